What follows belongs to an exercise in optimizing a design on an open flow for small area, a short achievable clock period and few clock cycles per item; a production flow would make more cautious choices.
In this exercise RTL edits were held to simulation tests only and were not proved equivalent to the original.
Runs are listed by start time; runs that overlapped did not see each other's results, and the first one shown may already differ from the original design.
Some runs may be left out. An edit can pass the tests and still lose a function that they never use.
Power and IR drop assume default switching activity.

**config.mk**
```make
export PLATFORM = sky130hd
export DESIGN_NAME = sprite_quad_batcher
export DESIGN_NICKNAME = sprite_quad_batcher
export VERILOG_FILES = /design/flow/design.v
export SDC_FILE = /design/flow/constraint.sdc
export NUM_CORES = 4
export LEC_CHECK = 0
export CAP_MARGIN = 20
export CORE_MARGIN = 2
export CORE_UTILIZATION = 40
export SLEW_MARGIN = 20
```
**constraint.sdc**
```tcl
create_clock -name core_clock -period 6.0 [get_ports {clk}]
set_input_delay 1.2000 -clock core_clock [delete_from_list [all_inputs] [get_ports {clk}]]
set_output_delay 1.2000 -clock core_clock [all_outputs]
set_load 0.01 [all_outputs]
```
**design.v**
```verilog
package sqb_pkg;
  localparam int TEXTURE_SLOTS    = 32;
  localparam int VERTEX_CAPACITY  = 262144;
  localparam int INDICES_PER_QUAD = 6;
  localparam int SLOT_W           = 6;
  localparam int IDX_W            = $clog2(TEXTURE_SLOTS);
  localparam int ICOUNT_W         = 19;
  localparam int CUT_INDEX        = (VERTEX_CAPACITY / 4) * INDICES_PER_QUAD;
  localparam logic MODE_END = 1'b1;
  typedef enum logic [1:0] {
    ST_IDLE,
    ST_LOOK,
    ST_EMIT
  } state_t;
  typedef struct packed {
    logic        look;
    logic        clear;
    logic        pre_clear;
    logic [31:0] id;
  } tab_req_t;
  typedef struct packed {
    logic [SLOT_W-1:0] slot;
    logic              cut;
  } tab_rsp_t;
endpackage
import sqb_pkg::*;
module sqb_cell
(
  input  logic        clk,
  input  logic        shift,
  input  logic [31:0] d_in,
  input  logic [31:0] query,
  input  logic        en,
  output logic [31:0] entry,
  output logic        match
);
  always_ff @(posedge clk) begin
    if (shift) begin
      entry <= d_in;
    end
  end
  assign match = en && (entry == query);
endmodule
import sqb_pkg::*;
module sqb_tex_table
(
  input  logic     clk,
  input  logic     rst,
  input  sqb_pkg::tab_req_t req,
  output sqb_pkg::tab_rsp_t rsp
);
  logic [SLOT_W-1:0]        count;
  logic [SLOT_W-1:0]        count_next;
  logic [SLOT_W-1:0]        eff_count;
  logic [TEXTURE_SLOTS-1:0] match;
  logic [31:0]              entry [TEXTURE_SLOTS];
  logic [IDX_W-1:0]         hit_idx;
  logic                     hit;
  logic                     id_zero;
  logic                     shift;
  logic                     full;
  assign eff_count = req.pre_clear ? '0 : count;
  assign id_zero   = (req.id == 32'd0);
  assign full      = (eff_count == SLOT_W'(TEXTURE_SLOTS));
  for (genvar j = 0; j < TEXTURE_SLOTS; j++) begin : g_cell
    sqb_cell u_cell (
      .clk   (clk),
      .shift (shift),
      .d_in  ((j == 0) ? req.id : entry[(j == 0) ? 0 : j - 1]),
      .query (req.id),
      .en    (SLOT_W'(j) < eff_count),
      .entry (entry[j]),
      .match (match[j])
    );
  end
  always_comb begin
    hit_idx = '0;
    for (int j = 0; j < TEXTURE_SLOTS; j++) begin
      if (match[j]) begin
        hit_idx = hit_idx | IDX_W'(j);
      end
    end
  end
  assign hit   = |match;
  assign shift = req.look && !id_zero && !hit;
  always_comb begin
    rsp.cut    = 1'b0;
    rsp.slot   = '0;
    count_next = eff_count;
    if (!id_zero) begin
      if (hit) begin
        rsp.slot = eff_count - {1'b0, hit_idx};
      end else if (full) begin
        rsp.cut    = 1'b1;
        count_next = SLOT_W'(1);
        rsp.slot   = SLOT_W'(1);
      end else begin
        count_next = eff_count + SLOT_W'(1);
        rsp.slot   = count_next;
      end
    end
  end
  always_ff @(posedge clk) begin
    if (rst) begin
      count <= '0;
    end else if (req.clear) begin
      count <= '0;
    end else if (req.look) begin
      count <= count_next;
    end
  end
endmodule
import sqb_pkg::*;
module sprite_quad_batcher
(
  input  logic                clk,
  input  logic                rst,
  input  logic                in_valid,
  output logic                in_stall,
  input  logic                mode,
  input  logic signed [31:0]  pos_x,
  input  logic signed [31:0]  pos_y,
  input  logic signed [31:0]  pos_z,
  input  logic signed [31:0]  quad_width,
  input  logic signed [31:0]  quad_height,
  input  logic [31:0]         rgba_color,
  input  logic [31:0]         uv_corner0,
  input  logic [31:0]         uv_corner1,
  input  logic [31:0]         uv_corner2,
  input  logic [31:0]         uv_corner3,
  input  logic [31:0]         texture_name,
  output logic                out_valid,
  input  logic                out_stall,
  output logic signed [31:0]  vert_x,
  output logic signed [31:0]  vert_y,
  output logic signed [31:0]  vert_z,
  output logic [31:0]         vert_color,
  output logic [15:0]         vert_u,
  output logic [15:0]         vert_v,
  output logic [sqb_pkg::SLOT_W-1:0]   tex_slot,
  output logic                batch_cut,
  output logic [sqb_pkg::ICOUNT_W-1:0] batch_index_count,
  output logic                end_marker,
  output logic                last_of_item
);
  sqb_pkg::state_t state;
  sqb_pkg::state_t state_next;
  logic [ICOUNT_W-1:0] index_count;
  logic [1:0]          vtx;
  logic                is_end;
  logic signed [31:0]  px;
  logic signed [31:0]  py;
  logic signed [31:0]  pz;
  logic signed [31:0]  qw;
  logic signed [31:0]  qh;
  logic [31:0]         color;
  logic [31:0]         uv0;
  logic [31:0]         uv1;
  logic [31:0]         uv2;
  logic [31:0]         uv3;
  logic [31:0]         tex_id;
  logic signed [31:0]  x1s;
  logic signed [31:0]  y1s;
  logic [SLOT_W-1:0]   slot;
  logic                cut;
  logic [ICOUNT_W-1:0] cut_cnt;
  logic     cap_cut;
  logic     cut_any;
  sqb_pkg::tab_req_t tab_req;
  sqb_pkg::tab_rsp_t tab_rsp;
  logic     accept;
  logic     out_take;
  logic [31:0] uv_sel;
  function automatic logic signed [31:0] sat_add(input logic signed [31:0] a,
                                                 input logic signed [31:0] b);
    logic signed [32:0] s;
    s = {a[31], a} + {b[31], b};
    if (s[32] != s[31]) begin
      sat_add = s[32] ? 32'sh8000_0000 : 32'sh7FFF_FFFF;
    end else begin
      sat_add = s[31:0];
    end
  endfunction
  assign accept   = in_valid && !in_stall;
  assign out_take = out_valid && !out_stall;
  assign cap_cut  = !is_end && (index_count >= ICOUNT_W'(CUT_INDEX));
  assign cut_any  = cap_cut || tab_rsp.cut;
  always_comb begin
    tab_req.look      = (state == ST_LOOK) && !is_end;
    tab_req.clear     = (state == ST_LOOK) && is_end;
    tab_req.pre_clear = cap_cut;
    tab_req.id        = tex_id;
  end
  sqb_tex_table u_table (
    .clk (clk),
    .rst (rst),
    .req (tab_req),
    .rsp (tab_rsp)
  );
  always_comb begin
    state_next = state;
    case (state)
      ST_IDLE: begin
        if (accept) begin
          state_next = ST_LOOK;
        end
      end
      ST_LOOK: state_next = ST_EMIT;
      ST_EMIT: begin
        if (!out_stall && (is_end || vtx == 2'd3)) begin
          state_next = ST_IDLE;
        end
      end
      default: state_next = ST_IDLE;
    endcase
  end
  always_comb begin
    in_stall  = 1'b1;
    out_valid = 1'b0;
    case (state)
      ST_IDLE: in_stall = 1'b0;
      ST_LOOK: in_stall = 1'b1;
      ST_EMIT: out_valid = 1'b1;
      default: in_stall = 1'b1;
    endcase
  end
  always_ff @(posedge clk) begin
    if (rst) begin
      state       <= ST_IDLE;
      index_count <= '0;
      vtx         <= '0;
    end else begin
      state <= state_next;
      if (state == ST_LOOK) begin
        if (is_end) begin
          index_count <= '0;
        end else begin
          index_count <= (cut_any ? '0 : index_count) + ICOUNT_W'(INDICES_PER_QUAD);
        end
      end
      if (state == ST_IDLE) begin
        vtx <= '0;
      end else if (out_take) begin
        vtx <= vtx + 2'd1;
      end
    end
  end
  always_ff @(posedge clk) begin
    if (accept) begin
      is_end <= (mode == MODE_END);
      px     <= pos_x;
      py     <= pos_y;
      pz     <= pos_z;
      qw     <= quad_width;
      qh     <= quad_height;
      color  <= rgba_color;
      uv0    <= uv_corner0;
      uv1    <= uv_corner1;
      uv2    <= uv_corner2;
      uv3    <= uv_corner3;
      tex_id <= texture_name;
    end
    if (state == ST_LOOK) begin
      x1s     <= sat_add(px, qw);
      y1s     <= sat_add(py, qh);
      slot    <= tab_rsp.slot;
      cut     <= cut_any;
      cut_cnt <= index_count;
    end
  end
  always_comb begin
    vert_x = px;
    vert_y = py;
    uv_sel = uv0;
    case (vtx)
      2'd0: begin
        vert_x = px;
        vert_y = py;
        uv_sel = uv0;
      end
      2'd1: begin
        vert_x = px;
        vert_y = y1s;
        uv_sel = uv1;
      end
      2'd2: begin
        vert_x = x1s;
        vert_y = y1s;
        uv_sel = uv2;
      end
      2'd3: begin
        vert_x = x1s;
        vert_y = py;
        uv_sel = uv3;
      end
      default: begin
        vert_x = px;
        vert_y = py;
        uv_sel = uv0;
      end
    endcase
    vert_z            = pz;
    vert_color        = color;
    vert_u            = uv_sel[31:16];
    vert_v            = uv_sel[15:0];
    tex_slot          = slot;
    batch_cut         = cut && (vtx == 2'd0);
    batch_index_count = (cut && (vtx == 2'd0)) ? cut_cnt : '0;
    end_marker        = 1'b0;
    last_of_item      = (vtx == 2'd3);
    if (is_end) begin
      vert_x            = '0;
      vert_y            = '0;
      vert_z            = '0;
      vert_color        = '0;
      vert_u            = '0;
      vert_v            = '0;
      tex_slot          = '0;
      batch_cut         = 1'b0;
      batch_index_count = cut_cnt;
      end_marker        = 1'b1;
      last_of_item      = 1'b1;
    end
  end
endmodule
```
**run.sh**
```bash
#!/bin/bash
# synth_recipe.tcl (not shown) runs the flow's synth.tcl, then flattens the netlist and writes it again
# the make line also repeats each setting of config.mk as NAME=value (left out here)
make -C /OpenROAD-flow-scripts/flow DESIGN_CONFIG=/design/flow/config.mk WORK_HOME=/design/flow/orfs CLKGATE_MAP_FILE= SYNTH_SCRIPT=/design/flow/synth_recipe.tcl finish
```
==> results of run 1 <==
-- cells by family after synthesis --
logic type | share of synthesized area
DFF | 0.688
xor gates and xnor gates | 0.146
adders and majority gates | 0.0180
and+or+nand+nor | 0.0803
other | 0.0000579
AOI/OAI and AO/OA | 0.0419
buffers and inverters | 0.0207
muxes | 0.00560
-- area by class of cell --
cell class	instances	area, µm²	share of cell area
Antenna cell	12	30.0	0.000382
Clock buffer	215	4340	0.0551
Clock inverter	78	704	0.00896
Inverter	47	194	0.00247
Multi-Input combinational cell	2569	19000	0.241
Sequential cell	1494	44600	0.567
Tap cell	2160	2700	0.0344
Timing Repair Buffer	690	7130	0.0907
-- cells in the final DEF, fill, tap and decap left out, types with 47 or more instances in the layout --
| cell type | instances |
|---|---|
| ha_1 | 70 |
| clkdlybuf4s50_1 | 545 |
| clkbuf_16 | 164 |
| a21oi_1 | 152 |
| xor2_1 | 486 |
| nand3_1 | 48 |
| nor2_1 | 166 |
| clkbuf_1 | 47 |
| buf_4 | 98 |
| nand4_1 | 177 |
| edfxtp_1 | 1466 |
| nor4_1 | 145 |
| nand2_1 | 129 |
| nor2b_1 | 98 |
| buf_12 | 47 |
| xnor2_1 | 590 |
| nor3_1 | 70 |
-- layer usage --
layer,track usage,vias up
met5,0,-
met1,0.322,20100
met2,0.411,1699
met4,0.0929,2
li1,-,17400
met3,0.0540,327
-- sequential cells by signal, summed over array words and instances, names as in the netlist --
signal	count
u_table.g_cell.u_cell.entry	1024
color	32
px	32
py	32
pz	32
qh	32
qw	32
tex_id	32
uv0	32
uv1	32
uv2	32
uv3	32
x1s	32
y1s	32
cut_cnt	18
index_count	18
slot	6
u_table.count	6
state	2
vtx	2
cut	1
is_end	1
-- final timing paths --
check / start / end / slack [ns] / cells past startpoint
worst max register to register: is_end / u_table.g_cell[5].u_cell.entry[18] / 0.76 / 11
worst min-delay path: u_table.g_cell[26].u_cell.entry[28] / u_table.g_cell[27].u_cell.entry[28] / 0.45 / 0
worst min register to register: u_table.g_cell[26].u_cell.entry[28] / u_table.g_cell[27].u_cell.entry[28] / 0.45 / 0
worst max-delay path: is_end / u_table.g_cell[5].u_cell.entry[18] / 0.76 / 11
-- power by group through the flow --
| stage | Combinational [mW] | Sequential [mW] | Clock (mW) |
|---|---|---|---|
| after CTS | 2.65 | 12.2 | 9.76 |
| after floorplan | 1.53 | 12.6 | 0 |
| after global placement | 2.63 | 12.5 | 0 |
| final | 2.64 | 12.2 | 9.60 |
| after detailed placement | 2.64 | 12.5 | 0 |
| after global routing | 2.82 | 12.3 | 10.1 |
-- through the flow --
stage	util	instances	setup slack (ns)
after detailed placement	0.458	6960	0.837
after global placement	0.458	6960	0.914
final	0.489	7265	0.760
after floorplan	-	4327	-30.36
after global routing	0.489	7257	0.485
after CTS	0.489	7253	0.721
-- critical path, delay by kind of cell, from the launching register on --
kind | cells | cell delay, ns
flops | 1 | 0.42
buf+inv | 3 | 1.07
simple gates | 8 | 3.20
==> flow_summary.toml, run 1 <==
[critical_path]
cpMaxStageDelayCell = "and3b_1"
max_stage_delay_ns = 1.04
crit_path_end_kind = "flop"
cp_max_fo = 94
path_common_cell = "buf_12"
crit_required_ns = 6.41
start_kind = "flop"
crit_type = "reg2reg"
arrival_ns = 5.65
worstPathCellList = "and3b_1, buf_4, nor4_1, nand4_1, nor4bb_1, nor4_2, nand4_4, or2_4, nor4_4, buf_12, buf_12"

[yosys]
async_reset_ff_frac = 0
ys_types = 91
synth_edf_count = 1466
synthesis.nets = 4764
avgSynthCellArea_um2 = 15.0
ys_seq_elements = 1494
yosysMostFrequentCell = "edfxtp_1"
synthCells = 4327
synthFlopType = "edfxtp_1"
synth_area_mm2 = 0.0648
synth_top_area_frac = 0.679
synth_common_cells = "1466 x edfxtp_1, 590 x xnor2_1, 486 x xor2_1"
synth_area_leader_cell = "edfxtp_1"
yosysSeqAreaShare = 0.688
synth-warning-count = 4
synth_area_leaders = "edfxtp_1 68%, xnor2_1 8.0%, xor2_1 6.6%, nand4_1 1.7%, ha_1 1.5%"

[timing]
final_hold_viol_count = 0
tightestPinTransition_ns = 1.20
period_share = 0.873
slew_viol_final = 0
whs_ns = 0.453
rsz0062_at_grt = "false"
skew_ns = 0.0459
slew_headroom = 0.199
fin_crit_ns = 5.24
setup_violations = 0
fmax_mhz = 191
tns_ns = 0

[detailed_routing]
drt_iter0_markers = 3871
met2_length_mm = 101
routed-wl-met3_mm = 15.7
drt-vias-per-instance = 5.44
routed_wl_mm = 209
drcViolationCount = 0
wl_per_cell_um = 28.7
antenna_left = 0
wl_met1_mm = 84.1
first_pass_iters = 6
dr.max_layer_used = "met5"
vias = 39500

[power_and_ir_drop]
vdd_ir_drop_max_mv = 0.287
power_frac_comb = 0.108
power.density_mw_per_mm2 = 311
p_leak_nw = 25.6
total_power_mw = 24.5
power_frac_seq = 0.500
power.switching_mw = 6.00
p_clk_frac = 0.392
intPower_mw = 18.5
switching_share = 0.245

[finish]
syn_to_final_growth_pct = 21.3
layout-drive-gt1-share = 0.0785
final_area_mm2 = 0.0786
n_fill_cell = 13900
fin_nets = 5401

[global_routing]
antenna_found_initial = 21
grt_pass1_wl_mm = 293
grt_pass1_vias = 39800
gr-usage-all-layers = 0.249
overflow = 0
grt_start_max_net_pins = 99

[die]
die_y_um = 407
ios = 547
core_region_area_mm2 = 0.161
fp-row-count = 147
die_w_um = 407
start_util = 0.403
dieArea_mm2 = 0.165

[job]
maxCapViolCount = 0

[placed_design]
port_buffers = 545
placement.cell_area_mm2 = 0.0736
post-dp-hpwl_mm = 148
gp_congestion = 0.923

[clock_network]
clock_path_buffers = 3
cts.clk_slew.worst_paths_ns = 0.06
cts_tree = "built"
clock-sinks = 1494
clock-root-buffer = "clkbuf_16"
cts_post_setup_buffers_inserted = 0
cts_buffers = 162
htree_levels = 4
clkLatencyLatePin_ns = 0.79
ctsResizeCount = 0
postCtsHoldBufs = 0

[outcome]
outcome = "timing/DRC/antenna clean"

[worst_hold_path]
hold_path_class = "reg2reg"
Testbench counts, summed over its fixed seeds: cycles 71,504, items 12,000.
==> run 2: changes to the inputs <==
==> design.v (replaced) <==
package sqb_pkg;
  localparam int TEXTURE_SLOTS    = 32;
  localparam int VERTEX_CAPACITY  = 262144;
  localparam int INDICES_PER_QUAD = 6;
  localparam int SLOT_W           = 6;
  localparam int IDX_W            = $clog2(TEXTURE_SLOTS);
  localparam int ICOUNT_W         = 19;
  localparam int CUT_INDEX        = (VERTEX_CAPACITY / 4) * INDICES_PER_QUAD;
  localparam int CMP_STEP         = 3;
  localparam int N_CMP            = (TEXTURE_SLOTS + CMP_STEP - 1) / CMP_STEP;
  localparam logic MODE_END = 1'b1;
endpackage
import sqb_pkg::*;
module sqb_cell
(
  input  logic [31:0] entry,
  input  logic [31:0] query,
  input  logic        en,
  output logic        match
);
  assign match = en && (entry == query);
endmodule
import sqb_pkg::*;
module sqb_tex_table
(
  input  logic              clk,
  input  logic              rst,
  input  logic [31:0]       tex,        
  input  logic              in_valid,
  input  logic              accept,     
  input  logic              is_end,     
  input  logic              cap,        
  output logic              done,       
  output logic [SLOT_W-1:0] slot,       
  output logic              full_cut    
);
  logic [31:0]        ring [TEXTURE_SLOTS];
  logic [4:0]         rot;
  logic [5:0]         cnt;              
  logic               pend_v;
  logic [31:0]        pend;             
  logic [31:0]        tq;
  logic               tq_ok;            
  logic [1:0]         lk_n;             
  logic               acc_hit;
  logic [4:0]         acc_addr;
  logic [N_CMP-1:0]   m;
  logic [4:0]         addr_k [N_CMP];
  logic               m_p;
  logic               hit_now;
  logic [4:0]         addr_now;
  for (genvar k = 0; k < N_CMP; k++) begin : g_cmp
    assign addr_k[k] = 5'(CMP_STEP * k) + rot;
    sqb_cell u_cell (
      .entry (ring[CMP_STEP * k]),
      .query (tq),
      .en    ({1'b0, addr_k[k]} < cnt),
      .match (m[k])
    );
  end
  assign m_p = pend_v && (pend == tq);
  always_comb begin
    addr_now = m_p ? cnt[4:0] : 5'd0;
    for (int k = 0; k < N_CMP; k++) begin
      addr_now = addr_now | (m[k] ? addr_k[k] : 5'd0);
    end
  end
  assign hit_now = tq_ok && ((|m) || m_p);
  logic [4:0]         wpos;             
  logic [TEXTURE_SLOTS-1:0] wr;
  logic               drain;
  assign wpos = cnt[4:0] - rot - 5'd1;
  always_comb begin
    wr = '0;
    for (int p = 0; p < TEXTURE_SLOTS; p += CMP_STEP) begin
      wr[p] = pend_v && (wpos == 5'(p));
    end
  end
  assign drain = |wr;
  for (genvar p = 0; p < TEXTURE_SLOTS; p++) begin : g_ring
    always_ff @(posedge clk) begin
      if (wr[p]) begin
        ring[p] <= pend;
      end else begin
        ring[p] <= ring[(p + 1) % TEXTURE_SLOTS];
      end
    end
  end
  logic [5:0]         total;
  logic               tex_zero;
  logic               f_hit;
  logic [4:0]         f_addr;
  logic               miss;
  logic               full;
  assign total    = cnt + {5'd0, pend_v};
  assign full     = (total == 6'(TEXTURE_SLOTS));
  assign tex_zero = (tex == 32'd0);
  assign done     = ((cnt == 6'd0) && !pend_v) || (lk_n == 2'd3) || ((lk_n == 2'd2) && tq_ok);
  assign f_hit    = (acc_hit || hit_now) && !cap;
  assign f_addr   = hit_now ? addr_now : acc_addr;
  assign miss     = !tex_zero && !f_hit;
  assign full_cut = !cap && miss && full;
  always_comb begin
    if (tex_zero) begin
      slot = '0;
    end else if (f_hit) begin
      slot = {1'b0, f_addr} + 6'd1;
    end else if (cap || full) begin
      slot = 6'd1;
    end else begin
      slot = total + 6'd1;
    end
  end
  always_ff @(posedge clk) begin
    tq <= tex;
    if (!pend_v || drain) begin
      pend <= tex;
    end
    if (rst) begin
      rot      <= '0;
      cnt      <= '0;
      pend_v   <= 1'b0;
      tq_ok    <= 1'b0;
      lk_n     <= '0;
      acc_hit  <= 1'b0;
      acc_addr <= '0;
    end else begin
      rot   <= rot + 5'd1;
      tq_ok <= in_valid && !accept;
      if (accept) begin
        lk_n    <= '0;
        acc_hit <= 1'b0;
      end else begin
        if (tq_ok && (lk_n != 2'd3)) begin
          lk_n <= lk_n + 2'd1;
        end
        if (hit_now) begin
          acc_hit  <= 1'b1;
          acc_addr <= addr_now;
        end
      end
      if (accept && (is_end || cap || full_cut)) begin
        cnt    <= '0;
        pend_v <= !is_end && miss;
      end else begin
        cnt    <= cnt + {5'd0, drain};
        pend_v <= (pend_v && !drain) || (accept && miss);
      end
    end
  end
endmodule
import sqb_pkg::*;
module sprite_quad_batcher
(
  input  logic                clk,
  input  logic                rst,
  input  logic                in_valid,
  output logic                in_stall,
  input  logic                mode,
  input  logic signed [31:0]  pos_x,
  input  logic signed [31:0]  pos_y,
  input  logic signed [31:0]  pos_z,
  input  logic signed [31:0]  quad_width,
  input  logic signed [31:0]  quad_height,
  input  logic [31:0]         rgba_color,
  input  logic [31:0]         uv_corner0,
  input  logic [31:0]         uv_corner1,
  input  logic [31:0]         uv_corner2,
  input  logic [31:0]         uv_corner3,
  input  logic [31:0]         texture_name,
  output logic                out_valid,
  input  logic                out_stall,
  output logic signed [31:0]  vert_x,
  output logic signed [31:0]  vert_y,
  output logic signed [31:0]  vert_z,
  output logic [31:0]         vert_color,
  output logic [15:0]         vert_u,
  output logic [15:0]         vert_v,
  output logic [sqb_pkg::SLOT_W-1:0]   tex_slot,
  output logic                batch_cut,
  output logic [sqb_pkg::ICOUNT_W-1:0] batch_index_count,
  output logic                end_marker,
  output logic                last_of_item
);
  logic [ICOUNT_W-1:0] index_count;
  logic                r_valid;
  logic                r_end;
  logic [1:0]          vtx;
  logic                fresh;           
  logic signed [31:0]  px;
  logic signed [31:0]  py;
  logic signed [31:0]  pz;
  logic signed [31:0]  x1;
  logic signed [31:0]  y1;
  logic [31:0]         color;
  logic [31:0]         uv0;
  logic [31:0]         uv1;
  logic [31:0]         uv2;
  logic [31:0]         uv3;
  logic [SLOT_W-1:0]   slot;
  logic                cut;
  logic [ICOUNT_W-1:0] cut_cnt;
  logic                is_end;
  logic                cap_cut;
  logic                lk_done;
  logic [SLOT_W-1:0]   tab_slot;
  logic                tab_cut;
  logic                r_last;
  logic                accept;
  logic                out_take;
  logic [31:0]         uv_sel;
  logic                zero_in;
  function automatic logic signed [31:0] sat_add(input logic signed [31:0] a,
                                                 input logic signed [31:0] b);
    logic signed [32:0] s;
    s = {a[31], a} + {b[31], b};
    if (s[32] != s[31]) begin
      sat_add = s[32] ? 32'sh8000_0000 : 32'sh7FFF_FFFF;
    end else begin
      sat_add = s[31:0];
    end
  endfunction
  assign is_end   = (mode == MODE_END);
  assign zero_in  = is_end;
  assign cap_cut  = !is_end && index_count[18] && index_count[17];    
  assign r_last   = r_end || (vtx == 2'd3);
  assign in_stall = !(lk_done && (!r_valid || (r_last && !out_stall)));
  assign accept   = in_valid && !in_stall && !rst;
  assign out_valid = r_valid;
  assign out_take = r_valid && !out_stall;
  sqb_tex_table u_table (
    .clk      (clk),
    .rst      (rst),
    .tex      (texture_name),
    .in_valid (in_valid),
    .accept   (accept),
    .is_end   (is_end),
    .cap      (cap_cut),
    .done     (lk_done),
    .slot     (tab_slot),
    .full_cut (tab_cut)
  );
  always_ff @(posedge clk) begin
    if (rst) begin
      r_valid     <= 1'b0;
      index_count <= '0;
      vtx         <= '0;
      fresh       <= 1'b0;
    end else begin
      if (accept) begin
        r_valid <= 1'b1;
        vtx     <= '0;
        fresh   <= !is_end;
        if (is_end) begin
          index_count <= '0;
        end else begin
          index_count <= ((cap_cut || tab_cut) ? '0 : index_count) + ICOUNT_W'(INDICES_PER_QUAD);
        end
      end else begin
        fresh <= 1'b0;
        if (out_take) begin
          vtx <= vtx + 2'd1;
          if (r_last) begin
            r_valid <= 1'b0;
          end
        end
      end
    end
  end
  always_ff @(posedge clk) begin
    if (accept) begin
      r_end   <= is_end;
      px      <= zero_in ? '0 : pos_x;
      py      <= zero_in ? '0 : pos_y;
      pz      <= zero_in ? '0 : pos_z;
      x1      <= zero_in ? '0 : quad_width;
      y1      <= zero_in ? '0 : quad_height;
      color   <= zero_in ? '0 : rgba_color;
      uv0     <= zero_in ? '0 : uv_corner0;
      uv1     <= zero_in ? '0 : uv_corner1;
      uv2     <= zero_in ? '0 : uv_corner2;
      uv3     <= zero_in ? '0 : uv_corner3;
      slot    <= is_end ? '0 : tab_slot;
      cut     <= !is_end && (cap_cut || tab_cut);
      cut_cnt <= (is_end || cap_cut || tab_cut) ? index_count : '0;
    end else if (fresh) begin
      x1      <= sat_add(px, x1);
      y1      <= sat_add(py, y1);
    end
  end
  always_comb begin
    case (vtx)
      2'd0:    uv_sel = uv0;
      2'd1:    uv_sel = uv1;
      2'd2:    uv_sel = uv2;
      default: uv_sel = uv3;
    endcase
    vert_x            = vtx[1] ? x1 : px;
    vert_y            = (vtx[1] ^ vtx[0]) ? y1 : py;
    vert_z            = pz;
    vert_color        = color;
    vert_u            = uv_sel[31:16];
    vert_v            = uv_sel[15:0];
    tex_slot          = slot;
    batch_cut         = cut && (vtx == 2'd0);
    batch_index_count = (vtx == 2'd0) ? cut_cnt : '0;
    end_marker        = r_end;
    last_of_item      = r_last;
  end
endmodule
==> flow_summary.toml, run 2 <==
[finish]
mostFrequentLayoutCell = "dfxtp_1"
final_area_mm2 = 0.0655
largest_reg_flops = 1024
multi_input_area_mm2 = 0.0184
final_cells = 6474
layout-drive-gt1-share = 0.165
final_cell_mix = "1098 x dfxtp_1, 544 x clkdlybuf4s50_1, 415 x mux2_2, 378 x edfxtp_1, 287 x nor2b_1"
final-seq-area_mm2 = 0.0334
syn_to_final_growth_pct = 23.5
largest-register = "u_table.ring"
n_fill_cell = 11500
fin_nets = 5080

[detailed_routing]
routed_wl_mm = 166
drt-vias-per-instance = 5.07
wl_per_cell_um = 25.7
drt_iter0_markers = 2999
vias = 32800
first_pass_iters = 6
antenna_left = 0
drcViolationCount = 0

[worst_hold_path]
hold_path_class = "reg2reg"
hold_end = "u_table.ring[25][22]"
hold_depth = 0
hp-start = "u_table.ring[26][22]"

[global_routing]
grt_start_max_net_pins = 188
overflow = 0
grt_pass1_vias = 32300
gr-usage-all-layers = 0.241
grt_pass1_wl_mm = 236
antenna_found_initial = 4

[clock_network]
postCtsHoldBufs = 0
cts.clk_slew.worst_paths_ns = 0.06
cts_tree = "built"
clock-root-buffer = "clkbuf_16"
clock-sinks = 1477
cts_post_setup_buffers_inserted = 0
ctsResizeCount = 0
clkLatencyLatePin_ns = 0.80
cts_buffers = 151
htree_levels = 4
clock_path_buffers = 3

[yosys]
yosysMostFrequentCell = "dfxtp_1"
synth_common_cells = "1099 x dfxtp_1, 415 x mux2_2, 378 x edfxtp_1"
synthesis.nets = 4499
synth_top_area_frac = 0.415
synthFlopType = "dfxtp_1"
synth_area_leader_cell = "dfxtp_1"
async_reset_ff_frac = 0
synth_edf_count = 378
yosysSeqAreaShare = 0.629
ys_types = 84
avgSynthCellArea_um2 = 13.2
synth_area_mm2 = 0.0530
synthCells = 4009
synth_area_leaders = "dfxtp_1 42%, edfxtp_1 21%, mux2_2 8.8%, xnor2_1 4.6%, nor2b_1 3.4%"
ys_seq_elements = 1477
synth-warning-count = 6

[die]
die_y_um = 368
core_region_area_mm2 = 0.131
ios = 547
start_util = 0.403
dieArea_mm2 = 0.135
die_w_um = 368
fp-row-count = 133

[timing]
final_hold_viol_count = 0
setup_violations = 0
slew_viol_final = 0
rsz0062_at_grt = "false"
fmax_mhz = 196
tns_ns = 0
tightestPinTransition_ns = 1.11
slew_headroom = 0.256
fin_crit_ns = 5.10
skew_ns = 0.0563
period_share = 0.850

[critical_path]
rrSetupSlack_ns = 0.90
arrival_ns = 5.59
cp_max_fo = 12
worstRegToRegCells = 18
crit_type = "reg2reg"
rr_endpoint = "slot[4]"
start_kind = "flop"
r2r_start = "u_table.rot[1]"
crit_required_ns = 6.49
crit_path_end_kind = "flop"

[placed_design]
gp_congestion = 0.921
dp.cells = 6192
post-dp-hpwl_mm = 119
placement.cell_area_mm2 = 0.0604
port_buffers = 545

[power_and_ir_drop]
p_leak_nw = 25.4
power.density_mw_per_mm2 = 378
vdd_ir_drop_max_mv = 0.264

[outcome]
outcome = "timing/DRC/antenna clean"

[job]
maxCapViolCount = 0
run 2: changes by cell type after synthesis, sizes merged, moves of 100 or more:
| cell | delta |
|---|---|
| xor2 | -281 |
| nor2 | -100 |
| mux2 | +415 |
| edfxtp | -1088 |
| xnor2 | -311 |
| dfxtp | +1071 |
| nor2b | +189 |
| nand4 | -115 |
run 2: power breakdown:
group | internal [mW] | switching, mW
clock network | 5.45 | 4.10
registers | 11.2 | 0.489
logic | 1.63 | 1.86
total | 18.3 | 6.45
run 2: logic make-up after synthesis:
family | share of synthesized area
AO/OA/AOI/OAI | 0.0584
flip-flops | 0.629
multiplexers | 0.0954
XOR/XNOR | 0.0801
adder cells (fa/ha/maj) | 0.0322
AND/OR/NAND/NOR | 0.0786
other | 0.0000708
buffers and inverters | 0.0259
run 2: how the worst max path moves through the flow:
| stage | startpoint | endpoint | cells past startpoint |
|---|---|---|---|
| global route | u_table.rot[1] | slot[4] | 18 |
| global placement | u_table.rot[1] | slot[4] | 18 |
| detailed placement | u_table.rot[1] | slot[4] | 18 |
| CTS | u_table.rot[1] | slot[4] | 18 |
| floorplan | out_stall | x1[1] | 10 |
| finish | u_table.rot[1] | slot[4] | 18 |
run 2: layout make-up:
cell class | count | share of cell area
Antenna cell | 2 | 0.0000764
Clock buffer | 219 | 0.0658
Clock inverter | 61 | 0.0117
Inverter | 102 | 0.00604
Multi-Input combinational cell | 2239 | 0.281
Sequential cell | 1477 | 0.509
Tap cell | 1755 | 0.0335
Timing Repair Buffer | 619 | 0.0928
run 2: worst max-delay path, cell delays in order (launching register included):
cell and delay (ns):
dfxtp_1 0.59, inv_1 0.31, ha_1 0.28, a21oi_1 0.18
xnor2_1 0.22, inv_1 0.15, ha_1 0.32, a311oi_1 0.10
nand4_1 0.10, or3_1 0.24, nand2b_4 0.07, or4_4 0.43
o41ai_4 0.74, mux2i_1 0.34, inv_1 0.11, ha_1 0.24
nor3b_2 0.17, xnor2_1 0.16, o22ai_1 0.09
run 2: per-stage QoR:
| stage | hold slack [ns] | power [mW] | setup slack [ns] | util |
|---|---|---|---|---|
| detailed placement | 0.312 | 15.3 | 0.962 | 0.459 |
| finish | 0.309 | 24.7 | 0.899 | 0.498 |
| global route | 0.298 | 25.7 | 0.445 | 0.498 |
| floorplan | 0.310 | 13.9 | 1.31 | - |
| global placement | 0.310 | 15.3 | 1.05 | 0.459 |
| CTS | 0.297 | 24.9 | 0.929 | 0.498 |
run 2: per-layer routing:
| layer | global-route usage | part of all wire | up-vias | wire length [µm] |
|---|---|---|---|---|
| met5 | 0 | 0.000078 | - | 13 |
| met4 | 0.0727 | 0.027 | 2 | 4560 |
| li1 | - | - | 15200 | - |
| met3 | 0.0416 | 0.053 | 213 | 8880 |
| met1 | 0.329 | 0.45 | 16400 | 74500 |
| met2 | 0.390 | 0.47 | 969 | 78500 |
Testbench counts for the RTL of run 2, summed over its fixed seeds: cycles 47,560, items 12,000.
==> run 3: changes to the inputs <==
--- a/design.v
+++ b/design.v
@@ -6,7 +6,7 @@
   localparam int IDX_W            = $clog2(TEXTURE_SLOTS);
   localparam int ICOUNT_W         = 19;
   localparam int CUT_INDEX        = (VERTEX_CAPACITY / 4) * INDICES_PER_QUAD;
-  localparam int CMP_STEP         = 3;
+  localparam int CMP_STEP         = 4;
   localparam int N_CMP            = (TEXTURE_SLOTS + CMP_STEP - 1) / CMP_STEP;
   localparam logic MODE_END = 1'b1;
 endpackage
@@ -39,8 +39,6 @@
   logic [5:0]         cnt;              
   logic               pend_v;
   logic [31:0]        pend;             
-  logic [31:0]        tq;
-  logic               tq_ok;            
   logic [1:0]         lk_n;             
   logic               acc_hit;
   logic [4:0]         acc_addr;
@@ -53,19 +51,19 @@
     assign addr_k[k] = 5'(CMP_STEP * k) + rot;
     sqb_cell u_cell (
       .entry (ring[CMP_STEP * k]),
-      .query (tq),
+      .query (tex),
       .en    ({1'b0, addr_k[k]} < cnt),
       .match (m[k])
     );
   end
-  assign m_p = pend_v && (pend == tq);
+  assign m_p = pend_v && (pend == tex);
   always_comb begin
     addr_now = m_p ? cnt[4:0] : 5'd0;
     for (int k = 0; k < N_CMP; k++) begin
       addr_now = addr_now | (m[k] ? addr_k[k] : 5'd0);
     end
   end
-  assign hit_now = tq_ok && ((|m) || m_p);
+  assign hit_now = (|m) || m_p;
   logic [4:0]         wpos;             
   logic [TEXTURE_SLOTS-1:0] wr;
   logic               drain;
@@ -95,7 +93,7 @@
   assign total    = cnt + {5'd0, pend_v};
   assign full     = (total == 6'(TEXTURE_SLOTS));
   assign tex_zero = (tex == 32'd0);
-  assign done     = ((cnt == 6'd0) && !pend_v) || (lk_n == 2'd3) || ((lk_n == 2'd2) && tq_ok);
+  assign done     = ((cnt == 6'd0) && !pend_v) || (lk_n == 2'(CMP_STEP - 1));
   assign f_hit    = (acc_hit || hit_now) && !cap;
   assign f_addr   = hit_now ? addr_now : acc_addr;
   assign miss     = !tex_zero && !f_hit;
@@ -112,7 +110,6 @@
     end
   end
   always_ff @(posedge clk) begin
-    tq <= tex;
     if (!pend_v || drain) begin
       pend <= tex;
     end
@@ -120,18 +117,16 @@
       rot      <= '0;
       cnt      <= '0;
       pend_v   <= 1'b0;
-      tq_ok    <= 1'b0;
       lk_n     <= '0;
       acc_hit  <= 1'b0;
       acc_addr <= '0;
     end else begin
-      rot   <= rot + 5'd1;
-      tq_ok <= in_valid && !accept;
-      if (accept) begin
+      rot <= rot + 5'd1;
+      if (accept || !in_valid) begin
         lk_n    <= '0;
         acc_hit <= 1'b0;
       end else begin
-        if (tq_ok && (lk_n != 2'd3)) begin
+        if (lk_n != 2'(CMP_STEP - 1)) begin
           lk_n <= lk_n + 2'd1;
         end
         if (hit_now) begin
@@ -184,50 +179,59 @@
 );
   logic [ICOUNT_W-1:0] index_count;
   logic                r_valid;
-  logic                r_end;
   logic [1:0]          vtx;
-  logic                fresh;           
-  logic signed [31:0]  px;
-  logic signed [31:0]  py;
-  logic signed [31:0]  pz;
+  logic signed [31:0]  o_x;             
+  logic signed [31:0]  o_y;             
+  logic signed [31:0]  o_z;
+  logic [31:0]         o_color;
+  logic [31:0]         o_uv;
+  logic [SLOT_W-1:0]   o_slot;
+  logic                o_cut;
+  logic [ICOUNT_W-1:0] o_count;
+  logic                o_end;
+  logic                o_last;
   logic signed [31:0]  x1;
-  logic signed [31:0]  y1;
-  logic [31:0]         color;
-  logic [31:0]         uv0;
+  logic signed [31:0]  y_alt;           
   logic [31:0]         uv1;
   logic [31:0]         uv2;
   logic [31:0]         uv3;
-  logic [SLOT_W-1:0]   slot;
-  logic                cut;
-  logic [ICOUNT_W-1:0] cut_cnt;
   logic                is_end;
   logic                cap_cut;
   logic                lk_done;
   logic [SLOT_W-1:0]   tab_slot;
   logic                tab_cut;
-  logic                r_last;
+  logic                cut_now;
   logic                accept;
   logic                out_take;
-  logic [31:0]         uv_sel;
-  logic                zero_in;
   function automatic logic signed [31:0] sat_add(input logic signed [31:0] a,
                                                  input logic signed [31:0] b);
-    logic signed [32:0] s;
-    s = {a[31], a} + {b[31], b};
-    if (s[32] != s[31]) begin
-      sat_add = s[32] ? 32'sh8000_0000 : 32'sh7FFF_FFFF;
+    logic [31:0] p0;
+    logic [31:0] g;
+    logic [31:0] p;
+    logic [31:0] s;
+    p0 = a ^ b;
+    g  = a & b;
+    p  = p0;
+    for (int d = 1; d < 32; d = d * 2) begin
+      for (int i = 31; i >= d; i--) begin
+        g[i] = g[i] | (p[i] & g[i - d]);
+        p[i] = p[i] & p[i - d];
+      end
+    end
+    s = p0 ^ {g[30:0], 1'b0};
+    if ((a[31] == b[31]) && (s[31] != a[31])) begin
+      sat_add = a[31] ? 32'sh8000_0000 : 32'sh7FFF_FFFF;
     end else begin
-      sat_add = s[31:0];
+      sat_add = s;
     end
   endfunction
-  assign is_end   = (mode == MODE_END);
-  assign zero_in  = is_end;
-  assign cap_cut  = !is_end && index_count[18] && index_count[17];    
-  assign r_last   = r_end || (vtx == 2'd3);
-  assign in_stall = !(lk_done && (!r_valid || (r_last && !out_stall)));
-  assign accept   = in_valid && !in_stall && !rst;
+  assign is_end    = (mode == MODE_END);
+  assign cap_cut   = !is_end && index_count[18] && index_count[17];    
+  assign cut_now   = cap_cut || tab_cut;
+  assign in_stall  = !(lk_done && (!r_valid || (o_last && !out_stall)));
+  assign accept    = in_valid && !in_stall && !rst;
   assign out_valid = r_valid;
-  assign out_take = r_valid && !out_stall;
+  assign out_take  = r_valid && !out_stall;
   sqb_tex_table u_table (
     .clk      (clk),
     .rst      (rst),
@@ -245,66 +249,65 @@
       r_valid     <= 1'b0;
       index_count <= '0;
       vtx         <= '0;
-      fresh       <= 1'b0;
     end else begin
       if (accept) begin
         r_valid <= 1'b1;
         vtx     <= '0;
-        fresh   <= !is_end;
         if (is_end) begin
           index_count <= '0;
         end else begin
-          index_count <= ((cap_cut || tab_cut) ? '0 : index_count) + ICOUNT_W'(INDICES_PER_QUAD);
+          index_count <= (cut_now ? '0 : index_count) + ICOUNT_W'(INDICES_PER_QUAD);
         end
-      end else begin
-        fresh <= 1'b0;
-        if (out_take) begin
-          vtx <= vtx + 2'd1;
-          if (r_last) begin
-            r_valid <= 1'b0;
-          end
+      end else if (out_take) begin
+        vtx <= vtx + 2'd1;
+        if (o_last) begin
+          r_valid <= 1'b0;
         end
       end
     end
   end
   always_ff @(posedge clk) begin
     if (accept) begin
-      r_end   <= is_end;
-      px      <= zero_in ? '0 : pos_x;
-      py      <= zero_in ? '0 : pos_y;
-      pz      <= zero_in ? '0 : pos_z;
-      x1      <= zero_in ? '0 : quad_width;
-      y1      <= zero_in ? '0 : quad_height;
-      color   <= zero_in ? '0 : rgba_color;
-      uv0     <= zero_in ? '0 : uv_corner0;
-      uv1     <= zero_in ? '0 : uv_corner1;
-      uv2     <= zero_in ? '0 : uv_corner2;
-      uv3     <= zero_in ? '0 : uv_corner3;
-      slot    <= is_end ? '0 : tab_slot;
-      cut     <= !is_end && (cap_cut || tab_cut);
-      cut_cnt <= (is_end || cap_cut || tab_cut) ? index_count : '0;
-    end else if (fresh) begin
-      x1      <= sat_add(px, x1);
-      y1      <= sat_add(py, y1);
+      o_x     <= is_end ? '0 : pos_x;
+      o_y     <= is_end ? '0 : pos_y;
+      o_z     <= is_end ? '0 : pos_z;
+      o_color <= is_end ? '0 : rgba_color;
+      o_uv    <= is_end ? '0 : uv_corner0;
+      o_slot  <= is_end ? '0 : tab_slot;
+      o_cut   <= !is_end && cut_now;
+      o_count <= (is_end || cut_now) ? index_count : '0;
+      o_end   <= is_end;
+      o_last  <= is_end;
+      x1      <= sat_add(pos_x, quad_width);
+      y_alt   <= sat_add(pos_y, quad_height);
+      uv1     <= uv_corner1;
+      uv2     <= uv_corner2;
+      uv3     <= uv_corner3;
+    end else if (out_take) begin
+      o_uv    <= uv1;
+      uv1     <= uv2;
+      uv2     <= uv3;
+      o_cut   <= 1'b0;
+      o_count <= '0;
+      o_last  <= (vtx == 2'd2);
+      if (!vtx[0]) begin
+        o_y   <= y_alt;
+        y_alt <= o_y;
+      end
+      if (vtx == 2'd1) begin
+        o_x   <= x1;
+      end
     end
   end
-  always_comb begin
-    case (vtx)
-      2'd0:    uv_sel = uv0;
-      2'd1:    uv_sel = uv1;
-      2'd2:    uv_sel = uv2;
-      default: uv_sel = uv3;
-    endcase
-    vert_x            = vtx[1] ? x1 : px;
-    vert_y            = (vtx[1] ^ vtx[0]) ? y1 : py;
-    vert_z            = pz;
-    vert_color        = color;
-    vert_u            = uv_sel[31:16];
-    vert_v            = uv_sel[15:0];
-    tex_slot          = slot;
-    batch_cut         = cut && (vtx == 2'd0);
-    batch_index_count = (vtx == 2'd0) ? cut_cnt : '0;
-    end_marker        = r_end;
-    last_of_item      = r_last;
-  end
+  assign vert_x            = o_x;
+  assign vert_y            = o_y;
+  assign vert_z            = o_z;
+  assign vert_color        = o_color;
+  assign vert_u            = o_uv[31:16];
+  assign vert_v            = o_uv[15:0];
+  assign tex_slot          = o_slot;
+  assign batch_cut         = o_cut;
+  assign batch_index_count = o_count;
+  assign end_marker        = o_end;
+  assign last_of_item      = o_last;
 endmodule
--- a/config.mk
+++ b/config.mk
@@ -5,7 +5,9 @@
 export SDC_FILE = /design/flow/constraint.sdc
 export NUM_CORES = 4
 export LEC_CHECK = 0
+export ABC_CLOCK_PERIOD_IN_PS = 3000
 export CAP_MARGIN = 20
 export CORE_MARGIN = 2
 export CORE_UTILIZATION = 40
+export SETUP_SLACK_MARGIN = 3.0
 export SLEW_MARGIN = 20
==> flow_summary.toml, run 3 <==
[outcome]
outcome = "timing/DRC/antenna clean"

[clock_network]
clock-root-buffer = "clkbuf_16"
cts_buffers = 145
clock-sinks = 1444
cts_tree = "built"
htree_levels = 4
cts.clk_slew.worst_paths_ns = 0.06
clock_path_buffers = 3
clkLatencyLatePin_ns = 0.79

[power_and_ir_drop]
p_clk_frac = 0.421
power_frac_comb = 0.097
p_leak_nw = 25.6
switching_share = 0.238
intPower_mw = 16.6
power.switching_mw = 5.18
power.density_mw_per_mm2 = 335
power_frac_seq = 0.482
vdd_ir_drop_max_mv = 0.296

[detailed_routing]
vias = 31500
wl_per_cell_um = 23.3
first_pass_iters = 6
drt-vias-per-instance = 5.00
drt_iter0_markers = 2528
antenna_left = 0
drcViolationCount = 0
routed_wl_mm = 146

[global_routing]
grt_pass1_wl_mm = 205
grt_pass1_vias = 30200
overflow = 0
antenna_found_initial = 31
grt_start_max_net_pins = 85
gr-usage-all-layers = 0.226

[timing]
tightestPinTransition_ns = 1.11
rsz0062_at_grt = "true"
setup_ws_ns = 2.41
tns_ns = 0
fmax_mhz = 279
skew_ns = 0.0607
final_hold_viol_count = 0
slew_headroom = 0.259
period_share = 0.598
slew_viol_final = 0
fin_crit_ns = 3.59
setup_violations = 0

[critical_path]
worstPathCellList = "ha_4, fa_2, o21ba_4, o21bai_4, a21oi_2, o211ai_1, nand4_4, or3_4, a22oi_2, nand2_2, ha_4, or3_4, nand3_2, a21boi_1"
cp_max_fo = 6
startpoint = "u_table.cnt[0]"
start_kind = "flop"
cpMaxStageDelayCell = "or3_4"
crit_family = "simple AND/OR/NAND/NOR gates"
crit_type = "reg2reg"
crit_path_end_kind = "flop"
arrival_ns = 4.07
max_stage_delay_ns = 0.43
crit_required_ns = 6.48
r2r_start = "u_table.cnt[0]"
cp.buffers_inverters = 0

[yosys]
synth_area_mm2 = 0.0481
synthesis.nets = 4231
synth-warning-count = 6
synth_common_cells = "1065 x dfxtp_1, 479 x nand2_1, 379 x edfxtp_1"
synth_area_leader_cell = "dfxtp_1"
synth_top_area_frac = 0.443
async_reset_ff_frac = 0
ys_types = 80
synth_area_leaders = "dfxtp_1 44%, edfxtp_1 24%, mux2_2 6.0%, xnor2_1 4.4%, nand2_1 3.7%"
synthFlopType = "dfxtp_1"
yosysSeqAreaShare = 0.679
avgSynthCellArea_um2 = 12.7
synthCells = 3778
synth_edf_count = 379
ys_seq_elements = 1444
yosysMostFrequentCell = "dfxtp_1"

[finish]
final-seq-area_mm2 = 0.0327
layout-drive-gt1-share = 0.246
fin_nets = 5000
largest_reg_flops = 1024
largest-register = "u_table.ring"
final_cell_mix = "1053 x dfxtp_1, 467 x nand2_1, 421 x clkdlybuf4s50_1, 379 x edfxtp_1, 256 x mux2_2"
n_fill_cell = 9928
syn_to_final_growth_pct = 34.8
multi_input_area_mm2 = 0.0169
mostFrequentLayoutCell = "dfxtp_1"

[placed_design]
gp_congestion = 0.894
post-dp-hpwl_mm = 95.0
dp_slack_ns = 0.511
port_buffers = 545

[die]
die_w_um = 351
start_util = 0.402
core_region_area_mm2 = 0.120
ios = 547
die_y_um = 351
fp-row-count = 127
dieArea_mm2 = 0.123

[worst_hold_path]
hold_path_class = "reg2reg"
hp-start = "u_table.ring[2][30]"

[job]
maxCapViolCount = 0
==> run 3: power groups by stage <==
stage	combinational, mW	clock (mW)	sequential (mW)
after floorplan	0.909	0	10.7
after global placement	1.67	0	10.7
after detailed placement	1.68	0	10.7
after CTS	1.96	9.33	10.5
after global routing	2.25	9.72	10.5
final	2.10	9.16	10.5
==> run 3: path summary, 6_finish.rpt <==
path              slack [ns]  depth (start not counted)             endpoint
hold / removal          0.28                          0  u_table.ring[1][30]
setup / recovery        2.41                         14            o_slot[2]
setup reg to reg        2.41                         14            o_slot[2]
hold reg to reg         0.28                          0  u_table.ring[1][30]
==> run 3: layout make-up <==
type / instances / area share
clock buffer: 204 / 0.0638
inverter: 55 / 0.00363
timing repair buffer: 787 / 0.123
timing repair inverter: 2 / 0.000501
tap: 1612 / 0.0311
sequential: 1444 / 0.505
multi-input combinational: 2112 / 0.261
antenna: 19 / 0.000733
clock inverter: 59 / 0.0117
==> run 3: metal layers <==
metal  GRT usage  part of all wire
met3      0.0477             0.063
met4      0.0773             0.032
met2       0.358              0.47
met1       0.308              0.44
met5           0           0.00054
==> run 3: cells by family after synthesis <==
logic type | share of synthesized area
AOI/OAI and AO/OA | 0.0469
xor gates and xnor gates | 0.0646
adders and majority gates | 0.0256
buffers and inverters | 0.0215
DFF | 0.679
muxes | 0.0611
other | 0.0000779
and+or+nand+nor | 0.101
==> run 3: repair_timing <==
action	4_1_cts	5_1_grt
gates resized for setup	659	221
hold endpoints to repair	0	0
setup endpoints to repair	753	722
pin swaps	139	126
setup buffers	129	45
gates cloned	20	7
hold buffers	0	0
==> run 3: stage by stage <==
step                 util  total power [mW]  instances  hold WS [ns]  instance area, µm²
global placement    0.464              12.4       5811         0.310               55500
floorplan               -              11.6       3778         0.310               48700
finish              0.542              21.7       6294         0.284               64900
detailed placement  0.464              12.4       5811         0.312               55500
CTS                 0.532              21.8       6223         0.295               63600
global route        0.542              22.5       6289         0.300               64900
Testbench counts for the RTL of run 3, summed over its fixed seeds: cycles 47,560, items 12,000.
==> run 4: changes to the inputs <==
--- a/config.mk
+++ b/config.mk
@@ -5,9 +5,9 @@
 export SDC_FILE = /design/flow/constraint.sdc
 export NUM_CORES = 4
 export LEC_CHECK = 0
-export ABC_CLOCK_PERIOD_IN_PS = 3000
+export ABC_CLOCK_PERIOD_IN_PS = 2600
 export CAP_MARGIN = 20
 export CORE_MARGIN = 2
 export CORE_UTILIZATION = 40
-export SETUP_SLACK_MARGIN = 3.0
+export SETUP_SLACK_MARGIN = 3.4
 export SLEW_MARGIN = 20
==> flow_summary.toml, run 4 <==
[outcome]
outcome = "timing/DRC/antenna clean"

[clock_network]
postCtsHoldBufs = 0
htree_levels = 4
cts.clk_slew.worst_paths_ns = 0.06
clkLatencyLatePin_ns = 0.76
clock-root-buffer = "clkbuf_16"
cts_tree = "built"
clock_path_buffers = 3
clock-sinks = 1444
cts_buffers = 147

[yosys]
synth_comb_area_leader = "simple AND/OR/NAND/NOR gates"
synth_xor_area_frac = 0.0646
yosys.area_share.adder = 0.0256
synthesis.nets = 4231
yosysMostFrequentCell = "dfxtp_1"
synth-compound-area-share = 0.0469
synth_top_area_frac = 0.443
yosysSeqAreaShare = 0.679
async_reset_ff_frac = 0
avgSynthCellArea_um2 = 12.7
yosys.area_share.simple = 0.101
synthCells = 3778
synth_area_leaders = "dfxtp_1 44%, edfxtp_1 24%, mux2_2 6.0%, xnor2_1 4.4%, nand2_1 3.7%"
synth_area_leader_cell = "dfxtp_1"
synth_edf_count = 379
ys_seq_elements = 1444
synth_common_cells = "1065 x dfxtp_1, 479 x nand2_1, 379 x edfxtp_1"
synthFlopType = "dfxtp_1"
synth-warning-count = 6
synth_area_mm2 = 0.0481
ys_types = 80
synthMuxAreaShare = 0.0611

[die]
die_w_um = 351
core_region_area_mm2 = 0.120
fp-row-count = 127
die_y_um = 351
dieArea_mm2 = 0.123
start_util = 0.402
ios = 547

[finish]
n_fill_cell = 9565
syn_to_final_growth_pct = 41.7
mostFrequentLayoutCell = "dfxtp_1"
largest-register = "u_table.ring"
final_cell_mix = "1052 x dfxtp_1, 379 x edfxtp_1, 366 x nand2_1, 250 x clkdlybuf4s50_1, 207 x xnor2_1"
fin_nets = 5152
largest_reg_flops = 1024
final_area_mm2 = 0.0682
layout-drive-gt1-share = 0.335

[detailed_routing]
routed_wl_mm = 164
first_pass_iters = 5
wl_per_cell_um = 25.4
vias = 33200
drt_iter0_markers = 2925
antenna_left = 0
drt-vias-per-instance = 5.14
drcViolationCount = 0

[worst_hold_path]
hold_path_class = "reg2reg"
hp-start = "u_table.ring[2][23]"
hold_depth = 0
hold_end = "u_table.ring[1][23]"

[timing]
fin_crit_ns = 3.72
tns_ns = 0
tightestPinTransition_ns = 1.18
slew_viol_final = 0
skew_ns = 0.0460
final_hold_viol_count = 0
rsz0062_at_grt = "true"
slew_headroom = 0.211
period_share = 0.620
setup_violations = 0
fmax_mhz = 269

[critical_path]
rrSetupSlack_ns = 2.28
r2r_start = "u_table.cnt[0]"
crit_type = "reg2reg"
arrival_ns = 4.19
rr_endpoint = "o_slot[2]"
crit_path_end_kind = "flop"
crit_required_ns = 6.47
cp_max_fo = 6
startpoint = "u_table.cnt[0]"
worstRegToRegCells = 14
start_kind = "flop"

[power_and_ir_drop]
total_power_mw = 22.2
power_frac_seq = 0.473
vdd_ir_drop_max_mv = 0.300
power.density_mw_per_mm2 = 325
p_leak_nw = 27.2
p_clk_frac = 0.418
intPower_mw = 16.8
switching_share = 0.242
power_frac_comb = 0.109
power.switching_mw = 5.37

[global_routing]
antenna_found_initial = 38
grt_start_max_net_pins = 73
grt_pass1_wl_mm = 213
gr-usage-all-layers = 0.237
grt_pass1_vias = 30500
overflow = 0

[placed_design]
port_buffers = 545
placement.cell_area_mm2 = 0.0556
post-dp-hpwl_mm = 96.0
gp_congestion = 0.881

[job]
maxCapViolCount = 0
## run 4: cell counts after synthesis
No cell type changed its count.
## run 4: timing repair
action	in CTS	in global routing
setup buffers	142	98
pin swaps	137	250
cloned	38	68
setup endpoints to repair	1075	791
resized for setup	1418	560
## run 4: cell families after synthesis
family	count (synthesis)
flops	1444
simple gates	1037
xor+xnor	355
compound gates	354
mux	262
buf+inv	228
fa+ha+maj	97
other cells	1
## run 4: worst max-delay path by stage
stage / end / slack [ns] / depth (start not counted)
2_1_floorplan: y_alt[13] / 2.17 / 12
4_1_cts: o_slot[4] / 2.41 / 14
3_3_place_gp: o_slot[4] / 0.49 / 12
5_1_grt: o_slot[2] / 2.21 / 15
6_report: o_slot[2] / 2.28 / 14
3_5_place_dp: o_slot[4] / 0.44 / 12
## run 4: final cells by class
class | count | area (µm²) | share of cell area
Timing Repair inverter | 13 | 320 | 0.00470
Inverter | 55 | 243 | 0.00356
Tap cell | 1612 | 2020 | 0.0296
Multi-Input combinational cell | 2116 | 18100 | 0.265
Clock inverter | 64 | 788 | 0.0116
Sequential cell | 1444 | 32700 | 0.480
Timing Repair Buffer | 922 | 9810 | 0.144
Antenna cell | 26 | 65.1 | 0.000954
Clock buffer | 201 | 4150 | 0.0608
## run 4: critical path, stage by stage (launching register included)
cell and delay (ns):
dfxtp_2 0.36, ha_4 0.17, fa_2 0.37, o21ba_4 0.23, o21bai_4 0.13, a21oi_2 0.09, o211ai_1 0.37, nand4_4 0.22
or3_4 0.45, a22oi_2 0.25, nand2_2 0.09, ha_4 0.17, or3_1 0.38, nand3_2 0.09, a21boi_1 0.06
## run 4: per-layer routing
| metal | vias up | GRT usage | routed length (µm) | part of all wire |
|---|---|---|---|---|
| met1 | 16600 | 0.328 | 70900 | 0.43 |
| met3 | 368 | 0.0522 | 12600 | 0.077 |
| met2 | 1336 | 0.366 | 73800 | 0.45 |
| li1 | 14900 | - | - | - |
| met5 | - | 0 | 80 | 0.00049 |
| met4 | 12 | 0.0830 | 6380 | 0.039 |
## run 4: stage by stage
stage / setup WS, ns / hold slack [ns] / cells / util
finish: 2.28 / 0.300 / 6453 / 0.570
global route: 2.21 / 0.317 / 6446 / 0.570
CTS: 2.41 / 0.301 / 6261 / 0.537
detailed placement: 0.438 / 0.312 / 5816 / 0.464
global placement: 0.489 / 0.310 / 5816 / 0.464
floorplan: 2.17 / 0.310 / 3778 / -
## run 4: power groups by stage
stage / logic (mW) / clock network [mW] / registers [mW]
after floorplan: 0.910 / 0 / 10.7
after global placement: 1.68 / 0 / 10.7
after detailed placement: 1.68 / 0 / 10.7
after CTS: 1.95 / 9.43 / 10.5
after global routing: 2.56 / 9.83 / 10.5
final: 2.42 / 9.29 / 10.5
==> run 5: changes to the inputs <==
--- a/design.v
+++ b/design.v
@@ -6,8 +6,9 @@
   localparam int IDX_W            = $clog2(TEXTURE_SLOTS);
   localparam int ICOUNT_W         = 19;
   localparam int CUT_INDEX        = (VERTEX_CAPACITY / 4) * INDICES_PER_QUAD;
-  localparam int CMP_STEP         = 4;
+  localparam int CMP_STEP         = 3;
   localparam int N_CMP            = (TEXTURE_SLOTS + CMP_STEP - 1) / CMP_STEP;
+  localparam int WR_STEP          = 4;
   localparam logic MODE_END = 1'b1;
 endpackage
 import sqb_pkg::*;
@@ -31,36 +32,43 @@
   input  logic              is_end,     
   input  logic              cap,        
   output logic              done,       
+  output logic              done_next,  
   output logic [SLOT_W-1:0] slot,       
   output logic              full_cut    
 );
   logic [31:0]        ring [TEXTURE_SLOTS];
   logic [4:0]         rot;
   logic [5:0]         cnt;              
+  logic [5:0]         total;            
+  logic [5:0]         new_slot;         
+  logic               full;             
+  logic               empty;            
   logic               pend_v;
   logic [31:0]        pend;             
   logic [1:0]         lk_n;             
   logic               acc_hit;
-  logic [4:0]         acc_addr;
+  logic [SLOT_W-1:0]  acc_slot;
   logic [N_CMP-1:0]   m;
-  logic [4:0]         addr_k [N_CMP];
+  logic [SLOT_W-1:0]  slot_k [N_CMP];
   logic               m_p;
   logic               hit_now;
-  logic [4:0]         addr_now;
+  logic [SLOT_W-1:0]  slot_now;
   for (genvar k = 0; k < N_CMP; k++) begin : g_cmp
-    assign addr_k[k] = 5'(CMP_STEP * k) + rot;
+    logic [4:0] addr;
+    assign addr      = 5'(CMP_STEP * k) + rot;
+    assign slot_k[k] = {1'b0, addr} + 6'd1;
     sqb_cell u_cell (
       .entry (ring[CMP_STEP * k]),
       .query (tex),
-      .en    ({1'b0, addr_k[k]} < cnt),
+      .en    ({1'b0, addr} < cnt),
       .match (m[k])
     );
   end
   assign m_p = pend_v && (pend == tex);
   always_comb begin
-    addr_now = m_p ? cnt[4:0] : 5'd0;
+    slot_now = m_p ? total : '0;      
     for (int k = 0; k < N_CMP; k++) begin
-      addr_now = addr_now | (m[k] ? addr_k[k] : 5'd0);
+      slot_now = slot_now | (m[k] ? slot_k[k] : '0);
     end
   end
   assign hit_now = (|m) || m_p;
@@ -70,7 +78,7 @@
   assign wpos = cnt[4:0] - rot - 5'd1;
   always_comb begin
     wr = '0;
-    for (int p = 0; p < TEXTURE_SLOTS; p += CMP_STEP) begin
+    for (int p = 0; p < TEXTURE_SLOTS; p += WR_STEP) begin
       wr[p] = pend_v && (wpos == 5'(p));
     end
   end
@@ -84,31 +92,44 @@
       end
     end
   end
-  logic [5:0]         total;
   logic               tex_zero;
   logic               f_hit;
-  logic [4:0]         f_addr;
   logic               miss;
-  logic               full;
-  assign total    = cnt + {5'd0, pend_v};
-  assign full     = (total == 6'(TEXTURE_SLOTS));
+  logic               clear;
+  logic [5:0]         total_nx;
+  logic [1:0]         lk_nx;
   assign tex_zero = (tex == 32'd0);
-  assign done     = ((cnt == 6'd0) && !pend_v) || (lk_n == 2'(CMP_STEP - 1));
-  assign f_hit    = (acc_hit || hit_now) && !cap;
-  assign f_addr   = hit_now ? addr_now : acc_addr;
+  assign done     = empty || (lk_n == 2'(CMP_STEP));
+  assign f_hit    = acc_hit && !cap;
   assign miss     = !tex_zero && !f_hit;
   assign full_cut = !cap && miss && full;
+  assign clear    = accept && (is_end || cap || full_cut);
   always_comb begin
     if (tex_zero) begin
       slot = '0;
     end else if (f_hit) begin
-      slot = {1'b0, f_addr} + 6'd1;
+      slot = acc_slot;
     end else if (cap || full) begin
       slot = 6'd1;
     end else begin
-      slot = total + 6'd1;
+      slot = new_slot;
     end
   end
+  always_comb begin
+    if (clear) begin
+      total_nx = {5'd0, !is_end && miss};
+    end else begin
+      total_nx = total + {5'd0, accept && miss};
+    end
+    if (accept || !in_valid) begin
+      lk_nx = '0;
+    end else if (lk_n != 2'(CMP_STEP)) begin
+      lk_nx = lk_n + 2'd1;
+    end else begin
+      lk_nx = lk_n;
+    end
+  end
+  assign done_next = (total_nx == 6'd0) || (lk_nx == 2'(CMP_STEP));
   always_ff @(posedge clk) begin
     if (!pend_v || drain) begin
       pend <= tex;
@@ -116,25 +137,28 @@
     if (rst) begin
       rot      <= '0;
       cnt      <= '0;
+      total    <= '0;
+      new_slot <= 6'd1;
+      full     <= 1'b0;
+      empty    <= 1'b1;
       pend_v   <= 1'b0;
       lk_n     <= '0;
       acc_hit  <= 1'b0;
-      acc_addr <= '0;
+      acc_slot <= '0;
     end else begin
-      rot <= rot + 5'd1;
+      rot      <= rot + 5'd1;
+      lk_n     <= lk_nx;
+      total    <= total_nx;
+      new_slot <= total_nx + 6'd1;
+      full     <= (total_nx == 6'(TEXTURE_SLOTS));
+      empty    <= (total_nx == 6'd0);
       if (accept || !in_valid) begin
-        lk_n    <= '0;
         acc_hit <= 1'b0;
-      end else begin
-        if (lk_n != 2'(CMP_STEP - 1)) begin
-          lk_n <= lk_n + 2'd1;
-        end
-        if (hit_now) begin
-          acc_hit  <= 1'b1;
-          acc_addr <= addr_now;
-        end
+      end else if (hit_now) begin
+        acc_hit  <= 1'b1;
+        acc_slot <= slot_now;
       end
-      if (accept && (is_end || cap || full_cut)) begin
+      if (clear) begin
         cnt    <= '0;
         pend_v <= !is_end && miss;
       end else begin
@@ -198,6 +222,11 @@
   logic                is_end;
   logic                cap_cut;
   logic                lk_done;
+  logic                lk_done_nx;
+  logic                ok_free;         
+  logic                ok_last;         
+  logic                r_valid_nx;
+  logic                o_last_nx;
   logic [SLOT_W-1:0]   tab_slot;
   logic                tab_cut;
   logic                cut_now;
@@ -228,7 +257,7 @@
   assign is_end    = (mode == MODE_END);
   assign cap_cut   = !is_end && index_count[18] && index_count[17];    
   assign cut_now   = cap_cut || tab_cut;
-  assign in_stall  = !(lk_done && (!r_valid || (o_last && !out_stall)));
+  assign in_stall  = !(ok_free || (ok_last && !out_stall));
   assign accept    = in_valid && !in_stall && !rst;
   assign out_valid = r_valid;
   assign out_take  = r_valid && !out_stall;
@@ -241,17 +270,33 @@
     .is_end   (is_end),
     .cap      (cap_cut),
     .done     (lk_done),
+    .done_next(lk_done_nx),
     .slot     (tab_slot),
     .full_cut (tab_cut)
   );
+  always_comb begin
+    r_valid_nx = r_valid;
+    o_last_nx  = o_last;
+    if (accept) begin
+      r_valid_nx = 1'b1;
+      o_last_nx  = is_end;
+    end else if (out_take) begin
+      r_valid_nx = !o_last;
+      o_last_nx  = (vtx == 2'd2);
+    end
+  end
   always_ff @(posedge clk) begin
     if (rst) begin
       r_valid     <= 1'b0;
+      ok_free     <= 1'b1;
+      ok_last     <= 1'b0;
       index_count <= '0;
       vtx         <= '0;
     end else begin
+      r_valid <= r_valid_nx;
+      ok_free <= lk_done_nx && !r_valid_nx;
+      ok_last <= lk_done_nx && r_valid_nx && o_last_nx;
       if (accept) begin
-        r_valid <= 1'b1;
         vtx     <= '0;
         if (is_end) begin
           index_count <= '0;
@@ -260,13 +305,11 @@
         end
       end else if (out_take) begin
         vtx <= vtx + 2'd1;
-        if (o_last) begin
-          r_valid <= 1'b0;
-        end
       end
     end
   end
   always_ff @(posedge clk) begin
+    o_last <= o_last_nx;
     if (accept) begin
       o_x     <= is_end ? '0 : pos_x;
       o_y     <= is_end ? '0 : pos_y;
@@ -277,7 +320,6 @@
       o_cut   <= !is_end && cut_now;
       o_count <= (is_end || cut_now) ? index_count : '0;
       o_end   <= is_end;
-      o_last  <= is_end;
       x1      <= sat_add(pos_x, quad_width);
       y_alt   <= sat_add(pos_y, quad_height);
       uv1     <= uv_corner1;
@@ -289,7 +331,6 @@
       uv2     <= uv3;
       o_cut   <= 1'b0;
       o_count <= '0;
-      o_last  <= (vtx == 2'd2);
       if (!vtx[0]) begin
         o_y   <= y_alt;
         y_alt <= o_y;
--- a/config.mk
+++ b/config.mk
@@ -5,9 +5,8 @@
 export SDC_FILE = /design/flow/constraint.sdc
 export NUM_CORES = 4
 export LEC_CHECK = 0
-export ABC_CLOCK_PERIOD_IN_PS = 2600
 export CAP_MARGIN = 20
 export CORE_MARGIN = 2
 export CORE_UTILIZATION = 40
-export SETUP_SLACK_MARGIN = 3.4
+export SETUP_SLACK_MARGIN = 3.0
 export SLEW_MARGIN = 20
==> flow_summary.toml, run 5 <==
[critical_path]
arrival_ns = 4.29
startpoint = "texture_name[16]"
crit_type = "in2reg"
endpoint = "u_table.acc_slot[2]"
r2r_start = "u_table.rot[1]"
crit_required_ns = 6.71
cpMaxStageDelayCell = "a2111oi_4"
crit_path_end_kind = "flop"
worstRegToRegCells = 14
max_stage_delay_ns = 0.50
start_kind = "primary input"
rrSetupSlack_ns = 2.53
worstPathCellList = "clkdlybuf4s15_2, buf_6, xor2_1, nor4_2, nand4_1, a2111oi_4, o311ai_4, buf_4, nand3_1, o21ai_0, o21a_1, a31o_2, a21oi_2"
cp_max_fo = 13
rr_endpoint = "u_table.acc_slot[2]"

[clock_network]
postCtsHoldBufs = 0
clock-sinks = 1460
cts_buffers = 149
htree_levels = 4
clock-root-buffer = "clkbuf_16"
clkLatencyLatePin_ns = 0.81
clock_path_buffers = 3
cts.clk_slew.worst_paths_ns = 0.07
cts_tree = "built"

[yosys]
yosysSeqAreaShare = 0.653
synthFlopType = "dfxtp_1"
async_reset_ff_frac = 0
synth_area_mm2 = 0.0505
synth_area_leader_cell = "dfxtp_1"
synth-warning-count = 6
ys_types = 76
synth_top_area_frac = 0.429
avgSynthCellArea_um2 = 12.4
synth_edf_count = 378
synthCells = 4083
synthesis.nets = 4569
ys_seq_elements = 1460
yosysMostFrequentCell = "dfxtp_1"
synth_common_cells = "1082 x dfxtp_1, 493 x nand2_1, 378 x edfxtp_1"
synth_area_leaders = "dfxtp_1 43%, edfxtp_1 22%, mux2_2 5.8%, xnor2_1 4.8%, xor2_1 3.7%"

[power_and_ir_drop]
power.density_mw_per_mm2 = 337
vdd_ir_drop_max_mv = 0.283
total_power_mw = 22.7
p_leak_nw = 26.5

[placed_design]
dp_slack_ns = 0.936
port_buffers = 545
post-dp-hpwl_mm = 116
gp_congestion = 0.945
placement.cell_area_mm2 = 0.0585

[die]
fp-row-count = 130
die_y_um = 359
start_util = 0.403
dieArea_mm2 = 0.129
core_region_area_mm2 = 0.125
die_w_um = 359
ios = 547

[global_routing]
grt_use_met1 = 0.325
grt_busiest_layer = "met2"
gr-usage-all-layers = 0.254
antenna_found_initial = 33
overflow = 0
grt_pass1_vias = 32900
grt_util_met2 = 0.411
grt_pass1_wl_mm = 238
grt_start_max_net_pins = 160
globalRouteMet3Util = 0.0540

[timing]
slew_headroom = 0.302
period_share = 0.597
final_hold_viol_count = 0
rsz0062_at_grt = "true"
tightestPinTransition_ns = 1.05
setup_violations = 0
fin_crit_ns = 3.58
slew_viol_final = 0
fmax_mhz = 279
tns_ns = 0
skew_ns = 0.0598
setup_ws_ns = 2.42

[finish]
final_area_mm2 = 0.0674
largest-register = "u_table.ring"
fin_nets = 5311
syn_to_final_growth_pct = 33.4
layout-drive-gt1-share = 0.232
final_util = 0.537
final_cell_mix = "1077 x dfxtp_1, 479 x nand2_1, 393 x clkdlybuf4s50_1, 378 x edfxtp_1, 263 x xnor2_1"
mostFrequentLayoutCell = "dfxtp_1"
largest_reg_flops = 1024

[detailed_routing]
routed_wl_mm = 168
antenna_left = 0
drcViolationCount = 0
drt-vias-per-instance = 5.08
wl_per_cell_um = 25.4
first_pass_iters = 8
vias = 33600
drt_iter0_markers = 2832

[outcome]
outcome = "timing/DRC/antenna clean"

[job]
maxCapViolCount = 0

[worst_hold_path]
hold_path_class = "reg2reg"
hold_depth = 0
run 5: worst min path at each step:
stage,start,to
2_1_floorplan,u_table.ring[11][0],u_table.ring[10][0]
3_3_place_gp,u_table.ring[4][16],u_table.ring[3][16]
3_5_place_dp,u_table.ring[16][12],u_table.ring[15][12]
4_1_cts,u_table.ring[19][25],u_table.ring[18][25]
5_1_grt,u_table.ring[19][25],u_table.ring[18][25]
6_report,u_table.ring[19][25],u_table.ring[18][25]
run 5: logic make-up after synthesis:
group,synth area share
xor+xnor,0.0856
fa+ha+maj,0.0327
mux,0.0581
flops,0.653
compound gates,0.0562
other cells,0.0000742
simple gates,0.0896
buf+inv,0.0242
run 5: final cells by class:
type                    count  area [µm²]
diodes                     18        45.0
clock inverters            63         708
repair buffers            787        7710
clock buffers             217        4400
flip-flops and latches   1460       33000
repair inverters            1        8.76
well taps                1650        2060
multi-input cells        2353       19100
fillers                 10600       58000
inverters                  73         328
run 5: timing repair:
action	CTS	global route
cloned	19	4
gates resized for setup	618	153
setup buffers	116	50
pin swaps	128	99
setup endpoints to repair	931	471
run 5: power breakdown:
group          total, mW  switching, mW  internal [mW]  leakage (nW)
combinational       2.49           1.41           1.09          11.7
sequential          10.8          0.208           10.6          12.3
clock               9.42           4.00           5.42          2.51
total               22.7           5.61           17.1          26.5
run 5: stage by stage:
stage | hold slack [ns] | instances
2_1_floorplan | 0.310 | 4083
3_5_place_dp | 0.312 | 6135
4_1_cts | 0.300 | 6550
5_1_grt | 0.283 | 6617
3_3_place_gp | 0.310 | 6134
6_report | 0.272 | 6622
run 5: metal layers:
layer,vias to the layer above,wire [µm],part of all wire
met5,-,55,0.00033
met4,8,7860,0.047
met3,340,11000,0.066
met2,1219,78200,0.47
met1,16500,70800,0.42
li1,15500,-,-
run 5: worst max-delay path, delay by kind of cell:
kind	cells	cell delay, ns
AO/OA/AOI/OAI	6	1.32
AND/OR/NAND/NOR	3	0.79
buffers and inverters	3	0.75
XOR/XNOR	1	0.21
Testbench counts for the RTL of run 5, summed over its fixed seeds: cycles 47,560, items 12,000.
==> run 6: changes to the inputs <==
==> flow/run.sh (new file) <==
#!/bin/bash
# The standard layout (standard.sh: ORFS synthesis through finish),
# with two changes to how the resizer works:
#  - port buffers are sky130_fd_sc_hd__buf_2 instead of the cell buffer_ports
#    picks by default (a clkdlybuf4s50 delay cell);
#  - gate sizing may swap cells of other footprints (MATCH_CELL_FOOTPRINT=0).
# Every port still gets its buffer. The make output goes to flow_make.log.
set -euo pipefail
bash standard.sh \
  "BUFFER_PORTS_ARGS=-buffer_cell sky130_fd_sc_hd__buf_2" \
  MATCH_CELL_FOOTPRINT=0 \
  finish > flow_make.log 2>&1
==> standard.sh (new file) <==
#!/bin/bash
# synth_recipe.tcl (not shown) runs the flow's synth.tcl, then flattens the netlist and writes it again
# the make line also repeats each setting of config.mk as NAME=value (left out here)
make -C /OpenROAD-flow-scripts/flow DESIGN_CONFIG=/design/flow/config.mk WORK_HOME=/design/flow/orfs CLKGATE_MAP_FILE= SYNTH_SCRIPT=/design/flow/synth_recipe.tcl "${@:-finish}"
removed: run.sh
==> flow_summary.toml, run 6 <==
[yosys]
synthesis.nets = 4569
synth_common_cells = "1082 x dfxtp_1, 493 x nand2_1, 378 x edfxtp_1"
yosysSeqAreaShare = 0.653
synth-warning-count = 6
synthFlopType = "dfxtp_1"
ys_types = 76
yosysMostFrequentCell = "dfxtp_1"
avgSynthCellArea_um2 = 12.4
synth_area_leader_cell = "dfxtp_1"
ys_seq_elements = 1460
synth_top_area_frac = 0.429
synthCells = 4083
synth_area_leaders = "dfxtp_1 43%, edfxtp_1 22%, mux2_2 5.8%, xnor2_1 4.8%, xor2_1 3.7%"
async_reset_ff_frac = 0
synth_area_mm2 = 0.0505
synth_edf_count = 378

[die]
fp-row-count = 130
dieArea_mm2 = 0.129
start_util = 0.403
die_w_um = 359
die_y_um = 359
ios = 547
core_region_area_mm2 = 0.125

[clock_network]
clock_path_buffers = 3
htree_levels = 4
clkLatencyLatePin_ns = 0.81
cts.clk_slew.worst_paths_ns = 0.06
clock-sinks = 1460
postCtsHoldBufs = 0
cts_buffers = 148
cts_tree = "built"
clock-root-buffer = "clkbuf_16"

[global_routing]
grt_pass1_vias = 32700
overflow = 0
antenna_found_initial = 37
gr-usage-all-layers = 0.247
grt_start_max_net_pins = 116
grt_pass1_wl_mm = 232

[finish]
layout-drive-gt1-share = 0.313
fin_nets = 5244
final-seq-area_mm2 = 0.0330
multi_input_area_mm2 = 0.0186
final_cell_mix = "1076 x dfxtp_1, 506 x buf_2, 481 x nand2_1, 378 x edfxtp_1"
mostFrequentLayoutCell = "dfxtp_1"
final_util = 0.512
syn_to_final_growth_pct = 27.0
largest-register = "u_table.ring"
n_fill_cell = 10900
largest_reg_flops = 1024

[timing]
rsz0062_at_grt = "true"
skew_ns = 0.0544
fmax_mhz = 296
slew_viol_final = 0
slew_headroom = 0.216
tightestPinTransition_ns = 1.17
period_share = 0.563
fin_crit_ns = 3.38
setup_violations = 0
tns_ns = 0
final_hold_viol_count = 0
setup_ws_ns = 2.62

[detailed_routing]
vias = 33700
wl_per_cell_um = 25.2
routed_wl_mm = 165
antenna_left = 0
drt_iter0_markers = 3239
drcViolationCount = 0
drt-vias-per-instance = 5.13
first_pass_iters = 6

[power_and_ir_drop]
p_leak_nw = 26.0
vdd_ir_drop_max_mv = 0.322
power.density_mw_per_mm2 = 354

[critical_path]
start_kind = "flop"
cpMaxStageDelayCell = "dfxtp_4"
arrival_ns = 4.07
crit_type = "reg2reg"
crit_path_end_kind = "flop"
max_stage_delay_ns = 0.37
crit_required_ns = 6.69
cp_max_fo = 5
worstPathCellList = "clkinvlp_4, ha_4, nor2b_4, xnor2_2, ha_4, a311oi_4, nand4_1, nor4b_4, buf_6, a31oi_4, nand4b_1, buf_6, o311ai_4, buf_4, o211a_1"

[placed_design]
post-dp-hpwl_mm = 114
port_buffers = 545
gp_congestion = 0.997
dp_slack_ns = 1.19

[job]
maxCapViolCount = 0

[outcome]
outcome = "timing/DRC/antenna clean"

[worst_hold_path]
hold_path_class = "reg2reg"
==> run 6: stage by stage <==
stage	hold slack, ns	power, mW	std cells	area, µm²
global route	0.312	23.5	6552	64100
CTS	0.297	22.7	6486	62900
finish	0.298	22.7	6559	64100
floorplan	0.310	12.1	4083	51800
detailed placement	0.312	12.9	6099	55500
global placement	0.310	12.9	6098	55500
==> run 6: power by group <==
part / internal (mW) / total [mW] / switching, mW
clock network: 5.61 / 9.68 / 4.07
registers: 10.6 / 10.8 / 0.211
logic: 0.878 / 2.26 / 1.38
total: 17.1 / 22.7 / 5.66
==> run 6: timing repair <==
item                                    4_1_cts  5_1_grt
gates cloned                                 11        6
pin swaps                                    77       76
gates resized for setup                     296      150
endpoints found under the setup margin      679      368
setup buffers                               101       41
==> run 6: path summary, 6_finish.rpt <==
| kind | depth (start not counted) | slack [ns] | from | end |
|---|---|---|---|---|
| max | 15 | 2.62 | u_table.rot[0] | u_table.acc_slot[5] |
| min reg2reg | 0 | 0.30 | u_table.ring[10][0] | u_table.ring[9][0] |
| min | 0 | 0.30 | u_table.ring[10][0] | u_table.ring[9][0] |
| max reg2reg | 15 | 2.62 | u_table.rot[0] | u_table.acc_slot[5] |
==> run 6: area by class of cell <==
type	count	share of cell area
Sequential cell	1460	0.515
Multi-Input combinational cell	2348	0.290
Timing Repair Buffer	727	0.0748
Clock buffer	216	0.0673
Tap cell	1650	0.0322
Clock inverter	59	0.0140
Inverter	73	0.00548
Antenna cell	26	0.00101
==> run 6: per-layer routing <==
layer | vias to the layer above | wire [µm] | GRT usage
met5 | - | 110 | 0
met4 | 16 | 6480 | 0.0977
met3 | 334 | 12800 | 0.0608
met2 | 1316 | 74900 | 0.385
met1 | 16600 | 70600 | 0.331
li1 | 15400 | - | -
==> run 6: cell families after synthesis <==
group                    Yosys count  synth area share
multiplexers                     261            0.0581
adder cells (fa/ha/maj)          130            0.0327
XOR/XNOR                         494            0.0856
AO/OA/AOI/OAI                    476            0.0562
flip-flops                      1460             0.653
AND/OR/NAND/NOR                  976            0.0896
other                              1         0.0000742
buffers and inverters            285            0.0242
==> run 6: worst max-delay path: cells and delay by family (launching register included) <==
family,cells,cell delay [ns]
adders and majority gates,2,0.48
AOI/OAI and AO/OA,4,0.75
and+or+nand+nor,4,0.84
DFF,1,0.37
xor gates and xnor gates,1,0.14
buffers and inverters,4,0.67
==> run 7: changes to the inputs <==
--- a/design.v
+++ b/design.v
@@ -49,14 +49,17 @@
   logic               acc_hit;
   logic [SLOT_W-1:0]  acc_slot;
   logic [N_CMP-1:0]   m;
-  logic [SLOT_W-1:0]  slot_k [N_CMP];
+  logic [N_CMP-1:0]   m_r;
   logic               m_p;
-  logic               hit_now;
-  logic [SLOT_W-1:0]  slot_now;
+  logic               mp_r;
+  logic               cmp_v;            
+  logic [SLOT_W-1:0]  slot_k [N_CMP];   
+  logic               hit_r;
+  logic [SLOT_W-1:0]  slot_r;
   for (genvar k = 0; k < N_CMP; k++) begin : g_cmp
     logic [4:0] addr;
-    assign addr      = 5'(CMP_STEP * k) + rot;
-    assign slot_k[k] = {1'b0, addr} + 6'd1;
+    assign addr = 5'(CMP_STEP * k) + rot;
+    assign slot_k[k] = {addr == 5'd0, addr};
     sqb_cell u_cell (
       .entry (ring[CMP_STEP * k]),
       .query (tex),
@@ -66,12 +69,12 @@
   end
   assign m_p = pend_v && (pend == tex);
   always_comb begin
-    slot_now = m_p ? total : '0;      
+    slot_r = mp_r ? total : '0;         
     for (int k = 0; k < N_CMP; k++) begin
-      slot_now = slot_now | (m[k] ? slot_k[k] : '0);
+      slot_r = slot_r | (m_r[k] ? slot_k[k] : '0);
     end
   end
-  assign hit_now = (|m) || m_p;
+  assign hit_r = cmp_v && ((|m_r) || mp_r);
   logic [4:0]         wpos;             
   logic [TEXTURE_SLOTS-1:0] wr;
   logic               drain;
@@ -100,7 +103,7 @@
   logic [1:0]         lk_nx;
   assign tex_zero = (tex == 32'd0);
   assign done     = empty || (lk_n == 2'(CMP_STEP));
-  assign f_hit    = acc_hit && !cap;
+  assign f_hit    = (acc_hit || hit_r) && !cap;
   assign miss     = !tex_zero && !f_hit;
   assign full_cut = !cap && miss && full;
   assign clear    = accept && (is_end || cap || full_cut);
@@ -108,7 +111,7 @@
     if (tex_zero) begin
       slot = '0;
     end else if (f_hit) begin
-      slot = acc_slot;
+      slot = hit_r ? slot_r : acc_slot;
     end else if (cap || full) begin
       slot = 6'd1;
     end else begin
@@ -134,6 +137,8 @@
     if (!pend_v || drain) begin
       pend <= tex;
     end
+    m_r  <= m;
+    mp_r <= m_p;
     if (rst) begin
       rot      <= '0;
       cnt      <= '0;
@@ -145,7 +150,9 @@
       lk_n     <= '0;
       acc_hit  <= 1'b0;
       acc_slot <= '0;
+      cmp_v    <= 1'b0;
     end else begin
+      cmp_v    <= in_valid && !accept;
       rot      <= rot + 5'd1;
       lk_n     <= lk_nx;
       total    <= total_nx;
@@ -154,9 +161,9 @@
       empty    <= (total_nx == 6'd0);
       if (accept || !in_valid) begin
         acc_hit <= 1'b0;
-      end else if (hit_now) begin
+      end else if (hit_r) begin
         acc_hit  <= 1'b1;
-        acc_slot <= slot_now;
+        acc_slot <= slot_r;
       end
       if (clear) begin
         cnt    <= '0;
@@ -214,8 +221,12 @@
   logic [ICOUNT_W-1:0] o_count;
   logic                o_end;
   logic                o_last;
-  logic signed [31:0]  x1;
+  logic signed [31:0]  x1;              
+  logic                x_ovf;
   logic signed [31:0]  y_alt;           
+  logic                y_ovf;           
+  logic [32:0]         x_sum;
+  logic [32:0]         y_sum;
   logic [31:0]         uv1;
   logic [31:0]         uv2;
   logic [31:0]         uv3;
@@ -232,8 +243,8 @@
   logic                cut_now;
   logic                accept;
   logic                out_take;
-  function automatic logic signed [31:0] sat_add(input logic signed [31:0] a,
-                                                 input logic signed [31:0] b);
+  function automatic logic [32:0] add_ovf(input logic [31:0] a,
+                                          input logic [31:0] b);
     logic [31:0] p0;
     logic [31:0] g;
     logic [31:0] p;
@@ -248,12 +259,13 @@
       end
     end
     s = p0 ^ {g[30:0], 1'b0};
-    if ((a[31] == b[31]) && (s[31] != a[31])) begin
-      sat_add = a[31] ? 32'sh8000_0000 : 32'sh7FFF_FFFF;
-    end else begin
-      sat_add = s;
-    end
+    add_ovf = {(a[31] == b[31]) && (s[31] != a[31]), s};
+  endfunction
+  function automatic logic [31:0] sat_val(input logic a_sign);
+    sat_val = a_sign ? 32'h8000_0000 : 32'h7FFF_FFFF;
   endfunction
+  assign x_sum     = add_ovf(pos_x, quad_width);
+  assign y_sum     = add_ovf(pos_y, quad_height);
   assign is_end    = (mode == MODE_END);
   assign cap_cut   = !is_end && index_count[18] && index_count[17];    
   assign cut_now   = cap_cut || tab_cut;
@@ -320,8 +332,10 @@
       o_cut   <= !is_end && cut_now;
       o_count <= (is_end || cut_now) ? index_count : '0;
       o_end   <= is_end;
-      x1      <= sat_add(pos_x, quad_width);
-      y_alt   <= sat_add(pos_y, quad_height);
+      x1      <= x_sum[31:0];
+      x_ovf   <= x_sum[32];
+      y_alt   <= y_sum[31:0];
+      y_ovf   <= y_sum[32];
       uv1     <= uv_corner1;
       uv2     <= uv_corner2;
       uv3     <= uv_corner3;
@@ -332,11 +346,12 @@
       o_cut   <= 1'b0;
       o_count <= '0;
       if (!vtx[0]) begin
-        o_y   <= y_alt;
+        o_y   <= y_ovf ? sat_val(o_y[31]) : y_alt;
         y_alt <= o_y;
+        y_ovf <= 1'b0;
       end
       if (vtx == 2'd1) begin
-        o_x   <= x1;
+        o_x   <= x_ovf ? sat_val(o_x[31]) : x1;
       end
     end
   end
==> run.sh (new file) <==
#!/bin/bash
# synth_recipe.tcl (not shown) runs the flow's synth.tcl, then flattens the netlist and writes it again
# the make line also repeats each setting of config.mk as NAME=value (left out here)
make -C /OpenROAD-flow-scripts/flow DESIGN_CONFIG=/design/flow/config.mk WORK_HOME=/design/flow/orfs CLKGATE_MAP_FILE= SYNTH_SCRIPT=/design/flow/synth_recipe.tcl finish
removed: flow/run.sh
removed: standard.sh
==> flow_summary.toml, run 7 <==
[outcome]
outcome = "timing/DRC/antenna clean"

[global_routing]
overflow = 0
gr-usage-all-layers = 0.247
grt_pass1_vias = 31400
grt_pass1_wl_mm = 231
grt_start_max_net_pins = 116
antenna_found_initial = 53

[worst_hold_path]
hold_depth = 0
hold_path_class = "reg2reg"
hp-start = "u_table.ring[20][12]"
hold_end = "u_table.ring[19][12]"

[timing]
tightestPinTransition_ns = 1.11
period_share = 0.539
fin_crit_ns = 3.23
setup_violations = 0
slew_viol_final = 0
tns_ns = 0
final_hold_viol_count = 0
whs_ns = 0.291
fmax_mhz = 309
slew_headroom = 0.252
rsz0062_at_grt = "true"
skew_ns = 0.0589

[yosys]
avgSynthCellArea_um2 = 12.6
synth-warning-count = 6
synthFlopType = "dfxtp_1"
ys_types = 81
ys_seq_elements = 1475
synthCells = 4021
async_reset_ff_frac = 0
synth_area_leader_cell = "dfxtp_1"
synth_edf_count = 380
yosysMostFrequentCell = "dfxtp_1"
yosysSeqAreaShare = 0.657
synth_top_area_frac = 0.432
synth_area_mm2 = 0.0507
synthesis.nets = 4506
synth_area_leaders = "dfxtp_1 43%, edfxtp_1 22%, xor2_1 6.6%, mux2_2 5.7%, ha_1 3.1%"
synth_common_cells = "1095 x dfxtp_1, 384 x xor2_1, 382 x nand2_1"

[job]
maxCapViolCount = 0

[critical_path]
crit_required_ns = 6.69
worstRegToRegCells = 11
cp_max_fo = 13
arrival_ns = 3.93
rr_endpoint = "o_slot[4]"
rrSetupSlack_ns = 3.08
r2r_start = "u_table.rot[3]"
start_kind = "primary input"
crit_type = "in2reg"
crit_path_end_kind = "flop"

[finish]
final_cells = 6522
largest-register = "u_table.ring"
syn_to_final_growth_pct = 31.0
final_cell_mix = "1092 x dfxtp_1, 399 x clkdlybuf4s50_1, 381 x xor2_1, 380 x edfxtp_1, 371 x nand2_1"
final_util = 0.529
mostFrequentLayoutCell = "dfxtp_1"
layout-drive-gt1-share = 0.198
fin_nets = 5202
largest_reg_flops = 1024

[die]
dieArea_mm2 = 0.130
start_util = 0.403
core_region_area_mm2 = 0.126
die_w_um = 360
die_y_um = 360
ios = 547
fp-row-count = 130

[clock_network]
clock-sinks = 1475
cts.clk_slew.worst_paths_ns = 0.07
cts_tree = "built"
clkLatencyLatePin_ns = 0.79
cts_buffers = 152
clock-root-buffer = "clkbuf_16"
htree_levels = 4
clock_path_buffers = 3

[detailed_routing]
antenna_left = 0
drt-vias-per-instance = 5.10
routed_wl_mm = 165
drt_iter0_markers = 3076
vias = 33300
first_pass_iters = 6
wl_per_cell_um = 25.3
drcViolationCount = 0

[power_and_ir_drop]
vdd_ir_drop_max_mv = 0.283
p_leak_nw = 26.9
power.density_mw_per_mm2 = 344

[placed_design]
post-dp-hpwl_mm = 115
port_buffers = 545
dp.cells = 6053
gp_congestion = 0.936
[run 7: cell types whose count changed in the layout (fill, tap and decap cells not counted), sizes merged, moves of 38 or more]
cell / previous run / this run
buf: 719 / 214
clkdlybuf4s50: 0 / 399
xnor2: 278 / 84
xor2: 216 / 384
nand2: 493 / 385
nand3b: 1 / 98
dlygate4sd2: 0 / 67
o21ai: 208 / 158
nor4: 61 / 102
nand4: 76 / 38
[run 7: area by class of cell]
class / instances / area, µm²
fillers: 10700 / 59300
flip-flops and latches: 1475 / 33300
multi-input cells: 2279 / 18000
repair buffers: 751 / 7460
clock buffers: 222 / 4490
well taps: 1650 / 2060
clock inverters: 58 / 741
inverters: 58 / 265
diodes: 29 / 72.6
[run 7: power by group]
group          switching [mW]  internal [mW]  leakage, nW
clock                    4.06           5.64         2.56
sequential              0.218           10.7         12.5
combinational            1.27          0.994         11.9
total                    5.55           17.3         26.9
[run 7: routing by layer]
layer  track usage  wire [µm]
met1         0.336      72200
met2         0.381      75000
met3        0.0614      12300
met4        0.0914       5680
met5             0        133
[run 7: how the worst max path moves through the flow]
stage / start / end / slack, ns / cells after the start
floorplan: out_stall / u_table.new_slot[2] / 2.60 / 14
global placement: texture_name[3] / u_table.new_slot[2] / 1.09 / 12
detailed placement: texture_name[3] / u_table.new_slot[2] / 1.11 / 12
CTS: in_valid / u_table.new_slot[2] / 2.91 / 10
global route: pos_x[0] / x1[28] / 2.90 / 13
finish: texture_name[27] / u_table.m_r[7] / 2.77 / 6
[run 7: timing repair]
action,in CTS,in global routing
endpoints found under the setup margin,690,308
hold buffers,0,0
setup buffers,86,65
resized for setup,306,189
pin swaps,54,100
gates cloned,8,1
[run 7: kinds of logic after synthesis]
group                    count (synthesis)  synth area share
buffers and inverters                  274            0.0207
other                                    1         0.0000739
XOR/XNOR                               468            0.0808
multiplexers                           272            0.0600
AO/OA/AOI/OAI                          469            0.0563
AND/OR/NAND/NOR                        934            0.0927
flip-flops                            1475             0.657
adder cells (fa/ha/maj)                128            0.0322
[run 7: per-stage QoR]
| step | setup slack, ns | power (mW) | cell area (µm²) |
|---|---|---|---|
| 2_1_floorplan | 2.60 | 12.2 | 51400 |
| 3_3_place_gp | 1.09 | 13.2 | 58500 |
| 3_5_place_dp | 1.11 | 13.2 | 58500 |
| 4_1_cts | 2.91 | 22.9 | 65400 |
| 5_1_grt | 2.90 | 23.6 | 66400 |
| 6_report | 2.77 | 22.9 | 66500 |
[run 7: worst max-delay path, cell delays in order]
cell           delay, ns
dlygate4sd2_1       0.48
buf_4               0.35
xor2_1              0.11
nor4_1              0.84
nand4_1             0.56
nor3_1              0.36
Testbench counts for the RTL of run 7, summed over its fixed seeds: cycles 47,560, items 12,000.
==> run 8: changes to the inputs <==
==> flow/run.sh (new file) <==
#!/bin/bash
# The standard layout (standard.sh: ORFS synthesis through finish),
# with two changes to how the resizer works:
#  - port buffers are sky130_fd_sc_hd__buf_1 instead of the cell buffer_ports
#    picks by default (a clkdlybuf4s50 delay cell);
#  - gate sizing may swap cells of other footprints (MATCH_CELL_FOOTPRINT=0).
# Every port still gets its buffer. The make output goes to flow_make.log.
set -euo pipefail
bash standard.sh \
  "BUFFER_PORTS_ARGS=-buffer_cell sky130_fd_sc_hd__buf_1" \
  MATCH_CELL_FOOTPRINT=0 \
  finish > flow_make.log 2>&1
==> standard.sh (new file) <==
#!/bin/bash
# synth_recipe.tcl (not shown) runs the flow's synth.tcl, then flattens the netlist and writes it again
# the make line also repeats each setting of config.mk as NAME=value (left out here)
make -C /OpenROAD-flow-scripts/flow DESIGN_CONFIG=/design/flow/config.mk WORK_HOME=/design/flow/orfs CLKGATE_MAP_FILE= SYNTH_SCRIPT=/design/flow/synth_recipe.tcl "${@:-finish}"
--- a/config.mk
+++ b/config.mk
@@ -8,5 +8,6 @@
 export CAP_MARGIN = 20
 export CORE_MARGIN = 2
 export CORE_UTILIZATION = 40
+export CTS_BUF_LIST = sky130_fd_sc_hd__clkbuf_8
 export SETUP_SLACK_MARGIN = 3.0
 export SLEW_MARGIN = 20
removed: run.sh
==> flow_summary.toml, run 8 <==
[job]
maxCapViolCount = 0

[placed_design]
post-dp-hpwl_mm = 111
dp.cells = 6054
port_buffers = 545
placement.cell_area_mm2 = 0.0551
gp_congestion = 0.937
dp_slack_ns = 1.33

[power_and_ir_drop]
switching_share = 0.257
power_frac_comb = 0.087
power.density_mw_per_mm2 = 346
p_clk_frac = 0.393
vdd_ir_drop_max_mv = 0.242
p_leak_nw = 24.4
intPower_mw = 15.6
power.switching_mw = 5.39
power_frac_seq = 0.520

[detailed_routing]
vias = 32800
first_pass_iters = 5
wl_per_cell_um = 24.0
drcViolationCount = 0
antenna_left = 0
drt-vias-per-instance = 5.03
routed_wl_mm = 157
drt_iter0_markers = 2890

[global_routing]
overflow = 0
gr-usage-all-layers = 0.235
antenna_found_initial = 29
grt_pass1_vias = 31600
grt_start_max_net_pins = 117
grt_pass1_wl_mm = 222

[yosys]
ys_types = 81
synth_edf_count = 380
synth_area_leader_cell = "dfxtp_1"
synth-warning-count = 6
synth_common_cells = "1095 x dfxtp_1, 384 x xor2_1, 382 x nand2_1"
synthFlopType = "dfxtp_1"
avgSynthCellArea_um2 = 12.6
synth_area_mm2 = 0.0507
synth_top_area_frac = 0.432
synth_area_leaders = "dfxtp_1 43%, edfxtp_1 22%, xor2_1 6.6%, mux2_2 5.7%, ha_1 3.1%"
ys_seq_elements = 1475
async_reset_ff_frac = 0
synthCells = 4021
yosysSeqAreaShare = 0.657
yosysMostFrequentCell = "dfxtp_1"
synthesis.nets = 4506

[timing]
fin_crit_ns = 3.09
slew_viol_final = 0
setup_violations = 0
tightestPinTransition_ns = 1.21
final_hold_viol_count = 0
fmax_mhz = 324
tns_ns = 0
skew_ns = 0.0502
setup_ws_ns = 2.91
slew_headroom = 0.183
rsz0062_at_grt = "true"
period_share = 0.514

[outcome]
outcome = "timing/DRC/antenna clean"

[critical_path]
crit_type = "in2reg"
start_kind = "primary input"
worstPathCellList = "buf_1, buf_4, xor2_1, nor4_1, nand4_1, nor3_1"
arrival_ns = 3.93
crit_path_end_kind = "flop"
max_stage_delay_ns = 0.88
crit_required_ns = 6.84
cpMaxStageDelayCell = "nor4_1"
cp_max_fo = 13

[clock_network]
postCtsHoldBufs = 0
cts_buffers = 222
htree_levels = 4
cts.clk_slew.worst_paths_ns = 0.06
cts_tree = "built"
clock-root-buffer = "clkbuf_8"
clock_path_buffers = 3
clock-sinks = 1475
clkLatencyLatePin_ns = 0.94

[finish]
n_fill_cell = 11400
final_cells = 6528
final_cell_mix = "1092 x dfxtp_1, 538 x buf_1, 381 x xor2_1, 380 x edfxtp_1, 373 x nand2_1"
multi_input_area_mm2 = 0.0174
final-seq-area_mm2 = 0.0333
mostFrequentLayoutCell = "dfxtp_1"
layout-drive-gt1-share = 0.172
final_area_mm2 = 0.0606
largest_reg_flops = 1024
syn_to_final_growth_pct = 19.4
fin_nets = 5162
largest-register = "u_table.ring"

[die]
ios = 547
start_util = 0.403
die_y_um = 360
fp-row-count = 130
dieArea_mm2 = 0.130
core_region_area_mm2 = 0.126
die_w_um = 360

[worst_hold_path]
hold_path_class = "reg2reg"
## run 8: cell counts after synthesis
No cell type changed its count.
## run 8: cells by family after synthesis
logic type / Yosys count / synth area share
adder cells (fa/ha/maj): 128 / 0.0322
AND/OR/NAND/NOR: 934 / 0.0927
multiplexers: 272 / 0.0600
buffers and inverters: 274 / 0.0207
XOR/XNOR: 468 / 0.0808
AO/OA/AOI/OAI: 469 / 0.0563
flip-flops: 1475 / 0.657
other: 1 / 0.0000739
## run 8: through the flow
step	power, mW	hold slack [ns]	utilization
CTS	21.1	0.281	0.479
floorplan	12.2	0.310	-
detailed placement	12.9	0.312	0.438
global placement	12.9	0.310	0.438
global route	21.8	0.302	0.482
finish	21.0	0.276	0.482
## run 8: repair_timing
item	in CTS	in global routing
endpoints found under the setup margin	342	231
setup buffers	24	19
gates resized for setup	53	42
gates cloned	4	2
pin swaps	8	17
## run 8: area by class of cell
cell class / count / share of cell area
inverter: 58 / 0.00417
timing repair buffer: 642 / 0.0486
tap: 1650 / 0.0341
clock inverter: 142 / 0.0139
sequential: 1475 / 0.550
clock buffer: 268 / 0.0609
multi-input combinational: 2278 / 0.287
antenna: 15 / 0.000620
## run 8: path summary, 6_finish.rpt
kind / start / endpoint / slack (ns) / cells past startpoint
worst max-delay path: texture_name[30] / u_table.m_r[10] / 2.91 / 6
worst min-delay path: u_table.ring[7][13] / u_table.ring[6][13] / 0.28 / 0
worst max register to register: u_table.rot[0] / u_table.ring[8][27] / 3.08 / 7
worst min register to register: u_table.ring[7][13] / u_table.ring[6][13] / 0.28 / 0
## run 8: power by group through the flow
stage          combinational, mW  clock, mW  sequential, mW
2_1_floorplan               1.09          0            11.1
3_3_place_gp                1.76          0            11.1
3_5_place_dp                1.77          0            11.1
4_1_cts                     1.80       8.39            10.9
5_1_grt                     1.98       8.84            11.0
6_report                    1.82       8.24            10.9
## run 8: worst max-delay path: cells and delay by family
family | cells | cell delay (ns)
buffers and inverters | 2 | 0.76
AND/OR/NAND/NOR | 3 | 1.65
XOR/XNOR | 1 | 0.30
## run 8: per-layer routing
layer	global-route usage	share of wire
met5	0	0.00059
met4	0.0671	0.024
met2	0.361	0.45
met1	0.327	0.45
met3	0.0589	0.071
==> run 9: changes to the inputs <==
--- a/design.v
+++ b/design.v
@@ -118,11 +118,29 @@
       slot = new_slot;
     end
   end
+  logic               grow;             
+  logic               refill;           
+  logic               empty_nx;
+  logic               full_nx;
+  logic [5:0]         new_slot_nx;
+  assign grow   = accept && miss;
+  assign refill = !is_end && miss;
   always_comb begin
     if (clear) begin
-      total_nx = {5'd0, !is_end && miss};
+      total_nx    = {5'd0, refill};
+      new_slot_nx = refill ? 6'd2 : 6'd1;
+      empty_nx    = !refill;
+      full_nx     = 1'b0;
+    end else if (grow) begin
+      total_nx    = new_slot;
+      new_slot_nx = new_slot + 6'd1;
+      empty_nx    = 1'b0;
+      full_nx     = (total == 6'(TEXTURE_SLOTS - 1));
     end else begin
-      total_nx = total + {5'd0, accept && miss};
+      total_nx    = total;
+      new_slot_nx = new_slot;
+      empty_nx    = empty;
+      full_nx     = full;
     end
     if (accept || !in_valid) begin
       lk_nx = '0;
@@ -132,7 +150,7 @@
       lk_nx = lk_n;
     end
   end
-  assign done_next = (total_nx == 6'd0) || (lk_nx == 2'(CMP_STEP));
+  assign done_next = empty_nx || (lk_nx == 2'(CMP_STEP));
   always_ff @(posedge clk) begin
     if (!pend_v || drain) begin
       pend <= tex;
@@ -156,9 +174,9 @@
       rot      <= rot + 5'd1;
       lk_n     <= lk_nx;
       total    <= total_nx;
-      new_slot <= total_nx + 6'd1;
-      full     <= (total_nx == 6'(TEXTURE_SLOTS));
-      empty    <= (total_nx == 6'd0);
+      new_slot <= new_slot_nx;
+      full     <= full_nx;
+      empty    <= empty_nx;
       if (accept || !in_valid) begin
         acc_hit <= 1'b0;
       end else if (hit_r) begin
@@ -170,7 +188,7 @@
         pend_v <= !is_end && miss;
       end else begin
         cnt    <= cnt + {5'd0, drain};
-        pend_v <= (pend_v && !drain) || (accept && miss);
+        pend_v <= (pend_v && !drain) || grow;
       end
     end
   end
@@ -313,7 +331,7 @@
         if (is_end) begin
           index_count <= '0;
         end else begin
-          index_count <= (cut_now ? '0 : index_count) + ICOUNT_W'(INDICES_PER_QUAD);
+          index_count <= cut_now ? ICOUNT_W'(INDICES_PER_QUAD) : index_count + ICOUNT_W'(INDICES_PER_QUAD);
         end
       end else if (out_take) begin
         vtx <= vtx + 2'd1;
==> flow/run.sh (replaced) <==
#!/bin/bash
# The standard layout (standard.sh: ORFS synthesis through finish),
# with two changes to how the resizer works:
#  - port buffers are sky130_fd_sc_hd__buf_2 instead of the cell buffer_ports
#    picks by default (a clkdlybuf4s50 delay cell);
#  - gate sizing may swap cells of other footprints (MATCH_CELL_FOOTPRINT=0).
# Every port still gets its buffer. The make output goes to flow_make.log.
set -euo pipefail
bash standard.sh \
  "BUFFER_PORTS_ARGS=-buffer_cell sky130_fd_sc_hd__buf_2" \
  MATCH_CELL_FOOTPRINT=0 \
  finish > flow_make.log 2>&1
--- a/config.mk
+++ b/config.mk
@@ -8,6 +8,5 @@
 export CAP_MARGIN = 20
 export CORE_MARGIN = 2
 export CORE_UTILIZATION = 40
-export CTS_BUF_LIST = sky130_fd_sc_hd__clkbuf_8
 export SETUP_SLACK_MARGIN = 3.0
 export SLEW_MARGIN = 20
==> flow_summary.toml, run 9 <==
[timing]
setup_violations = 0
fmax_mhz = 314
skew_ns = 0.0553
slew_viol_final = 0
rsz0062_at_grt = "true"
period_share = 0.531
tns_ns = 0
tightestPinTransition_ns = 1.12
slew_headroom = 0.248
whs_ns = 0.289
fin_crit_ns = 3.19
final_hold_viol_count = 0

[yosys]
synth_top_area_frac = 0.433
yosysSeqAreaShare = 0.659
synth_xor_area_frac = 0.0830
async_reset_ff_frac = 0
synthesis.nets = 4510
synth-warning-count = 6
avgSynthCellArea_um2 = 12.6
yosysMostFrequentCell = "dfxtp_1"
ys_seq_elements = 1476
synth_area_mm2 = 0.0506
synth_common_cells = "1096 x dfxtp_1, 393 x xor2_1, 380 x edfxtp_1"
synth-compound-area-share = 0.0523
synth_area_leader_cell = "dfxtp_1"
synth_comb_area_leader = "simple AND/OR/NAND/NOR gates"
synth_area_leaders = "dfxtp_1 43%, edfxtp_1 23%, xor2_1 6.8%, mux2_2 5.7%, ha_1 3.0%"
yosys.area_share.adder = 0.0317
synthCells = 4027
synthFlopType = "dfxtp_1"
ys_types = 71
synthMuxAreaShare = 0.0603
yosys.area_share.simple = 0.0933
synth_edf_count = 380

[placed_design]
port_buffers = 545
placement.cell_area_mm2 = 0.0552
gp_congestion = 0.928
dp.cells = 6025
post-dp-hpwl_mm = 107

[global_routing]
antenna_found_initial = 30
grt_pass1_wl_mm = 218
grt_pass1_vias = 30700
overflow = 0
grt_start_max_net_pins = 156
gr-usage-all-layers = 0.231

[die]
start_util = 0.403
fp-row-count = 130
dieArea_mm2 = 0.129
ios = 547
core_region_area_mm2 = 0.126
die_w_um = 360
die_y_um = 360

[critical_path]
cp_max_fo = 2
arrival_ns = 3.68
crit_required_ns = 6.49
crit_path_end_kind = "flop"
start_kind = "primary input"
crit_type = "in2reg"

[detailed_routing]
antenna_left = 0
routed_wl_mm = 154
wl_per_cell_um = 24.2
vias = 32200
drcViolationCount = 0
first_pass_iters = 6
drt-vias-per-instance = 5.06
drt_iter0_markers = 3032

[clock_network]
cts_tree = "built"
cts_buffers = 149
cts.clk_slew.worst_paths_ns = 0.06
htree_levels = 4
clkLatencyLatePin_ns = 0.79
clock_path_buffers = 3
clock-sinks = 1476
clock-root-buffer = "clkbuf_16"

[power_and_ir_drop]
vdd_ir_drop_max_mv = 0.363
power_frac_seq = 0.492
intPower_mw = 16.9
switching_share = 0.242
p_leak_nw = 25.6
power.switching_mw = 5.40
power_frac_comb = 0.085
p_clk_frac = 0.424
power.density_mw_per_mm2 = 363

[finish]
layout-drive-gt1-share = 0.263
n_fill_cell = 11300
multi_input_area_mm2 = 0.0171
final_cell_mix = "1092 x dfxtp_1, 538 x buf_2, 392 x xor2_1, 380 x edfxtp_1, 359 x nand2_1"
final-seq-area_mm2 = 0.0334
fin_nets = 5070
syn_to_final_growth_pct = 21.4
largest_reg_flops = 1024
mostFrequentLayoutCell = "dfxtp_1"
largest-register = "u_table.ring"
final_cells = 6368
final_area_mm2 = 0.0615

[job]
maxCapViolCount = 0

[worst_hold_path]
hold_path_class = "reg2reg"

[outcome]
outcome = "timing/DRC/antenna clean"
## run 9: cells by family (layout without fill, tap and decap cells)
kind of cell             Yosys count  count (layout)
buffers and inverters            277             951
other                              1              13
adder cells (fa/ha/maj)          126             126
multiplexers                     273             273
flip-flops                      1476            1476
XOR/XNOR                         480             480
AND/OR/NAND/NOR                  942             947
AO/OA/AOI/OAI                    452             452
## run 9: worst paths after layout
kind                       startpoint                    to  slack [ns]  cells after the start
hold reg to reg   u_table.ring[8][14]   u_table.ring[7][14]        0.29                      0
hold / removal    u_table.ring[8][14]   u_table.ring[7][14]        0.29                      0
setup / recovery             pos_x[1]                 x_ovf        2.81                     11
setup reg to reg       u_table.rot[1]  u_table.ring[12][13]        3.13                     13
## run 9: through the flow
| step | power (mW) | utilization | setup WS, ns |
|---|---|---|---|
| after floorplan | 12.2 | - | 2.41 |
| after global placement | 12.9 | 0.440 | 1.39 |
| after detailed placement | 13.0 | 0.440 | 1.34 |
| after CTS | 22.4 | 0.486 | 2.91 |
| after global routing | 23.0 | 0.489 | 2.80 |
| final | 22.3 | 0.489 | 2.81 |
## run 9: area by class of cell
class | instances | share of cell area
repair buffers | 625 | 0.0589
inverters | 56 | 0.00381
well taps | 1650 | 0.0336
multi-input cells | 2279 | 0.279
flip-flops and latches | 1476 | 0.543
diodes | 12 | 0.000489
clock buffers | 214 | 0.0707
clock inverters | 56 | 0.0110
## run 9: power by group through the flow
| stage | clock, mW | sequential [mW] | combinational, mW |
|---|---|---|---|
| floorplan | 0 | 11.1 | 1.06 |
| global placement | 0 | 11.2 | 1.79 |
| detailed placement | 0 | 11.2 | 1.79 |
| CTS | 9.59 | 11.0 | 1.84 |
| global route | 9.99 | 11.0 | 2.04 |
| finish | 9.45 | 11.0 | 1.89 |
## run 9: what timing repair did
item	in CTS	in global routing
gates resized for setup	72	50
hold buffers	0	0
endpoints found under the setup margin	645	479
setup buffers	32	22
gates cloned	6	1
pin swaps	20	28
## run 9: metal layers
metal	vias up	wire, µm	track usage
met2	1056	70400	0.361
met1	15900	70000	0.322
met3	234	9790	0.0484
li1	15000	-	-
met5	-	107	0
met4	16	3930	0.0655
## run 9: critical path, stage by stage
cell	delay [ns]
buf_6	0.10
ha_4	0.24
a211oi_4	0.29
o211ai_2	0.16
a221oi_4	0.39
a2111oi_4	0.14
o21ai_2	0.22
a31oi_4	0.11
or4b_4	0.51
a31oi_4	0.21
mux2i_1	0.10
Testbench counts for the RTL of run 9, summed over its fixed seeds: cycles 47,560, items 12,000.
==> run 10: changes to the inputs <==
--- a/design.v
+++ b/design.v
@@ -17,9 +17,11 @@
   input  logic [31:0] entry,
   input  logic [31:0] query,
   input  logic        en,
-  output logic        match
+  output logic        match_lo,
+  output logic        match_hi
 );
-  assign match = en && (entry == query);
+  assign match_lo = en && (entry[15:0] == query[15:0]);
+  assign match_hi = (entry[31:16] == query[31:16]);
 endmodule
 import sqb_pkg::*;
 module sqb_tex_table
@@ -48,7 +50,10 @@
   logic [1:0]         lk_n;             
   logic               acc_hit;
   logic [SLOT_W-1:0]  acc_slot;
-  logic [N_CMP-1:0]   m;
+  logic [N_CMP-1:0]   m_lo;
+  logic [N_CMP-1:0]   m_hi;
+  logic [N_CMP-1:0]   m_lo_r;
+  logic [N_CMP-1:0]   m_hi_r;
   logic [N_CMP-1:0]   m_r;
   logic               m_p;
   logic               mp_r;
@@ -63,11 +68,13 @@
     sqb_cell u_cell (
       .entry (ring[CMP_STEP * k]),
       .query (tex),
-      .en    ({1'b0, addr} < cnt),
-      .match (m[k])
+      .en       ({1'b0, addr} < cnt),
+      .match_lo (m_lo[k]),
+      .match_hi (m_hi[k])
     );
   end
   assign m_p = pend_v && (pend == tex);
+  assign m_r = m_lo_r & m_hi_r;
   always_comb begin
     slot_r = mp_r ? total : '0;         
     for (int k = 0; k < N_CMP; k++) begin
@@ -155,7 +162,8 @@
     if (!pend_v || drain) begin
       pend <= tex;
     end
-    m_r  <= m;
+    m_lo_r <= m_lo;
+    m_hi_r <= m_hi;
     mp_r <= m_p;
     if (rst) begin
       rot      <= '0;
@@ -239,12 +247,8 @@
   logic [ICOUNT_W-1:0] o_count;
   logic                o_end;
   logic                o_last;
-  logic signed [31:0]  x1;              
-  logic                x_ovf;
+  logic signed [31:0]  x_w;             
   logic signed [31:0]  y_alt;           
-  logic                y_ovf;           
-  logic [32:0]         x_sum;
-  logic [32:0]         y_sum;
   logic [31:0]         uv1;
   logic [31:0]         uv2;
   logic [31:0]         uv3;
@@ -261,7 +265,7 @@
   logic                cut_now;
   logic                accept;
   logic                out_take;
-  function automatic logic [32:0] add_ovf(input logic [31:0] a,
+  function automatic logic [31:0] sat_add(input logic [31:0] a,
                                           input logic [31:0] b);
     logic [31:0] p0;
     logic [31:0] g;
@@ -270,20 +274,23 @@
     p0 = a ^ b;
     g  = a & b;
     p  = p0;
-    for (int d = 1; d < 32; d = d * 2) begin
-      for (int i = 31; i >= d; i--) begin
-        g[i] = g[i] | (p[i] & g[i - d]);
-        p[i] = p[i] & p[i - d];
+    for (int l = 0; l < 5; l++) begin
+      for (int i = 0; i < 32; i++) begin
+        if (i[l]) begin
+          int j;
+          j = ((i >> (l + 1)) << (l + 1)) + (1 << l) - 1;
+          g[i] = g[i] | (p[i] & g[j]);
+          p[i] = p[i] & p[j];
+        end
       end
     end
     s = p0 ^ {g[30:0], 1'b0};
-    add_ovf = {(a[31] == b[31]) && (s[31] != a[31]), s};
-  endfunction
-  function automatic logic [31:0] sat_val(input logic a_sign);
-    sat_val = a_sign ? 32'h8000_0000 : 32'h7FFF_FFFF;
+    if ((a[31] == b[31]) && (s[31] != a[31])) begin
+      sat_add = a[31] ? 32'h8000_0000 : 32'h7FFF_FFFF;
+    end else begin
+      sat_add = s;
+    end
   endfunction
-  assign x_sum     = add_ovf(pos_x, quad_width);
-  assign y_sum     = add_ovf(pos_y, quad_height);
   assign is_end    = (mode == MODE_END);
   assign cap_cut   = !is_end && index_count[18] && index_count[17];    
   assign cut_now   = cap_cut || tab_cut;
@@ -350,10 +357,8 @@
       o_cut   <= !is_end && cut_now;
       o_count <= (is_end || cut_now) ? index_count : '0;
       o_end   <= is_end;
-      x1      <= x_sum[31:0];
-      x_ovf   <= x_sum[32];
-      y_alt   <= y_sum[31:0];
-      y_ovf   <= y_sum[32];
+      x_w     <= quad_width;
+      y_alt   <= quad_height;
       uv1     <= uv_corner1;
       uv2     <= uv_corner2;
       uv3     <= uv_corner3;
@@ -363,13 +368,15 @@
       uv2     <= uv3;
       o_cut   <= 1'b0;
       o_count <= '0;
-      if (!vtx[0]) begin
-        o_y   <= y_ovf ? sat_val(o_y[31]) : y_alt;
+      if (vtx == 2'd0) begin
+        o_y   <= sat_add(o_y, y_alt);
         y_alt <= o_y;
-        y_ovf <= 1'b0;
+      end
+      if (vtx == 2'd2) begin
+        o_y   <= y_alt;
       end
       if (vtx == 2'd1) begin
-        o_x   <= x_ovf ? sat_val(o_x[31]) : x1;
+        o_x   <= sat_add(o_x, x_w);
       end
     end
   end
==> flow/run.sh (replaced) <==
#!/bin/bash
# The standard layout (standard.sh: ORFS synthesis through finish),
# with two changes to how the resizer works:
#  - port buffers are sky130_fd_sc_hd__buf_1 instead of the cell buffer_ports
#    picks by default (a clkdlybuf4s50 delay cell);
#  - gate sizing may swap cells of other footprints (MATCH_CELL_FOOTPRINT=0).
# Every port still gets its buffer. The make output goes to flow_make.log.
set -euo pipefail
bash standard.sh \
  "BUFFER_PORTS_ARGS=-buffer_cell sky130_fd_sc_hd__buf_1" \
  MATCH_CELL_FOOTPRINT=0 \
  finish > flow_make.log 2>&1
--- a/config.mk
+++ b/config.mk
@@ -8,5 +8,6 @@
 export CAP_MARGIN = 20
 export CORE_MARGIN = 2
 export CORE_UTILIZATION = 40
+export CTS_BUF_LIST = sky130_fd_sc_hd__clkbuf_8
 export SETUP_SLACK_MARGIN = 3.0
 export SLEW_MARGIN = 20
==> flow_summary.toml, run 10 <==
[outcome]
outcome = "timing/DRC/antenna clean"

[power_and_ir_drop]
power_frac_comb = 0.114
p_leak_nw = 24.0
vdd_ir_drop_max_mv = 0.257
p_clk_frac = 0.388
intPower_mw = 16.4
power.switching_mw = 5.77
switching_share = 0.261
power.density_mw_per_mm2 = 365
power_frac_seq = 0.498

[global_routing]
grt_start_max_net_pins = 140
antenna_found_initial = 9
grt_pass1_vias = 30900
gr-usage-all-layers = 0.209
overflow = 0
grt_pass1_wl_mm = 199

[finish]
syn_to_final_growth_pct = 20.5
largest_reg_flops = 1024
largest-register = "u_table.ring"
layout-drive-gt1-share = 0.175
fin_nets = 5161
final_cell_mix = "1104 x dfxtp_1, 538 x buf_1, 444 x nand2_1, 378 x edfxtp_1, 282 x clkbuf_8"
final_cells = 6522
mostFrequentLayoutCell = "dfxtp_1"

[timing]
setup_violations = 0
final_hold_viol_count = 0
slew_viol_final = 0
period_share = 0.577
fin_crit_ns = 3.46
fmax_mhz = 289
skew_ns = 0.0464
tns_ns = 0
tightestPinTransition_ns = 1.09
rsz0062_at_grt = "true"
slew_headroom = 0.265

[yosys]
synthesis.nets = 4443
ys_seq_elements = 1485
yosysSeqAreaShare = 0.666
synthFlopType = "dfxtp_1"
synth_area_leaders = "dfxtp_1 44%, edfxtp_1 23%, mux2_2 5.7%, xnor2_1 4.5%, xor2_1 3.7%"
synthCells = 3952
synth_area_mm2 = 0.0504
synth-warning-count = 6
yosysMostFrequentCell = "dfxtp_1"
synth_top_area_frac = 0.440
synth_common_cells = "1107 x dfxtp_1, 457 x nand2_1, 378 x edfxtp_1"
synth_area_leader_cell = "dfxtp_1"
synth_edf_count = 378
async_reset_ff_frac = 0
avgSynthCellArea_um2 = 12.7
ys_types = 78

[clock_network]
clock_path_buffers = 3
cts.clk_slew.worst_paths_ns = 0.06
clock-sinks = 1485
clkLatencyLatePin_ns = 0.94
htree_levels = 4
cts_buffers = 230
clock-root-buffer = "clkbuf_8"
cts_tree = "built"

[die]
die_w_um = 359
ios = 547
dieArea_mm2 = 0.129
start_util = 0.402
core_region_area_mm2 = 0.125
die_y_um = 359
fp-row-count = 130

[placed_design]
post-dp-hpwl_mm = 94.7
gp_congestion = 0.897
port_buffers = 545
dp.cells = 5992

[critical_path]
crit_type = "reg2reg"
crit_required_ns = 6.66
crit_family = "compound AO/OA/AOI/OAI gates"
cp.buffers_inverters = 2
arrival_ns = 4.12
worstPathCellList = "ha_2, fa_2, a211oi_4, o211ai_2, a2111oi_4, buf_4, nor4b_4, or4_4, buf_12, a21o_4, a31oi_1, o21ai_1"
max_stage_delay_ns = 0.50
start_kind = "flop"
crit_path_end_kind = "flop"
cpMaxStageDelayCell = "or4_4"
cp_max_fo = 6

[detailed_routing]
drt-vias-per-instance = 4.88
vias = 31900
drt_iter0_markers = 2685
wl_per_cell_um = 21.8
antenna_left = 0
first_pass_iters = 6
drcViolationCount = 0
routed_wl_mm = 142

[worst_hold_path]
hold_path_class = "reg2reg"

[job]
maxCapViolCount = 0
## run 10: cell count changes after synthesis, sizes merged, moves of 16 or more
| cell | delta |
|---|---|
| a21oi | -49 |
| a221o | +32 |
| buf | +16 |
| clkbuf | -33 |
| nand2 | +91 |
| nand3b | -95 |
| nand4 | +35 |
| nor3 | -23 |
| nor4 | -28 |
| o21ai | -20 |
| xnor2 | +170 |
| xor2 | -182 |
## run 10: cell type report
class / instances / area, µm²
fillers: 11300 / 64600
diodes: 12 / 30.0
clock inverters: 140 / 917
multi-input cells: 2209 / 16600
flip-flops and latches: 1485 / 33500
clock buffers: 282 / 3880
well taps: 1650 / 2060
inverters: 65 / 305
repair buffers: 679 / 3380
## run 10: final timing paths
check                  startpoint                   end  slack, ns  cells after the start
max                        o_y[0]               o_y[11]       2.54                     12
min          u_table.ring[26][24]  u_table.ring[25][24]       0.31                      0
max reg2reg                o_y[0]               o_y[11]       2.54                     12
min reg2reg  u_table.ring[26][24]  u_table.ring[25][24]       0.31                      0
## run 10: logic make-up (layout without fill, tap and decap cells)
logic type	after synthesis	after routing	synth area share
AO/OA/AOI/OAI	411	418	0.0525
flip-flops	1485	1485	0.666
AND/OR/NAND/NOR	918	922	0.0851
adder cells (fa/ha/maj)	134	134	0.0351
XOR/XNOR	468	468	0.0814
other	1	13	0.0000745
buffers and inverters	269	1166	0.0210
multiplexers	266	266	0.0593
## run 10: power by group through the flow
stage	logic (mW)	clock network, mW	registers [mW]
finish	2.52	8.60	11.0
global route	2.75	9.25	11.1
CTS	2.42	8.81	11.0
detailed placement	2.21	0	11.2
global placement	2.18	0	11.2
floorplan	1.49	0	11.2
## run 10: metal layers
metal | wire length (µm) | vias up | GRT usage
li1 | - | 15100 | -
met1 | 62500 | 15500 | 0.278
met2 | 65500 | 1041 | 0.334
met3 | 9880 | 252 | 0.0461
met4 | 4190 | 8 | 0.0777
met5 | 55 | - | 0
## run 10: through the flow
stage | setup slack, ns | utilization | total power, mW | hold WS, ns | cell area, µm²
floorplan | 2.81 | - | 12.7 | 0.310 | 50500
global placement | 0.952 | 0.433 | 13.4 | 0.310 | 54200
detailed placement | 0.930 | 0.433 | 13.4 | 0.312 | 54200
CTS | 2.56 | 0.479 | 22.2 | 0.301 | 59900
global route | 2.45 | 0.484 | 23.1 | 0.306 | 60700
finish | 2.54 | 0.485 | 22.1 | 0.305 | 60700
## run 10: repair_timing
action                                  CTS  global route
resized for setup                       123            67
endpoints found under the setup margin  402           405
cloned                                    8             8
endpoints found under the hold margin     0             0
hold buffers                              0             0
setup buffers                            43            37
pin swaps                                55            31
Testbench counts for the RTL of run 10, summed over its fixed seeds: cycles 47,560, items 12,000.
==> run 11: changes to the inputs <==
--- a/config.mk
+++ b/config.mk
@@ -7,7 +7,7 @@
 export LEC_CHECK = 0
 export CAP_MARGIN = 20
 export CORE_MARGIN = 2
-export CORE_UTILIZATION = 40
+export CORE_UTILIZATION = 60
 export CTS_BUF_LIST = sky130_fd_sc_hd__clkbuf_8
 export SETUP_SLACK_MARGIN = 3.0
 export SLEW_MARGIN = 20
==> flow_summary.toml, run 11 <==
[detailed_routing]
routed_wl_mm = 134
vias = 31600
drcViolationCount = 0
wl_per_cell_um = 22.7
drt_iter0_markers = 2262
antenna_left = 0
first_pass_iters = 5
drt-vias-per-instance = 5.36

[clock_network]
cts_tree = "built"
htree_levels = 4
cts_buffers = 218
cts.clk_slew.worst_paths_ns = 0.07
clock_path_buffers = 3
postCtsHoldBufs = 0
clkLatencyLatePin_ns = 0.90
clock-root-buffer = "clkbuf_8"
clock-sinks = 1485

[placed_design]
gp_congestion = 0.928
dp.cells = 5421
post-dp-hpwl_mm = 88.8
port_buffers = 545

[yosys]
synth_top_area_frac = 0.440
yosysSeqAreaShare = 0.666
avgSynthCellArea_um2 = 12.7
synth_edf_count = 378
ys_types = 78
synthFlopType = "dfxtp_1"
yosysMostFrequentCell = "dfxtp_1"
async_reset_ff_frac = 0
synth_common_cells = "1107 x dfxtp_1, 457 x nand2_1, 378 x edfxtp_1"
synth_area_leaders = "dfxtp_1 44%, edfxtp_1 23%, mux2_2 5.7%, xnor2_1 4.5%, xor2_1 3.7%"
synth-warning-count = 6
synth_area_leader_cell = "dfxtp_1"
synth_area_mm2 = 0.0504
ys_seq_elements = 1485
synthCells = 3952
synthesis.nets = 4443

[timing]
fmax_mhz = 293
skew_ns = 0.0473
tightestPinTransition_ns = 1.08
fin_crit_ns = 3.41
setup_violations = 0
rsz0062_at_grt = "true"
slew_viol_final = 0
final_hold_viol_count = 0
slew_headroom = 0.276
tns_ns = 0
period_share = 0.568

[global_routing]
grt_start_max_net_pins = 156
grt_pass1_wl_mm = 194
overflow = 0
grt_pass1_vias = 30500
antenna_found_initial = 13
gr-usage-all-layers = 0.304

[die]
dieArea_mm2 = 0.0863
die_w_um = 294
start_util = 0.604
die_y_um = 294
core_region_area_mm2 = 0.0834
fp-row-count = 106
ios = 547

[finish]
largest_reg_flops = 1024
mostFrequentLayoutCell = "dfxtp_1"
final-seq-area_mm2 = 0.0335
multi_input_area_mm2 = 0.0164
fin_nets = 5120
final_cells = 5900
syn_to_final_growth_pct = 17.3
layout-drive-gt1-share = 0.159
n_fill_cell = 6120
largest-register = "u_table.ring"
final_cell_mix = "1103 x dfxtp_1, 541 x buf_1, 444 x nand2_1, 378 x edfxtp_1, 267 x clkbuf_8"

[critical_path]
crit_required_ns = 6.62
cp_max_fo = 7
arrival_ns = 4.03
crit_type = "reg2reg"
start_kind = "flop"
crit_path_end_kind = "flop"

[power_and_ir_drop]
power.density_mw_per_mm2 = 362
vdd_ir_drop_max_mv = 0.245
p_leak_nw = 23.7

[outcome]
outcome = "timing/DRC/antenna clean"

[job]
maxCapViolCount = 0

[worst_hold_path]
hold_path_class = "reg2reg"
## run 11: report_power, final
group          switching, mW  total [mW]  internal [mW]
clock network           3.83        8.01           4.18
registers              0.253        11.0           10.8
logic                   1.39        2.37          0.980
total                   5.48        21.4           15.9
## run 11: layer usage
layer / GRT usage / vias to the layer above / wire, µm
li1: - / 15000 / -
met5: 0 / - / 53
met1: 0.435 / 15300 / 60600
met4: 0.105 / 8 / 3620
met2: 0.460 / 1076 / 60100
met3: 0.0670 / 226 / 9310
## run 11: worst paths after layout
kind                            start                 end  slack [ns]  cells after the start
setup / recovery               o_y[0]             o_y[25]        2.59                     11
hold / removal    u_table.ring[10][2]  u_table.ring[9][2]        0.31                      0
setup reg to reg               o_y[0]             o_y[25]        2.59                     11
hold reg to reg   u_table.ring[10][2]  u_table.ring[9][2]        0.31                      0
## run 11: stage by stage
step                setup WS, ns  cell area [µm²]  hold WS (ns)  total power, mW   util
global placement            1.61            53500         0.309             13.4  0.641
CTS                         2.61            58700         0.316             21.4  0.704
finish                      2.59            59100         0.313             21.4  0.708
global route                2.49            59100         0.314             22.2  0.708
floorplan                   2.81            50500         0.310             12.7      -
detailed placement          1.54            53500         0.312             13.4  0.641
## run 11: timing repair
action,4_1_cts,5_1_grt
endpoints found under the setup margin,442,678
setup buffers,40,14
pin swaps,26,14
resized for setup,92,41
gates cloned,13,1
## run 11: worst max-delay path, stage by stage, from the launching register on
cell       delay [ns]
edfxtp_1         0.41
ha_2             0.22
fa_2             0.37
a211oi_4         0.24
o211ai_2         0.16
a2111oi_4        0.31
buf_4            0.20
nor4b_4          0.06
or4_4            0.57
a21oi_4          0.29
o21ai_0          0.15
a21o_1           0.17
## run 11: logic make-up after synthesis
logic type      Yosys count  synth area share
buf+inv                 269            0.0210
flops                  1485             0.666
other cells               1         0.0000745
compound gates          411            0.0525
mux                     266            0.0593
xor+xnor                468            0.0814
fa+ha+maj               134            0.0351
simple gates            918            0.0851
## run 11: layout make-up
cell class | count | area share
diodes | 10 | 0.000424
clock buffers | 267 | 0.0622
clock inverters | 134 | 0.0125
inverters | 65 | 0.00496
multi-input cells | 2205 | 0.277
flip-flops and latches | 1485 | 0.568
well taps | 1080 | 0.0229
repair buffers | 654 | 0.0520
==> run 12: changes to the inputs <==
--- a/design.v
+++ b/design.v
@@ -249,6 +249,9 @@
   logic                o_last;
   logic signed [31:0]  x_w;             
   logic signed [31:0]  y_alt;           
+  logic                x_c;             
+  logic                y_c;
+  logic                fresh;           
   logic [31:0]         uv1;
   logic [31:0]         uv2;
   logic [31:0]         uv3;
@@ -265,32 +268,30 @@
   logic                cut_now;
   logic                accept;
   logic                out_take;
-  function automatic logic [31:0] sat_add(input logic [31:0] a,
-                                          input logic [31:0] b);
-    logic [31:0] p0;
-    logic [31:0] g;
-    logic [31:0] p;
-    logic [31:0] s;
-    p0 = a ^ b;
-    g  = a & b;
-    p  = p0;
-    for (int l = 0; l < 5; l++) begin
-      for (int i = 0; i < 32; i++) begin
-        if (i[l]) begin
-          int j;
-          j = ((i >> (l + 1)) << (l + 1)) + (1 << l) - 1;
-          g[i] = g[i] | (p[i] & g[j]);
-          p[i] = p[i] & p[j];
-        end
-      end
-    end
-    s = p0 ^ {g[30:0], 1'b0};
-    if ((a[31] == b[31]) && (s[31] != a[31])) begin
-      sat_add = a[31] ? 32'h8000_0000 : 32'h7FFF_FFFF;
+  function automatic logic [16:0] add_lo(input logic [15:0] a,
+                                         input logic [15:0] b);
+    add_lo = {1'b0, a} + {1'b0, b};
+  endfunction
+  function automatic logic [31:0] add_hi_sat(input logic [15:0] a_hi,
+                                             input logic [15:0] b_hi,
+                                             input logic        c,
+                                             input logic [15:0] s_lo);
+    logic [15:0] s_hi;
+    s_hi = a_hi + b_hi + {15'd0, c};
+    if ((a_hi[15] == b_hi[15]) && (s_hi[15] != a_hi[15])) begin
+      add_hi_sat = a_hi[15] ? 32'h8000_0000 : 32'h7FFF_FFFF;
     end else begin
-      sat_add = s;
+      add_hi_sat = {s_hi, s_lo};
     end
   endfunction
+  logic [16:0]         x_lo;
+  logic [16:0]         y_lo;
+  logic [31:0]         x1c;
+  logic [31:0]         y1c;
+  assign x_lo = add_lo(pos_x[15:0], quad_width[15:0]);
+  assign y_lo = add_lo(pos_y[15:0], quad_height[15:0]);
+  assign x1c  = add_hi_sat(o_x[31:16], x_w[31:16], x_c, x_w[15:0]);
+  assign y1c  = add_hi_sat(o_y[31:16], y_alt[31:16], y_c, y_alt[15:0]);
   assign is_end    = (mode == MODE_END);
   assign cap_cut   = !is_end && index_count[18] && index_count[17];    
   assign cut_now   = cap_cut || tab_cut;
@@ -327,12 +328,14 @@
       r_valid     <= 1'b0;
       ok_free     <= 1'b1;
       ok_last     <= 1'b0;
+      fresh       <= 1'b0;
       index_count <= '0;
       vtx         <= '0;
     end else begin
       r_valid <= r_valid_nx;
       ok_free <= lk_done_nx && !r_valid_nx;
       ok_last <= lk_done_nx && r_valid_nx && o_last_nx;
+      fresh   <= accept && !is_end;
       if (accept) begin
         vtx     <= '0;
         if (is_end) begin
@@ -357,26 +360,37 @@
       o_cut   <= !is_end && cut_now;
       o_count <= (is_end || cut_now) ? index_count : '0;
       o_end   <= is_end;
-      x_w     <= quad_width;
-      y_alt   <= quad_height;
+      x_w     <= {quad_width[31:16], x_lo[15:0]};
+      x_c     <= x_lo[16];
+      y_alt   <= {quad_height[31:16], y_lo[15:0]};
+      y_c     <= y_lo[16];
       uv1     <= uv_corner1;
       uv2     <= uv_corner2;
       uv3     <= uv_corner3;
-    end else if (out_take) begin
-      o_uv    <= uv1;
-      uv1     <= uv2;
-      uv2     <= uv3;
-      o_cut   <= 1'b0;
-      o_count <= '0;
-      if (vtx == 2'd0) begin
-        o_y   <= sat_add(o_y, y_alt);
-        y_alt <= o_y;
+    end else begin
+      if (fresh) begin
+        x_w <= x1c;
       end
-      if (vtx == 2'd2) begin
-        o_y   <= y_alt;
+      if (out_take) begin
+        o_uv    <= uv1;
+        uv1     <= uv2;
+        uv2     <= uv3;
+        o_cut   <= 1'b0;
+        o_count <= '0;
+        if (vtx == 2'd1) begin
+          o_x <= x_w;
+        end
       end
-      if (vtx == 2'd1) begin
-        o_x   <= sat_add(o_x, x_w);
+      if (fresh) begin
+        if (out_take) begin
+          o_y   <= y1c;
+          y_alt <= o_y;
+        end else begin
+          y_alt <= y1c;
+        end
+      end else if (out_take && !vtx[0]) begin
+        o_y   <= y_alt;
+        y_alt <= o_y;
       end
     end
   end
==> flow/run.sh (replaced) <==
#!/bin/bash
# The standard layout (standard.sh: ORFS synthesis through finish),
# with changes to how the resizer and the clock tree work:
#  - port buffers are sky130_fd_sc_hd__buf_1 instead of the cell buffer_ports
#    picks by default (a delay cell); the resizer sizes them afterwards;
#  - gate sizing may swap cells of other footprints (MATCH_CELL_FOOTPRINT=0);
#  - clock tree synthesis inserts no dummy loads.
# Every port still gets its buffer. The make output goes to flow_make.log.
set -euo pipefail
bash standard.sh \
  "BUFFER_PORTS_ARGS=-buffer_cell sky130_fd_sc_hd__buf_1" \
  MATCH_CELL_FOOTPRINT=0 \
  "CTS_ARGS=-sink_clustering_enable -repair_clock_nets -dont_use_dummy_load -buf_list sky130_fd_sc_hd__clkbuf_8" \
  finish > flow_make.log 2>&1
--- a/config.mk
+++ b/config.mk
@@ -7,7 +7,7 @@
 export LEC_CHECK = 0
 export CAP_MARGIN = 20
 export CORE_MARGIN = 2
-export CORE_UTILIZATION = 60
+export CORE_UTILIZATION = 40
 export CTS_BUF_LIST = sky130_fd_sc_hd__clkbuf_8
 export SETUP_SLACK_MARGIN = 3.0
 export SLEW_MARGIN = 20
==> flow_summary.toml, run 12 <==
[outcome]
outcome = "timing/DRC/antenna clean"

[finish]
final_cell_mix = "1104 x dfxtp_1, 540 x buf_1, 453 x nand2_1, 380 x edfxtp_1, 248 x mux2_2"
final_cells = 6513
n_fill_cell = 11600
layout-drive-gt1-share = 0.161
largest-register = "u_table.ring"
mostFrequentLayoutCell = "dfxtp_1"
syn_to_final_growth_pct = 17.4
fin_nets = 5325
final_area_mm2 = 0.0599
final_util = 0.471
largest_reg_flops = 1024

[yosys]
ys_types = 88
synth_edf_count = 380
synth_common_cells = "1108 x dfxtp_1, 458 x nand2_1, 380 x edfxtp_1"
yosysMostFrequentCell = "dfxtp_1"
synth_area_mm2 = 0.0511
synth_top_area_frac = 0.434
synth-warning-count = 6
synthCells = 4118
ys_seq_elements = 1488
avgSynthCellArea_um2 = 12.4
synthesis.nets = 4603
yosysSeqAreaShare = 0.658
async_reset_ff_frac = 0
synth_area_leader_cell = "dfxtp_1"
synth_area_leaders = "dfxtp_1 43%, edfxtp_1 22%, mux2_2 5.5%, xnor2_1 4.1%, xor2_1 3.9%"
synthFlopType = "dfxtp_1"

[power_and_ir_drop]
vdd_ir_drop_max_mv = 0.217
p_leak_nw = 23.1
power.density_mw_per_mm2 = 346
total_power_mw = 20.8

[clock_network]
cts_buffers = 231
cts_tree = "built"
clkLatencyLatePin_ns = 0.95
postCtsHoldBufs = 0
clock-sinks = 1488
clock_path_buffers = 3
clock-root-buffer = "clkbuf_8"
htree_levels = 4
cts.clk_slew.worst_paths_ns = 0.06

[critical_path]
crit_type = "reg2reg"
cp_max_fo = 8
crit_required_ns = 6.70
crit_path_end_kind = "flop"
arrival_ns = 3.71
start_kind = "flop"

[job]
maxCapViolCount = 0

[timing]
rsz0062_at_grt = "true"
period_share = 0.501
fmax_mhz = 332
slew_viol_final = 0
tns_ns = 0
final_hold_viol_count = 0
skew_ns = 0.164
tightestPinTransition_ns = 1.00
setup_violations = 0
slew_headroom = 0.327
fin_crit_ns = 3.01

[die]
die_y_um = 361
core_region_area_mm2 = 0.127
die_w_um = 361
dieArea_mm2 = 0.131
fp-row-count = 131
start_util = 0.402
ios = 547

[placed_design]
placement.cell_area_mm2 = 0.0549
post-dp-hpwl_mm = 107
dp.cells = 6166
gp_congestion = 0.929
port_buffers = 545

[detailed_routing]
drcViolationCount = 0
antenna_left = 0
wl_per_cell_um = 23.9
drt_iter0_markers = 3084
routed_wl_mm = 156
drt-vias-per-instance = 5.10
vias = 33200
first_pass_iters = 6

[global_routing]
gr-usage-all-layers = 0.231
antenna_found_initial = 17
grt_start_max_net_pins = 116
grt_pass1_vias = 31900
overflow = 0
grt_pass1_wl_mm = 220

[worst_hold_path]
hold_path_class = "reg2reg"
-- run 12: cell types whose count changed after synthesis, moves of 9 or more --
cell      before  now
or3_1          0   14
a21oi_1      112  101
nand3_1       33   53
mux2_2       257  248
nor3_1         9   24
o21ai_0      138  204
xor2_1       211  225
a221o_1       33   15
o211ai_1       5   14
and3_1        15    6
nor2_1       122  168
xnor2_1      257  239
inv_1         63   74
-- run 12: layer usage --
metal | track usage | wire length (µm) | up-vias | part of all wire
li1 | - | - | 15500 | -
met1 | 0.316 | 69000 | 16200 | 0.44
met2 | 0.356 | 70100 | 1285 | 0.45
met3 | 0.0536 | 11300 | 269 | 0.072
met4 | 0.0859 | 5260 | 10 | 0.034
met5 | 0 | 64 | - | 0.00041
-- run 12: area by class of cell --
class | instances | area (µm²) | share of cell area
Multi-Input combinational cell | 2353 | 17200 | 0.287
Timing Repair Buffer | 692 | 3500 | 0.0584
Tap cell | 1662 | 2080 | 0.0347
Sequential cell | 1488 | 33600 | 0.561
Antenna cell | 13 | 32.5 | 0.000543
Inverter | 74 | 332 | 0.00553
Clock buffer | 231 | 3180 | 0.0530
-- run 12: where the power goes --
part,switching (mW),internal (mW),total (mW)
combinational,1.62,1.06,2.67
sequential,0.339,10.9,11.3
clock,3.47,3.36,6.83
total,5.42,15.3,20.8
-- run 12: path summary, 6_finish.rpt --
kind,startpoint,endpoint,slack [ns],depth (start not counted)
min,u_table.ring[19][18],u_table.ring[18][18],0.25,0
min reg2reg,u_table.ring[19][18],u_table.ring[18][18],0.25,0
max reg2reg,o_y[20],y_alt[1],2.99,12
max,o_y[20],y_alt[1],2.99,12
-- run 12: cell families (layout without fill, tap and decap cells) --
logic type,Yosys count,count (layout),synth area share
DFF,1488,1488,0.658
muxes,257,257,0.0564
other,1,14,0.0000734
buffers and inverters,287,997,0.0226
and+or+nand+nor,1005,1015,0.0916
xor gates and xnor gates,464,464,0.0796
AOI/OAI and AO/OA,488,488,0.0595
adders and majority gates,128,128,0.0325
-- run 12: worst max-delay path: stages, from the launching register on --
cell	delay, ns
edfxtp_1	0.49
ha_4	0.29
a21o_1	0.18
a221oi_4	0.35
nand3_4	0.13
a211oi_4	0.29
buf_6	0.16
buf_6	0.09
and3_4	0.24
buf_4	0.15
nor2_4	0.07
a221oi_2	0.25
a21oi_1	0.06
-- run 12: stage by stage --
step,hold slack (ns),worst slack [ns]
CTS,0.246,2.92
floorplan,0.310,2.48
global route,0.257,2.90
detailed placement,0.312,1.16
finish,0.251,2.99
global placement,0.310,1.27
-- run 12: what timing repair did --
action,in CTS,in global routing
setup endpoints to repair,589,340
gates resized for setup,121,82
setup buffers,61,28
pin swaps,40,36
gates cloned,13,0
Testbench counts for the RTL of run 12, summed over its fixed seeds: cycles 47,560, items 12,000.
==> run 13: changes to the inputs <==
--- a/config.mk
+++ b/config.mk
@@ -7,7 +7,7 @@
 export LEC_CHECK = 0
 export CAP_MARGIN = 20
 export CORE_MARGIN = 2
-export CORE_UTILIZATION = 40
+export CORE_UTILIZATION = 60
 export CTS_BUF_LIST = sky130_fd_sc_hd__clkbuf_8
-export SETUP_SLACK_MARGIN = 3.0
+export SETUP_SLACK_MARGIN = 3.3
 export SLEW_MARGIN = 20
==> flow_summary.toml, run 13 <==
[outcome]
outcome = "timing/DRC/antenna clean"

[yosys]
synth_top_area_frac = 0.434
synthFlopType = "dfxtp_1"
synth_area_leader_cell = "dfxtp_1"
ys_types = 88
yosysMostFrequentCell = "dfxtp_1"
avgSynthCellArea_um2 = 12.4
synth_common_cells = "1108 x dfxtp_1, 458 x nand2_1, 380 x edfxtp_1"
async_reset_ff_frac = 0
synth_area_leaders = "dfxtp_1 43%, edfxtp_1 22%, mux2_2 5.5%, xnor2_1 4.1%, xor2_1 3.9%"
yosysSeqAreaShare = 0.658
synth-warning-count = 6
ys_seq_elements = 1488
synthCells = 4118
synthesis.nets = 4603
synth_edf_count = 380
synth_area_mm2 = 0.0511

[detailed_routing]
routed_wl_mm = 139
drt_iter0_markers = 2369
wl_per_cell_um = 23.0
first_pass_iters = 5
drt-vias-per-instance = 5.46
drcViolationCount = 0
vias = 33000
antenna_left = 0

[power_and_ir_drop]
power.switching_mw = 5.29
p_clk_frac = 0.318
total_power_mw = 20.6
vdd_ir_drop_max_mv = 0.325
switching_share = 0.257
p_leak_nw = 23.7
power_frac_seq = 0.545
power.density_mw_per_mm2 = 340
intPower_mw = 15.3
power_frac_comb = 0.137

[timing]
tightestPinTransition_ns = 1.04
fin_crit_ns = 2.89
slew_viol_final = 0
final_hold_viol_count = 0
slew_headroom = 0.302
skew_ns = 0.116
whs_ns = 0.273
tns_ns = 0
setup_ws_ns = 3.11
fmax_mhz = 345
period_share = 0.482
setup_violations = 0
rsz0062_at_grt = "true"

[worst_hold_path]
hold_path_class = "reg2reg"
hold_depth = 0

[global_routing]
grt_pass1_vias = 31900
gr-usage-all-layers = 0.307
grt_pass1_wl_mm = 199
grt_start_max_net_pins = 86
overflow = 0
antenna_found_initial = 15

[die]
ios = 547
die_y_um = 296
fp-row-count = 107
dieArea_mm2 = 0.0875
die_w_um = 296
core_region_area_mm2 = 0.0847
start_util = 0.603

[critical_path]
cp_max_fo = 3
crit_path_end_kind = "primary output"
worstRegToRegCells = 11
crit_type = "in2out"
crit_required_ns = 4.80
start_kind = "primary input"
arrival_ns = 1.69

[clock_network]
clock-root-buffer = "clkbuf_8"
cts.clk_slew.worst_paths_ns = 0.07
clock-sinks = 1488
clock_path_buffers = 3
postCtsHoldBufs = 0
cts_tree = "built"
cts_buffers = 218
htree_levels = 4
clkLatencyLatePin_ns = 0.91

[finish]
multi_input_area_mm2 = 0.0177
final-seq-area_mm2 = 0.0336
fin_nets = 5368
layout-drive-gt1-share = 0.189
largest_reg_flops = 1024
n_fill_cell = 6147
syn_to_final_growth_pct = 18.4
mostFrequentLayoutCell = "dfxtp_1"
largest-register = "u_table.ring"
final_cell_mix = "1100 x dfxtp_1, 513 x buf_1, 453 x nand2_1, 380 x edfxtp_1, 235 x xnor2_1"

[placed_design]
gp_congestion = 0.926
dp_slack_ns = 1.55
port_buffers = 545
post-dp-hpwl_mm = 92.3

[job]
maxCapViolCount = 0
## run 13: cells by family after synthesis
group	after synthesis	synth area share
flops	1488	0.658
simple gates	1005	0.0916
compound gates	488	0.0595
xor+xnor	464	0.0796
buf+inv	287	0.0226
mux	257	0.0564
fa+ha+maj	128	0.0325
other cells	1	0.0000734
## run 13: per-layer routing
metal	global-route usage	share of wire
met2	0.481	0.46
met4	0.110	0.029
met3	0.0630	0.067
met5	0	0.00044
met1	0.426	0.44
## run 13: per-stage QoR
| step | utilization | std cells | cell area, µm² |
|---|---|---|---|
| 2_1_floorplan | - | 4118 | 51200 |
| 3_3_place_gp | 0.641 | 5655 | 54300 |
| 3_5_place_dp | 0.641 | 5655 | 54300 |
| 4_1_cts | 0.700 | 5976 | 59300 |
| 5_1_grt | 0.713 | 6032 | 60400 |
| 6_report | 0.713 | 6038 | 60500 |
## run 13: power groups by stage
stage | sequential [mW] | clock, mW | combinational [mW]
after floorplan | 11.3 | 0 | 1.49
after global placement | 11.4 | 0 | 2.17
after detailed placement | 11.4 | 0 | 2.20
after CTS | 11.2 | 6.63 | 2.63
after global routing | 11.3 | 7.03 | 3.05
final | 11.2 | 6.53 | 2.82
## run 13: cell type report
type	instances	share of cell area
Antenna cell	13	0.000538
Tap cell	1144	0.0237
Sequential cell	1488	0.556
Multi-Input combinational cell	2352	0.293
Inverter	74	0.00563
Clock buffer	218	0.0496
Timing Repair Buffer	749	0.0715
## run 13: critical path: stages
cell,delay [ns]
buf_8,0.09
clkinv_8,0.05
a21o_1,0.18
inv_2,0.07
buf_6,0.11
## run 13: timing repair
action / CTS / global route
resized for setup: 325 / 171
gates cloned: 12 / 8
setup buffers: 91 / 40
endpoints found under the setup margin: 911 / 552
pin swaps: 91 / 55
## run 13: worst paths after layout
kind	start	to	slack, ns
hold reg to reg	u_table.ring[7][31]	u_table.ring[6][31]	0.27
hold / removal	u_table.ring[7][31]	u_table.ring[6][31]	0.27
setup / recovery	out_stall	in_stall	3.11
setup reg to reg	o_y[19]	y_alt[1]	3.11
==> run 14: changes to the inputs <==
--- a/config.mk
+++ b/config.mk
@@ -9,5 +9,5 @@
 export CORE_MARGIN = 2
 export CORE_UTILIZATION = 60
 export CTS_BUF_LIST = sky130_fd_sc_hd__clkbuf_8
-export SETUP_SLACK_MARGIN = 3.3
+export SETUP_SLACK_MARGIN = 3.5
 export SLEW_MARGIN = 20
==> flow_summary.toml, run 14 <==
[detailed_routing]
vias = 34100
wl_per_cell_um = 23.7
routed_wl_mm = 146
antenna_left = 0
drcViolationCount = 0
drt_iter0_markers = 2753
first_pass_iters = 5
drt-vias-per-instance = 5.56

[yosys]
synth_area_mm2 = 0.0511
ys_seq_elements = 1488
avgSynthCellArea_um2 = 12.4
synth_edf_count = 380
synth_area_leader_cell = "dfxtp_1"
synthCells = 4118
synthesis.nets = 4603
synthFlopType = "dfxtp_1"
synth-warning-count = 6
synth_common_cells = "1108 x dfxtp_1, 458 x nand2_1, 380 x edfxtp_1"
yosysSeqAreaShare = 0.658
async_reset_ff_frac = 0
ys_types = 88
synth_top_area_frac = 0.434
synth_area_leaders = "dfxtp_1 43%, edfxtp_1 22%, mux2_2 5.5%, xnor2_1 4.1%, xor2_1 3.9%"
yosysMostFrequentCell = "dfxtp_1"

[die]
fp-row-count = 107
die_y_um = 296
die_w_um = 296
core_region_area_mm2 = 0.0847
ios = 547
dieArea_mm2 = 0.0875
start_util = 0.603

[finish]
largest-register = "u_table.ring"
n_fill_cell = 5884
fin_nets = 5467
final_area_mm2 = 0.0626
syn_to_final_growth_pct = 22.6
final-seq-area_mm2 = 0.0336
layout-drive-gt1-share = 0.250
largest_reg_flops = 1024
final_cells = 6133
multi_input_area_mm2 = 0.0183
final_cell_mix = "1094 x dfxtp_1, 441 x nand2_1, 380 x edfxtp_1, 363 x buf_1, 226 x xnor2_1"
mostFrequentLayoutCell = "dfxtp_1"

[critical_path]
cpMaxStageDelayCell = "fa_2"
rrSetupSlack_ns = 3.08
max_stage_delay_ns = 0.46
arrival_ns = 3.51
start_kind = "flop"
cp_max_fo = 6
worstPathCellList = "fa_2, a211oi_4, or3_4, nand3_4, a211oi_4, nor3_4, buf_6, or3_4, o221a_4"
cp.buffers_inverters = 1
crit_type = "reg2reg"
crit_family = "compound AO/OA/AOI/OAI gates"
crit_required_ns = 6.59
crit_path_end_kind = "flop"

[clock_network]
clkLatencyLatePin_ns = 0.92
clock-sinks = 1488
cts_buffers = 218
cts.clk_slew.worst_paths_ns = 0.06
cts_tree = "built"
htree_levels = 4
clock-root-buffer = "clkbuf_8"
clock_path_buffers = 3

[global_routing]
grt_pass1_vias = 32300
antenna_found_initial = 13
gr-usage-all-layers = 0.317
grt_start_max_net_pins = 119
overflow = 0
grt_pass1_wl_mm = 204

[placed_design]
post-dp-hpwl_mm = 91.1
port_buffers = 545
dp.cells = 5652
gp_congestion = 0.898
placement.cell_area_mm2 = 0.0543

[timing]
slew_viol_final = 0
tightestPinTransition_ns = 1.13
rsz0062_at_grt = "true"
tns_ns = 0
fmax_mhz = 343
skew_ns = 0.132
setup_violations = 0
period_share = 0.486
final_hold_viol_count = 0
fin_crit_ns = 2.92
slew_headroom = 0.243

[worst_hold_path]
hold_path_class = "reg2reg"

[outcome]
outcome = "timing/DRC/antenna clean"

[job]
maxCapViolCount = 0

[power_and_ir_drop]
power.density_mw_per_mm2 = 332
p_leak_nw = 25.0
vdd_ir_drop_max_mv = 0.277
[run 14: cell counts after synthesis]
No cell type changed its count.
[run 14: what timing repair did]
action	4_1_cts	5_1_grt
gates resized for setup	577	345
setup endpoints to repair	1086	891
setup buffers	140	74
gates cloned	29	11
pin swaps	94	131
hold buffers	0	0
[run 14: layout make-up]
cell class	instances	area share
Antenna cell	9	0.000360
Clock buffer	218	0.0479
Inverter	74	0.00546
Multi-Input combinational cell	2359	0.293
Sequential cell	1488	0.537
Tap cell	1144	0.0229
Timing Repair Buffer	838	0.0927
Timing Repair inverter	3	0.000540
[run 14: kinds of logic (layout without fill, tap and decap cells)]
family,Yosys count,after routing,synth area share
muxes,257,257,0.0564
other,1,10,0.0000734
AOI/OAI and AO/OA,488,491,0.0595
buffers and inverters,287,1133,0.0226
DFF,1488,1488,0.658
and+or+nand+nor,1005,1018,0.0916
xor gates and xnor gates,464,464,0.0796
adders and majority gates,128,128,0.0325
[run 14: path summary, 6_finish.rpt]
check	startpoint	end	cells past startpoint
max reg2reg	y_c	y_alt[28]	9
min reg2reg	u_table.ring[10][29]	u_table.ring[9][29]	0
min	u_table.ring[10][29]	u_table.ring[9][29]	0
max	y_c	y_alt[28]	9
[run 14: report_power, final]
group / total, mW / leakage (nW) / switching (mW) / internal [mW]
clock: 6.53 / 1.57 / 3.35 / 3.18
combinational: 3.03 / 10.8 / 1.72 / 1.31
sequential: 11.2 / 12.6 / 0.303 / 10.9
[run 14: metrics by stage]
step / setup slack (ns) / util / hold slack, ns / power [mW]
6_report: 3.08 / 0.739 / 0.227 / 20.8
2_1_floorplan: 2.48 / - / 0.310 / 12.8
5_1_grt: 3.02 / 0.739 / 0.239 / 21.6
3_3_place_gp: 1.37 / 0.640 / 0.309 / 13.6
3_5_place_dp: 1.34 / 0.640 / 0.312 / 13.6
4_1_cts: 3.09 / 0.716 / 0.237 / 20.5
[run 14: layer usage]
layer  global-route usage  part of all wire  vias to the layer above
met2                0.492              0.47                     1380
met1                0.436              0.42                    16600
met4                0.119             0.034                       12
met3               0.0707             0.079                      312
li1                     -                 -                    15800
met5                    0           0.00047                        -
==> run 15: changes to the inputs <==
--- a/design.v
+++ b/design.v
@@ -251,6 +251,8 @@
   logic signed [31:0]  y_alt;           
   logic                x_c;             
   logic                y_c;
+  logic [1:0]          x_gp;            
+  logic [1:0]          y_gp;
   logic                fresh;           
   logic [31:0]         uv1;
   logic [31:0]         uv2;
@@ -275,23 +277,33 @@
   function automatic logic [31:0] add_hi_sat(input logic [15:0] a_hi,
                                              input logic [15:0] b_hi,
                                              input logic        c,
-                                             input logic [15:0] s_lo);
+                                             input logic [15:0] s_lo,
+                                             input logic        g,
+                                             input logic        p);
     logic [15:0] s_hi;
+    logic        c31;
     s_hi = a_hi + b_hi + {15'd0, c};
-    if ((a_hi[15] == b_hi[15]) && (s_hi[15] != a_hi[15])) begin
+    c31  = g || (p && c);
+    if ((a_hi[15] == b_hi[15]) && (c31 != a_hi[15])) begin
       add_hi_sat = a_hi[15] ? 32'h8000_0000 : 32'h7FFF_FFFF;
     end else begin
       add_hi_sat = {s_hi, s_lo};
     end
   endfunction
+  function automatic logic [1:0] gp_hi(input logic [31:0] a,
+                                       input logic [31:0] b);
+    logic [15:0] s;
+    s = {1'b0, a[30:16]} + {1'b0, b[30:16]};
+    gp_hi = {s[15], &(a[30:16] ^ b[30:16])};
+  endfunction
   logic [16:0]         x_lo;
   logic [16:0]         y_lo;
   logic [31:0]         x1c;
   logic [31:0]         y1c;
   assign x_lo = add_lo(pos_x[15:0], quad_width[15:0]);
   assign y_lo = add_lo(pos_y[15:0], quad_height[15:0]);
-  assign x1c  = add_hi_sat(o_x[31:16], x_w[31:16], x_c, x_w[15:0]);
-  assign y1c  = add_hi_sat(o_y[31:16], y_alt[31:16], y_c, y_alt[15:0]);
+  assign x1c  = add_hi_sat(o_x[31:16], x_w[31:16], x_c, x_w[15:0], x_gp[1], x_gp[0]);
+  assign y1c  = add_hi_sat(o_y[31:16], y_alt[31:16], y_c, y_alt[15:0], y_gp[1], y_gp[0]);
   assign is_end    = (mode == MODE_END);
   assign cap_cut   = !is_end && index_count[18] && index_count[17];    
   assign cut_now   = cap_cut || tab_cut;
@@ -362,8 +374,10 @@
       o_end   <= is_end;
       x_w     <= {quad_width[31:16], x_lo[15:0]};
       x_c     <= x_lo[16];
+      x_gp    <= gp_hi(pos_x, quad_width);
       y_alt   <= {quad_height[31:16], y_lo[15:0]};
       y_c     <= y_lo[16];
+      y_gp    <= gp_hi(pos_y, quad_height);
       uv1     <= uv_corner1;
       uv2     <= uv_corner2;
       uv3     <= uv_corner3;
--- a/config.mk
+++ b/config.mk
@@ -9,5 +9,5 @@
 export CORE_MARGIN = 2
 export CORE_UTILIZATION = 60
 export CTS_BUF_LIST = sky130_fd_sc_hd__clkbuf_8
-export SETUP_SLACK_MARGIN = 3.5
+export SETUP_SLACK_MARGIN = 3.3
 export SLEW_MARGIN = 20
==> flow_summary.toml, run 15 <==
[yosys]
yosys.area_share.simple = 0.0916
async_reset_ff_frac = 0
yosys.area_share.adder = 0.0393
yosysMostFrequentCell = "dfxtp_1"
synthFlopType = "dfxtp_1"
ys_seq_elements = 1492
synth_xor_area_frac = 0.0799
synth_top_area_frac = 0.428
ys_types = 69
avgSynthCellArea_um2 = 12.3
yosysSeqAreaShare = 0.651
synth_comb_area_leader = "simple AND/OR/NAND/NOR gates"
synth_area_leader_cell = "dfxtp_1"
synth_edf_count = 384
synth_common_cells = "1108 x dfxtp_1, 437 x nand2_1, 384 x edfxtp_1"
synth_area_leaders = "dfxtp_1 43%, edfxtp_1 22%, mux2_2 5.6%, xnor2_1 4.2%, xor2_1 3.8%"
synthCells = 4215
synthMuxAreaShare = 0.0585
synth-compound-area-share = 0.0574
synth_area_mm2 = 0.0518
synth-warning-count = 6
synthesis.nets = 4730

[critical_path]
start_kind = "primary input"
crit_path_end_kind = "primary output"
rr_endpoint = "o_y[30]"
arrival_ns = 1.62
crit_required_ns = 4.80
endpoint = "in_stall"
worstRegToRegCells = 13
r2r_start = "y_c"
crit_type = "in2out"
cp_max_fo = 2
rrSetupSlack_ns = 3.18
startpoint = "out_stall"

[power_and_ir_drop]
vdd_ir_drop_max_mv = 0.256
p_leak_nw = 24.0
power.density_mw_per_mm2 = 334
total_power_mw = 20.3

[timing]
fin_crit_ns = 2.82
skew_ns = 0.0953
slew_viol_final = 0
tns_ns = 0
slew_headroom = 0.266
tightestPinTransition_ns = 1.09
rsz0062_at_grt = "true"
period_share = 0.471
fmax_mhz = 354
setup_violations = 0
final_hold_viol_count = 0

[clock_network]
cts_buffers = 216
clock-sinks = 1492
clock_path_buffers = 3
postCtsHoldBufs = 0
cts_tree = "built"
cts.clk_slew.worst_paths_ns = 0.06
clkLatencyLatePin_ns = 0.90
htree_levels = 4
clock-root-buffer = "clkbuf_8"

[global_routing]
antenna_found_initial = 8
overflow = 0
grt_pass1_vias = 32600
gr-usage-all-layers = 0.312
grt_pass1_wl_mm = 206
grt_start_max_net_pins = 121

[job]
maxCapViolCount = 0

[worst_hold_path]
hp-start = "u_table.ring[22][4]"
hold_path_class = "reg2reg"

[placed_design]
post-dp-hpwl_mm = 96.7
gp_congestion = 0.919
port_buffers = 545

[finish]
fin_nets = 5485
mostFrequentLayoutCell = "dfxtp_1"
layout-drive-gt1-share = 0.185
largest-register = "u_table.ring"
final_cell_mix = "1102 x dfxtp_1, 499 x buf_1, 417 x nand2_1, 384 x edfxtp_1, 255 x mux2_2"
syn_to_final_growth_pct = 17.2
largest_reg_flops = 1024

[die]
die_y_um = 298
ios = 547
start_util = 0.607
fp-row-count = 107
dieArea_mm2 = 0.0887
die_w_um = 298
core_region_area_mm2 = 0.0854

[detailed_routing]
drcViolationCount = 0
drt-vias-per-instance = 5.53
wl_per_cell_um = 23.4
vias = 33800
antenna_left = 0
drt_iter0_markers = 2820
routed_wl_mm = 143
first_pass_iters = 6

[outcome]
outcome = "timing/DRC/antenna clean"
-- run 15: changes by cell type after synthesis, moves of 9 or more --
cell / before / now
nand2_1: 458 / 437
ha_1: 120 / 150
o21ai_0: 204 / 178
nand3_1: 53 / 63
a21oi_1: 101 / 164
and3_1: 6 / 15
a221o_1: 15 / 0
clkbuf_1: 122 / 140
xnor2_1: 239 / 249
-- run 15: stage by stage --
stage	cells	util	cell area (µm²)	setup WS, ns	hold slack [ns]
final	6117	0.711	60800	3.18	0.277
after global routing	6115	0.711	60700	3.08	0.287
after CTS	6060	0.700	59800	3.16	0.280
after detailed placement	5735	0.647	55300	1.33	0.312
after global placement	5735	0.647	55300	1.39	0.310
after floorplan	4215	-	52500	2.73	0.310
-- run 15: worst min-delay path by stage --
stage,slack [ns],endpoint,cells past startpoint
global route,0.29,u_table.ring[29][7],0
global placement,0.31,u_table.ring[19][7],0
floorplan,0.31,u_table.ring[10][0],0
finish,0.28,u_table.ring[21][4],0
detailed placement,0.31,u_table.ring[18][4],0
CTS,0.28,u_table.ring[1][7],0
-- run 15: logic make-up (layout without fill, tap and decap cells) --
family                     count (synthesis)  count (layout)
DFF                                     1492            1492
AOI/OAI and AO/OA                        505             506
and+or+nand+nor                         1015            1020
muxes                                    271             271
xor gates and xnor gates                 473             473
buffers and inverters                    300            1047
other                                      1               6
adders and majority gates                158             158
-- run 15: where the power goes --
part / internal (mW) / leakage (nW) / switching (mW)
sequential: 10.9 / 12.6 / 0.299
combinational: 1.03 / 9.86 / 1.55
clock: 3.15 / 1.55 / 3.32
-- run 15: repair_timing --
item,4_1_cts,5_1_grt
pin swaps,53,78
endpoints found under the setup margin,890,384
cloned,9,7
gates resized for setup,186,119
setup buffers,100,45
-- run 15: critical path: stages --
cell	delay, ns
buf_12	0.10
clkinv_16	0.05
a21oi_4	0.13
buf_6	0.15
-- run 15: layout make-up --
class,instances,area (µm²)
clock buffers,216,2970
flip-flops and latches,1492,33700
well taps,1144,1430
inverters,74,349
diodes,5,12.5
multi-input cells,2429,18000
repair buffers,756,4260
fillers,6303,24700
repair inverters,1,11.3
-- run 15: metal layers --
metal	vias to the layer above	global-route usage	share of wire
met5	-	0	0.000091
met4	2	0.0972	0.027
met3	229	0.0548	0.068
met2	1274	0.497	0.47
met1	16400	0.437	0.44
li1	15900	-	-
Testbench counts for the RTL of run 15, summed over its fixed seeds: cycles 47,560, items 12,000.
==> run 16: changes to the inputs <==
--- a/config.mk
+++ b/config.mk
@@ -11,3 +11,4 @@
 export CTS_BUF_LIST = sky130_fd_sc_hd__clkbuf_8
 export SETUP_SLACK_MARGIN = 3.3
 export SLEW_MARGIN = 20
+export TNS_END_PERCENT = 20
==> flow_summary.toml, run 16 <==
[clock_network]
htree_levels = 4
clock-sinks = 1492
cts.clk_slew.worst_paths_ns = 0.06
cts_tree = "built"
cts_buffers = 218
clock-root-buffer = "clkbuf_8"
clkLatencyLatePin_ns = 0.88
postCtsHoldBufs = 0
clock_path_buffers = 3

[critical_path]
crit_required_ns = 4.80
start_kind = "primary input"
rrSetupSlack_ns = 3.13
arrival_ns = 1.75
crit_path_end_kind = "primary output"
crit_type = "in2out"
cp_max_fo = 3

[yosys]
synth_edf_count = 384
synth_comb_area_leader = "simple AND/OR/NAND/NOR gates"
async_reset_ff_frac = 0
synth_common_cells = "1108 x dfxtp_1, 437 x nand2_1, 384 x edfxtp_1"
yosys.area_share.adder = 0.0393
synth_xor_area_frac = 0.0799
synth_area_mm2 = 0.0518
synth-warning-count = 6
synthFlopType = "dfxtp_1"
synthCells = 4215
ys_types = 69
synth_area_leaders = "dfxtp_1 43%, edfxtp_1 22%, mux2_2 5.6%, xnor2_1 4.2%, xor2_1 3.8%"
synthMuxAreaShare = 0.0585
yosysMostFrequentCell = "dfxtp_1"
avgSynthCellArea_um2 = 12.3
synthesis.nets = 4730
ys_seq_elements = 1492
synth_top_area_frac = 0.428
synth_area_leader_cell = "dfxtp_1"
yosys.area_share.simple = 0.0916
synth-compound-area-share = 0.0574
yosysSeqAreaShare = 0.651

[timing]
skew_ns = 0.0640
setup_ws_ns = 3.05
tightestPinTransition_ns = 1.04
tns_ns = 0
whs_ns = 0.300
slew_headroom = 0.302
final_hold_viol_count = 0
fin_crit_ns = 2.95
rsz0062_at_grt = "true"
fmax_mhz = 339
period_share = 0.491
slew_viol_final = 0
setup_violations = 0

[detailed_routing]
antenna_left = 0
drt_iter0_markers = 2712
drt-vias-per-instance = 5.55
drcViolationCount = 0
wl_met1_mm = 63.4
met2_length_mm = 67.5
routed-wl-met3_mm = 9.37
vias = 33500
routed_wl_mm = 144
wl_per_cell_um = 23.8
first_pass_iters = 6
dr.max_layer_used = "met5"

[power_and_ir_drop]
vdd_ir_drop_max_mv = 0.260
p_leak_nw = 23.5
power.density_mw_per_mm2 = 339
total_power_mw = 20.2

[finish]
final_cell_mix = "1102 x dfxtp_1, 535 x buf_1, 419 x nand2_1, 384 x edfxtp_1, 256 x mux2_2"
fin_nets = 5411
layout-drive-gt1-share = 0.157
largest_reg_flops = 1024
final_cells = 6043
syn_to_final_growth_pct = 15.2
largest-register = "u_table.ring"
mostFrequentLayoutCell = "dfxtp_1"

[die]
fp-row-count = 107
die_w_um = 298
die_y_um = 298
ios = 547
dieArea_mm2 = 0.0887
core_region_area_mm2 = 0.0854
start_util = 0.607

[worst_hold_path]
hold_path_class = "reg2reg"

[global_routing]
overflow = 0
grt_start_max_net_pins = 224
grt_pass1_vias = 32200
grt_pass1_wl_mm = 209
gr-usage-all-layers = 0.316
antenna_found_initial = 5

[placed_design]
dp_slack_ns = 1.31
dp.cells = 5732
port_buffers = 545
gp_congestion = 0.937
post-dp-hpwl_mm = 96.5

[outcome]
outcome = "timing/DRC/antenna clean"

[job]
maxCapViolCount = 0
## run 16: cells by family after synthesis
group / after synthesis
buffers and inverters: 300
XOR/XNOR: 473
other: 1
adder cells (fa/ha/maj): 158
multiplexers: 271
AO/OA/AOI/OAI: 505
AND/OR/NAND/NOR: 1015
flip-flops: 1492
## run 16: per-stage QoR
step	util	cell area, µm²
after floorplan	-	52000
after global placement	0.644	55000
after detailed placement	0.644	55000
after CTS	0.691	59000
after global routing	0.699	59700
final	0.699	59700
## run 16: report_power, final
| part | internal [mW] | switching [mW] |
|---|---|---|
| clock network | 3.18 | 3.37 |
| registers | 10.9 | 0.306 |
| logic | 0.922 | 1.50 |
| total | 15.1 | 5.17 |
## run 16: layer usage
metal  GRT usage  up-vias
met5           0        -
met4      0.0883        4
met3      0.0589      221
met2       0.506     1216
met1       0.443    16400
li1            -    15700
## run 16: cell type report
cell class / instances / area, µm²
sequential: 1492 / 33700
fill: 6414 / 25700
multi-input combinational: 2430 / 17700
timing repair buffer: 679 / 3450
clock buffer: 218 / 3000
tap: 1144 / 1430
inverter: 74 / 342
antenna: 5 / 12.5
timing repair inverter: 1 / 5.00
## run 16: path summary, 6_finish.rpt
path | from | endpoint | cells after the start
setup / recovery | out_stall | in_stall | 4
setup reg to reg | y_alt[16] | o_y[30] | 13
hold reg to reg | u_table.ring[11][12] | u_table.ring[10][12] | 0
hold / removal | u_table.ring[11][12] | u_table.ring[10][12] | 0
## run 16: critical path, stage by stage
cell and delay [ns]:
buf_4 0.16, clkinv_16 0.06, a21oi_4 0.15, buf_6 0.16
## run 16: timing repair
| action | in CTS | in global routing |
|---|---|---|
| setup buffers | 39 | 35 |
| cloned | 11 | 3 |
| endpoints found under the setup margin | 838 | 626 |
| pin swaps | 27 | 41 |
| gates resized for setup | 106 | 99 |
==> run 17: changes to the inputs <==
==> flow/run.sh (replaced) <==
#!/bin/bash
# The standard layout (standard.sh: ORFS synthesis through finish),
# with changes to how the resizer and the clock tree work:
#  - port buffers are sky130_fd_sc_hd__buf_1 instead of the cell buffer_ports
#    picks by default (a delay cell); the resizer sizes them afterwards;
#  - gate sizing may swap cells of other footprints (MATCH_CELL_FOOTPRINT=0);
#  - clock tree synthesis inserts no dummy loads, and drives the register
#    clusters with clkbuf_4 (clkbuf_8 above them).
# Every port still gets its buffer. The make output goes to flow_make.log.
set -euo pipefail
bash standard.sh \
  "BUFFER_PORTS_ARGS=-buffer_cell sky130_fd_sc_hd__buf_1" \
  MATCH_CELL_FOOTPRINT=0 \
  "CTS_ARGS=-sink_clustering_enable -repair_clock_nets -dont_use_dummy_load -buf_list {sky130_fd_sc_hd__clkbuf_4 sky130_fd_sc_hd__clkbuf_8} -root_buf sky130_fd_sc_hd__clkbuf_8 -sink_clustering_buffer sky130_fd_sc_hd__clkbuf_4" \
  finish > flow_make.log 2>&1
--- a/config.mk
+++ b/config.mk
@@ -11,4 +11,3 @@
 export CTS_BUF_LIST = sky130_fd_sc_hd__clkbuf_8
 export SETUP_SLACK_MARGIN = 3.3
 export SLEW_MARGIN = 20
-export TNS_END_PERCENT = 20
==> flow_summary.toml, run 17 <==
[detailed_routing]
drt_iter0_markers = 2818
antenna_left = 0
vias = 34900
drcViolationCount = 0
drt-vias-per-instance = 5.53
routed_wl_mm = 148
wl_per_cell_um = 23.5
first_pass_iters = 5

[placed_design]
dp.cells = 5735
gp_congestion = 0.919
dp_slack_ns = 1.33
port_buffers = 545
post-dp-hpwl_mm = 96.7

[finish]
final_cell_mix = "1102 x dfxtp_1, 451 x buf_1, 418 x nand2_1, 384 x edfxtp_1, 323 x clkbuf_4"
n_fill_cell = 6291
largest-register = "u_table.ring"
fin_nets = 5674
syn_to_final_growth_pct = 18.4
final_cells = 6305
layout-drive-gt1-share = 0.223
mostFrequentLayoutCell = "dfxtp_1"
final-seq-area_mm2 = 0.0337
largest_reg_flops = 1024
multi_input_area_mm2 = 0.0180

[die]
die_w_um = 298
ios = 547
core_region_area_mm2 = 0.0854
start_util = 0.607
fp-row-count = 107
dieArea_mm2 = 0.0887
die_y_um = 298

[critical_path]
arrival_ns = 1.70
crit_type = "reg2out"
crit_required_ns = 4.80
cp_max_fo = 2
crit_path_end_kind = "primary output"
start_kind = "flop"

[power_and_ir_drop]
p_leak_nw = 24.7
vdd_ir_drop_max_mv = 0.244
power.density_mw_per_mm2 = 335

[global_routing]
globalRouteMet3Util = 0.0618
grt_start_max_net_pins = 121
grt_util_met2 = 0.498
grt_pass1_vias = 34100
gr-usage-all-layers = 0.316
antenna_found_initial = 7
grt_busiest_layer = "met2"
grt_use_met1 = 0.437
grt_pass1_wl_mm = 209
overflow = 0

[yosys]
async_reset_ff_frac = 0
synth-warning-count = 6
synthMuxAreaShare = 0.0585
synthesis.nets = 4730
yosys.area_share.simple = 0.0916
synth_area_leaders = "dfxtp_1 43%, edfxtp_1 22%, mux2_2 5.6%, xnor2_1 4.2%, xor2_1 3.8%"
synth-compound-area-share = 0.0574
synthCells = 4215
synth_top_area_frac = 0.428
yosys.area_share.adder = 0.0393
synth_common_cells = "1108 x dfxtp_1, 437 x nand2_1, 384 x edfxtp_1"
synth_area_leader_cell = "dfxtp_1"
ys_types = 69
avgSynthCellArea_um2 = 12.3
synth_area_mm2 = 0.0518
yosysSeqAreaShare = 0.651
ys_seq_elements = 1492
synthFlopType = "dfxtp_1"
synth_xor_area_frac = 0.0799
synth_edf_count = 384
synth_comb_area_leader = "simple AND/OR/NAND/NOR gates"
yosysMostFrequentCell = "dfxtp_1"

[clock_network]
clock-root-buffer = "clkbuf_8"
cts_buffers = 371
clkLatencyLatePin_ns = 0.96
clock-sinks = 1492
htree_levels = 5
cts_tree = "built"
clock_path_buffers = 4
cts.clk_slew.worst_paths_ns = 0.07

[timing]
fin_crit_ns = 2.90
whs_ns = 0.285
slew_viol_final = 0
final_hold_viol_count = 0
skew_ns = 0.0856
setup_ws_ns = 3.10
tightestPinTransition_ns = 1.16
slew_headroom = 0.222
period_share = 0.483
tns_ns = 0
rsz0062_at_grt = "true"
fmax_mhz = 345
setup_violations = 0

[outcome]
outcome = "timing/DRC/antenna clean"

[worst_hold_path]
hold_path_class = "reg2reg"

[job]
maxCapViolCount = 0
==> run 17: cell count changes in the layout (fill, tap and decap cells not counted), moves of 9 or more <==
cell,change
a21oi_1,-13
a21oi_2,+13
buf_1,-84
buf_2,+10
buf_4,+85
buf_6,+26
clkbuf_16,+9
clkbuf_2,+57
clkbuf_4,+323
clkbuf_8,-170
o21ai_0,-15
o21ai_1,+11
==> run 17: cell type report <==
cell class	instances	area share
repair buffers	789	0.0778
well taps	1144	0.0233
repair inverters	1	0.000183
inverters	74	0.00569
diodes	4	0.000163
multi-input cells	2430	0.293
flip-flops and latches	1492	0.550
clock buffers	371	0.0504
==> run 17: cell families after synthesis <==
logic type | Yosys count
adders and majority gates | 158
DFF | 1492
AOI/OAI and AO/OA | 505
and+or+nand+nor | 1015
muxes | 271
other | 1
xor gates and xnor gates | 473
buffers and inverters | 300
==> run 17: worst paths after layout <==
| check | slack, ns | start | endpoint | depth (start not counted) |
|---|---|---|---|---|
| max | 3.10 | o_x[16] | vert_x[16] | 3 |
| min | 0.28 | u_table.ring[31][10] | u_table.ring[30][10] | 0 |
| max reg2reg | 3.16 | o_x[16] | x_w[28] | 15 |
| min reg2reg | 0.28 | u_table.ring[31][10] | u_table.ring[30][10] | 0 |
==> run 17: per-layer routing <==
metal | share of wire | routed length (µm)
met4 | 0.028 | 4220
met2 | 0.47 | 69300
met5 | 0 | 0
met3 | 0.076 | 11200
met1 | 0.43 | 63600
==> run 17: critical path, stage by stage, from the launching register on <==
cell and delay [ns]:
edfxtp_1 0.42, buf_6 0.14, buf_6 0.11, buf_6 0.11
==> run 17: where the power goes <==
part           total (mW)  internal [mW]  leakage, nW  switching (mW)
logic                2.66           1.08         10.3            1.58
registers            11.2           10.9         12.6           0.293
clock network        6.64           3.18         1.83            3.46
total                20.5           15.2         24.7            5.34
==> run 17: per-stage QoR <==
stage	power [mW]	cell area, µm²	util
detailed placement	13.7	55300	0.647
finish	20.5	61400	0.719
global placement	13.7	55300	0.647
floorplan	12.9	52500	-
CTS	20.5	60100	0.703
global route	21.4	61400	0.719
==> run 17: repair_timing <==
item | in CTS | in global routing
endpoints found under the setup margin | 927 | 567
gates cloned | 10 | 17
setup buffers | 110 | 58
pin swaps | 37 | 61
hold buffers | 0 | 0
gates resized for setup | 256 | 135
endpoints found under the hold margin | 0 | 0
==> run 18: changes to the inputs <==
==> flow/run.sh (replaced) <==
#!/bin/bash
# The standard layout (standard.sh: ORFS synthesis through finish),
# with changes to how the resizer and the clock tree work:
#  - port buffers are sky130_fd_sc_hd__buf_1 instead of the cell buffer_ports
#    picks by default (a delay cell); the resizer sizes them afterwards;
#  - gate sizing may swap cells of other footprints (MATCH_CELL_FOOTPRINT=0);
#  - clock tree synthesis inserts no dummy loads.
# Every port still gets its buffer. The make output goes to flow_make.log.
set -euo pipefail
bash standard.sh \
  "BUFFER_PORTS_ARGS=-buffer_cell sky130_fd_sc_hd__buf_1" \
  MATCH_CELL_FOOTPRINT=0 \
  "CTS_ARGS=-sink_clustering_enable -repair_clock_nets -dont_use_dummy_load -buf_list sky130_fd_sc_hd__clkbuf_8" \
  finish > flow_make.log 2>&1
--- a/config.mk
+++ b/config.mk
@@ -9,5 +9,5 @@
 export CORE_MARGIN = 2
 export CORE_UTILIZATION = 60
 export CTS_BUF_LIST = sky130_fd_sc_hd__clkbuf_8
-export SETUP_SLACK_MARGIN = 3.3
+export SETUP_SLACK_MARGIN = 3.15
 export SLEW_MARGIN = 20
==> flow_summary.toml, run 18 <==
[outcome]
outcome = "timing/DRC/antenna clean"

[global_routing]
overflow = 0
grt_pass1_wl_mm = 204
gr-usage-all-layers = 0.311
grt_start_max_net_pins = 190
grt_pass1_vias = 32100
antenna_found_initial = 13

[yosys]
synthCells = 4215
synth-warning-count = 6
synthFlopType = "dfxtp_1"
synthesis.nets = 4730
avgSynthCellArea_um2 = 12.3
ys_types = 69
synth_common_cells = "1108 x dfxtp_1, 437 x nand2_1, 384 x edfxtp_1"
synth_edf_count = 384
yosysSeqAreaShare = 0.651
synth_area_leaders = "dfxtp_1 43%, edfxtp_1 22%, mux2_2 5.6%, xnor2_1 4.2%, xor2_1 3.8%"
synth_area_leader_cell = "dfxtp_1"
async_reset_ff_frac = 0
ys_seq_elements = 1492
synth_area_mm2 = 0.0518
synth_top_area_frac = 0.428
yosysMostFrequentCell = "dfxtp_1"

[power_and_ir_drop]
power.density_mw_per_mm2 = 338
intPower_mw = 15.0
power_frac_comb = 0.120
p_leak_nw = 23.4
switching_share = 0.255
p_clk_frac = 0.323
power.switching_mw = 5.15
vdd_ir_drop_max_mv = 0.256
power_frac_seq = 0.557

[critical_path]
rrSetupSlack_ns = 3.10
crit_path_end_kind = "flop"
arrival_ns = 3.62
r2r_start = "u_table.rot[0]"
cpMaxStageDelayCell = "fa_2"
max_stage_delay_ns = 0.40
cp_max_fo = 16
crit_type = "reg2reg"
startpoint = "u_table.rot[0]"
worstRegToRegCells = 12
crit_required_ns = 6.71
rr_endpoint = "u_table.ring[28][21]"
start_kind = "flop"
worstPathCellList = "inv_1, ha_2, fa_2, a21oi_2, nor2_1, nor2_2, xnor2_4, buf_4, nor2b_4, nand2_4, clkbuf_16, mux2_2"

[timing]
fin_crit_ns = 2.90
slew_headroom = 0.257
rsz0062_at_grt = "true"
tns_ns = 0
final_hold_viol_count = 0
setup_violations = 0
period_share = 0.484
fmax_mhz = 344
skew_ns = 0.0983
tightestPinTransition_ns = 1.10
slew_viol_final = 0

[finish]
final_cells = 6041
multi_input_area_mm2 = 0.0179
mostFrequentLayoutCell = "dfxtp_1"
largest-register = "u_table.ring"
fin_nets = 5406
syn_to_final_growth_pct = 15.3
layout-drive-gt1-share = 0.156
largest_reg_flops = 1024
final_cell_mix = "1104 x dfxtp_1, 538 x buf_1, 426 x nand2_1, 384 x edfxtp_1, 256 x mux2_2"
n_fill_cell = 6414
final-seq-area_mm2 = 0.0337

[detailed_routing]
routed-wl-met3_mm = 10.9
wl_per_cell_um = 23.7
vias = 33600
drt_iter0_markers = 3021
drt-vias-per-instance = 5.56
routed_wl_mm = 143
first_pass_iters = 8
antenna_left = 0
drcViolationCount = 0
met2_length_mm = 66.0
wl_met1_mm = 61.3
dr.max_layer_used = "met5"

[clock_network]
clock_path_buffers = 3
clkLatencyLatePin_ns = 0.89
cts.clk_slew.worst_paths_ns = 0.06
clock-root-buffer = "clkbuf_8"
postCtsHoldBufs = 0
htree_levels = 4
cts_tree = "built"
cts_buffers = 218
clock-sinks = 1492

[placed_design]
gp_congestion = 0.926
post-dp-hpwl_mm = 97.2
port_buffers = 545
dp.cells = 5734

[worst_hold_path]
hold_depth = 0
hold_end = "u_table.ring[15][26]"
hp-start = "u_table.ring[16][26]"
hold_path_class = "reg2reg"

[die]
dieArea_mm2 = 0.0887
ios = 547
start_util = 0.607
fp-row-count = 107
die_w_um = 298
die_y_um = 298
core_region_area_mm2 = 0.0854

[job]
maxCapViolCount = 0
[run 18: changes by cell type in the layout (fill, tap and decap cells not counted), moves of 11 or more]
cell	change
clkbuf_2	-58
buf_1	+87
clkbuf_16	-11
buf_6	-24
buf_4	-90
clkbuf_8	+170
o21ai_0	+11
clkbuf_4	-323
[run 18: kinds of logic (layout without fill, tap and decap cells)]
group	count (synthesis)	in the layout	synth area share
XOR/XNOR	473	473	0.0799
flip-flops	1492	1492	0.651
other	1	9	0.0000724
multiplexers	271	271	0.0585
buffers and inverters	300	966	0.0226
AND/OR/NAND/NOR	1015	1021	0.0916
adder cells (fa/ha/maj)	158	158	0.0393
AO/OA/AOI/OAI	505	507	0.0574
[run 18: final cells by class]
class,count,area share
sequential,1492,0.565
multi-input combinational,2431,0.299
timing repair buffer,674,0.0564
clock buffer,218,0.0502
tap,1144,0.0240
inverter,74,0.00557
antenna,8,0.000335
[run 18: power by group through the flow]
stage          Sequential (mW)  Clock, mW  Combinational (mW)
3_3_place_gp              11.4          0                2.20
6_report                  11.2       6.53                2.42
2_1_floorplan             11.4          0                1.50
4_1_cts                   11.2       6.64                2.31
3_5_place_dp              11.5          0                2.22
5_1_grt                   11.3       7.04                2.65
[run 18: how the worst max path moves through the flow]
stage          slack [ns]                    to
6_report             3.10  u_table.ring[28][21]
3_5_place_dp         1.46        u_table.cnt[3]
2_1_floorplan        2.72               x_w[15]
5_1_grt              3.05             y_alt[30]
3_3_place_gp         1.51   u_table.new_slot[5]
4_1_cts              3.13              in_stall
[run 18: per-layer routing]
metal	up-vias	track usage
met3	267	0.0685
met2	1289	0.490
met5	-	0
li1	15700	-
met4	10	0.114
met1	16300	0.425
[run 18: per-stage QoR]
step	setup WS, ns	cell area, µm²	hold slack, ns	util	total power, mW
2_1_floorplan	2.72	52200	0.310	-	12.9
3_3_place_gp	1.51	55100	0.309	0.646	13.6
3_5_place_dp	1.46	55100	0.312	0.646	13.7
4_1_cts	3.13	59100	0.280	0.692	20.2
5_1_grt	3.05	59700	0.282	0.699	21.0
6_report	3.10	59700	0.287	0.699	20.2
[run 18: critical path, delay by kind of cell (launching register included)]
kind | cells | cell delay, ns
adders and majority gates | 2 | 0.63
and+or+nand+nor | 4 | 0.67
xor gates and xnor gates | 1 | 0.17
buffers and inverters | 3 | 0.48
muxes | 1 | 0.29
DFF | 1 | 0.36
AOI/OAI and AO/OA | 1 | 0.18
[run 18: timing repair]
| item | CTS | global route |
|---|---|---|
| cloned | 8 | 4 |
| pin swaps | 25 | 44 |
| gates resized for setup | 104 | 85 |
| setup buffers | 40 | 29 |
| endpoints found under the setup margin | 611 | 463 |
==> run 19: changes to the inputs <==
--- a/config.mk
+++ b/config.mk
@@ -7,7 +7,7 @@
 export LEC_CHECK = 0
 export CAP_MARGIN = 20
 export CORE_MARGIN = 2
-export CORE_UTILIZATION = 60
+export CORE_UTILIZATION = 50
 export CTS_BUF_LIST = sky130_fd_sc_hd__clkbuf_8
-export SETUP_SLACK_MARGIN = 3.15
+export SETUP_SLACK_MARGIN = 3.3
 export SLEW_MARGIN = 20
==> flow_summary.toml, run 19 <==
[detailed_routing]
drt_iter0_markers = 2796
routed_wl_mm = 148
vias = 34000
drcViolationCount = 0
antenna_left = 0
drt-vias-per-instance = 5.33
wl_per_cell_um = 23.1
first_pass_iters = 6

[finish]
final_cell_mix = "1101 x dfxtp_1, 483 x buf_1, 417 x nand2_1, 384 x edfxtp_1, 254 x mux2_2"
fin_nets = 5508
layout-drive-gt1-share = 0.194
largest_reg_flops = 1024
n_fill_cell = 8555
syn_to_final_growth_pct = 19.0
final_util = 0.597
mostFrequentLayoutCell = "dfxtp_1"
largest-register = "u_table.ring"

[clock_network]
clkLatencyLatePin_ns = 0.89
clock_path_buffers = 3
cts_buffers = 225
htree_levels = 4
clock-sinks = 1492
cts.clk_slew.worst_paths_ns = 0.06
clock-root-buffer = "clkbuf_8"
cts_tree = "built"

[global_routing]
gr-usage-all-layers = 0.267
grt_pass1_wl_mm = 212
grt_start_max_net_pins = 109
grt_pass1_vias = 33100
antenna_found_initial = 14
overflow = 0

[yosys]
synth_area_mm2 = 0.0518
async_reset_ff_frac = 0
synth_edf_count = 384
synth_top_area_frac = 0.428
synth-warning-count = 6
ys_seq_elements = 1492
synth_area_leader_cell = "dfxtp_1"
synthCells = 4215
yosysSeqAreaShare = 0.651
synthesis.nets = 4730
synth_common_cells = "1108 x dfxtp_1, 437 x nand2_1, 384 x edfxtp_1"
avgSynthCellArea_um2 = 12.3
ys_types = 69
synth_area_leaders = "dfxtp_1 43%, edfxtp_1 22%, mux2_2 5.6%, xnor2_1 4.2%, xor2_1 3.8%"
synthFlopType = "dfxtp_1"
yosysMostFrequentCell = "dfxtp_1"

[worst_hold_path]
hold_path_class = "reg2reg"

[placed_design]
port_buffers = 545
post-dp-hpwl_mm = 97.6
gp_congestion = 0.905

[die]
start_util = 0.502
core_region_area_mm2 = 0.103
fp-row-count = 118
die_w_um = 326
ios = 547
die_y_um = 326
dieArea_mm2 = 0.106

[critical_path]
crit_required_ns = 4.80
path_common_cell = "buf_6"
start_kind = "flop"
arrival_ns = 1.65
cpMaxStageDelayCell = "edfxtp_1"
crit_type = "reg2out"
crit_path_end_kind = "primary output"
worstPathCellList = "buf_4, buf_6, buf_6"
crit_family = "flip-flops"
cp.buffers_inverters = 3
max_stage_delay_ns = 0.43
cp_max_fo = 2

[power_and_ir_drop]
vdd_ir_drop_max_mv = 0.221
p_leak_nw = 24.4
power.density_mw_per_mm2 = 335
total_power_mw = 20.6

[timing]
tns_ns = 0
rsz0062_at_grt = "true"
slew_viol_final = 0
final_hold_viol_count = 0
slew_headroom = 0.306
setup_violations = 0
tightestPinTransition_ns = 1.03
period_share = 0.475
skew_ns = 0.0957
fmax_mhz = 351
fin_crit_ns = 2.85

[job]
maxCapViolCount = 0

[outcome]
outcome = "timing/DRC/antenna clean"
==> run 19: cell counts after synthesis <==
No cell type changed its count.
==> run 19: worst paths after layout <==
| kind | start | endpoint | slack (ns) | depth (start not counted) |
|---|---|---|---|---|
| hold reg to reg | u_table.ring[16][13] | u_table.ring[15][13] | 0.27 | 0 |
| setup reg to reg | o_y[16] | o_y[26] | 3.17 | 13 |
| setup / recovery | o_y[16] | vert_y[16] | 3.15 | 3 |
| hold / removal | u_table.ring[16][13] | u_table.ring[15][13] | 0.27 | 0 |
==> run 19: layer usage <==
metal,share of wire,global-route usage
met5,0.00028,0
met1,0.44,0.368
met3,0.061,0.0482
met4,0.022,0.0726
met2,0.47,0.435
==> run 19: final cells by class <==
type                            instances  area [µm²]  share of cell area
Timing Repair Buffer                  769        4570              0.0741
Clock buffer                          225        3100              0.0502
Sequential cell                      1492       33700               0.547
Multi-Input combinational cell       2430       18200               0.294
Inverter                               74         350             0.00568
Antenna cell                           10        25.0            0.000406
Tap cell                             1380        1730              0.0280
Timing Repair inverter                  1        11.3            0.000183
==> run 19: cell families after synthesis <==
kind of cell	after synthesis	synth area share
and+or+nand+nor	1015	0.0916
other	1	0.0000724
AOI/OAI and AO/OA	505	0.0574
muxes	271	0.0585
adders and majority gates	158	0.0393
DFF	1492	0.651
buffers and inverters	300	0.0226
xor gates and xnor gates	473	0.0799
==> run 19: per-stage QoR <==
stage                     area (µm²)  setup slack (ns)  instances  hold slack (ns)
after floorplan                52500              2.73       4215            0.310
after global placement         55500              1.26       5969            0.310
after detailed placement       55600              1.27       5971            0.312
after CTS                      60500              3.15       6317            0.263
after global routing           61700              3.08       6377            0.271
final                          61700              3.15       6381            0.269
==> run 19: repair_timing <==
item | 4_1_cts | 5_1_grt
endpoints found under the hold margin | 0 | 0
setup buffers | 100 | 47
endpoints found under the setup margin | 934 | 334
cloned | 21 | 7
hold buffers | 0 | 0
pin swaps | 46 | 72
resized for setup | 227 | 136
==> run 19: power by group <==
group / total, mW / leakage, nW / internal (mW) / switching (mW)
Combinational: 2.73 / 10.2 / 1.10 / 1.63
Clock: 6.67 / 1.62 / 3.28 / 3.39
Sequential: 11.2 / 12.6 / 10.9 / 0.292
==> run 19: worst reg2reg max path, cell delays in order, from the launching register on <==
cell	delay (ns)
edfxtp_1	0.43
inv_2	0.09
fa_2	0.21
inv_2	0.04
fa_2	0.34
a21o_1	0.20
a21oi_4	0.23
o21ai_4	0.08
buf_4	0.15
a311oi_2	0.21
xor2_1	0.21
nor2_1	0.10
o221ai_1	0.20
nand2_1	0.08
==> run 20: changes to the inputs <==
--- a/config.mk
+++ b/config.mk
@@ -7,7 +7,8 @@
 export LEC_CHECK = 0
 export CAP_MARGIN = 20
 export CORE_MARGIN = 2
-export CORE_UTILIZATION = 50
+export CORE_UTILIZATION = 60
 export CTS_BUF_LIST = sky130_fd_sc_hd__clkbuf_8
+export PLACE_DENSITY = 0.75
 export SETUP_SLACK_MARGIN = 3.3
 export SLEW_MARGIN = 20
==> flow_summary.toml, run 20 <==
[die]
fp-row-count = 107
die_w_um = 298
start_util = 0.607
dieArea_mm2 = 0.0887
die_y_um = 298
ios = 547
core_region_area_mm2 = 0.0854

[clock_network]
clock_path_buffers = 3
clock-root-buffer = "clkbuf_8"
clock-sinks = 1492
cts_buffers = 219
clkLatencyLatePin_ns = 0.91
cts.clk_slew.worst_paths_ns = 0.06
htree_levels = 4
postCtsHoldBufs = 0
cts_tree = "built"

[yosys]
synth_top_area_frac = 0.428
synth_area_mm2 = 0.0518
yosysMostFrequentCell = "dfxtp_1"
yosysSeqAreaShare = 0.651
synthesis.nets = 4730
ys_seq_elements = 1492
avgSynthCellArea_um2 = 12.3
synth_area_leader_cell = "dfxtp_1"
synth_edf_count = 384
synthFlopType = "dfxtp_1"
synth_area_leaders = "dfxtp_1 43%, edfxtp_1 22%, mux2_2 5.6%, xnor2_1 4.2%, xor2_1 3.8%"
synthCells = 4215
synth-warning-count = 6
ys_types = 69
async_reset_ff_frac = 0
synth_common_cells = "1108 x dfxtp_1, 437 x nand2_1, 384 x edfxtp_1"

[critical_path]
crit_path_end_kind = "flop"
worstPathCellList = "inv_2, fa_2, inv_2, fa_2, a21o_1, a21oi_4, o21ai_4, a311oi_2, nor3_2, a31o_2, xor2_1, nand2_1, a211oi_2"
start_kind = "flop"
cp.buffers_inverters = 2
cp_max_fo = 3
cpMaxStageDelayCell = "edfxtp_1"
arrival_ns = 3.53
crit_family = "compound AO/OA/AOI/OAI gates"
crit_required_ns = 6.68
crit_type = "reg2reg"
r2r_start = "y_c"
startpoint = "y_c"
max_stage_delay_ns = 0.42

[placed_design]
gp_congestion = 0.967
placement.cell_area_mm2 = 0.0553
dp.cells = 5732
port_buffers = 545
post-dp-hpwl_mm = 95.1

[timing]
setup_violations = 0
final_hold_viol_count = 0
fmax_mhz = 351
tightestPinTransition_ns = 0.947
rsz0062_at_grt = "true"
tns_ns = 0
period_share = 0.475
skew_ns = 0.139
slew_headroom = 0.363
fin_crit_ns = 2.85
slew_viol_final = 0

[worst_hold_path]
hp-start = "u_table.ring[0][8]"
hold_path_class = "reg2reg"

[power_and_ir_drop]
power.switching_mw = 5.21
power.density_mw_per_mm2 = 332
p_leak_nw = 24.4
p_clk_frac = 0.320
switching_share = 0.255
power_frac_seq = 0.551
intPower_mw = 15.2
vdd_ir_drop_max_mv = 0.267
power_frac_comb = 0.128

[finish]
largest_reg_flops = 1024
final_cells = 6124
n_fill_cell = 5930
multi_input_area_mm2 = 0.0183
final-seq-area_mm2 = 0.0337
mostFrequentLayoutCell = "dfxtp_1"
final_area_mm2 = 0.0615
largest-register = "u_table.ring"
syn_to_final_growth_pct = 18.6
final_util = 0.720
layout-drive-gt1-share = 0.186
fin_nets = 5486
final_cell_mix = "1100 x dfxtp_1, 493 x buf_1, 416 x nand2_1, 384 x edfxtp_1, 242 x xnor2_1"

[detailed_routing]
first_pass_iters = 6
drt-vias-per-instance = 5.66
routed_wl_mm = 146
drcViolationCount = 0
drt_iter0_markers = 3157
wl_per_cell_um = 23.8
antenna_left = 0
vias = 34700

[global_routing]
antenna_found_initial = 13
overflow = 0
grt_start_max_net_pins = 116
gr-usage-all-layers = 0.309
grt_pass1_vias = 33400
grt_pass1_wl_mm = 206

[job]
maxCapViolCount = 0

[outcome]
outcome = "timing/DRC/antenna clean"
run 20: layout make-up:
type,instances,share of cell area
flip-flops and latches,1492,0.549
multi-input cells,2428,0.298
repair buffers,754,0.0743
clock buffers,219,0.0490
well taps,1144,0.0233
inverters,74,0.00570
diodes,11,0.000448
repair inverters,2,0.000366
run 20: cells by family (layout without fill, tap and decap cells):
group	Yosys count	count (layout)	synth area share
DFF	1492	1492	0.651
and+or+nand+nor	1015	1019	0.0916
AOI/OAI and AO/OA	505	506	0.0574
xor gates and xnor gates	473	473	0.0799
buffers and inverters	300	1049	0.0226
muxes	271	271	0.0585
adders and majority gates	158	158	0.0393
other	1	12	0.0000724
run 20: final timing paths:
| path | endpoint | slack [ns] | cells past startpoint |
|---|---|---|---|
| min reg2reg | u_table.ring[31][8] | 0.24 | 0 |
| min | u_table.ring[31][8] | 0.24 | 0 |
| max | o_y[30] | 3.15 | 13 |
| max reg2reg | o_y[30] | 3.15 | 13 |
run 20: metal layers:
| layer | routed length, µm | vias up | track usage |
|---|---|---|---|
| li1 | - | 15900 | - |
| met1 | 59100 | 16900 | 0.416 |
| met2 | 67500 | 1543 | 0.490 |
| met3 | 12000 | 343 | 0.0640 |
| met4 | 7330 | 10 | 0.129 |
| met5 | 61 | - | 0 |
run 20: per-stage QoR:
step	power [mW]	hold WS, ns	setup slack, ns
final	20.4	0.244	3.15
after global placement	13.6	0.310	1.36
after detailed placement	13.7	0.312	1.29
after floorplan	12.9	0.310	2.73
after CTS	20.3	0.239	3.17
after global routing	21.2	0.242	3.03
run 20: worst register-to-register path: stages, from the launching register on:
cell and delay (ns):
edfxtp_1 0.42, inv_2 0.08, fa_2 0.20, inv_2 0.04, fa_2 0.36, a21o_1 0.21
a21oi_4 0.22, o21ai_4 0.09, a311oi_2 0.26, nor3_2 0.09, a31o_2 0.26, xor2_1 0.14
nand2_1 0.12, a211oi_2 0.22
run 20: power groups by stage:
stage / Sequential [mW] / Combinational [mW] / Clock [mW]
4_1_cts: 11.2 / 2.44 / 6.62
5_1_grt: 11.3 / 2.84 / 7.05
3_5_place_dp: 11.5 / 2.23 / 0
2_1_floorplan: 11.4 / 1.52 / 0
3_3_place_gp: 11.4 / 2.18 / 0
6_report: 11.2 / 2.62 / 6.54
run 20: timing repair:
item / CTS / global route
setup buffers: 96 / 40
gates resized for setup: 187 / 228
pin swaps: 36 / 57
gates cloned: 9 / 16
endpoints found under the setup margin: 853 / 508
==> run 21: changes to the inputs <==
--- a/design.v
+++ b/design.v
@@ -270,6 +270,7 @@
   logic                cut_now;
   logic                accept;
   logic                out_take;
+  logic                step;
   function automatic logic [16:0] add_lo(input logic [15:0] a,
                                          input logic [15:0] b);
     add_lo = {1'b0, a} + {1'b0, b};
@@ -367,10 +368,7 @@
       o_y     <= is_end ? '0 : pos_y;
       o_z     <= is_end ? '0 : pos_z;
       o_color <= is_end ? '0 : rgba_color;
-      o_uv    <= is_end ? '0 : uv_corner0;
       o_slot  <= is_end ? '0 : tab_slot;
-      o_cut   <= !is_end && cut_now;
-      o_count <= (is_end || cut_now) ? index_count : '0;
       o_end   <= is_end;
       x_w     <= {quad_width[31:16], x_lo[15:0]};
       x_c     <= x_lo[16];
@@ -378,19 +376,12 @@
       y_alt   <= {quad_height[31:16], y_lo[15:0]};
       y_c     <= y_lo[16];
       y_gp    <= gp_hi(pos_y, quad_height);
-      uv1     <= uv_corner1;
-      uv2     <= uv_corner2;
       uv3     <= uv_corner3;
     end else begin
       if (fresh) begin
         x_w <= x1c;
       end
       if (out_take) begin
-        o_uv    <= uv1;
-        uv1     <= uv2;
-        uv2     <= uv3;
-        o_cut   <= 1'b0;
-        o_count <= '0;
         if (vtx == 2'd1) begin
           o_x <= x_w;
         end
@@ -408,6 +399,16 @@
       end
     end
   end
+  assign step = !(r_valid && out_stall);
+  always_ff @(posedge clk) begin
+    if (step) begin
+      o_uv    <= accept ? (is_end ? '0 : uv_corner0) : uv1;
+      uv1     <= accept ? uv_corner1 : uv2;
+      uv2     <= accept ? uv_corner2 : uv3;
+      o_cut   <= accept && !is_end && cut_now;
+      o_count <= (accept && (is_end || cut_now)) ? index_count : '0;
+    end
+  end
   assign vert_x            = o_x;
   assign vert_y            = o_y;
   assign vert_z            = o_z;
--- a/config.mk
+++ b/config.mk
@@ -9,6 +9,5 @@
 export CORE_MARGIN = 2
 export CORE_UTILIZATION = 60
 export CTS_BUF_LIST = sky130_fd_sc_hd__clkbuf_8
-export PLACE_DENSITY = 0.75
 export SETUP_SLACK_MARGIN = 3.3
 export SLEW_MARGIN = 20
==> flow_summary.toml, run 21 <==
[critical_path]
cp_max_fo = 2
start_kind = "flop"
cp.buffers_inverters = 1
crit_path_end_kind = "primary output"
endpoint = "vert_z[24]"
crit_type = "reg2out"
rr_endpoint = "u_table.ring[0][22]"
arrival_ns = 1.70
worstRegToRegCells = 13
r2r_start = "u_table.rot[0]"
rrSetupSlack_ns = 3.19
cp.depth = 1
max_stage_delay_ns = 0.65
startpoint = "o_z[24]"
cpMaxStageDelayCell = "edfxtp_1"
crit_required_ns = 4.80
worstPathCellList = "buf_1"
crit_family = "flip-flops"

[power_and_ir_drop]
total_power_mw = 20.6
power.density_mw_per_mm2 = 336
p_leak_nw = 24.3
vdd_ir_drop_max_mv = 0.258

[yosys]
synth_common_cells = "1108 x dfxtp_1, 434 x nand2_1, 384 x edfxtp_1"
yosysMostFrequentCell = "dfxtp_1"
async_reset_ff_frac = 0
ys_types = 76
synth_area_mm2 = 0.0522
synth_edf_count = 384
ys_seq_elements = 1492
avgSynthCellArea_um2 = 12.3
yosysSeqAreaShare = 0.646
synthFlopType = "dfxtp_1"
synth_area_leader_cell = "dfxtp_1"
synthCells = 4235
synth_top_area_frac = 0.425
synth-warning-count = 6
synth_area_leaders = "dfxtp_1 42%, edfxtp_1 22%, mux2_2 5.5%, xnor2_1 4.0%, xor2_1 3.8%"
synthesis.nets = 4750

[global_routing]
grt_start_max_net_pins = 116
gr-usage-all-layers = 0.319
antenna_found_initial = 11
grt_pass1_vias = 32800
grt_pass1_wl_mm = 212
overflow = 0

[detailed_routing]
drt_iter0_markers = 2963
routed_wl_mm = 149
drt-vias-per-instance = 5.61
vias = 34400
first_pass_iters = 6
wl_per_cell_um = 24.3
antenna_left = 0
drcViolationCount = 0

[timing]
tns_ns = 0
fmax_mhz = 345
slew_headroom = 0.320
tightestPinTransition_ns = 1.02
final_hold_viol_count = 0
setup_violations = 0
rsz0062_at_grt = "true"
fin_crit_ns = 2.90
skew_ns = 0.121
slew_viol_final = 0
period_share = 0.483

[clock_network]
clock-sinks = 1492
htree_levels = 4
clock-root-buffer = "clkbuf_8"
cts.clk_slew.worst_paths_ns = 0.06
postCtsHoldBufs = 0
clkLatencyLatePin_ns = 0.91
cts_buffers = 218
cts_tree = "built"
clock_path_buffers = 3

[placed_design]
port_buffers = 545
gp_congestion = 0.923
post-dp-hpwl_mm = 98.7

[die]
fp-row-count = 108
dieArea_mm2 = 0.0894
ios = 547
start_util = 0.604
die_w_um = 299
die_y_um = 299
core_region_area_mm2 = 0.0865

[finish]
mostFrequentLayoutCell = "dfxtp_1"
final_cell_mix = "1101 x dfxtp_1, 516 x buf_1, 423 x nand2_1, 384 x edfxtp_1, 233 x xnor2_1"
largest_reg_flops = 1024
layout-drive-gt1-share = 0.182
final_util = 0.709
syn_to_final_growth_pct = 17.5
fin_nets = 5494
largest-register = "u_table.ring"
n_fill_cell = 6362

[worst_hold_path]
hold_path_class = "reg2reg"

[job]
maxCapViolCount = 0

[outcome]
outcome = "timing/DRC/antenna clean"
run 21: how the worst min path moves through the flow:
stage | from | cells past startpoint | slack [ns] | endpoint
final | u_table.ring[23][7] | 0 | 0.23 | u_table.ring[22][7]
after floorplan | u_table.ring[11][0] | 0 | 0.31 | u_table.ring[10][0]
after global routing | u_table.ring[23][7] | 0 | 0.26 | u_table.ring[22][7]
after detailed placement | u_table.ring[7][22] | 0 | 0.31 | u_table.ring[6][22]
after global placement | u_table.ring[4][30] | 0 | 0.31 | u_table.ring[3][30]
after CTS | u_table.ring[23][7] | 0 | 0.24 | u_table.ring[22][7]
run 21: metrics by stage:
step	cells	worst slack [ns]	cell area, µm²	hold slack [ns]
after floorplan	4235	2.90	52700	0.310
after global placement	5764	1.50	55600	0.309
after detailed placement	5764	1.45	55600	0.312
after CTS	6079	3.08	60200	0.243
after global routing	6135	3.10	61300	0.262
final	6136	3.10	61300	0.233
run 21: per-layer routing:
metal / up-vias / track usage / routed length, µm
li1: 16000 / - / -
met1: 16800 / 0.451 / 65500
met2: 1374 / 0.499 / 68700
met3: 255 / 0.0595 / 10500
met4: 8 / 0.108 / 4580
met5: - / 0 / 63
run 21: where the power goes:
group	total [mW]	leakage [nW]	switching, mW	internal, mW
registers	11.3	12.7	0.331	11.0
clock network	6.58	1.57	3.40	3.18
logic	2.67	9.97	1.61	1.06
run 21: kinds of logic (layout without fill, tap and decap cells):
logic type               Yosys count  in the layout  synth area share
flip-flops                      1492           1492             0.646
AND/OR/NAND/NOR                 1004           1011            0.0932
AO/OA/AOI/OAI                    539            540            0.0622
XOR/XNOR                         464            464            0.0778
buffers and inverters            301           1035            0.0231
multiplexers                     276            276            0.0590
adder cells (fa/ha/maj)          158            158            0.0390
other                              1              5         0.0000718
run 21: worst register-to-register path: stages (launching register included):
cell        delay, ns
dfxtp_4          0.37
clkinvlp_4       0.12
ha_4             0.19
fa_2             0.42
a21oi_2          0.16
nor2_1           0.07
nor2_2           0.20
xnor2_4          0.20
buf_6            0.16
nor2b_4          0.04
buf_12           0.13
nand2_8          0.15
buf_12           0.18
mux2_2           0.35
run 21: what timing repair did:
action | 4_1_cts | 5_1_grt
endpoints found under the setup margin | 654 | 419
setup buffers | 85 | 42
pin swaps | 44 | 45
gates resized for setup | 164 | 138
cloned | 12 | 11
run 21: layout make-up:
| type | count | area, µm² | area share |
|---|---|---|---|
| diodes | 4 | 10.0 | 0.000163 |
| clock buffers | 218 | 3000 | 0.0489 |
| inverters | 74 | 327 | 0.00532 |
| multi-input cells | 2450 | 18600 | 0.303 |
| flip-flops and latches | 1492 | 33700 | 0.550 |
| well taps | 1155 | 1450 | 0.0236 |
| repair buffers | 741 | 4240 | 0.0692 |
| repair inverters | 2 | 17.5 | 0.000286 |
Testbench counts for the RTL of run 21, summed over its fixed seeds: cycles 47,560, items 12,000.
==> run 22: changes to the inputs <==
--- a/design.v
+++ b/design.v
@@ -270,7 +270,6 @@
   logic                cut_now;
   logic                accept;
   logic                out_take;
-  logic                step;
   function automatic logic [16:0] add_lo(input logic [15:0] a,
                                          input logic [15:0] b);
     add_lo = {1'b0, a} + {1'b0, b};
@@ -368,7 +367,10 @@
       o_y     <= is_end ? '0 : pos_y;
       o_z     <= is_end ? '0 : pos_z;
       o_color <= is_end ? '0 : rgba_color;
+      o_uv    <= is_end ? '0 : uv_corner0;
       o_slot  <= is_end ? '0 : tab_slot;
+      o_cut   <= !is_end && cut_now;
+      o_count <= (is_end || cut_now) ? index_count : '0;
       o_end   <= is_end;
       x_w     <= {quad_width[31:16], x_lo[15:0]};
       x_c     <= x_lo[16];
@@ -376,12 +378,19 @@
       y_alt   <= {quad_height[31:16], y_lo[15:0]};
       y_c     <= y_lo[16];
       y_gp    <= gp_hi(pos_y, quad_height);
+      uv1     <= uv_corner1;
+      uv2     <= uv_corner2;
       uv3     <= uv_corner3;
     end else begin
       if (fresh) begin
         x_w <= x1c;
       end
       if (out_take) begin
+        o_uv    <= uv1;
+        uv1     <= uv2;
+        uv2     <= uv3;
+        o_cut   <= 1'b0;
+        o_count <= '0;
         if (vtx == 2'd1) begin
           o_x <= x_w;
         end
@@ -399,16 +408,6 @@
       end
     end
   end
-  assign step = !(r_valid && out_stall);
-  always_ff @(posedge clk) begin
-    if (step) begin
-      o_uv    <= accept ? (is_end ? '0 : uv_corner0) : uv1;
-      uv1     <= accept ? uv_corner1 : uv2;
-      uv2     <= accept ? uv_corner2 : uv3;
-      o_cut   <= accept && !is_end && cut_now;
-      o_count <= (accept && (is_end || cut_now)) ? index_count : '0;
-    end
-  end
   assign vert_x            = o_x;
   assign vert_y            = o_y;
   assign vert_z            = o_z;
==> flow/run.sh (replaced) <==
#!/bin/bash
# The standard layout (standard.sh: ORFS synthesis through finish),
# with changes to how the resizer and the clock tree work:
#  - port buffers are sky130_fd_sc_hd__buf_1 instead of the cell buffer_ports
#    picks by default (a delay cell); the resizer sizes them afterwards;
#  - gate sizing may swap cells of other footprints (MATCH_CELL_FOOTPRINT=0);
#  - clock tree synthesis inserts no dummy loads and clusters up to 14
#    registers within 60 um per leaf buffer.
# Every port still gets its buffer. The make output goes to flow_make.log.
set -euo pipefail
bash standard.sh \
  "BUFFER_PORTS_ARGS=-buffer_cell sky130_fd_sc_hd__buf_1" \
  MATCH_CELL_FOOTPRINT=0 \
  "CTS_ARGS=-sink_clustering_enable -repair_clock_nets -dont_use_dummy_load -buf_list sky130_fd_sc_hd__clkbuf_8 -sink_clustering_size 14 -sink_clustering_max_diameter 60" \
  finish > flow_make.log 2>&1
==> flow_summary.toml, run 22 <==
[outcome]
outcome = "timing/DRC/antenna clean"

[global_routing]
grt_start_max_net_pins = 121
grt_pass1_vias = 31700
gr-usage-all-layers = 0.307
antenna_found_initial = 9
overflow = 0
grt_pass1_wl_mm = 204

[timing]
fin_crit_ns = 2.89
tightestPinTransition_ns = 1.14
setup_violations = 0
period_share = 0.481
fmax_mhz = 346
slew_headroom = 0.232
final_hold_viol_count = 0
tns_ns = 0
slew_viol_final = 0
rsz0062_at_grt = "true"
whs_ns = 0.303
skew_ns = 0.0666

[power_and_ir_drop]
total_power_mw = 18.5
switching_share = 0.262
vdd_ir_drop_max_mv = 0.240
p_leak_nw = 23.2
power.density_mw_per_mm2 = 313
power.switching_mw = 4.85
power_frac_seq = 0.605
intPower_mw = 13.7
power_frac_comb = 0.138
p_clk_frac = 0.257

[finish]
fin_nets = 5373
final_cell_mix = "1102 x dfxtp_1, 528 x buf_1, 416 x nand2_1, 384 x edfxtp_1, 245 x mux2_2"
syn_to_final_growth_pct = 14.5
mostFrequentLayoutCell = "dfxtp_1"
layout-drive-gt1-share = 0.159
largest-register = "u_table.ring"
final_util = 0.695
largest_reg_flops = 1024
n_fill_cell = 6440
final_cells = 6009

[clock_network]
cts_tree = "built"
htree_levels = 3
postCtsHoldBufs = 0
clock_path_buffers = 3
clock-sinks = 1492
clkLatencyLatePin_ns = 0.78
cts_buffers = 119
cts.clk_slew.worst_paths_ns = 0.09
clock-root-buffer = "clkbuf_8"

[worst_hold_path]
hold_depth = 0
hold_end = "u_table.ring[27][30]"
hp-start = "u_table.ring[28][30]"
hold_path_class = "reg2reg"

[critical_path]
crit_required_ns = 6.50
r2r_start = "o_y[16]"
worstRegToRegCells = 13
crit_path_end_kind = "flop"
worstPathCellList = "buf_8, ha_4, a21o_1, a21oi_2, o21ai_2, a2111o_1, a32oi_4, buf_6, nand2_4, a21oi_4, xor2_2, o21ai_1"
startpoint = "quad_height[1]"
cp_max_fo = 3
crit_type = "in2reg"
rr_endpoint = "o_y[30]"
rrSetupSlack_ns = 3.16
start_kind = "primary input"
arrival_ns = 3.39
cpMaxStageDelayCell = "a2111o_1"
max_stage_delay_ns = 0.42

[placed_design]
dp.cells = 5735
port_buffers = 545
gp_congestion = 0.919
post-dp-hpwl_mm = 96.7

[yosys]
synthCells = 4215
synthesis.nets = 4730
synth_area_leader_cell = "dfxtp_1"
synth_top_area_frac = 0.428
synth-warning-count = 6
ys_seq_elements = 1492
synth_area_mm2 = 0.0518
yosysSeqAreaShare = 0.651
synth_area_leaders = "dfxtp_1 43%, edfxtp_1 22%, mux2_2 5.6%, xnor2_1 4.2%, xor2_1 3.8%"
avgSynthCellArea_um2 = 12.3
synth_common_cells = "1108 x dfxtp_1, 437 x nand2_1, 384 x edfxtp_1"
yosysMostFrequentCell = "dfxtp_1"
async_reset_ff_frac = 0
ys_types = 69
synthFlopType = "dfxtp_1"
synth_edf_count = 384

[detailed_routing]
drt-vias-per-instance = 5.54
routed_wl_mm = 143
antenna_left = 0
vias = 33300
drt_iter0_markers = 2793
first_pass_iters = 8
wl_per_cell_um = 23.8
drcViolationCount = 0

[die]
start_util = 0.607
die_w_um = 298
ios = 547
dieArea_mm2 = 0.0887
die_y_um = 298
core_region_area_mm2 = 0.0854
fp-row-count = 107

[job]
maxCapViolCount = 0
-- run 22: cells by family (layout without fill, tap and decap cells) --
| family | Yosys count | in the layout | share of synthesized area |
|---|---|---|---|
| mux | 271 | 271 | 0.0585 |
| other cells | 1 | 10 | 0.0000724 |
| simple gates | 1015 | 1019 | 0.0916 |
| compound gates | 505 | 506 | 0.0574 |
| fa+ha+maj | 158 | 158 | 0.0393 |
| xor+xnor | 473 | 473 | 0.0799 |
| flops | 1492 | 1492 | 0.651 |
| buf+inv | 300 | 936 | 0.0226 |
-- run 22: metrics by stage --
stage | worst slack [ns] | instance area [µm²]
6_report | 3.11 | 59300
5_1_grt | 3.03 | 59300
4_1_cts | 3.18 | 58300
3_5_place_dp | 1.33 | 55300
3_3_place_gp | 1.39 | 55300
2_1_floorplan | 2.73 | 52500
-- run 22: worst max-delay path by stage --
| stage | to | slack [ns] | depth (start not counted) |
|---|---|---|---|
| 3_3_place_gp | o_y[20] | 1.39 | 8 |
| 4_1_cts | in_stall | 3.18 | 4 |
| 2_1_floorplan | o_y[0] | 2.73 | 8 |
| 6_report | y_alt[11] | 3.11 | 12 |
| 3_5_place_dp | o_y[21] | 1.33 | 8 |
| 5_1_grt | o_y[30] | 3.03 | 13 |
-- run 22: power groups by stage --
stage	combinational [mW]	sequential, mW	clock, mW
after floorplan	1.52	11.4	0
after CTS	2.41	11.2	4.86
final	2.56	11.2	4.76
after detailed placement	2.22	11.5	0
after global routing	2.78	11.3	5.19
after global placement	2.19	11.5	0
-- run 22: metal layers --
layer	share of wire	track usage	routed length [µm]	vias to the layer above
met3	0.067	0.0404	9590	227
met5	0	0	0	-
met1	0.44	0.442	63100	16200
met4	0.032	0.0946	4540	0
met2	0.46	0.487	65800	1211
li1	-	-	-	15600
-- run 22: critical path: cells and delay by family --
kind | cells | cell delay [ns]
compound gates | 7 | 1.44
xor+xnor | 1 | 0.21
fa+ha+maj | 1 | 0.22
buf+inv | 2 | 0.27
simple gates | 1 | 0.05
-- run 22: cell type report --
| type | count | area [µm²] | share of cell area |
|---|---|---|---|
| diodes | 9 | 22.5 | 0.000380 |
| well taps | 1144 | 1430 | 0.0241 |
| repair buffers | 742 | 4120 | 0.0694 |
| inverters | 74 | 349 | 0.00588 |
| clock buffers | 119 | 1640 | 0.0276 |
| flip-flops and latches | 1492 | 33700 | 0.568 |
| multi-input cells | 2428 | 18000 | 0.304 |
| repair inverters | 1 | 11.3 | 0.000190 |
-- run 22: what timing repair did --
item                                    4_1_cts  5_1_grt
endpoints found under the hold margin         0        0
pin swaps                                    56       53
gates resized for setup                     165      117
setup buffers                                89       39
endpoints found under the setup margin      871      370
cloned                                       10        8
Testbench counts for the RTL of run 22, summed over its fixed seeds: cycles 47,560, items 12,000.
==> run 23: changes to the inputs <==
==> flow/run.sh (replaced) <==
#!/bin/bash
# The standard layout (standard.sh: ORFS synthesis through finish),
# with changes to how the resizer and the clock tree work:
#  - port buffers are sky130_fd_sc_hd__buf_1 instead of the cell buffer_ports
#    picks by default (a delay cell); the resizer sizes them afterwards;
#  - gate sizing may swap cells of other footprints (MATCH_CELL_FOOTPRINT=0);
#  - clock tree synthesis inserts no dummy loads and clusters up to 18
#    registers within 55 um per leaf buffer.
# Every port still gets its buffer. The make output goes to flow_make.log.
set -euo pipefail
bash standard.sh \
  "BUFFER_PORTS_ARGS=-buffer_cell sky130_fd_sc_hd__buf_1" \
  MATCH_CELL_FOOTPRINT=0 \
  "CTS_ARGS=-sink_clustering_enable -repair_clock_nets -dont_use_dummy_load -buf_list sky130_fd_sc_hd__clkbuf_8 -sink_clustering_size 18 -sink_clustering_max_diameter 55" \
  finish > flow_make.log 2>&1
==> flow_summary.toml, run 23 <==
[timing]
slew_headroom = 0.273
fin_crit_ns = 2.92
final_hold_viol_count = 0
period_share = 0.486
rsz0062_at_grt = "true"
slew_viol_final = 0
skew_ns = 0.115
setup_violations = 0
fmax_mhz = 343
tns_ns = 0
tightestPinTransition_ns = 1.08
whs_ns = 0.303

[power_and_ir_drop]
intPower_mw = 13.5
p_clk_frac = 0.248
power_frac_seq = 0.612
power.density_mw_per_mm2 = 308
power_frac_comb = 0.140
switching_share = 0.262
p_leak_nw = 23.3
power.switching_mw = 4.80
vdd_ir_drop_max_mv = 0.256

[critical_path]
r2r_start = "o_y[16]"
worstRegToRegCells = 13
cp_max_fo = 3
arrival_ns = 3.44
startpoint = "o_y[16]"
cpMaxStageDelayCell = "edfxtp_1"
worstPathCellList = "inv_2, fa_2, inv_2, fa_2, a21o_1, a21oi_4, o21ai_2, a311oi_2, nor3_2, a31o_2, xor2_1, nand2_1, a211oi_2"
rrSetupSlack_ns = 3.08
max_stage_delay_ns = 0.42
crit_type = "reg2reg"
crit_required_ns = 6.52
cp.depth = 13
cp.buffers_inverters = 2
crit_path_end_kind = "flop"
start_kind = "flop"
crit_family = "compound AO/OA/AOI/OAI gates"
endpoint = "o_y[30]"
rr_endpoint = "o_y[30]"

[detailed_routing]
vias = 33300
drcViolationCount = 0
drt_iter0_markers = 2907
wl_per_cell_um = 23.8
drt-vias-per-instance = 5.55
routed_wl_mm = 143
antenna_left = 0
first_pass_iters = 5

[global_routing]
gr-usage-all-layers = 0.307
grt_pass1_wl_mm = 204
grt_pass1_vias = 31800
antenna_found_initial = 8
overflow = 0
grt_start_max_net_pins = 122

[finish]
final-seq-area_mm2 = 0.0337
syn_to_final_growth_pct = 14.8
layout-drive-gt1-share = 0.163
largest-register = "u_table.ring"
mostFrequentLayoutCell = "dfxtp_1"
final_cell_mix = "1102 x dfxtp_1, 527 x buf_1, 415 x nand2_1, 384 x edfxtp_1, 255 x mux2_2"
largest_reg_flops = 1024
fin_nets = 5373
final_util = 0.696
n_fill_cell = 6433
multi_input_area_mm2 = 0.0182

[yosys]
yosysMostFrequentCell = "dfxtp_1"
synthFlopType = "dfxtp_1"
synth_area_leader_cell = "dfxtp_1"
async_reset_ff_frac = 0
synth_area_mm2 = 0.0518
yosysSeqAreaShare = 0.651
ys_types = 69
avgSynthCellArea_um2 = 12.3
synth-warning-count = 6
ys_seq_elements = 1492
synth_edf_count = 384
synth_top_area_frac = 0.428
synth_common_cells = "1108 x dfxtp_1, 437 x nand2_1, 384 x edfxtp_1"
synthCells = 4215
synthesis.nets = 4730
synth_area_leaders = "dfxtp_1 43%, edfxtp_1 22%, mux2_2 5.6%, xnor2_1 4.2%, xor2_1 3.8%"

[clock_network]
cts.clk_slew.worst_paths_ns = 0.09
cts_tree = "built"
clock_path_buffers = 3
clock-root-buffer = "clkbuf_8"
cts_buffers = 108
htree_levels = 3
clkLatencyLatePin_ns = 0.79
clock-sinks = 1492
postCtsHoldBufs = 0

[outcome]
outcome = "timing/DRC/antenna clean"

[worst_hold_path]
hold_path_class = "reg2reg"
hp-start = "u_table.ring[7][5]"

[die]
die_y_um = 298
ios = 547
core_region_area_mm2 = 0.0854
fp-row-count = 107
dieArea_mm2 = 0.0887
die_w_um = 298
start_util = 0.607

[placed_design]
post-dp-hpwl_mm = 96.7
gp_congestion = 0.919
port_buffers = 545

[job]
maxCapViolCount = 0
==> run 23: timing repair <==
action | in CTS | in global routing
setup buffers | 100 | 36
resized for setup | 185 | 116
endpoints found under the setup margin | 873 | 318
pin swaps | 62 | 67
cloned | 11 | 10
==> run 23: power groups by stage <==
stage / sequential (mW) / clock, mW / combinational [mW]
6_report: 11.2 / 4.54 / 2.58
5_1_grt: 11.3 / 4.97 / 2.80
4_1_cts: 11.2 / 4.61 / 2.43
3_5_place_dp: 11.5 / 0 / 2.22
3_3_place_gp: 11.5 / 0 / 2.19
2_1_floorplan: 11.4 / 0 / 1.52
==> run 23: worst min path at each step <==
| stage | endpoint | cells after the start | slack (ns) |
|---|---|---|---|
| 6_report | u_table.ring[6][5] | 0 | 0.30 |
| 3_5_place_dp | u_table.ring[18][4] | 0 | 0.31 |
| 3_3_place_gp | u_table.ring[19][7] | 0 | 0.31 |
| 5_1_grt | u_table.ring[6][5] | 0 | 0.30 |
| 2_1_floorplan | u_table.ring[10][0] | 0 | 0.31 |
| 4_1_cts | u_table.ring[6][5] | 0 | 0.30 |
==> run 23: worst reg2reg max path, delay by kind of cell, from the launching register on <==
| kind | cells | cell delay, ns |
|---|---|---|
| AO/OA/AOI/OAI | 6 | 1.23 |
| XOR/XNOR | 1 | 0.13 |
| adder cells (fa/ha/maj) | 2 | 0.55 |
| buffers and inverters | 2 | 0.12 |
| flip-flops | 1 | 0.42 |
| AND/OR/NAND/NOR | 2 | 0.21 |
==> run 23: per-layer routing <==
| layer | GRT usage | wire [µm] | vias to the layer above |
|---|---|---|---|
| met3 | 0.0352 | 9150 | 209 |
| met2 | 0.492 | 66700 | 1208 |
| met4 | 0.0873 | 4240 | 0 |
| met5 | 0 | 0 | - |
| li1 | - | - | 15600 |
| met1 | 0.443 | 63100 | 16300 |
==> run 23: cells by family after synthesis <==
kind of cell	share of synthesized area
adders and majority gates	0.0393
xor gates and xnor gates	0.0799
other	0.0000724
muxes	0.0585
AOI/OAI and AO/OA	0.0574
DFF	0.651
and+or+nand+nor	0.0916
buffers and inverters	0.0226
==> run 23: through the flow <==
| step | cell area, µm² | std cells | total power [mW] | setup slack (ns) |
|---|---|---|---|---|
| after global placement | 55300 | 5735 | 13.7 | 1.39 |
| after floorplan | 52500 | 4215 | 12.9 | 2.73 |
| after global routing | 59500 | 6004 | 19.0 | 2.95 |
| final | 59500 | 6006 | 18.3 | 3.08 |
| after detailed placement | 55300 | 5735 | 13.7 | 1.33 |
| after CTS | 58400 | 5954 | 18.3 | 3.10 |
==> run 23: cell type report <==
| class | instances | share of cell area |
|---|---|---|
| repair buffers | 752 | 0.0720 |
| multi-input cells | 2428 | 0.305 |
| flip-flops and latches | 1492 | 0.567 |
| diodes | 6 | 0.000252 |
| repair inverters | 2 | 0.000379 |
| inverters | 74 | 0.00587 |
| well taps | 1144 | 0.0241 |
| clock buffers | 108 | 0.0250 |
==> run 24: changes to the inputs <==
==> flow/run.sh (replaced) <==
#!/bin/bash
# The standard layout (standard.sh: ORFS synthesis through finish),
# with changes to how the resizer and the clock tree work:
#  - port buffers are sky130_fd_sc_hd__buf_1 instead of the cell buffer_ports
#    picks by default (a delay cell); the resizer sizes them afterwards;
#  - gate sizing may swap cells of other footprints (MATCH_CELL_FOOTPRINT=0);
#  - clock tree synthesis inserts no dummy loads and clusters up to 14
#    registers within 60 um per leaf buffer.
# Every port still gets its buffer. The make output goes to flow_make.log.
set -euo pipefail
bash standard.sh \
  "BUFFER_PORTS_ARGS=-buffer_cell sky130_fd_sc_hd__buf_1" \
  MATCH_CELL_FOOTPRINT=0 \
  "CTS_ARGS=-sink_clustering_enable -repair_clock_nets -dont_use_dummy_load -buf_list sky130_fd_sc_hd__clkbuf_8 -sink_clustering_size 14 -sink_clustering_max_diameter 60" \
  finish > flow_make.log 2>&1
--- a/config.mk
+++ b/config.mk
@@ -9,5 +9,5 @@
 export CORE_MARGIN = 2
 export CORE_UTILIZATION = 60
 export CTS_BUF_LIST = sky130_fd_sc_hd__clkbuf_8
-export SETUP_SLACK_MARGIN = 3.3
+export SETUP_SLACK_MARGIN = 3.2
 export SLEW_MARGIN = 20
==> flow_summary.toml, run 24 <==
[detailed_routing]
wl_per_cell_um = 23.5
vias = 32800
drt_iter0_markers = 2641
routed_wl_mm = 140
drcViolationCount = 0
first_pass_iters = 5
drt-vias-per-instance = 5.51
antenna_left = 0

[timing]
rsz0062_at_grt = "true"
tightestPinTransition_ns = 1.16
fin_crit_ns = 2.97
final_hold_viol_count = 0
tns_ns = 0
setup_ws_ns = 3.03
slew_headroom = 0.219
skew_ns = 0.0459
period_share = 0.494
setup_violations = 0
fmax_mhz = 337
slew_viol_final = 0

[critical_path]
max_stage_delay_ns = 0.42
arrival_ns = 3.46
cp.buffers_inverters = 4
crit_required_ns = 6.50
path_common_cell = "a21oi_1"
start_kind = "flop"
crit_type = "reg2reg"
worstPathCellList = "inv_2, fa_2, inv_2, fa_2, a21o_1, a21oi_2, buf_4, buf_4, o21ai_0, a21oi_1, xnor2_1, a21oi_1, nor2_1, a21oi_1, o21ai_0"
crit_family = "compound AO/OA/AOI/OAI gates"
crit_path_end_kind = "flop"
cp_max_fo = 2
cpMaxStageDelayCell = "edfxtp_1"

[yosys]
synth_top_area_frac = 0.428
synth_area_leaders = "dfxtp_1 43%, edfxtp_1 22%, mux2_2 5.6%, xnor2_1 4.2%, xor2_1 3.8%"
synth_common_cells = "1108 x dfxtp_1, 437 x nand2_1, 384 x edfxtp_1"
async_reset_ff_frac = 0
avgSynthCellArea_um2 = 12.3
synth-warning-count = 6
ys_types = 69
synth_edf_count = 384
synthesis.nets = 4730
synth_area_leader_cell = "dfxtp_1"
yosysMostFrequentCell = "dfxtp_1"
synth_area_mm2 = 0.0518
synthCells = 4215
synthFlopType = "dfxtp_1"
ys_seq_elements = 1492
yosysSeqAreaShare = 0.651

[finish]
fin_nets = 5317
mostFrequentLayoutCell = "dfxtp_1"
final_cell_mix = "1102 x dfxtp_1, 529 x buf_1, 417 x nand2_1, 384 x edfxtp_1, 256 x mux2_2"
largest_reg_flops = 1024
syn_to_final_growth_pct = 12.9
largest-register = "u_table.ring"
final_cells = 5950
layout-drive-gt1-share = 0.146

[global_routing]
grt_pass1_wl_mm = 201
overflow = 0
antenna_found_initial = 10
grt_pass1_vias = 31200
gr-usage-all-layers = 0.304
grt_start_max_net_pins = 134

[placed_design]
port_buffers = 545
post-dp-hpwl_mm = 96.0
gp_congestion = 0.936
dp_slack_ns = 1.52
dp.cells = 5734

[die]
core_region_area_mm2 = 0.0854
ios = 547
start_util = 0.607
die_w_um = 298
die_y_um = 298
fp-row-count = 107
dieArea_mm2 = 0.0887

[clock_network]
htree_levels = 3
clock_path_buffers = 3
clock-root-buffer = "clkbuf_8"
cts_buffers = 121
clkLatencyLatePin_ns = 0.78
cts_tree = "built"
cts.clk_slew.worst_paths_ns = 0.08
postCtsHoldBufs = 0
clock-sinks = 1492

[power_and_ir_drop]
power.density_mw_per_mm2 = 316
total_power_mw = 18.5
p_leak_nw = 22.8
vdd_ir_drop_max_mv = 0.274

[job]
maxCapViolCount = 0

[outcome]
outcome = "timing/DRC/antenna clean"

[worst_hold_path]
hold_path_class = "reg2reg"
-- run 24: area by class of cell --
class,count,area (µm²)
flip-flops and latches,1492,33700
fillers,6673,26900
clock buffers,121,1670
repair buffers,685,3480
well taps,1144,1430
diodes,6,15.0
multi-input cells,2428,17900
inverters,74,337
-- run 24: logic make-up after synthesis --
| kind of cell | share of synthesized area |
|---|---|
| AND/OR/NAND/NOR | 0.0916 |
| buffers and inverters | 0.0226 |
| AO/OA/AOI/OAI | 0.0574 |
| adder cells (fa/ha/maj) | 0.0393 |
| XOR/XNOR | 0.0799 |
| other | 0.0000724 |
| multiplexers | 0.0585 |
| flip-flops | 0.651 |
-- run 24: worst paths after layout --
path	from	end	slack, ns	cells after the start
hold / removal	u_table.ring[20][10]	u_table.ring[19][10]	0.30	0
setup / recovery	y_c	y_alt[22]	3.03	15
setup reg to reg	y_c	y_alt[22]	3.03	15
hold reg to reg	u_table.ring[20][10]	u_table.ring[19][10]	0.30	0
-- run 24: routing by layer --
layer | share of wire | GRT usage | vias up
met5 | 0.00036 | 0 | -
met4 | 0.022 | 0.0738 | 8
met3 | 0.062 | 0.0389 | 182
met2 | 0.47 | 0.495 | 1128
met1 | 0.44 | 0.434 | 16000
li1 | - | - | 15500
-- run 24: repair_timing --
| item | CTS | global route |
|---|---|---|
| pin swaps | 26 | 67 |
| cloned | 9 | 3 |
| setup endpoints to repair | 732 | 539 |
| setup buffers | 39 | 38 |
| resized for setup | 111 | 116 |
-- run 24: per-stage QoR --
step / hold slack, ns / area [µm²] / utilization
after floorplan: 0.310 / 52200 / -
after global placement: 0.310 / 55200 / 0.646
after detailed placement: 0.312 / 55200 / 0.646
after CTS: 0.295 / 57700 / 0.676
after global routing: 0.301 / 58500 / 0.685
final: 0.304 / 58500 / 0.685
-- run 24: report_power, final --
group | internal (mW) | leakage [nW] | switching, mW
combinational | 0.958 | 9.35 | 1.52
clock | 1.79 | 0.870 | 3.01
sequential | 10.9 | 12.6 | 0.304
==> run 25: changes to the inputs <==
--- a/config.mk
+++ b/config.mk
@@ -9,5 +9,5 @@
 export CORE_MARGIN = 2
 export CORE_UTILIZATION = 60
 export CTS_BUF_LIST = sky130_fd_sc_hd__clkbuf_8
-export SETUP_SLACK_MARGIN = 3.2
+export SETUP_SLACK_MARGIN = 3.4
 export SLEW_MARGIN = 20
==> flow_summary.toml, run 25 <==
[yosys]
yosysMostFrequentCell = "dfxtp_1"
synth_common_cells = "1108 x dfxtp_1, 437 x nand2_1, 384 x edfxtp_1"
synthFlopType = "dfxtp_1"
avgSynthCellArea_um2 = 12.3
synth_area_leader_cell = "dfxtp_1"
synthCells = 4215
async_reset_ff_frac = 0
synth_top_area_frac = 0.428
yosysSeqAreaShare = 0.651
ys_types = 69
synth-warning-count = 6
ys_seq_elements = 1492
synth_area_leaders = "dfxtp_1 43%, edfxtp_1 22%, mux2_2 5.6%, xnor2_1 4.2%, xor2_1 3.8%"
synth_edf_count = 384
synth_area_mm2 = 0.0518
synthesis.nets = 4730

[finish]
mostFrequentLayoutCell = "dfxtp_1"
syn_to_final_growth_pct = 17.2
fin_nets = 5435
final_area_mm2 = 0.0607
layout-drive-gt1-share = 0.191
largest-register = "u_table.ring"
largest_reg_flops = 1024
final_cell_mix = "1100 x dfxtp_1, 486 x buf_1, 415 x nand2_1, 384 x edfxtp_1, 253 x mux2_2"

[timing]
setup_ws_ns = 3.16
tns_ns = 0
period_share = 0.474
setup_violations = 0
final_hold_viol_count = 0
fin_crit_ns = 2.84
skew_ns = 0.124
tightestPinTransition_ns = 1.12
slew_headroom = 0.246
rsz0062_at_grt = "true"
fmax_mhz = 352
whs_ns = 0.265
slew_viol_final = 0

[clock_network]
clock_path_buffers = 3
clkLatencyLatePin_ns = 0.81
cts.clk_slew.worst_paths_ns = 0.10
clock-root-buffer = "clkbuf_8"
cts_buffers = 121
postCtsHoldBufs = 0
cts_tree = "built"
clock-sinks = 1492
htree_levels = 3

[power_and_ir_drop]
power.density_mw_per_mm2 = 309
power.switching_mw = 4.95
intPower_mw = 13.8
p_clk_frac = 0.257
vdd_ir_drop_max_mv = 0.277
switching_share = 0.264
power_frac_seq = 0.597
total_power_mw = 18.8
p_leak_nw = 23.9
power_frac_comb = 0.146

[global_routing]
grt_pass1_wl_mm = 208
grt_start_max_net_pins = 110
grt_pass1_vias = 32000
gr-usage-all-layers = 0.313
overflow = 0
antenna_found_initial = 6

[job]
maxCapViolCount = 0

[detailed_routing]
drt_iter0_markers = 3215
met2_length_mm = 69.5
routed-wl-met3_mm = 10.5
wl_per_cell_um = 24.4
wl_met1_mm = 63.8
first_pass_iters = 6
dr.max_layer_used = "met4"
drt-vias-per-instance = 5.61
antenna_left = 0
drcViolationCount = 0
routed_wl_mm = 148
vias = 34000

[placed_design]
dp_slack_ns = 1.31
port_buffers = 545
gp_congestion = 0.941
placement.cell_area_mm2 = 0.0553
post-dp-hpwl_mm = 95.8

[outcome]
outcome = "timing/DRC/antenna clean"

[die]
die_w_um = 298
dieArea_mm2 = 0.0887
die_y_um = 298
fp-row-count = 107
start_util = 0.607
core_region_area_mm2 = 0.0854
ios = 547

[worst_hold_path]
hold_path_class = "reg2reg"
hp-start = "u_table.ring[11][20]"

[critical_path]
start_kind = "primary input"
startpoint = "quad_width[1]"
arrival_ns = 3.30
r2r_start = "o_y[16]"
cp_max_fo = 2
crit_type = "in2reg"
crit_path_end_kind = "flop"
crit_required_ns = 6.45
-- run 25: cell types whose count changed in the layout (fill, tap and decap cells not counted), moves of 14 or more --
cell / previous run / this run
a21oi_1: 153 / 132
a21oi_2: 12 / 26
buf_1: 529 / 486
buf_4: 111 / 168
buf_6: 15 / 43
clkbuf_16: 5 / 19
clkbuf_2: 6 / 44
-- run 25: power groups by stage --
| stage | Combinational (mW) | Sequential (mW) | Clock, mW |
|---|---|---|---|
| 6_report | 2.74 | 11.2 | 4.82 |
| 5_1_grt | 2.97 | 11.3 | 5.26 |
| 4_1_cts | 2.54 | 11.2 | 4.89 |
| 3_5_place_dp | 2.23 | 11.5 | 0 |
| 3_3_place_gp | 2.21 | 11.4 | 0 |
| 2_1_floorplan | 1.53 | 11.4 | 0 |
-- run 25: kinds of logic (layout without fill, tap and decap cells) --
group,after synthesis,in the layout,share of synthesized area
compound gates,505,506,0.0574
xor+xnor,473,473,0.0799
fa+ha+maj,158,158,0.0393
buf+inv,300,993,0.0226
flops,1492,1492,0.651
mux,271,271,0.0585
other cells,1,6,0.0000724
simple gates,1015,1024,0.0916
-- run 25: layer usage --
layer  up-vias  track usage
met3       239       0.0456
met1     16600        0.444
li1      15800            -
met2      1404        0.505
met4         0       0.0834
met5         -            0
-- run 25: final timing paths --
check	end	slack, ns	cells past startpoint
worst max-delay path	x_w[13]	3.16	12
worst min-delay path	u_table.ring[10][20]	0.26	0
worst max register to register	o_y[30]	3.17	13
worst min register to register	u_table.ring[10][20]	0.26	0
-- run 25: repair_timing --
| action | in CTS | in global routing |
|---|---|---|
| setup buffers | 110 | 62 |
| hold endpoints to repair | 0 | 0 |
| endpoints found under the setup margin | 976 | 412 |
| pin swaps | 83 | 94 |
| gates resized for setup | 281 | 173 |
| cloned | 18 | 18 |
-- run 25: area by class of cell --
cell class                      instances  area [µm²]
Timing Repair Buffer                  796        4940
Timing Repair inverter                  2        13.8
Clock buffer                          121        1670
Inverter                               74         340
Antenna cell                            5        12.5
Multi-Input combinational cell       2433       18600
Tap cell                             1144        1430
Fill cell                            6209       24700
Sequential cell                      1492       33700
-- run 25: per-stage QoR --
stage	util	std cells
6_report	0.711	6067
3_5_place_dp	0.647	5733
2_1_floorplan	-	4215
3_3_place_gp	0.647	5732
5_1_grt	0.711	6065
4_1_cts	0.691	5982
-- run 25: critical path, stage by stage --
cell and delay, ns:
buf_8 0.11, ha_4 0.22, a21o_1 0.15, a21o_1 0.20, a2111oi_4 0.39, o21ai_2 0.13
nor4_4 0.16, buf_4 0.16, o31ai_1 0.07, a21oi_1 0.23, xor2_1 0.19, o21ai_0 0.09
==> run 26: changes to the inputs <==
--- a/design.v
+++ b/design.v
@@ -82,14 +82,17 @@
     end
   end
   assign hit_r = cmp_v && ((|m_r) || mp_r);
-  logic [4:0]         wpos;             
+  logic [TEXTURE_SLOTS-1:0] wpos_at;   
+  logic [5:0]         cnt_nx;
+  logic [4:0]         rot_nx;
+  logic [4:0]         wpos_nx;
   logic [TEXTURE_SLOTS-1:0] wr;
   logic               drain;
-  assign wpos = cnt[4:0] - rot - 5'd1;
+  assign wpos_nx = cnt_nx[4:0] - rot_nx - 5'd1;
   always_comb begin
     wr = '0;
     for (int p = 0; p < TEXTURE_SLOTS; p += WR_STEP) begin
-      wr[p] = pend_v && (wpos == 5'(p));
+      wr[p] = pend_v && wpos_at[p];
     end
   end
   assign drain = |wr;
@@ -158,16 +161,28 @@
     end
   end
   assign done_next = empty_nx || (lk_nx == 2'(CMP_STEP));
+  always_comb begin
+    if (rst) begin
+      cnt_nx = '0;
+      rot_nx = '0;
+    end else begin
+      cnt_nx = clear ? 6'd0 : cnt + {5'd0, drain};
+      rot_nx = rot + 5'd1;
+    end
+  end
   always_ff @(posedge clk) begin
     if (!pend_v || drain) begin
       pend <= tex;
     end
+    cnt <= cnt_nx;
+    rot <= rot_nx;
+    for (int p = 0; p < TEXTURE_SLOTS; p++) begin
+      wpos_at[p] <= (p % WR_STEP == 0) && (wpos_nx == 5'(p));
+    end
     m_lo_r <= m_lo;
     m_hi_r <= m_hi;
     mp_r <= m_p;
     if (rst) begin
-      rot      <= '0;
-      cnt      <= '0;
       total    <= '0;
       new_slot <= 6'd1;
       full     <= 1'b0;
@@ -179,7 +194,6 @@
       cmp_v    <= 1'b0;
     end else begin
       cmp_v    <= in_valid && !accept;
-      rot      <= rot + 5'd1;
       lk_n     <= lk_nx;
       total    <= total_nx;
       new_slot <= new_slot_nx;
@@ -192,10 +206,8 @@
         acc_slot <= slot_r;
       end
       if (clear) begin
-        cnt    <= '0;
         pend_v <= !is_end && miss;
       end else begin
-        cnt    <= cnt + {5'd0, drain};
         pend_v <= (pend_v && !drain) || grow;
       end
     end
--- a/config.mk
+++ b/config.mk
@@ -9,5 +9,5 @@
 export CORE_MARGIN = 2
 export CORE_UTILIZATION = 60
 export CTS_BUF_LIST = sky130_fd_sc_hd__clkbuf_8
-export SETUP_SLACK_MARGIN = 3.4
+export SETUP_SLACK_MARGIN = 3.3
 export SLEW_MARGIN = 20
==> flow_summary.toml, run 26 <==
[clock_network]
cts.clk_slew.worst_paths_ns = 0.09
cts_tree = "built"
clock-sinks = 1500
clkLatencyLatePin_ns = 0.81
clock_path_buffers = 3
postCtsHoldBufs = 0
cts_buffers = 130
htree_levels = 4
clock-root-buffer = "clkbuf_8"

[yosys]
synthFlopType = "dfxtp_1"
synth_area_leaders = "dfxtp_1 43%, edfxtp_1 22%, mux2_2 5.6%, xor2_1 4.2%, xnor2_1 3.7%"
yosysSeqAreaShare = 0.648
synth_area_mm2 = 0.0522
synth_common_cells = "1116 x dfxtp_1, 433 x nand2_1, 384 x edfxtp_1"
synth-warning-count = 6
ys_types = 81
synthesis.nets = 4758
synth_area_leader_cell = "dfxtp_1"
synth_edf_count = 384
ys_seq_elements = 1500
synth_top_area_frac = 0.428
synthCells = 4244
avgSynthCellArea_um2 = 12.3
yosysMostFrequentCell = "dfxtp_1"
async_reset_ff_frac = 0

[critical_path]
crit_family = "simple AND/OR/NAND/NOR gates"
cp_max_fo = 5
worstPathCellList = "clkbuf_2, nor4_4, nand4_1, o21ai_4, o31a_1, a21oi_4, or2_4, nor2_4, ha_1, a21o_1, a21oi_2, xnor2_2, xor2_1, nand2_1, nor2_1"
r2r_start = "u_table.m_hi_r[2]"
cp.buffers_inverters = 1
start_kind = "primary input"
rr_endpoint = "u_table.wpos_at[8]"
arrival_ns = 4.17
max_stage_delay_ns = 0.38
cpMaxStageDelayCell = "nor4_4"
crit_path_end_kind = "flop"
rrSetupSlack_ns = 2.53
crit_type = "in2reg"
crit_required_ns = 6.69
worstRegToRegCells = 15

[detailed_routing]
dr.max_layer_used = "met4"
drt_iter0_markers = 2921
first_pass_iters = 6
routed-wl-met3_mm = 8.70
vias = 33000
routed_wl_mm = 140
wl_met1_mm = 62.4
drcViolationCount = 0
met2_length_mm = 65.0
drt-vias-per-instance = 5.50
wl_per_cell_um = 23.3
antenna_left = 0

[worst_hold_path]
hold_path_class = "reg2reg"
hold_depth = 0
hp-start = "u_table.ring[22][10]"
hold_end = "u_table.ring[21][10]"

[power_and_ir_drop]
total_power_mw = 18.8
power_frac_seq = 0.601
intPower_mw = 13.9
switching_share = 0.259
power.switching_mw = 4.86
p_leak_nw = 23.1
power.density_mw_per_mm2 = 319
p_clk_frac = 0.266
vdd_ir_drop_max_mv = 0.289
power_frac_comb = 0.133

[timing]
slew_viol_final = 0
fin_crit_ns = 3.48
skew_ns = 0.0785
tightestPinTransition_ns = 1.19
final_hold_viol_count = 0
fmax_mhz = 287
whs_ns = 0.283
setup_violations = 0
period_share = 0.580
rsz0062_at_grt = "true"
slew_headroom = 0.204

[outcome]
outcome = "timing/DRC/antenna clean"

[global_routing]
grt_start_max_net_pins = 242
antenna_found_initial = 10
grt_pass1_wl_mm = 200
overflow = 0
grt_pass1_vias = 31200
gr-usage-all-layers = 0.302

[finish]
layout-drive-gt1-share = 0.147
largest-register = "u_table.ring"
final_area_mm2 = 0.0588
largest_reg_flops = 1024
fin_nets = 5341
final_cell_mix = "1106 x dfxtp_1, 519 x buf_1, 419 x nand2_1, 384 x edfxtp_1, 257 x mux2_2"
syn_to_final_growth_pct = 12.4
final_cells = 5989
mostFrequentLayoutCell = "dfxtp_1"

[die]
start_util = 0.604
die_w_um = 299
fp-row-count = 108
dieArea_mm2 = 0.0895
core_region_area_mm2 = 0.0865
ios = 547
die_y_um = 299

[job]
maxCapViolCount = 0

[placed_design]
placement.cell_area_mm2 = 0.0555
port_buffers = 545
gp_congestion = 0.912
post-dp-hpwl_mm = 97.8
dp.cells = 5780
## run 26: cell count changes in the layout (fill, tap and decap cells not counted), sizes merged, moves of 9 or more
cell and change:
a21o +20, a21oi -31, and2 -19, and3 +24
buf -71, clkbuf -38, nand2 -9, nor2 +9
o31ai +11, xnor2 -28, xor2 +29
## run 26: timing repair
action                                  4_1_cts  5_1_grt
pin swaps                                    45       47
cloned                                        0        3
resized for setup                           131       89
setup buffers                                42       25
endpoints found under the setup margin      453      308
## run 26: kinds of logic (layout without fill, tap and decap cells)
kind of cell	Yosys count	in the layout	share of synthesized area
buffers and inverters	296	877	0.0216
flip-flops	1500	1500	0.648
other	1	10	0.0000718
adder cells (fa/ha/maj)	157	157	0.0386
AND/OR/NAND/NOR	1015	1015	0.0906
AO/OA/AOI/OAI	521	521	0.0615
XOR/XNOR	474	474	0.0795
multiplexers	280	280	0.0598
## run 26: worst max path at each step
stage / slack, ns / startpoint / cells past startpoint / endpoint
2_1_floorplan: -0.03 / out_stall / 9 / o_y[0]
3_5_place_dp: 0.90 / texture_name[17] / 16 / u_table.wpos_at[4]
5_1_grt: 2.33 / u_table.m_lo_r[1] / 16 / u_table.wpos_at[12]
6_report: 2.52 / texture_name[20] / 15 / u_table.wpos_at[8]
4_1_cts: 2.58 / texture_name[15] / 18 / u_table.wpos_at[4]
3_3_place_gp: 0.88 / texture_name[28] / 17 / u_table.wpos_at[4]
## run 26: power by group through the flow
stage / clock network (mW) / registers [mW] / logic [mW]
6_report: 4.99 / 11.3 / 2.49
5_1_grt: 5.45 / 11.3 / 2.71
4_1_cts: 5.07 / 11.3 / 2.35
3_5_place_dp: 0 / 11.5 / 2.21
3_3_place_gp: 0 / 11.5 / 2.18
2_1_floorplan: 0 / 11.4 / 1.47
## run 26: cell type report
cell class | count | area, µm²
repair inverters | 1 | 11.3
fillers | 6625 | 27700
well taps | 1155 | 1450
diodes | 9 | 22.5
flip-flops and latches | 1500 | 33900
multi-input cells | 2448 | 18000
repair buffers | 678 | 3320
clock buffers | 130 | 1790
inverters | 68 | 293
## run 26: per-stage QoR
step / util / setup WS, ns / setup TNS (ns)
floorplan: - / -0.0300 / -0.959
global route: 0.679 / 2.33 / 0
finish: 0.679 / 2.52 / 0
global placement: 0.642 / 0.881 / 0
CTS: 0.672 / 2.58 / 0
detailed placement: 0.642 / 0.901 / 0
## run 26: routing by layer
layer,up-vias,track usage
li1,15600,-
met1,16000,0.428
met2,1090,0.481
met3,197,0.0496
met4,0,0.0879
met5,-,0
## run 26: worst reg2reg max path: stages, from the launching register on
cell and delay [ns]:
dfxtp_1 0.33, a22oi_1 0.28, nand4_1 0.25, o31a_4 0.40, o31a_1 0.33, a21oi_4 0.17
or2_4 0.19, nor2_4 0.05, ha_4 0.16, fa_2 0.34, a21o_1 0.20, a21oi_2 0.18
xnor2_2 0.15, xor2_1 0.20, nand2_1 0.09, nor2_1 0.09
Testbench counts for the RTL of run 26, summed over its fixed seeds: cycles 47,560, items 12,000.
==> run 27: changes to the inputs <==
--- a/config.mk
+++ b/config.mk
@@ -9,5 +9,5 @@
 export CORE_MARGIN = 2
 export CORE_UTILIZATION = 60
 export CTS_BUF_LIST = sky130_fd_sc_hd__clkbuf_8
-export SETUP_SLACK_MARGIN = 3.3
+export SETUP_SLACK_MARGIN = 3.4
 export SLEW_MARGIN = 20
==> flow_summary.toml, run 27 <==
[power_and_ir_drop]
p_leak_nw = 23.7
vdd_ir_drop_max_mv = 0.289
total_power_mw = 18.9
power.density_mw_per_mm2 = 318

[critical_path]
start_kind = "primary input"
startpoint = "texture_name[6]"
crit_required_ns = 6.69
arrival_ns = 4.18
r2r_start = "u_table.m_lo_r[1]"
worstRegToRegCells = 16
endpoint = "u_table.wpos_at[8]"
rr_endpoint = "u_table.wpos_at[8]"
rrSetupSlack_ns = 2.53
crit_path_end_kind = "flop"
cp_max_fo = 5
crit_type = "in2reg"

[finish]
largest_reg_flops = 1024
final_cell_mix = "1105 x dfxtp_1, 450 x buf_1, 419 x nand2_1, 384 x edfxtp_1, 256 x mux2_2"
syn_to_final_growth_pct = 14.0
layout-drive-gt1-share = 0.177
final_util = 0.689
largest-register = "u_table.ring"
n_fill_cell = 6546
final_area_mm2 = 0.0596
mostFrequentLayoutCell = "dfxtp_1"
final_cells = 6043
fin_nets = 5397

[placed_design]
dp.cells = 5780
port_buffers = 545
placement.cell_area_mm2 = 0.0555
post-dp-hpwl_mm = 97.8
gp_congestion = 0.912

[die]
ios = 547
die_w_um = 299
fp-row-count = 108
die_y_um = 299
dieArea_mm2 = 0.0895
start_util = 0.604
core_region_area_mm2 = 0.0865

[detailed_routing]
vias = 33300
antenna_left = 0
wl_per_cell_um = 23.4
routed_wl_mm = 142
first_pass_iters = 6
drt-vias-per-instance = 5.51
drt_iter0_markers = 2994
drcViolationCount = 0

[yosys]
synth_edf_count = 384
ys_types = 81
synth_area_leaders = "dfxtp_1 43%, edfxtp_1 22%, mux2_2 5.6%, xor2_1 4.2%, xnor2_1 3.7%"
async_reset_ff_frac = 0
synth_top_area_frac = 0.428
synth_common_cells = "1116 x dfxtp_1, 433 x nand2_1, 384 x edfxtp_1"
synth_area_mm2 = 0.0522
synthesis.nets = 4758
synthCells = 4244
synthFlopType = "dfxtp_1"
yosysMostFrequentCell = "dfxtp_1"
yosysSeqAreaShare = 0.648
synth-warning-count = 6
avgSynthCellArea_um2 = 12.3
ys_seq_elements = 1500
synth_area_leader_cell = "dfxtp_1"

[global_routing]
gr-usage-all-layers = 0.304
overflow = 0
grt_start_max_net_pins = 242
antenna_found_initial = 6
grt_pass1_wl_mm = 202
grt_pass1_vias = 31500

[clock_network]
clock-root-buffer = "clkbuf_8"
cts_tree = "built"
clock-sinks = 1500
clkLatencyLatePin_ns = 0.80
htree_levels = 4
cts_buffers = 130
clock_path_buffers = 3
cts.clk_slew.worst_paths_ns = 0.09

[timing]
setup_violations = 0
fmax_mhz = 287
slew_headroom = 0.253
tightestPinTransition_ns = 1.12
rsz0062_at_grt = "true"
fin_crit_ns = 3.48
slew_viol_final = 0
whs_ns = 0.279
period_share = 0.581
final_hold_viol_count = 0
skew_ns = 0.0810

[outcome]
outcome = "timing/DRC/antenna clean"

[worst_hold_path]
hold_path_class = "reg2reg"
hp-start = "u_table.ring[14][2]"

[job]
maxCapViolCount = 0
run 27: power breakdown:
part / switching (mW) / internal [mW] / leakage, nW
Sequential: 0.301 / 11.0 / 12.7
Combinational: 1.57 / 1.10 / 10.1
Clock: 3.06 / 1.94 / 0.935
Total: 4.93 / 14.0 / 23.7
run 27: critical path, stage by stage:
cell	delay, ns
buf_1	0.23
nor4_2	0.08
buf_4	0.16
nand4_1	0.10
buf_6	0.14
o21ai_4	0.10
o31a_1	0.32
a21oi_4	0.17
or2_4	0.19
nor2_4	0.05
ha_4	0.16
fa_2	0.34
a21o_1	0.20
a21oi_2	0.18
xnor2_2	0.15
xor2_1	0.20
nand2_1	0.09
nor2_1	0.09
run 27: per-stage QoR:
stage	setup TNS, ns	setup WS (ns)
after detailed placement	0	0.901
after floorplan	-0.959	-0.0300
after CTS	0	2.58
after global placement	0	0.881
after global routing	0	2.33
final	0	2.52
run 27: layout make-up:
| class | instances | area, µm² | area share |
|---|---|---|---|
| inverter | 68 | 297 | 0.00498 |
| timing repair buffer | 733 | 3920 | 0.0659 |
| clock buffer | 130 | 1790 | 0.0300 |
| tap | 1155 | 1450 | 0.0243 |
| timing repair inverter | 1 | 11.3 | 0.000189 |
| sequential | 1500 | 33900 | 0.569 |
| antenna | 7 | 17.5 | 0.000294 |
| multi-input combinational | 2449 | 18200 | 0.305 |
run 27: cells by family after synthesis:
logic type	after synthesis	share of synthesized area
flops	1500	0.648
simple gates	1015	0.0906
compound gates	521	0.0615
xor+xnor	474	0.0795
buf+inv	296	0.0216
mux	280	0.0598
fa+ha+maj	157	0.0386
other cells	1	0.0000718
run 27: worst min-delay path by stage:
stage | to | slack (ns) | cells past startpoint
final | u_table.ring[13][2] | 0.28 | 0
after global routing | u_table.ring[13][2] | 0.29 | 0
after CTS | u_table.ring[21][10] | 0.28 | 0
after detailed placement | u_table.ring[22][20] | 0.31 | 0
after global placement | u_table.ring[15][24] | 0.31 | 0
after floorplan | u_table.ring[10][0] | 0.31 | 0
run 27: timing repair:
action / CTS / global route
gates resized for setup: 249 / 138
cloned: 2 / 3
setup endpoints to repair: 562 / 441
pin swaps: 65 / 69
hold buffers: 0 / 0
setup buffers: 92 / 29
run 27: layer usage:
metal | global-route usage | wire length, µm | vias up | part of all wire
met2 | 0.491 | 66700 | 1086 | 0.47
met1 | 0.433 | 63300 | 16300 | 0.45
met3 | 0.0462 | 8450 | 173 | 0.060
li1 | - | - | 15800 | -
met5 | 0 | 0 | - | 0
met4 | 0.0790 | 3110 | 0 | 0.022
==> run 28: changes to the inputs <==
--- a/design.v
+++ b/design.v
@@ -85,10 +85,12 @@
   logic [TEXTURE_SLOTS-1:0] wpos_at;   
   logic [5:0]         cnt_nx;
   logic [4:0]         rot_nx;
-  logic [4:0]         wpos_nx;
+  logic [4:0]         wpos_keep;        
+  logic [4:0]         wpos_clr;         
   logic [TEXTURE_SLOTS-1:0] wr;
   logic               drain;
-  assign wpos_nx = cnt_nx[4:0] - rot_nx - 5'd1;
+  assign wpos_keep = cnt[4:0] + {4'd0, drain} - rot - 5'd2;
+  assign wpos_clr  = 5'd0 - rot - 5'd2;
   always_comb begin
     wr = '0;
     for (int p = 0; p < TEXTURE_SLOTS; p += WR_STEP) begin
@@ -177,7 +179,13 @@
     cnt <= cnt_nx;
     rot <= rot_nx;
     for (int p = 0; p < TEXTURE_SLOTS; p++) begin
-      wpos_at[p] <= (p % WR_STEP == 0) && (wpos_nx == 5'(p));
+      if (rst) begin
+        wpos_at[p] <= 1'b0;
+      end else if (clear) begin
+        wpos_at[p] <= (p % WR_STEP == 0) && (wpos_clr == 5'(p));
+      end else begin
+        wpos_at[p] <= (p % WR_STEP == 0) && (wpos_keep == 5'(p));
+      end
     end
     m_lo_r <= m_lo;
     m_hi_r <= m_hi;
--- a/config.mk
+++ b/config.mk
@@ -9,5 +9,5 @@
 export CORE_MARGIN = 2
 export CORE_UTILIZATION = 60
 export CTS_BUF_LIST = sky130_fd_sc_hd__clkbuf_8
-export SETUP_SLACK_MARGIN = 3.4
+export SETUP_SLACK_MARGIN = 3.3
 export SLEW_MARGIN = 20
==> flow_summary.toml, run 28 <==
[critical_path]
crit_required_ns = 6.51
crit_family = "compound AO/OA/AOI/OAI gates"
r2r_start = "y_c"
cpMaxStageDelayCell = "edfxtp_1"
startpoint = "y_c"
worstRegToRegCells = 12
rrSetupSlack_ns = 3.15
cp_max_fo = 3
worstPathCellList = "inv_2, fa_2, inv_2, fa_2, a211oi_4, o21ai_2, a211oi_2, o21ai_2, nand4_1, a211oi_2, nor4_2, a211oi_1"
cp.buffers_inverters = 2
arrival_ns = 3.37
crit_path_end_kind = "flop"
cp.depth = 12
max_stage_delay_ns = 0.43
rr_endpoint = "o_y[30]"
crit_type = "reg2reg"
start_kind = "flop"
endpoint = "o_y[30]"

[yosys]
synth_area_leader_cell = "dfxtp_1"
synth-warning-count = 6
yosysMostFrequentCell = "dfxtp_1"
synth_area_mm2 = 0.0524
synth_area_leaders = "dfxtp_1 43%, edfxtp_1 22%, mux2_2 5.4%, xor2_1 4.2%, xnor2_1 3.7%"
ys_seq_elements = 1500
async_reset_ff_frac = 0
ys_types = 69
synth_common_cells = "1116 x dfxtp_1, 461 x nand2_1, 384 x edfxtp_1"
synthFlopType = "dfxtp_1"
synth_top_area_frac = 0.426
yosysSeqAreaShare = 0.646
synth_edf_count = 384
synthCells = 4294
synthesis.nets = 4814
avgSynthCellArea_um2 = 12.2

[timing]
tns_ns = 0
fin_crit_ns = 2.85
rsz0062_at_grt = "true"
skew_ns = 0.0737
setup_violations = 0
whs_ns = 0.296
slew_headroom = 0.281
fmax_mhz = 350
slew_viol_final = 0
final_hold_viol_count = 0
tightestPinTransition_ns = 1.07
period_share = 0.476

[die]
ios = 547
die_y_um = 300
dieArea_mm2 = 0.0897
die_w_um = 300
fp-row-count = 108
core_region_area_mm2 = 0.0866
start_util = 0.605

[global_routing]
grt_busiest_layer = "met2"
globalRouteMet3Util = 0.0522
gr-usage-all-layers = 0.306
grt_pass1_wl_mm = 205
antenna_found_initial = 6
grt_util_met2 = 0.478
grt_pass1_vias = 31900
grt_start_max_net_pins = 136
grt_use_met1 = 0.443
overflow = 0

[placed_design]
post-dp-hpwl_mm = 95.3
gp_congestion = 0.947
port_buffers = 545
dp.cells = 5823

[worst_hold_path]
hold_path_class = "reg2reg"

[finish]
syn_to_final_growth_pct = 13.3
n_fill_cell = 6631
final_cells = 6066
largest_reg_flops = 1024
final_util = 0.686
fin_nets = 5426
mostFrequentLayoutCell = "dfxtp_1"
final_cell_mix = "1109 x dfxtp_1, 517 x buf_1, 450 x nand2_1, 384 x edfxtp_1"
largest-register = "u_table.ring"
layout-drive-gt1-share = 0.150

[clock_network]
clkLatencyLatePin_ns = 0.82
clock-root-buffer = "clkbuf_8"
cts_tree = "built"
clock-sinks = 1500
cts_buffers = 132
clock_path_buffers = 3
cts.clk_slew.worst_paths_ns = 0.09
htree_levels = 4

[detailed_routing]
vias = 33700
wl_per_cell_um = 23.2
routed_wl_mm = 141
antenna_left = 0
drt-vias-per-instance = 5.55
first_pass_iters = 5
drt_iter0_markers = 2580
drcViolationCount = 0

[outcome]
outcome = "timing/DRC/antenna clean"

[power_and_ir_drop]
vdd_ir_drop_max_mv = 0.271
p_leak_nw = 23.1
power.density_mw_per_mm2 = 317

[job]
maxCapViolCount = 0
-- run 28: layout make-up --
| class | count | area, µm² | area share |
|---|---|---|---|
| sequential | 1500 | 33900 | 0.571 |
| tap | 1155 | 1450 | 0.0243 |
| timing repair buffer | 701 | 3560 | 0.0599 |
| inverter | 62 | 274 | 0.00461 |
| antenna | 7 | 17.5 | 0.000295 |
| multi-input combinational | 2509 | 18400 | 0.310 |
| clock buffer | 132 | 1820 | 0.0306 |
-- run 28: kinds of logic (layout without fill, tap and decap cells) --
group	count (synthesis)	in the layout	share of synthesized area
buffers and inverters	289	895	0.0208
adders and majority gates	163	163	0.0402
muxes	267	267	0.0571
xor gates and xnor gates	475	475	0.0794
AOI/OAI and AO/OA	539	540	0.0612
DFF	1500	1500	0.646
other	1	8	0.0000716
and+or+nand+nor	1060	1063	0.0948
-- run 28: through the flow --
stage / setup WS [ns] / instance area [µm²] / power (mW)
2_1_floorplan: 0.104 / 52600 / 12.9
3_3_place_gp: 1.62 / 55700 / 13.7
3_5_place_dp: 1.50 / 55700 / 13.7
4_1_cts: 3.16 / 58400 / 18.8
5_1_grt: 3.05 / 59400 / 19.6
6_report: 3.15 / 59400 / 18.8
-- run 28: worst min path at each step --
stage	from	to	slack [ns]	cells past startpoint
floorplan	u_table.ring[11][0]	u_table.ring[10][0]	0.31	0
global placement	u_table.ring[19][26]	u_table.ring[18][26]	0.31	0
detailed placement	u_table.ring[11][5]	u_table.ring[10][5]	0.31	0
CTS	u_table.ring[31][9]	u_table.ring[30][9]	0.30	0
global route	u_table.ring[16][19]	u_table.ring[15][19]	0.31	0
finish	u_table.ring[16][19]	u_table.ring[15][19]	0.30	0
-- run 28: power by group --
part           switching (mW)  leakage [nW]  internal (mW)
registers               0.348          12.7           11.1
logic                    1.40          9.50          0.954
clock network            3.08         0.949           1.97
total                    4.83          23.1           14.0
-- run 28: repair_timing --
item,4_1_cts,5_1_grt
hold buffers,0,0
endpoints found under the setup margin,602,171
gates resized for setup,134,132
setup buffers,37,57
cloned,10,0
pin swaps,34,69
-- run 28: metal layers --
metal  up-vias  share of wire
li1      15900              -
met1     16400           0.45
met2      1191           0.46
met3       222          0.065
met4         4          0.029
met5         -        0.00018
Testbench counts for the RTL of run 28, summed over its fixed seeds: cycles 47,560, items 12,000.
==> run 29: changes to the inputs <==
--- a/design.v
+++ b/design.v
@@ -273,6 +273,8 @@
   logic                y_c;
   logic [1:0]          x_gp;            
   logic [1:0]          y_gp;
+  logic                x_same;          
+  logic                y_same;
   logic                fresh;           
   logic [31:0]         uv1;
   logic [31:0]         uv2;
@@ -294,18 +296,19 @@
                                          input logic [15:0] b);
     add_lo = {1'b0, a} + {1'b0, b};
   endfunction
-  function automatic logic [31:0] add_hi_sat(input logic [15:0] a_hi,
-                                             input logic [15:0] b_hi,
+  function automatic logic [31:0] add_hi_sat(input logic        a_sign,
+                                             input logic [15:0] s_hi0,
                                              input logic        c,
                                              input logic [15:0] s_lo,
                                              input logic        g,
-                                             input logic        p);
+                                             input logic        p,
+                                             input logic        same);
     logic [15:0] s_hi;
     logic        c31;
-    s_hi = a_hi + b_hi + {15'd0, c};
+    s_hi = s_hi0 + {15'd0, c};
     c31  = g || (p && c);
-    if ((a_hi[15] == b_hi[15]) && (c31 != a_hi[15])) begin
-      add_hi_sat = a_hi[15] ? 32'h8000_0000 : 32'h7FFF_FFFF;
+    if (same && (c31 != a_sign)) begin
+      add_hi_sat = a_sign ? 32'h8000_0000 : 32'h7FFF_FFFF;
     end else begin
       add_hi_sat = {s_hi, s_lo};
     end
@@ -317,13 +320,17 @@
     gp_hi = {s[15], &(a[30:16] ^ b[30:16])};
   endfunction
   logic [16:0]         x_lo;
+  logic [15:0]         x_hi0;           
+  logic [15:0]         y_hi0;
   logic [16:0]         y_lo;
   logic [31:0]         x1c;
   logic [31:0]         y1c;
   assign x_lo = add_lo(pos_x[15:0], quad_width[15:0]);
+  assign x_hi0 = pos_x[31:16] + quad_width[31:16];
+  assign y_hi0 = pos_y[31:16] + quad_height[31:16];
   assign y_lo = add_lo(pos_y[15:0], quad_height[15:0]);
-  assign x1c  = add_hi_sat(o_x[31:16], x_w[31:16], x_c, x_w[15:0], x_gp[1], x_gp[0]);
-  assign y1c  = add_hi_sat(o_y[31:16], y_alt[31:16], y_c, y_alt[15:0], y_gp[1], y_gp[0]);
+  assign x1c  = add_hi_sat(o_x[31], x_w[31:16], x_c, x_w[15:0], x_gp[1], x_gp[0], x_same);
+  assign y1c  = add_hi_sat(o_y[31], y_alt[31:16], y_c, y_alt[15:0], y_gp[1], y_gp[0], y_same);
   assign is_end    = (mode == MODE_END);
   assign cap_cut   = !is_end && index_count[18] && index_count[17];    
   assign cut_now   = cap_cut || tab_cut;
@@ -392,10 +399,12 @@
       o_cut   <= !is_end && cut_now;
       o_count <= (is_end || cut_now) ? index_count : '0;
       o_end   <= is_end;
-      x_w     <= {quad_width[31:16], x_lo[15:0]};
+      x_w     <= {x_hi0, x_lo[15:0]};
+      x_same  <= (pos_x[31] == quad_width[31]);
       x_c     <= x_lo[16];
       x_gp    <= gp_hi(pos_x, quad_width);
-      y_alt   <= {quad_height[31:16], y_lo[15:0]};
+      y_alt   <= {y_hi0, y_lo[15:0]};
+      y_same  <= (pos_y[31] == quad_height[31]);
       y_c     <= y_lo[16];
       y_gp    <= gp_hi(pos_y, quad_height);
       uv1     <= uv_corner1;
==> flow_summary.toml, run 29 <==
[outcome]
outcome = "timing/DRC/antenna clean"

[timing]
tightestPinTransition_ns = 1.11
final_hold_viol_count = 0
slew_headroom = 0.251
fmax_mhz = 354
whs_ns = 0.275
skew_ns = 0.0958
period_share = 0.470
rsz0062_at_grt = "true"
slew_viol_final = 0
fin_crit_ns = 2.82
setup_violations = 0

[clock_network]
htree_levels = 4
cts_tree = "built"
postCtsHoldBufs = 0
cts.clk_slew.worst_paths_ns = 0.08
clock_path_buffers = 3
clock-root-buffer = "clkbuf_8"
clkLatencyLatePin_ns = 0.82
clock-sinks = 1502
cts_buffers = 131

[job]
maxCapViolCount = 0

[power_and_ir_drop]
vdd_ir_drop_max_mv = 0.245
intPower_mw = 14.1
total_power_mw = 19.0
power_frac_comb = 0.125
p_leak_nw = 23.1
power_frac_seq = 0.611
power.density_mw_per_mm2 = 320
p_clk_frac = 0.265
switching_share = 0.259
power.switching_mw = 4.93

[detailed_routing]
drt_iter0_markers = 2898
drt-vias-per-instance = 5.60
wl_per_cell_um = 23.8
drcViolationCount = 0
vias = 34000
antenna_left = 0
routed_wl_mm = 144
first_pass_iters = 6

[critical_path]
crit_required_ns = 4.80
start_kind = "primary input"
cp_max_fo = 2
crit_family = "buffers and inverters"
worstPathCellList = "buf_12, nor2b_4, nor2_4, buf_6"
arrival_ns = 1.62
crit_path_end_kind = "primary output"
cpMaxStageDelayCell = "buf_6"
max_stage_delay_ns = 0.13
crit_type = "in2out"
cp.buffers_inverters = 2

[finish]
final_area_mm2 = 0.0594
layout-drive-gt1-share = 0.138
mostFrequentLayoutCell = "dfxtp_1"
largest-register = "u_table.ring"
final_cell_mix = "1110 x dfxtp_1, 527 x buf_1, 435 x nand2_1, 386 x edfxtp_1, 279 x xnor2_1"
n_fill_cell = 6646
syn_to_final_growth_pct = 12.7
largest_reg_flops = 1024
fin_nets = 5397

[yosys]
synthesis.nets = 4787
synthFlopType = "dfxtp_1"
synth-warning-count = 6
synth_top_area_frac = 0.424
synth_area_leaders = "dfxtp_1 42%, edfxtp_1 22%, mux2_2 5.5%, xnor2_1 4.7%, xor2_1 3.6%"
ys_seq_elements = 1502
synth_area_mm2 = 0.0527
yosysMostFrequentCell = "dfxtp_1"
yosysSeqAreaShare = 0.643
synthCells = 4293
async_reset_ff_frac = 0
avgSynthCellArea_um2 = 12.3
synth_common_cells = "1116 x dfxtp_1, 449 x nand2_1, 386 x edfxtp_1"
ys_types = 77
synth_area_leader_cell = "dfxtp_1"
synth_edf_count = 386

[global_routing]
overflow = 0
grt_pass1_wl_mm = 208
grt_pass1_vias = 32200
grt_start_max_net_pins = 150
antenna_found_initial = 13
gr-usage-all-layers = 0.311

[placed_design]
port_buffers = 545
gp_congestion = 0.932
post-dp-hpwl_mm = 96.9
placement.cell_area_mm2 = 0.0561

[die]
dieArea_mm2 = 0.0903
die_y_um = 300
die_w_um = 300
fp-row-count = 108
start_util = 0.607
ios = 547
core_region_area_mm2 = 0.0869

[worst_hold_path]
hold_path_class = "reg2reg"
run 29: changes by cell type in the layout (fill, tap and decap cells not counted), sizes merged, moves of 14 or more:
cell,previous run,this run
a211o,2,25
a21oi,143,124
ha,154,130
inv,56,72
nand2,463,449
nand3,61,83
nand3b,5,68
o21ai,210,98
xnor2,223,285
xor2,252,219
run 29: power by group through the flow:
stage                     combinational [mW]  sequential, mW  clock (mW)
after CTS                               2.28            11.6        5.13
final                                   2.37            11.6        5.04
after global routing                    2.57            11.7        5.50
after global placement                  2.14            11.8           0
after floorplan                         1.40            11.7           0
after detailed placement                2.16            11.8           0
run 29: per-stage QoR:
step                instances  setup TNS, ns   util  worst slack (ns)
floorplan                4293          -1.83      -           -0.0571
global placement         5826              0  0.645              1.54
detailed placement       5827              0  0.645              1.46
CTS                      6025              0  0.678              3.18
global route             6060              0  0.684              3.17
finish                   6064              0  0.684              3.18
run 29: what timing repair did:
item / CTS / global route
gates cloned: 11 / 3
resized for setup: 118 / 48
setup endpoints to repair: 612 / 120
pin swaps: 25 / 26
setup buffers: 56 / 27
run 29: final timing paths:
kind / from / slack (ns) / endpoint / depth (start not counted)
worst max-delay path: out_stall / 3.18 / in_stall / 4
worst min-delay path: u_table.ring[14][0] / 0.28 / u_table.ring[13][0] / 0
worst max register to register: u_table.pend_v / 3.25 / u_table.wpos_at[0] / 11
worst min register to register: u_table.ring[14][0] / 0.28 / u_table.ring[13][0] / 0
run 29: per-layer routing:
metal	GRT usage	vias up	wire length [µm]
met1	0.429	16600	62000
met3	0.0550	257	9880
li1	-	15900	-
met4	0.0949	8	4700
met2	0.504	1244	67400
met5	0	-	64
run 29: final cells by class:
type	count	area (µm²)	share of cell area
Clock buffer	131	1800	0.0303
Timing Repair inverter	4	45.0	0.000758
Antenna cell	8	20.0	0.000337
Tap cell	1155	1450	0.0243
Timing Repair Buffer	700	3610	0.0607
Inverter	73	315	0.00531
Multi-Input combinational cell	2491	18200	0.307
Sequential cell	1502	34000	0.571
run 29: kinds of logic after synthesis:
| kind of cell | Yosys count | share of synthesized area |
|---|---|---|
| flops | 1502 | 0.643 |
| simple gates | 1131 | 0.105 |
| xor+xnor | 504 | 0.0837 |
| compound gates | 435 | 0.0530 |
| buf+inv | 302 | 0.0222 |
| mux | 281 | 0.0594 |
| fa+ha+maj | 137 | 0.0335 |
| other cells | 1 | 0.0000711 |
Testbench counts for the RTL of run 29, summed over its fixed seeds: cycles 47,560, items 12,000.

-- afterwards: timing with drivers on the ports --
The results above use ideal ports. As a check the final layouts listed here were re-extracted and re-timed, cells and wires unchanged.
Step 1 sets driving cells, clkbuf_16 on the clock port and buf_2 on the other inputs (assumed; they add their load-dependent delay and slew).
Step 2, shift: input delay + t, output delay - t, t = (earliest + latest rising clock arrival at the registers) / 2. This alone moves slack from input paths to output paths.
a / b / c = ideal ports / drivers / drivers and shift; a / b = the first two.
| run | shift t [ns] | slack for setup (ns) | hold slack, ns | worst setup path after step 2 | latest minus earliest clock arrival (ns) |
|---|---|---|---|---|---|
| run 1 | 0.865 | 0.760 / 0.722 / 0.760 | 0.453 / 0.453 / 0.453 | register to register | 0.053 / 0.053 |
| run 2 | 0.849 | 0.899 / 0.899 / 0.899 | 0.309 / 0.309 / 0.309 | register to register | 0.057 / 0.057 |
| run 3 | 0.831 | 2.410 / 2.410 / 1.619 | 0.284 / 0.284 / 0.284 | input to register | 0.061 / 0.060 |
| run 4 | 0.810 | 2.282 / 2.282 / 1.492 | 0.300 / 0.300 / 0.300 | input to register | 0.047 / 0.048 |
| run 5 | 0.838 | 2.419 / 2.458 / 1.621 | 0.272 / 0.272 / 0.272 | input to register | 0.068 / 0.067 |
| run 6 | 0.852 | 2.624 / 2.594 / 1.742 | 0.298 / 0.298 / 0.298 | input to register | 0.056 / 0.056 |
| run 7 | 0.830 | 2.766 / 2.811 / 1.981 | 0.291 / 0.291 / 0.291 | input to register | 0.061 / 0.061 |
| run 8 | 0.991 | 2.914 / 2.962 / 1.971 | 0.276 / 0.276 / 0.276 | input to register | 0.062 / 0.063 |
| run 9 | 0.843 | 2.812 / 2.857 / 2.013 | 0.289 / 0.289 / 0.289 | input to register | 0.056 / 0.055 |
| run 10 | 0.986 | 2.541 / 2.541 / 1.922 | 0.305 / 0.305 / 0.305 | input to register | 0.060 / 0.059 |
| run 11 | 0.944 | 2.593 / 2.593 / 2.077 | 0.313 / 0.313 / 0.313 | input to register | 0.048 / 0.048 |
| run 12 | 0.943 | 2.991 / 2.930 / 2.099 | 0.251 / 0.251 / 0.251 | input to register | 0.167 / 0.167 |
| run 13 | 0.917 | 3.105 / 3.049 / 2.331 | 0.273 / 0.273 / 0.273 | input to register | 0.117 / 0.117 |
| run 14 | 0.925 | 3.083 / 3.041 / 2.494 | 0.227 / 0.227 / 0.227 | input to register | 0.132 / 0.132 |
| run 15 | 0.917 | 3.176 / 3.048 / 2.239 | 0.277 / 0.277 / 0.277 | input to register | 0.097 / 0.097 |
| run 16 | 0.908 | 3.051 / 2.963 / 2.193 | 0.300 / 0.300 / 0.300 | input to register | 0.075 / 0.075 |
| run 17 | 0.972 | 3.101 / 3.040 / 2.221 | 0.285 / 0.285 / 0.285 | input to register | 0.105 / 0.105 |
| run 18 | 0.897 | 3.095 / 3.001 / 2.176 | 0.287 / 0.287 / 0.287 | input to register | 0.099 / 0.099 |
| run 19 | 0.904 | 3.153 / 3.048 / 2.384 | 0.269 / 0.269 / 0.269 | input to register | 0.102 / 0.103 |
| run 20 | 0.903 | 3.150 / 3.038 / 2.383 | 0.244 / 0.244 / 0.244 | input to register | 0.140 / 0.140 |
| run 21 | 0.910 | 3.104 / 3.040 / 2.417 | 0.233 / 0.233 / 0.233 | input to register | 0.124 / 0.124 |
| run 22 | 0.804 | 3.111 / 3.057 / 2.321 | 0.303 / 0.303 / 0.303 | input to register | 0.071 / 0.072 |
| run 23 | 0.801 | 3.084 / 3.043 / 2.325 | 0.303 / 0.303 / 0.303 | input to register | 0.115 / 0.116 |
| run 24 | 0.814 | 3.033 / 3.009 / 2.332 | 0.304 / 0.304 / 0.304 | input to register | 0.056 / 0.057 |
| run 25 | 0.808 | 3.159 / 3.012 / 2.366 | 0.265 / 0.265 / 0.265 | input to register | 0.131 / 0.131 |
| run 26 | 0.831 | 2.518 / 2.526 / 1.715 | 0.283 / 0.283 / 0.283 | input to register | 0.091 / 0.091 |
| run 27 | 0.829 | 2.515 / 2.531 / 1.711 | 0.279 / 0.279 / 0.279 | input to register | 0.091 / 0.091 |
| run 28 | 0.848 | 3.145 / 3.073 / 2.394 | 0.296 / 0.296 / 0.296 | input to register | 0.088 / 0.088 |
| run 29 | 0.838 | 3.178 / 3.094 / 2.446 | 0.275 / 0.275 / 0.275 | input to register | 0.096 / 0.096 |
After both steps setup and hold are still met in every run listed. For run 8, which loses most, drivers alone change the setup slack by +0.048 ns; drivers and shift together by -0.943 ns.
